What follows belongs to an exercise in optimizing a design on an open flow for small area; a production flow would make more cautious choices.
Where RTL was checked, it was by simulation tests only, not by an equivalence proof against the original.
The runs stand in the order in which they began. Some may have run side by side, so a run need not build on the results above it, and the first need not be the original design.
Some runs may be left out. An edit can pass the tests and still lose a function that they never use.
Only the layout flow was run in runs 6, 7 and 17; the RTL was not checked for function there.
No activity file was given, so power comes from the tool's default toggle rates. No driver is modelled on the clock port, so clocking that relies on it looks cheaper here than on a real chip.

## flow/design.v

```verilog
package nvme_host_pkg;
  localparam int host_addr_bits = 8;
  typedef enum logic [host_addr_bits-1:0] {
    CONTROL   = 8'h00,
    STATUS    = 8'h04,
    SQ_LEVEL  = 8'h08,
    DPTR_LOW  = 8'h10,
    DPTR_HIGH = 8'h14,
    LBA_LOW   = 8'h18,
    LBA_HIGH  = 8'h1C,
    NLB       = 8'h20,
    COMMAND   = 8'h24
  } reg_addr_e;
  localparam int ctrl_error_on_full = 0;
  localparam int ctrl_clear_error   = 1;
  localparam int stat_sq_overflow   = 0;
  localparam int stat_sq_full       = 4;
  localparam int cmd_type_bit   = 0;
  localparam int cmd_queue_lsb  = 4;
  localparam int cmd_action_lsb = 8;
  typedef enum logic [7:0] {
    NVME_WRITE = 8'h01,
    NVME_READ  = 8'h02
  } nvme_opcode_e;
  localparam int cqe_sq_head_lsb = 64;
  localparam int cqe_cid_lsb     = 96;
  localparam logic [31:0] doorbell_base = 32'h0000_1000;
  function automatic logic [31:0] doorbell_addr(input int q, input logic is_cq);
    doorbell_addr = doorbell_base + 8 * (q + 1) + (is_cq ? 4 : 0);
  endfunction
  function automatic int rx_cq_limit(input int num_queues, input int sq_depth);
    rx_cq_limit = num_queues * sq_depth;
  endfunction
endpackage
`timescale 1ns/10ps
import nvme_host_pkg::*;
module host_axil_port (
  input  logic                      axi_aclk,
  input  logic                      axi_aresetn,
  input  logic [host_addr_bits-1:0] awaddr,
  input  logic                      awvalid,
  output logic                      awready,
  input  logic [31:0]               wdata,
  input  logic [3:0]                wstrb,
  input  logic                      wvalid,
  output logic                      wready,
  output logic [1:0]                bresp,
  output logic                      bvalid,
  input  logic                      bready,
  input  logic [host_addr_bits-1:0] araddr,
  input  logic                      arvalid,
  output logic                      arready,
  output logic [31:0]               rdata,
  output logic [1:0]                rresp,
  output logic                      rvalid,
  input  logic                      rready,
  output logic                      bus_cyc,
  output logic                      bus_stb,
  output logic                      bus_we,
  output logic [host_addr_bits-1:0] bus_adr,
  output logic [31:0]               bus_dat_w,
  input  logic [31:0]               bus_dat_r,
  input  logic                      bus_ack,
  input  logic                      bus_err
);
  typedef enum logic [1:0] {ST_IDLE, ST_BUS, ST_RESP} state_e;
  state_e                    state;
  logic                      aw_got;
  logic                      w_got;
  logic [host_addr_bits-1:0] aw_addr_q;
  logic [31:0]               w_data_q;
  logic                      cyc_q;
  logic                      aw_hs;
  logic                      w_hs;
  logic                      ar_hs;
  logic                      aw_have;
  logic                      w_have;
  logic [31:0]               strb_mask;
  assign aw_hs   = awvalid & awready;
  assign w_hs    = wvalid & wready;
  assign ar_hs   = arvalid & arready;
  assign aw_have = aw_got | aw_hs;
  assign w_have  = w_got | w_hs;
  assign strb_mask = {{8{wstrb[3]}}, {8{wstrb[2]}}, {8{wstrb[1]}}, {8{wstrb[0]}}};
  assign bus_cyc = cyc_q;
  assign bus_stb = cyc_q;
  always_ff @(posedge axi_aclk or negedge axi_aresetn) begin
    if (!axi_aresetn) begin
      state   <= ST_IDLE;
      aw_got  <= 1'b0;
      w_got   <= 1'b0;
      cyc_q   <= 1'b0;
      awready <= 1'b0;
      wready  <= 1'b0;
      arready <= 1'b0;
      bvalid  <= 1'b0;
      rvalid  <= 1'b0;
    end else begin
      case (state)
        ST_IDLE: begin
          if (aw_hs) begin
            aw_got    <= 1'b1;
            aw_addr_q <= awaddr;
          end
          if (w_hs) begin
            w_got    <= 1'b1;
            w_data_q <= wdata & strb_mask;
          end
          if (ar_hs) begin
            bus_adr <= araddr;
            bus_we  <= 1'b0;
          end else if (aw_have && w_have) begin
            bus_adr   <= aw_hs ? awaddr : aw_addr_q;
            bus_dat_w <= w_hs ? (wdata & strb_mask) : w_data_q;
            bus_we    <= 1'b1;
            aw_got    <= 1'b0;
            w_got     <= 1'b0;
          end
          if (ar_hs || (aw_have && w_have)) begin
            cyc_q   <= 1'b1;
            state   <= ST_BUS;
            awready <= 1'b0;
            wready  <= 1'b0;
            arready <= 1'b0;
          end else begin
            awready <= !aw_have;
            wready  <= !w_have;
            arready <= !aw_have && !w_have;
          end
        end
        ST_BUS: begin
          if (bus_ack || bus_err) begin
            cyc_q <= 1'b0;
            state <= ST_RESP;
            if (bus_we) begin
              bvalid <= 1'b1;
              bresp  <= bus_err ? 2'b10 : 2'b00;
            end else begin
              rvalid <= 1'b1;
              rresp  <= bus_err ? 2'b10 : 2'b00;
              rdata  <= bus_dat_r;
            end
          end
        end
        default: begin
          if (bvalid && bready) begin
            bvalid <= 1'b0;
            state  <= ST_IDLE;
          end
          if (rvalid && rready) begin
            rvalid <= 1'b0;
            state  <= ST_IDLE;
          end
        end
      endcase
    end
  end
endmodule
`timescale 1ns/10ps
import nvme_host_pkg::*;
module host_regs #(
  parameter int NUM_QUEUES = 2,
  parameter int SQ_DEPTH   = 16
) (
  input  logic                                 axi_aclk,
  input  logic                                 axi_aresetn,
  input  logic                                 bus_cyc,
  input  logic                                 bus_stb,
  input  logic                                 bus_we,
  input  logic [host_addr_bits-1:0]            bus_adr,
  input  logic [31:0]                          bus_dat_w,
  output logic [31:0]                          bus_dat_r,
  output logic                                 bus_ack,
  output logic                                 bus_err,
  output logic                                 cmd_valid,
  input  logic                                 cmd_ready,
  output logic [((NUM_QUEUES > 1) ? $clog2(NUM_QUEUES) : 1)-1:0] cmd_queue,
  output logic [7:0]                           cmd_opcode,
  output logic [15:0]                          cmd_cid,
  output logic [63:0]                          cmd_dptr,
  output logic [63:0]                          cmd_lba,
  output logic [15:0]                          cmd_nlb,
  input  logic [NUM_QUEUES-1:0]                sq_full,
  input  logic [NUM_QUEUES*$clog2(SQ_DEPTH)-1:0] sq_level
);
  localparam int QB = (NUM_QUEUES > 1) ? $clog2(NUM_QUEUES) : 1;
  localparam int LB = $clog2(SQ_DEPTH);
  logic [31:0] control;
  logic [31:0] dptr_lo;
  logic [31:0] dptr_hi;
  logic [31:0] lba_lo;
  logic [31:0] lba_hi;
  logic [31:0] nlb_q;
  logic [31:0] command;
  logic        overflow;
  logic        cmd_pend;
  logic [7:0]  seq [16];
  logic        req;
  logic [3:0]  action;
  logic [QB-1:0] queue;
  logic [31:0] status_w;
  logic [31:0] level_w;
  assign req    = bus_cyc & bus_stb & ~bus_ack & ~bus_err;
  assign action = bus_dat_w[cmd_action_lsb +: 4];
  assign queue  = bus_dat_w[cmd_queue_lsb +: QB];
  assign cmd_valid = cmd_pend & ~sq_full[cmd_queue];
  always_comb begin
    status_w = '0;
    level_w  = '0;
    status_w[stat_sq_overflow] = overflow;
    for (int q = 0; q < NUM_QUEUES; q++) begin
      status_w[stat_sq_full + q] = sq_full[q];
      level_w[8*q +: 8] = 8'(sq_level[q*LB +: LB]);
    end
  end
  always_ff @(posedge axi_aclk or negedge axi_aresetn) begin
    if (!axi_aresetn) begin
      control  <= '0;
      overflow <= 1'b0;
      cmd_pend <= 1'b0;
      bus_ack  <= 1'b0;
      bus_err  <= 1'b0;
      for (int i = 0; i < 16; i++) begin
        seq[i] <= '0;
      end
    end else begin
      bus_ack <= 1'b0;
      bus_err <= 1'b0;
      if (cmd_valid && cmd_ready) begin
        cmd_pend <= 1'b0;
        bus_ack  <= 1'b1;
      end else if (req && !cmd_pend && bus_we) begin
        bus_ack <= 1'b1;
        case (bus_adr)
          CONTROL: begin
            control <= bus_dat_w & ~(32'd1 << ctrl_clear_error);
            if (bus_dat_w[ctrl_clear_error]) begin
              overflow <= 1'b0;
            end
          end
          DPTR_LOW:  dptr_lo <= bus_dat_w;
          DPTR_HIGH: dptr_hi <= bus_dat_w;
          LBA_LOW:   lba_lo  <= bus_dat_w;
          LBA_HIGH:  lba_hi  <= bus_dat_w;
          NLB:       nlb_q   <= bus_dat_w;
          COMMAND: begin
            command <= bus_dat_w;
            bus_ack <= 1'b0;
            if (sq_full[queue] && control[ctrl_error_on_full]) begin
              bus_err  <= 1'b1;
              overflow <= 1'b1;
            end else begin
              cmd_pend    <= 1'b1;
              cmd_queue   <= queue;
              cmd_opcode  <= bus_dat_w[cmd_type_bit] ? NVME_WRITE : NVME_READ;
              cmd_cid     <= {seq[action], action, 4'(queue)};
              cmd_dptr    <= {dptr_hi, dptr_lo};
              cmd_lba     <= {lba_hi, lba_lo};
              cmd_nlb     <= nlb_q[15:0];
              seq[action] <= seq[action] + 8'd1;
            end
          end
          default: begin
            bus_ack <= 1'b0;
            bus_err <= 1'b1;
          end
        endcase
      end else if (req && !cmd_pend) begin
        bus_ack <= 1'b1;
        case (bus_adr)
          CONTROL:   bus_dat_r <= control;
          STATUS:    bus_dat_r <= status_w;
          SQ_LEVEL:  bus_dat_r <= level_w;
          DPTR_LOW:  bus_dat_r <= dptr_lo;
          DPTR_HIGH: bus_dat_r <= dptr_hi;
          LBA_LOW:   bus_dat_r <= lba_lo;
          LBA_HIGH:  bus_dat_r <= lba_hi;
          NLB:       bus_dat_r <= nlb_q;
          COMMAND:   bus_dat_r <= command;
          default: begin
            bus_ack   <= 1'b0;
            bus_err   <= 1'b1;
            bus_dat_r <= '0;
          end
        endcase
      end
    end
  end
endmodule
`timescale 1ns/10ps
import nvme_host_pkg::*;
module queue_tracker #(
  parameter int NUM_QUEUES   = 2,
  parameter int SQ_DEPTH     = 16,
  parameter int RX_ADDR_BITS = 6
) (
  input  logic                                   axi_aclk,
  input  logic                                   axi_aresetn,
  input  logic                                   rx_write_valid,
  input  logic [RX_ADDR_BITS-1:0]                rx_waddr,
  input  logic [127:0]                           rx_wdata,
  input  logic                                   entry_done,
  input  logic [((NUM_QUEUES > 1) ? $clog2(NUM_QUEUES) : 1)-1:0] entry_queue,
  output logic [NUM_QUEUES*$clog2(SQ_DEPTH)-1:0] sq_tail,
  output logic [NUM_QUEUES-1:0]                  sq_full,
  output logic [NUM_QUEUES*$clog2(SQ_DEPTH)-1:0] sq_level,
  output logic [2*NUM_QUEUES-1:0]                db_req,
  output logic [2*NUM_QUEUES*32-1:0]             db_addr,
  output logic [2*NUM_QUEUES*32-1:0]             db_data,
  input  logic [2*NUM_QUEUES-1:0]                db_done
);
  localparam int QB = (NUM_QUEUES > 1) ? $clog2(NUM_QUEUES) : 1;
  localparam int PB = $clog2(SQ_DEPTH);
  logic [PB-1:0] tail    [NUM_QUEUES];
  logic [PB-1:0] head    [NUM_QUEUES];
  logic [PB-1:0] cq_head [NUM_QUEUES];
  logic          cqe_hit;
  logic [QB-1:0] cqe_queue;
  assign cqe_hit   = rx_write_valid &&
                     (rx_waddr < RX_ADDR_BITS'(NUM_QUEUES * SQ_DEPTH));
  assign cqe_queue = rx_wdata[cqe_cid_lsb +: QB];
  always_comb begin
    for (int q = 0; q < NUM_QUEUES; q++) begin
      sq_tail[q*PB +: PB]  = tail[q];
      sq_level[q*PB +: PB] = (tail[q] >= head[q]) ? tail[q] - head[q]
                                                  : PB'(SQ_DEPTH + tail[q] - head[q]);
      sq_full[q] = (sq_level[q*PB +: PB] == PB'(SQ_DEPTH - 1));
      db_addr[q*32 +: 32]              = doorbell_base + 32'(8 * (q + 1)) + 32'd4;
      db_data[q*32 +: 32]              = 32'(cq_head[q]);
      db_addr[(NUM_QUEUES + q)*32 +: 32] = doorbell_base + 32'(8 * (q + 1));
      db_data[(NUM_QUEUES + q)*32 +: 32] = 32'(tail[q]);
    end
  end
  always_ff @(posedge axi_aclk or negedge axi_aresetn) begin
    if (!axi_aresetn) begin
      db_req <= '0;
      for (int q = 0; q < NUM_QUEUES; q++) begin
        tail[q]    <= '0;
        head[q]    <= '0;
        cq_head[q] <= '0;
      end
    end else begin
      db_req <= db_req & ~db_done;
      if (entry_done) begin
        tail[entry_queue] <= (tail[entry_queue] == PB'(SQ_DEPTH - 1)) ? '0
                                                                      : tail[entry_queue] + 1'b1;
        db_req[NUM_QUEUES + int'(entry_queue)] <= 1'b1;
      end
      if (cqe_hit) begin
        head[cqe_queue]    <= rx_wdata[cqe_sq_head_lsb +: PB];
        cq_head[cqe_queue] <= (cq_head[cqe_queue] == PB'(SQ_DEPTH - 1)) ? '0
                                                                        : cq_head[cqe_queue] + 1'b1;
        db_req[cqe_queue]  <= 1'b1;
      end
    end
  end
endmodule
`timescale 1ns/10ps
import nvme_host_pkg::*;
module sq_cmd_builder #(
  parameter int NUM_QUEUES   = 2,
  parameter int SQ_DEPTH     = 16,
  parameter int TX_ADDR_BITS = 7
) (
  input  logic                                   axi_aclk,
  input  logic                                   axi_aresetn,
  input  logic                                   cmd_valid,
  output logic                                   cmd_ready,
  input  logic [((NUM_QUEUES > 1) ? $clog2(NUM_QUEUES) : 1)-1:0] cmd_queue,
  input  logic [7:0]                             cmd_opcode,
  input  logic [15:0]                            cmd_cid,
  input  logic [63:0]                            cmd_dptr,
  input  logic [63:0]                            cmd_lba,
  input  logic [15:0]                            cmd_nlb,
  input  logic [NUM_QUEUES*$clog2(SQ_DEPTH)-1:0] sq_tail,
  output logic [3:0]                             tx_write,
  output logic [TX_ADDR_BITS-1:0]                tx_waddr,
  output logic [127:0]                           tx_wdata,
  output logic                                   entry_done,
  output logic [((NUM_QUEUES > 1) ? $clog2(NUM_QUEUES) : 1)-1:0] entry_queue
);
  localparam int PB = $clog2(SQ_DEPTH);
  typedef enum logic {ST_IDLE, ST_BUILD} state_e;
  state_e       state;
  logic [1:0]   beat;
  logic [7:0]   opcode;
  logic [15:0]  cid;
  logic [63:0]  dptr;
  logic [63:0]  lba;
  logic [15:0]  nlb;
  assign cmd_ready = (state == ST_IDLE);
  always_ff @(posedge axi_aclk or negedge axi_aresetn) begin
    if (!axi_aresetn) begin
      state      <= ST_IDLE;
      beat       <= '0;
      tx_write   <= 4'h0;
      entry_done <= 1'b0;
    end else begin
      tx_write   <= 4'h0;
      entry_done <= 1'b0;
      if (state == ST_IDLE && cmd_valid) begin
        state       <= ST_BUILD;
        beat        <= '0;
        entry_queue <= cmd_queue;
        opcode      <= cmd_opcode;
        cid         <= cmd_cid;
        dptr        <= cmd_dptr;
        lba         <= cmd_lba;
        nlb         <= cmd_nlb;
      end else if (state == ST_BUILD) begin
        tx_write <= 4'hf;
        tx_waddr <= TX_ADDR_BITS'((int'(entry_queue) * SQ_DEPTH +
                                  int'(sq_tail[entry_queue*PB +: PB])) * 4 + int'(beat));
        case (beat)
          2'd0:    tx_wdata <= {96'd0, cid, 2'b00, 4'b0000, 2'b00, opcode};
          2'd1:    tx_wdata <= {dptr, 64'd0};
          2'd2:    tx_wdata <= {lba, 64'd0};
          default: tx_wdata <= {112'd0, nlb};
        endcase
        beat <= beat + 2'd1;
        if (beat == 2'd3) begin
          state      <= ST_IDLE;
          entry_done <= 1'b1;
        end
      end
    end
  end
endmodule
`timescale 1ns/10ps
module doorbell_writer #(
  parameter int NUM_QUEUES = 2
) (
  input  logic        axi_aclk,
  input  logic        axi_aresetn,
  input  logic [2*NUM_QUEUES-1:0]    db_req,
  input  logic [2*NUM_QUEUES*32-1:0] db_addr,
  input  logic [2*NUM_QUEUES*32-1:0] db_data,
  output logic [2*NUM_QUEUES-1:0]    db_done,
  output logic        pcie_write,
  output logic [31:0] pcie_waddr,
  output logic [31:0] pcie_wdata,
  input  logic        pcie_wdone
);
  localparam int NS = 2 * NUM_QUEUES;
  localparam int SB = $clog2(NS);
  typedef enum logic {ST_IDLE, ST_WAIT} state_e;
  state_e        state;
  logic [SB-1:0] sel;
  logic [SB-1:0] pick;
  always_comb begin
    pick = '0;
    for (int i = NS - 1; i >= 0; i--) begin
      if (db_req[i]) begin
        pick = SB'(i);
      end
    end
  end
  always_comb begin
    db_done = '0;
    if (state == ST_WAIT && pcie_wdone) begin
      db_done[sel] = 1'b1;
    end
  end
  always_ff @(posedge axi_aclk or negedge axi_aresetn) begin
    if (!axi_aresetn) begin
      state      <= ST_IDLE;
      sel        <= '0;
      pcie_write <= 1'b0;
    end else begin
      pcie_write <= 1'b0;
      if (state == ST_IDLE && |db_req) begin
        sel        <= pick;
        pcie_write <= 1'b1;
        pcie_waddr <= db_addr[pick*32 +: 32];
        pcie_wdata <= db_data[pick*32 +: 32];
        state      <= ST_WAIT;
      end else if (state == ST_WAIT && pcie_wdone) begin
        state <= ST_IDLE;
      end
    end
  end
endmodule
`timescale 1ns/10ps
import nvme_host_pkg::*;
module nvme_host_slave #(
  parameter int NUM_QUEUES = 2,
  parameter int SQ_DEPTH   = 16,
  parameter int TX_ADDR_BITS = $clog2(NUM_QUEUES * SQ_DEPTH * 4),
  parameter int RX_ADDR_BITS = $clog2(NUM_QUEUES * SQ_DEPTH) + 1
) (
  input  logic                      axi_aclk,
  input  logic                      axi_aresetn,
  input  logic [host_addr_bits-1:0] awaddr,
  input  logic                      awvalid,
  output logic                      awready,
  input  logic [31:0]               wdata,
  input  logic [3:0]                wstrb,
  input  logic                      wvalid,
  output logic                      wready,
  output logic [1:0]                bresp,
  output logic                      bvalid,
  input  logic                      bready,
  input  logic [host_addr_bits-1:0] araddr,
  input  logic                      arvalid,
  output logic                      arready,
  output logic [31:0]               rdata,
  output logic [1:0]                rresp,
  output logic                      rvalid,
  input  logic                      rready,
  output logic [3:0]                tx_write,
  output logic [TX_ADDR_BITS-1:0]   tx_waddr,
  output logic [127:0]              tx_wdata,
  input  logic                      rx_write_valid,
  input  logic [RX_ADDR_BITS-1:0]   rx_waddr,
  input  logic [127:0]              rx_wdata,
  output logic                      pcie_write,
  output logic [31:0]               pcie_waddr,
  output logic [31:0]               pcie_wdata,
  input  logic                      pcie_wdone
);
  localparam int QB = (NUM_QUEUES > 1) ? $clog2(NUM_QUEUES) : 1;
  localparam int PB = $clog2(SQ_DEPTH);
  logic [NUM_QUEUES*PB-1:0] sq_tail;
  logic [NUM_QUEUES*PB-1:0] sq_level;
  logic [NUM_QUEUES-1:0]    sq_full;
  logic                     entry_done;
  logic [QB-1:0]            entry_queue;
  logic                      bus_cyc;
  logic                      bus_stb;
  logic                      bus_we;
  logic [host_addr_bits-1:0] bus_adr;
  logic [31:0]               bus_dat_w;
  logic [31:0]               bus_dat_r;
  logic                      bus_ack;
  logic                      bus_err;
  logic                      cmd_valid;
  logic                      cmd_ready;
  logic [QB-1:0]             cmd_queue;
  logic [7:0]                cmd_opcode;
  logic [15:0]               cmd_cid;
  logic [63:0]               cmd_dptr;
  logic [63:0]               cmd_lba;
  logic [15:0]               cmd_nlb;
  logic [2*NUM_QUEUES-1:0]    db_req;
  logic [2*NUM_QUEUES*32-1:0] db_addr;
  logic [2*NUM_QUEUES*32-1:0] db_data;
  logic [2*NUM_QUEUES-1:0]    db_done;
  host_axil_port host_axil_port_i (.*);
  host_regs #(.NUM_QUEUES(NUM_QUEUES), .SQ_DEPTH(SQ_DEPTH)) host_regs_i (
    .axi_aclk, .axi_aresetn, .bus_cyc, .bus_stb, .bus_we, .bus_adr, .bus_dat_w, .bus_dat_r,
    .bus_ack, .bus_err, .cmd_valid, .cmd_ready, .cmd_queue, .cmd_opcode, .cmd_cid, .cmd_dptr,
    .cmd_lba, .cmd_nlb, .sq_full, .sq_level
  );
  queue_tracker #(
    .NUM_QUEUES(NUM_QUEUES), .SQ_DEPTH(SQ_DEPTH), .RX_ADDR_BITS(RX_ADDR_BITS)
  ) queue_tracker_i (
    .axi_aclk, .axi_aresetn, .rx_write_valid, .rx_waddr, .rx_wdata, .entry_done,
    .entry_queue, .sq_tail, .sq_full, .sq_level, .db_req, .db_addr, .db_data, .db_done
  );
  sq_cmd_builder #(
    .NUM_QUEUES(NUM_QUEUES), .SQ_DEPTH(SQ_DEPTH), .TX_ADDR_BITS(TX_ADDR_BITS)
  ) sq_cmd_builder_i (
    .axi_aclk, .axi_aresetn, .cmd_valid, .cmd_ready, .cmd_queue, .cmd_opcode, .cmd_cid,
    .cmd_dptr, .cmd_lba, .cmd_nlb, .sq_tail, .tx_write, .tx_waddr,
    .tx_wdata, .entry_done, .entry_queue
  );
  doorbell_writer #(.NUM_QUEUES(NUM_QUEUES)) doorbell_writer_i (
    .axi_aclk, .axi_aresetn, .db_req, .db_addr, .db_data, .db_done, .pcie_write, .pcie_waddr, .pcie_wdata,
    .pcie_wdone
  );
endmodule
```

## flow/run.sh

```bash
#!/bin/bash
# synth_recipe.tcl (not shown) runs the flow's synth.tcl, then flattens the netlist and writes it again
# the make line also repeats each setting of config.mk as NAME=value (left out here)
make -C /OpenROAD-flow-scripts/flow DESIGN_CONFIG=/design/flow/config.mk WORK_HOME=/design/flow/orfs CLKGATE_MAP_FILE= SYNTH_SCRIPT=/design/flow/synth_recipe.tcl finish
```

## flow/config.mk

```make
export PLATFORM = sky130hd
export DESIGN_NAME = nvme_host_slave
export DESIGN_NICKNAME = nvme_host_slave
export VERILOG_FILES = /design/flow/design.v
export SDC_FILE = /design/flow/constraint.sdc
export NUM_CORES = 4
export LEC_CHECK = 0
export CAP_MARGIN = 20
export CORE_MARGIN = 2
export CORE_UTILIZATION = 40
export SLEW_MARGIN = 20
```

## flow/constraint.sdc

```tcl
create_clock -name core_clock -period 8.0 [get_ports {axi_aclk}]
set_input_delay 1.6000 -clock core_clock [delete_from_list [all_inputs] [get_ports {axi_aclk}]]
set_output_delay 1.6000 -clock core_clock [all_outputs]
set_load 0.01 [all_outputs]
```

==> flow_metrics.py, run 1 <==
metrics = {
    "timing": {
        "timing.setup.tns_ns": 0,
        "slew_headroom_pct": 22.5,
        "min_period_ns": 5.21,
        "setup_viol": 0,
        "clock_skew_ns": 0.0422,
        "finalHoldViolCount": 0,
        "max_freq_mhz": 192,
        "setup_ws_ns": 2.79,
        "finalCritPeriodShare_pct": 65.1,
        "worstMarginPinSlew_ns": 1.16,
        "rsz0062_at_grt": "no",
        "slew_viol_final": 0,
    },
    "setup_path": {
        "max_stage_delay_ns": 1.07,
        "arrival_ns": 5.49,
        "cp_common_cell": "buf_4",
        "critPathLaunchType": "flip-flop",
        "worst-path-buf-inv": 3,
        "crit_fanout": 159,
        "endpoint_kind": "flip-flop",
        "cp_slowest_cell": "and4_2",
        "crit_family": "simple AND/OR/NAND/NOR gates",
        "rr_worst_depth": 8,
        "rr_startpoint": "host_axil_port_i.bus_adr[3]",
        "crit_chain": "buf_4 -> nor3_1 -> and4_2 -> nand3_1 -> or2_1 -> buf_4 -> nor2_4 -> buf_12",
        "crit_path_start": "host_axil_port_i.bus_adr[3]",
        "r2r_end": "host_regs_i.cmd_lba[15]",
        "cp_data_required_time_ns": 8.28,
        "path_class": "flip-flop to flip-flop",
        "r2r_slack_ns": 2.79,
    },
    "yosys": {
        "synth_area_leaders": "edfxtp_1, dfrtp_1, mux2_2",
        "syn_area_mm2": 0.0374,
        "synth_edf_count": 764,
        "syn_inst": 2373,
        "ys_warn_count": 9,
        "postSynth.asyncResetShare_pct": 21.6,
        "synth_top_area_cell": "edfxtp_1",
        "syn_area_per_cell_um2": 15.8,
        "synth.yosys.seq_area_share_pct": 75.4,
        "yosysUniqueCellTypes": 82,
        "netlist.area_leader.share_pct": 61.4,
        "synth-seq-cells": 974,
        "synth_flop_cell": "edfxtp_1",
    },
    "finish": {
        "drive_above_1_share_pct": 15.4,
        "fin_cells": 3944,
        "nets": 2813,
        "area_growth_pct": 18.0,
    },
    "min_path": {
        "hold_start": "host_regs_i.cmd_nlb[8]",
        "min_to": "sq_cmd_builder_i.nlb[8]",
        "hold_path_depth": 0,
        "hold_class": "flip-flop to flip-flop",
    },
    "power_and_ir_drop": {
        "ir_drop_v": 0.000219,
        "p_total_mw": 12.9,
        "power.leakage_nw": 16.2,
        "powerDensity_mw_per_mm2": 293,
    },
    "grt": {
        "grt_pass1_vias": 20436,
        "antenna_found_initial": 1,
        "grt_pass1_wl_um": 130000,
        "grt_max_degree": 160,
        "gr-total-overflow": 0,
        "grt_util_all_layers_pct": 18.3,
    },
    "die": {
        "ios": 440,
        "core-area_mm2": 0.0929,
        "fp-row-count": 112,
        "die_w_um": 310,
        "initial_core_util_pct": 40.2,
        "dieHeight_um": 310,
        "design.die.area_mm2": 0.0959,
    },
    "place": {
        "gp_congestion": 0.821,
        "hpwl_um": 54500,
        "place_ws_ns": 2.99,
        "port_buffers": 217,
        "place_inst": 3757,
    },
    "clock_network": {
        "holdBufCountCts": 0,
        "clock_sinks": 974,
        "cts_root_buffer": "clkbuf_16",
        "tritoncts": "built",
        "clkTransAtPathRegs_ns": 0.06,
        "cts_buffers": 98,
        "htree_levels": 3,
        "cts_setup_buffers": 0,
        "clk_latency_ns": 0.69,
        "cts-resized-gates": 0,
        "clock_path_buffers": 3,
    },
    "routing": {
        "drc": 0,
        "firstDrtPassIters": 6,
        "num_vias": 20274,
        "wirelength_um": 87800,
        "drt-wirelength-per-cell_um": 22.3,
        "vias_per_cell": 5.14,
        "initialDrtViolationCount": 1714,
        "ant_nets": 0,
    },
    "run": {
        "cap_violations": 0,
    },
    "status": {
        "status": "complete, no violations",
    },
}
==> layout make-up <==
cell class / instances / area (um2)
diodes: 1 / 2.50
flip-flops and latches: 974 / 28200
inverters: 31 / 116
clock inverters: 71 / 912
clock buffers: 115 / 2580
fillers: 7852 / 48800
well taps: 1254 / 1570
repair buffers: 263 / 2550
multi-input cells: 1235 / 8200
==> state kept, by name, indices dropped and copies added, names as in the netlist, 64 cells and up <==
signal	cells
host_regs_i.cmd_dptr	64
host_regs_i.cmd_lba	64
host_regs_i.seq	128
sq_cmd_builder_i.dptr	64
sq_cmd_builder_i.lba	64
sq_cmd_builder_i.tx_wdata	93
==> worst max path at each step <==
stage	endpoint	slack [ns]	depth (start not counted)
after floorplan	host_regs_i.cmd_cid[0]	1.10	11
after global placement	host_regs_i.cmd_dptr[16]	3.02	8
after detailed placement	host_regs_i.cmd_nlb[13]	2.99	8
after CTS	host_regs_i.cmd_dptr[40]	2.94	8
after global routing	host_regs_i.cmd_lba[16]	2.62	8
final	host_regs_i.cmd_lba[15]	2.79	8
==> cells in the final DEF, fill, tap and decap left out, types with 7 or more instances in the layout <==
cell type        instances
a21oi_1                 42
a221oi_1                29
a222oi_1                11
a22oi_1                 97
a31oi_1                  8
and2_1                  34
and3_1                   8
buf_4                   43
bufinv_16               17
clkbuf_1                11
clkbuf_16               98
clkdlybuf4s50_1        216
clkinv_1                17
clkinv_2                22
conb_1                  94
dfrtp_1                210
edfxtp_1               764
ha_1                    10
inv_1                   30
mux2_2                 138
mux2_4                   7
mux2i_1                 46
nand2_1                221
nand2b_1                 8
nand3_1                 57
nor2_1                 119
nor2b_1                 14
nor3_1                   7
nor3_2                  15
o21ai_0                101
o22ai_1                  8
or4_1                   14
xnor2_1                 12
==> stage by stage <==
stage | instance area, um2 | hold slack, ns | util (%)
CTS | 44100 | 0.397 | 47.5
global route | 44100 | 0.392 | 47.5
floorplan | 37700 | 0.400 | -
finish | 44100 | 0.391 | 47.5
global placement | 40600 | 0.402 | 43.7
detailed placement | 40600 | 0.405 | 43.7
==> layer usage <==
layer	wire (um)	GRT usage [%]
met1	36600	24.3
met2	43100	30.3
met3	5670	3.48
met4	2330	6.24
met5	0	0
==> cells in the mapped netlist (8+ instances only) <==
| cell type | count |
|---|---|
| edfxtp_1 | 764 |
| nand2_1 | 222 |
| dfrtp_1 | 210 |
| mux2_2 | 138 |
| nor2_1 | 123 |
| buf_4 | 107 |
| o21ai_0 | 101 |
| a22oi_1 | 97 |
| clkbuf_1 | 77 |
| nand3_1 | 58 |
| mux2i_1 | 46 |
| a21oi_1 | 42 |
| and2_1 | 37 |
| inv_1 | 30 |
| a221oi_1 | 29 |
| buf_2 | 24 |
| nor2b_1 | 18 |
| or4_1 | 14 |
| ha_1 | 13 |
| nor3_1 | 12 |
| xnor2_1 | 12 |
| a222oi_1 | 11 |
| and3_1 | 10 |
| nor3_2 | 10 |
| buf_1 | 9 |
| a31oi_1 | 8 |
| buf_6 | 8 |
| nand2b_1 | 8 |
| o22ai_1 | 8 |
==> power breakdown <==
group / leakage [nW] / switching [mW] / total, mW / internal (mW)
combinational: 4.63 / 1.20 / 1.89 / 0.684
sequential: 9.82 / 0.223 / 6.21 / 5.99
clock: 1.70 / 1.97 / 4.85 / 2.88
==> logic make-up after synthesis <==
group                    after synthesis  share of synthesized area [%]
multiplexers                         194                           5.85
AND/OR/NAND/NOR                      568                           7.60
other                                  2                         0.0201
adder cells (fa/ha/maj)               15                          0.542
flip-flops                           974                           75.4
XOR/XNOR                              15                          0.392
AO/OA/AOI/OAI                        349                           6.28
buffers and inverters                256                           3.89
==> run 2, diff against run 1 <==
==> flow/design.v (replaced) <==
package nvme_host_pkg;
  localparam int host_addr_bits = 8;
  typedef enum logic [host_addr_bits-1:0] {
    CONTROL   = 8'h00,
    STATUS    = 8'h04,
    SQ_LEVEL  = 8'h08,
    DPTR_LOW  = 8'h10,
    DPTR_HIGH = 8'h14,
    LBA_LOW   = 8'h18,
    LBA_HIGH  = 8'h1C,
    NLB       = 8'h20,
    COMMAND   = 8'h24
  } reg_addr_e;
  localparam int ctrl_error_on_full = 0;
  localparam int ctrl_clear_error   = 1;
  localparam int stat_sq_overflow   = 0;
  localparam int stat_sq_full       = 4;
  localparam int cmd_type_bit   = 0;
  localparam int cmd_queue_lsb  = 4;
  localparam int cmd_action_lsb = 8;
  typedef enum logic [7:0] {
    NVME_WRITE = 8'h01,
    NVME_READ  = 8'h02
  } nvme_opcode_e;
  localparam int cqe_sq_head_lsb = 64;
  localparam int cqe_cid_lsb     = 96;
  localparam logic [31:0] doorbell_base = 32'h0000_1000;
  function automatic logic [31:0] doorbell_addr(input int q, input logic is_cq);
    doorbell_addr = doorbell_base + 8 * (q + 1) + (is_cq ? 4 : 0);
  endfunction
  function automatic int rx_cq_limit(input int num_queues, input int sq_depth);
    rx_cq_limit = num_queues * sq_depth;
  endfunction
endpackage
`timescale 1ns/10ps
import nvme_host_pkg::*;
module nvme_host_slave #(
  parameter int NUM_QUEUES = 2,
  parameter int SQ_DEPTH   = 16,
  parameter int TX_ADDR_BITS = $clog2(NUM_QUEUES * SQ_DEPTH * 4),
  parameter int RX_ADDR_BITS = $clog2(NUM_QUEUES * SQ_DEPTH) + 1
) (
  input  logic                      axi_aclk,
  input  logic                      axi_aresetn,
  input  logic [host_addr_bits-1:0] awaddr,
  input  logic                      awvalid,
  output logic                      awready,
  input  logic [31:0]               wdata,
  input  logic [3:0]                wstrb,
  input  logic                      wvalid,
  output logic                      wready,
  output logic [1:0]                bresp,
  output logic                      bvalid,
  input  logic                      bready,
  input  logic [host_addr_bits-1:0] araddr,
  input  logic                      arvalid,
  output logic                      arready,
  output logic [31:0]               rdata,
  output logic [1:0]                rresp,
  output logic                      rvalid,
  input  logic                      rready,
  output logic [3:0]                tx_write,
  output logic [TX_ADDR_BITS-1:0]   tx_waddr,
  output logic [127:0]              tx_wdata,
  input  logic                      rx_write_valid,
  input  logic [RX_ADDR_BITS-1:0]   rx_waddr,
  input  logic [127:0]              rx_wdata,
  output logic                      pcie_write,
  output logic [31:0]               pcie_waddr,
  output logic [31:0]               pcie_wdata,
  input  logic                      pcie_wdone
);
  localparam logic [3:0] R_CTRL = 4'd0;
  localparam logic [3:0] R_STAT = 4'd1;
  localparam logic [3:0] R_LVL  = 4'd2;
  localparam logic [3:0] R_DLO  = 4'd3;
  localparam logic [3:0] R_DHI  = 4'd4;
  localparam logic [3:0] R_LLO  = 4'd5;
  localparam logic [3:0] R_LHI  = 4'd6;
  localparam logic [3:0] R_NLB  = 4'd7;
  localparam logic [3:0] R_CMD  = 4'd8;
  localparam logic [3:0] R_BAD  = 4'd15;
  function automatic logic [3:0] reg_code(input logic [7:0] a);
    case (a)
      8'h00:   reg_code = R_CTRL;
      8'h04:   reg_code = R_STAT;
      8'h08:   reg_code = R_LVL;
      8'h10:   reg_code = R_DLO;
      8'h14:   reg_code = R_DHI;
      8'h18:   reg_code = R_LLO;
      8'h1C:   reg_code = R_LHI;
      8'h20:   reg_code = R_NLB;
      8'h24:   reg_code = R_CMD;
      default: reg_code = R_BAD;
    endcase
  endfunction
  logic        armed;       
  logic        aw_got, w_got;
  logic        st_b1;       
  logic        st_b2;       
  logic        bv, rv;      
  logic        we;
  logic [3:0]  wa, ra;
  logic [31:0] wd;
  logic        err;
  logic [7:0]  lvl_snap;
  logic [31:2] ctrl_hi;
  logic        eof;
  logic        overflow;
  logic [31:0] dptr_lo, dptr_hi, lba_lo, lba_hi, nlb_q, command;
  logic [7:0]  seq   [16];
  logic [15:0] seq_v;
  logic        pend;
  logic        bw, t0, t1, t2, t3;
  logic [3:0]  tail [2];
  logic [3:0]  head [2];
  logic [3:0]  cqh  [2];
  logic [3:0]  db_req;
  logic        db_wait;
  logic [1:0]  sel;
  logic [3:0]  db_val;
  logic idle, aw_hs, w_hs, ar_hs, aw_have, w_have, go_rd, go_wr;
  assign idle    = ~(st_b1 | st_b2 | pend | bv | rv);
  assign awready = armed & ~aw_got;
  assign wready  = armed & ~w_got;
  assign arready = armed & ~aw_got & ~w_got;
  assign aw_hs   = awvalid & awready;
  assign w_hs    = wvalid & wready;
  assign ar_hs   = arvalid & arready;
  assign aw_have = aw_got | aw_hs;
  assign w_have  = w_got | w_hs;
  assign go_rd   = idle & ar_hs;
  assign go_wr   = idle & ~ar_hs & aw_have & w_have;
  assign bvalid = bv;
  assign rvalid = rv;
  assign bresp  = {err, 1'b0};
  assign rresp  = {err, 1'b0};
  logic [3:0] lvl0, lvl1;
  logic [1:0] full;
  assign lvl0 = tail[0] - head[0];
  assign lvl1 = tail[1] - head[1];
  assign full = {&lvl1, &lvl0};
  logic [3:0] a_code;
  logic       cmd_q;
  assign a_code = command[11:8];
  assign cmd_q  = command[4];
  logic wr_cmd_err, b1_err, cmd_go;
  assign wr_cmd_err = full[wd[4]] & eof;
  always_comb begin
    if (we) begin
      case (wa)
        R_CTRL, R_DLO, R_DHI, R_LLO, R_LHI, R_NLB: b1_err = 1'b0;
        R_CMD:   b1_err = wr_cmd_err;
        default: b1_err = 1'b1;
      endcase
    end else begin
      b1_err = (ra == R_BAD);
    end
  end
  assign cmd_go = pend & ~full[cmd_q];
  always_ff @(posedge axi_aclk or negedge axi_aresetn) begin
    if (!axi_aresetn) begin
      armed    <= 1'b0;
      aw_got   <= 1'b0;
      w_got    <= 1'b0;
      st_b1    <= 1'b0;
      st_b2    <= 1'b0;
      bv       <= 1'b0;
      rv       <= 1'b0;
      pend     <= 1'b0;
      eof      <= 1'b0;
      ctrl_hi  <= '0;
      overflow <= 1'b0;
    end else begin
      armed <= idle & ~go_rd & ~go_wr;
      if (idle) begin
        if (aw_hs) aw_got <= 1'b1;
        if (w_hs)  w_got  <= 1'b1;
        if (go_wr) begin
          aw_got <= 1'b0;
          w_got  <= 1'b0;
        end
      end
      st_b1 <= go_rd | go_wr;
      st_b2 <= (st_b1 & ~(we & (wa == R_CMD) & ~wr_cmd_err)) | cmd_go;
      if (st_b1 & we & (wa == R_CMD) & ~wr_cmd_err) pend <= 1'b1;
      if (cmd_go) pend <= 1'b0;
      if (st_b2) begin
        bv <= we;
        rv <= ~we;
      end
      if (bv & bready) bv <= 1'b0;
      if (rv & rready) rv <= 1'b0;
      if (st_b1 & we) begin
        if (wa == R_CTRL) begin
          eof     <= wd[0];
          ctrl_hi <= wd[31:2];
          if (wd[1]) overflow <= 1'b0;
        end
        if (wa == R_CMD && wr_cmd_err) overflow <= 1'b1;
      end
    end
  end
  always_ff @(posedge axi_aclk) begin
    if (go_rd | go_wr) we <= go_wr;
    if (aw_hs) wa <= reg_code(awaddr);
    if (ar_hs) ra <= reg_code(araddr);
    if (w_hs)  wd <= wdata & {{8{wstrb[3]}}, {8{wstrb[2]}}, {8{wstrb[1]}}, {8{wstrb[0]}}};
    if (st_b1) begin
      err      <= b1_err;
      lvl_snap <= {lvl1, lvl0};
    end
    if (st_b1 & we) begin
      case (wa)
        R_DLO: dptr_lo <= wd;
        R_DHI: dptr_hi <= wd;
        R_LLO: lba_lo  <= wd;
        R_LHI: lba_hi  <= wd;
        R_NLB: nlb_q   <= wd;
        R_CMD: command <= wd;
        default: ;
      endcase
    end
  end
  always_comb begin
    rdata = '0;
    case (ra)
      R_CTRL: rdata = {ctrl_hi, 1'b0, eof};
      R_STAT: rdata = {26'd0, &lvl_snap[7:4], &lvl_snap[3:0], 3'd0, overflow};
      R_LVL:  rdata = {16'd0, 4'd0, lvl_snap[7:4], 4'd0, lvl_snap[3:0]};
      R_DLO:  rdata = dptr_lo;
      R_DHI:  rdata = dptr_hi;
      R_LLO:  rdata = lba_lo;
      R_LHI:  rdata = lba_hi;
      R_NLB:  rdata = nlb_q;
      R_CMD:  rdata = command;
      default: rdata = '0;
    endcase
  end
  logic [7:0] seq_cur;
  assign seq_cur = seq_v[a_code] ? seq[a_code] : 8'd0;
  always_ff @(posedge axi_aclk or negedge axi_aresetn) begin
    if (!axi_aresetn) begin
      bw    <= 1'b0;
      t0    <= 1'b0;
      t1    <= 1'b0;
      t2    <= 1'b0;
      t3    <= 1'b0;
      seq_v <= '0;
    end else begin
      bw <= cmd_go;
      t0 <= bw;
      t1 <= t0;
      t2 <= t1;
      t3 <= t2;
      if (t0) seq_v[a_code] <= 1'b1;
    end
  end
  always_ff @(posedge axi_aclk) begin
    if (t0) seq[a_code] <= seq_cur + 8'd1;
  end
  assign tx_write = {4{t0 | t1 | t2 | t3}};
  assign tx_waddr = {cmd_q, tail[cmd_q], t2 | t3, t1 | t3};
  assign tx_wdata = {({dptr_hi, dptr_lo} & {64{t1}}) | ({lba_hi, lba_lo} & {64{t2}}),
                     32'd0,
                     {seq_cur, a_code, 3'b000, cmd_q} & {16{t0}},
                     (nlb_q[15:0] & {16{t3}}) | {14'd0, t0 & ~command[0], t0 & command[0]}};
  logic       cqe_hit;
  logic       cqe_q;
  logic [3:0] db_done;
  assign cqe_hit = rx_write_valid & ~rx_waddr[RX_ADDR_BITS-1];
  assign cqe_q   = rx_wdata[cqe_cid_lsb];
  always_comb begin
    db_done = '0;
    if (db_wait & pcie_wdone) db_done[sel] = 1'b1;
  end
  always_ff @(posedge axi_aclk or negedge axi_aresetn) begin
    if (!axi_aresetn) begin
      db_req  <= '0;
      tail[0] <= '0;
      tail[1] <= '0;
      head[0] <= '0;
      head[1] <= '0;
      cqh[0]  <= '0;
      cqh[1]  <= '0;
    end else begin
      db_req <= db_req & ~db_done;
      if (t3) begin
        tail[cmd_q]     <= tail[cmd_q] + 4'd1;
        db_req[2 + cmd_q] <= 1'b1;
      end
      if (cqe_hit) begin
        head[cqe_q]   <= rx_wdata[cqe_sq_head_lsb +: 4];
        cqh[cqe_q]    <= cqh[cqe_q] + 4'd1;
        db_req[cqe_q] <= 1'b1;
      end
    end
  end
  logic [1:0] pick;
  logic [3:0] pick_val;
  always_comb begin
    if (db_req[0])      pick = 2'd0;
    else if (db_req[1]) pick = 2'd1;
    else if (db_req[2]) pick = 2'd2;
    else                pick = 2'd3;
    case (pick)
      2'd0:    pick_val = cqh[0];
      2'd1:    pick_val = cqh[1];
      2'd2:    pick_val = tail[0];
      default: pick_val = tail[1];
    endcase
  end
  always_ff @(posedge axi_aclk or negedge axi_aresetn) begin
    if (!axi_aresetn) begin
      db_wait    <= 1'b0;
      pcie_write <= 1'b0;
    end else begin
      pcie_write <= ~db_wait & (|db_req);
      if (~db_wait & (|db_req)) db_wait <= 1'b1;
      else if (db_wait & pcie_wdone) db_wait <= 1'b0;
    end
  end
  always_ff @(posedge axi_aclk) begin
    if (~db_wait) begin
      sel    <= pick;
      db_val <= pick_val;
    end
  end
  assign pcie_waddr = {19'd0, 1'b1, 7'd0, sel[0], ~sel[0], ~sel[1], 2'b00};
  assign pcie_wdata = {28'd0, db_val};
endmodule
==> run 2 against run 1 <==
Compared with the run above: largest cell class unchanged; die area shrank 45%; via count fell by 39%; clock power shrank 52%; sequential power down 52%; first-iteration DRC count down 28%; global-route usage increased by 2.0 points; clock-buffer cell count fell by 44; register-to-register slack improved by 1.5 ns; still clean; combinational power is 68% lower; core utilization rose by 1.5 points.
==> flow_metrics.py, run 2 <==
metrics = {
    "status": {
        "status": "complete, no violations",
    },
    "clock_network": {
        "htree_levels": 2,
        "clk_latency_ns": 0.61,
        "cts_buffers": 49,
        "clock_path_buffers": 3,
        "clkTransAtPathRegs_ns": 0.06,
        "clock_sinks": 471,
        "cts_root_buffer": "clkbuf_16",
        "cts_setup_buffers": 0,
        "tritoncts": "built",
        "holdBufCountCts": 0,
        "cts-resized-gates": 0,
    },
    "yosys": {
        "synth_top_area_cell": "edfxtp_1",
        "synth_edf_count": 376,
        "postSynth.asyncResetShare_pct": 19.3,
        "syn_inst": 1364,
        "synth_flop_cell": "edfxtp_1",
        "syn_area_mm2": 0.0203,
        "netlist.area_leader.share_pct": 55.7,
        "synth-compound-area-share_pct": 9.78,
        "yosysUniqueCellTypes": 63,
        "ys_warn_count": 4,
        "synth-simple-area-share_pct": 7.63,
        "synth-seq-cells": 471,
        "syn_area_per_cell_um2": 14.9,
        "synthAdderAreaFrac_pct": 1.06,
        "synth_comb_area_leader": "compound AO/OA/AOI/OAI gates",
        "synth.yosys.seq_area_share_pct": 67.3,
        "synth_commonest_cells": "edfxtp_1, buf_4, dfrtp_1, a22oi_1, a22o_1",
        "synth_most_common_cell": "edfxtp_1",
        "synth_xor_area_share_pct": 0.993,
        "muxShareOfSynthArea_pct": 7.37,
        "synth_area_leaders": "edfxtp_1, dfrtp_1, buf_4",
    },
    "routing": {
        "vias_per_cell": 5.43,
        "wirelength_um": 53700,
        "drc": 0,
        "ant_nets": 0,
        "num_vias": 12449,
        "firstDrtPassIters": 6,
        "drt-wirelength-per-cell_um": 23.4,
        "initialDrtViolationCount": 1230,
    },
    "setup_path": {
        "endpoint_kind": "output pin",
        "worst-path-buf-inv": 2,
        "critPathLaunchType": "flip-flop",
        "cp_data_required_time_ns": 6.40,
        "cp.depth": 7,
        "max_stage_delay_ns": 0.67,
        "crit_family": "buffers and inverters",
        "crit_fanout": 17,
        "crit_chain": "mux4_2 -> a22oi_1 -> nand3_1 -> o211a_1 -> inv_1 -> nor2_1 -> clkdlybuf4s50_1",
        "rr_worst_depth": 8,
        "arrival_ns": 3.74,
        "cp_slowest_cell": "edfxtp_1",
        "path_class": "flip-flop to output pin",
    },
    "timing": {
        "rsz0062_at_grt": "no",
        "slew_viol_final": 0,
        "setup_ws_ns": 2.66,
        "worstMarginPinSlew_ns": 1.11,
        "timing.setup.tns_ns": 0,
        "max_freq_mhz": 187,
        "slew_headroom_pct": 25.8,
        "setup_viol": 0,
        "finalHoldViolCount": 0,
        "min_period_ns": 5.34,
        "finalCritPeriodShare_pct": 66.7,
        "clock_skew_ns": 0.0222,
    },
    "finish": {
        "drive_above_1_share_pct": 12.9,
        "fill_cells": 4385,
        "regArea_mm2": 0.0137,
        "largest_reg_flops": 128,
        "area_growth_pct": 20.9,
        "final_cell_mix": "edfxtp_1, clkdlybuf4s50_1, conb_1, dfrtp_1, a22oi_1",
        "top_register": "seq",
        "nets": 1788,
        "final_common_cell": "edfxtp_1",
        "multi_input_area_mm2": 0.00591,
    },
    "run": {
        "cap_violations": 0,
    },
    "power_and_ir_drop": {
        "power.leakage_nw": 9.15,
        "ir_drop_v": 0.000193,
        "powerDensity_mw_per_mm2": 241,
    },
    "die": {
        "initial_core_util_pct": 40.5,
        "ios": 440,
        "dieHeight_um": 229,
        "core-area_mm2": 0.0501,
        "design.die.area_mm2": 0.0525,
        "die_w_um": 229,
        "fp-row-count": 82,
    },
    "grt": {
        "grt_pass1_vias": 12620,
        "antenna_found_initial": 3,
        "grt_pass1_wl_um": 79800,
        "grt_util_all_layers_pct": 20.3,
        "gr-total-overflow": 0,
        "grt_max_degree": 66,
    },
    "min_path": {
        "hold_path_depth": 0,
        "hold_class": "flip-flop to flip-flop",
    },
    "place": {
        "gp_congestion": 0.813,
        "port_buffers": 217,
        "place_ws_ns": 3.29,
        "hpwl_um": 33800,
    },
}
run 2: changes by cell type in the layout (fill, tap and decap cells not counted), moves of 20 or more:
cell       previous run  this run
mux2i_1              46         8
nor2_1              119        49
nand2_1             221        63
dfrtp_1             210        89
mux2_2              138        50
a22o_1                6        65
clkbuf_16            98        49
mux4_2                3        28
edfxtp_1            764       376
a21oi_1              42        16
o21ai_0             101        28
a221oi_1             29         1
and2_1               34        54
run 2: final timing paths:
path                        startpoint      endpoint  slack (ns)
setup / recovery            command[8]  tx_wdata[24]        2.66
hold reg to reg                     bw            t0        0.35
min in group asynchronous  axi_aresetn   ctrl_hi[25]        1.04
max in group asynchronous  axi_aresetn            t1        5.83
setup reg to reg            command[8]     seq[1][6]        4.31
hold / removal                      bw            t0        0.35
run 2: power breakdown:
group | internal (mW) | switching, mW | total (mW)
sequential | 2.83 | 0.152 | 2.99
clock | 1.35 | 0.966 | 2.32
combinational | 0.278 | 0.321 | 0.599
total | 4.46 | 1.44 | 5.90
run 2: layout make-up:
| type | count | share of cell area (%) |
|---|---|---|
| flip-flops and latches | 471 | 55.7 |
| multi-input cells | 787 | 24.1 |
| repair buffers | 241 | 9.64 |
| clock buffers | 71 | 5.54 |
| well taps | 672 | 3.43 |
| clock inverters | 20 | 1.12 |
| inverters | 27 | 0.413 |
| diodes | 3 | 0.0306 |
run 2: worst register-to-register path, cell delays in order (launching register included):
cell	delay, ns
edfxtp_1	0.67
mux4_2	0.57
a22oi_1	0.18
nand3_1	0.44
o211a_1	0.31
ha_1	0.27
nand2_1	0.10
nor3_2	0.04
xor2_1	0.77
run 2: cell families after synthesis:
kind of cell	after synthesis
flip-flops	471
multiplexers	95
XOR/XNOR	23
AO/OA/AOI/OAI	258
buffers and inverters	198
AND/OR/NAND/NOR	301
adder cells (fa/ha/maj)	16
other	2
run 2: layer usage:
layer / GRT usage, % / wire, um / vias up
met5: 0 / 0 / -
met4: 6.80 / 1340 / 0
met3: 4.37 / 4080 / 90
met2: 32.2 / 25600 / 498
met1: 27.7 / 22700 / 6370
li1: - / - / 5491
run 2: metrics by stage:
step	instance area [um2]	hold WS [ns]	std cells	power, mW	util, %
2_1_floorplan	20600	0.331	1456	3.34	-
3_3_place_gp	22800	0.332	2197	3.62	45.6
3_5_place_dp	22800	0.340	2197	3.63	45.6
4_1_cts	24500	0.353	2288	5.95	48.9
5_1_grt	24500	0.367	2291	6.11	48.9
6_report	24500	0.350	2292	5.90	49.0
==> run 3, diff against run 2 <==
--- a/flow/design.v
+++ b/flow/design.v
@@ -105,6 +105,8 @@
   logic        err;
   logic [7:0]  lvl_snap;
   logic [31:2] ctrl_hi;
+  logic        eof_q;       
+  logic        ctrl_ok;     
   logic        eof;
   logic        overflow;
   logic [31:0] dptr_lo, dptr_hi, lba_lo, lba_hi, nlb_q, command;
@@ -140,6 +142,7 @@
   assign lvl0 = tail[0] - head[0];
   assign lvl1 = tail[1] - head[1];
   assign full = {&lvl1, &lvl0};
+  assign eof = eof_q & ctrl_ok;
   logic [3:0] a_code;
   logic       cmd_q;
   assign a_code = command[11:8];
@@ -168,8 +171,7 @@
       bv       <= 1'b0;
       rv       <= 1'b0;
       pend     <= 1'b0;
-      eof      <= 1'b0;
-      ctrl_hi  <= '0;
+      ctrl_ok  <= 1'b0;
       overflow <= 1'b0;
     end else begin
       armed <= idle & ~go_rd & ~go_wr;
@@ -193,8 +195,7 @@
       if (rv & rready) rv <= 1'b0;
       if (st_b1 & we) begin
         if (wa == R_CTRL) begin
-          eof     <= wd[0];
-          ctrl_hi <= wd[31:2];
+          ctrl_ok <= 1'b1;
           if (wd[1]) overflow <= 1'b0;
         end
         if (wa == R_CMD && wr_cmd_err) overflow <= 1'b1;
@@ -218,25 +219,33 @@
         R_LHI: lba_hi  <= wd;
         R_NLB: nlb_q   <= wd;
         R_CMD: command <= wd;
+        R_CTRL: begin
+          eof_q   <= wd[0];
+          ctrl_hi <= wd[31:2];
+        end
         default: ;
       endcase
     end
   end
-  always_comb begin
-    rdata = '0;
-    case (ra)
-      R_CTRL: rdata = {ctrl_hi, 1'b0, eof};
-      R_STAT: rdata = {26'd0, &lvl_snap[7:4], &lvl_snap[3:0], 3'd0, overflow};
-      R_LVL:  rdata = {16'd0, 4'd0, lvl_snap[7:4], 4'd0, lvl_snap[3:0]};
-      R_DLO:  rdata = dptr_lo;
-      R_DHI:  rdata = dptr_hi;
-      R_LLO:  rdata = lba_lo;
-      R_LHI:  rdata = lba_hi;
-      R_NLB:  rdata = nlb_q;
-      R_CMD:  rdata = command;
-      default: rdata = '0;
-    endcase
-  end
+  logic rs_ctrl, rs_stat, rs_lvl, rs_cmd;
+  logic s_dlo, s_dhi, s_llo, s_lhi, s_nlb;
+  logic [31:0] x_lo, x_hi, x_nlb;
+  assign rs_ctrl = rv & (ra == R_CTRL) & ctrl_ok;
+  assign rs_stat = rv & (ra == R_STAT);
+  assign rs_lvl  = rv & (ra == R_LVL);
+  assign rs_cmd  = rv & (ra == R_CMD);
+  assign s_dlo   = t1 | (rv & (ra == R_DLO));
+  assign s_dhi   = t1 | (rv & (ra == R_DHI));
+  assign s_llo   = t2 | (rv & (ra == R_LLO));
+  assign s_lhi   = t2 | (rv & (ra == R_LHI));
+  assign s_nlb   = t3 | (rv & (ra == R_NLB));
+  assign x_lo    = (dptr_lo & {32{s_dlo}}) | (lba_lo & {32{s_llo}});
+  assign x_hi    = (dptr_hi & {32{s_dhi}}) | (lba_hi & {32{s_lhi}});
+  assign x_nlb   = nlb_q & {32{s_nlb}};
+  assign rdata = x_lo | x_hi | x_nlb | (command & {32{rs_cmd}}) |
+                 ({ctrl_hi, 1'b0, eof_q} & {32{rs_ctrl}}) |
+                 ({26'd0, &lvl_snap[7:4], &lvl_snap[3:0], 3'd0, overflow} & {32{rs_stat}}) |
+                 ({20'd0, lvl_snap[7:4], 4'd0, lvl_snap[3:0]} & {32{rs_lvl}});
   logic [7:0] seq_cur;
   assign seq_cur = seq_v[a_code] ? seq[a_code] : 8'd0;
   always_ff @(posedge axi_aclk or negedge axi_aresetn) begin
@@ -261,10 +270,9 @@
   end
   assign tx_write = {4{t0 | t1 | t2 | t3}};
   assign tx_waddr = {cmd_q, tail[cmd_q], t2 | t3, t1 | t3};
-  assign tx_wdata = {({dptr_hi, dptr_lo} & {64{t1}}) | ({lba_hi, lba_lo} & {64{t2}}),
-                     32'd0,
+  assign tx_wdata = {x_hi, x_lo, 32'd0,
                      {seq_cur, a_code, 3'b000, cmd_q} & {16{t0}},
-                     (nlb_q[15:0] & {16{t3}}) | {14'd0, t0 & ~command[0], t0 & command[0]}};
+                     x_nlb[15:0] | {14'd0, t0 & ~command[0], t0 & command[0]}};
   logic       cqe_hit;
   logic       cqe_q;
   logic [3:0] db_done;
--- a/flow/config.mk
+++ b/flow/config.mk
@@ -7,5 +7,8 @@
 export LEC_CHECK = 0
 export CAP_MARGIN = 20
 export CORE_MARGIN = 2
-export CORE_UTILIZATION = 40
+export CORE_UTILIZATION = 60
+export CTS_BUF_LIST = sky130_fd_sc_hd__clkbuf_8
+export CTS_CLUSTER_DIAMETER = 60
+export CTS_CLUSTER_SIZE = 20
 export SLEW_MARGIN = 20
==> run 3 against run 2 <==
Compared with the run above: critical path type unchanged; register-to-register slack better by 0.12 ns; highest routed layer is now met5; still clean on timing, DRC and antenna; first-iteration DRC count is 8.8% lower; setup slack better by 0.19 ns; via count is 11% lower.
==> flow_metrics.py, run 3 <==
metrics = {
    "status": {
        "status": "complete, no violations",
    },
    "setup_path": {
        "cp_slowest_cell": "a31o_2",
        "worst-path-buf-inv": 1,
        "max_stage_delay_ns": 0.88,
        "critPathLaunchType": "flip-flop",
        "arrival_ns": 3.54,
        "r2r_slack_ns": 4.43,
        "crit_family": "compound AO/OA/AOI/OAI gates",
        "cp_common_cell": "nor2b_1",
        "crit_fanout": 32,
        "path_class": "flip-flop to output pin",
        "cp_data_required_time_ns": 6.40,
        "endpoint_kind": "output pin",
        "crit_chain": "nor2b_1 -> nor2b_1 -> a31o_2 -> a22o_1 -> or3b_2 -> clkdlybuf4s50_1",
    },
    "clock_network": {
        "tritoncts": "built",
        "htree_levels": 2,
        "cts_root_buffer": "clkbuf_8",
        "clkTransAtPathRegs_ns": 0.11,
        "cts_setup_buffers": 0,
        "holdBufCountCts": 0,
        "clk_latency_ns": 0.57,
        "clock_path_buffers": 3,
        "clock_sinks": 472,
        "cts-resized-gates": 0,
        "cts_buffers": 36,
    },
    "die": {
        "core-area_mm2": 0.0324,
        "design.die.area_mm2": 0.0342,
        "dieHeight_um": 185,
        "initial_core_util_pct": 60.7,
        "ios": 440,
        "fp-row-count": 66,
        "die_w_um": 185,
    },
    "routing": {
        "firstDrtPassIters": 9,
        "num_vias": 11140,
        "drc": 0,
        "initialDrtViolationCount": 1122,
        "drt-wirelength-per-cell_um": 22.3,
        "wirelength_um": 43100,
        "vias_per_cell": 5.78,
        "ant_nets": 0,
    },
    "grt": {
        "antenna_found_initial": 4,
        "top_usage_layer": "met2",
        "use_met3_pct": 4.29,
        "grt_util_all_layers_pct": 25.3,
        "gr-total-overflow": 0,
        "gr-usage-met2_pct": 42.4,
        "grt_max_degree": 62,
        "use_met1_pct": 35.4,
        "grt_pass1_wl_um": 64300,
        "grt_pass1_vias": 10915,
    },
    "min_path": {
        "hold_class": "flip-flop to flip-flop",
    },
    "yosys": {
        "syn_area_mm2": 0.0196,
        "synth_area_leaders": "edfxtp_1, dfrtp_1, buf_4",
        "syn_area_per_cell_um2": 15.8,
        "synth_edf_count": 407,
        "synth.yosys.seq_area_share_pct": 70.4,
        "synth-seq-cells": 472,
        "synth_commonest_cells": "edfxtp_1, buf_4, a22o_1, dfrtp_1, nand2_1",
        "synth_most_common_cell": "edfxtp_1",
        "postSynth.asyncResetShare_pct": 12.9,
        "synth_top_area_cell": "edfxtp_1",
        "syn_inst": 1240,
        "synth_flop_cell": "edfxtp_1",
        "ys_warn_count": 4,
        "yosysUniqueCellTypes": 62,
        "netlist.area_leader.share_pct": 62.2,
    },
    "finish": {
        "final_util_pct": 70.0,
        "regArea_mm2": 0.0138,
        "largest_reg_flops": 128,
        "top_register": "seq",
        "drive_above_1_share_pct": 11.5,
        "fill_cells": 2210,
        "nets": 1671,
        "area_growth_pct": 15.5,
        "multi_input_area_mm2": 0.00511,
        "final_common_cell": "edfxtp_1",
        "final_cell_mix": "edfxtp_1, clkdlybuf4s50_1, conb_1, a22o_1, dfrtp_1",
    },
    "timing": {
        "rsz0062_at_grt": "no",
        "clock_skew_ns": 0.0328,
        "min_period_ns": 5.14,
        "setup_viol": 0,
        "max_freq_mhz": 194,
        "finalCritPeriodShare_pct": 64.3,
        "finalHoldViolCount": 0,
        "slew_viol_final": 0,
        "slew_headroom_pct": 30.2,
        "worstMarginPinSlew_ns": 1.04,
        "timing.setup.tns_ns": 0,
    },
    "power_and_ir_drop": {
        "power.leakage_nw": 8.49,
        "p_total_mw": 4.97,
        "powerDensity_mw_per_mm2": 219,
        "ir_drop_v": 0.000163,
    },
    "place": {
        "gp_congestion": 0.793,
        "hpwl_um": 27600,
        "port_buffers": 217,
    },
    "run": {
        "cap_violations": 0,
    },
}
run 3: worst paths after layout:
check                                  from        end  cells after the start
worst max-delay path                     rv  rdata[21]                      6
worst min-delay path                     bw         t0                      0
worst max register to register   command[8]  seq[0][6]                      9
worst min register to register           bw         t0                      0
max in group asynchronous       axi_aresetn  seq_v[15]                      2
min in group asynchronous       axi_aresetn      st_b1                      2
run 3: stage by stage:
step,worst slack [ns],instances,hold WS [ns],area [um2]
after floorplan,3.73,1332,0.331,20000
after global placement,3.48,1863,0.334,21900
after detailed placement,3.49,1863,0.345,21900
after CTS,2.86,1925,0.371,22700
after global routing,2.68,1927,0.381,22700
final,2.86,1928,0.365,22700
run 3: routing by layer:
| layer | share of wire (%) | routed length (um) |
|---|---|---|
| met2 | 49 | 21200 |
| met1 | 42 | 17900 |
| met3 | 7.2 | 3120 |
| met5 | 0.070 | 30 |
| met4 | 1.9 | 831 |
run 3: cell type report:
class                           instances  area share, %
Timing Repair Buffer                  239           10.3
Tap cell                              442           2.44
Multi-Input combinational cell        683           22.5
Clock inverter                         24          0.982
Clock buffer                           38           2.31
Antenna cell                            2         0.0221
Sequential cell                       472           61.0
Inverter                               28          0.464
run 3: cells by family (layout without fill, tap and decap cells):
kind of cell | Yosys count | in the layout | share of synthesized area (%)
compound gates | 194 | 194 | 7.81
xor+xnor | 25 | 25 | 1.12
fa+ha+maj | 16 | 16 | 1.10
buf+inv | 177 | 329 | 5.59
flops | 472 | 472 | 70.4
mux | 66 | 66 | 5.91
other cells | 2 | 96 | 0.0382
simple gates | 288 | 288 | 8.02
run 3: report_power, final:
part / internal [mW] / switching, mW
Combinational: 0.321 / 0.333
Sequential: 2.84 / 0.134
Clock: 0.536 / 0.802
Total: 3.70 / 1.27
==> run 4, diff against run 3 <==
--- a/flow/config.mk
+++ b/flow/config.mk
@@ -8,7 +8,7 @@
 export CAP_MARGIN = 20
 export CORE_MARGIN = 2
 export CORE_UTILIZATION = 60
-export CTS_BUF_LIST = sky130_fd_sc_hd__clkbuf_8
-export CTS_CLUSTER_DIAMETER = 60
-export CTS_CLUSTER_SIZE = 20
+export CTS_BUF_LIST = sky130_fd_sc_hd__clkbuf_16
+export CTS_CLUSTER_DIAMETER = 80
+export CTS_CLUSTER_SIZE = 28
 export SLEW_MARGIN = 20
==> run 4 against run 3 <==
Compared with the run above: still clean; via count fell by 0.13%; die area did not move; total power fell by 3.1%; combinational power barely moved; critical endpoint unchanged.
==> flow_metrics.py, run 4 <==
metrics = {
    "yosys": {
        "synth_most_common_cell": "edfxtp_1",
        "synth_edf_count": 407,
        "syn_inst": 1240,
        "synth_top_area_cell": "edfxtp_1",
        "synth_commonest_cells": "edfxtp_1, buf_4, a22o_1, dfrtp_1, nand2_1",
        "syn_area_per_cell_um2": 15.8,
        "syn_area_mm2": 0.0196,
        "synth-seq-cells": 472,
        "ys_warn_count": 4,
        "yosysUniqueCellTypes": 62,
        "synth_flop_cell": "edfxtp_1",
        "synth_area_leaders": "edfxtp_1, dfrtp_1, buf_4",
        "synth.yosys.seq_area_share_pct": 70.4,
        "postSynth.asyncResetShare_pct": 12.9,
        "netlist.area_leader.share_pct": 62.2,
    },
    "timing": {
        "timing.setup.tns_ns": 0,
        "finalHoldViolCount": 0,
        "setup_viol": 0,
        "slew_headroom_pct": 28.4,
        "worstMarginPinSlew_ns": 1.07,
        "finalCritPeriodShare_pct": 64.1,
        "slew_viol_final": 0,
        "setup_ws_ns": 2.87,
        "clock_skew_ns": 0.0106,
        "max_freq_mhz": 195,
        "rsz0062_at_grt": "no",
        "min_period_ns": 5.13,
    },
    "power_and_ir_drop": {
        "swShare_pct": 24.2,
        "pwr-share-seq_pct": 61.9,
        "power.leakage_nw": 8.43,
        "p_clk_share_pct": 24.6,
        "p_int_mw": 3.65,
        "ir_drop_v": 0.000181,
        "combPwrFrac_pct": 13.6,
        "powerDensity_mw_per_mm2": 214,
        "p_switching_mw": 1.17,
    },
    "grt": {
        "antenna_found_initial": 5,
        "top_usage_layer": "met2",
        "gr-total-overflow": 0,
        "gr-usage-met2_pct": 41.9,
        "grt_util_all_layers_pct": 25.0,
        "grt_pass1_wl_um": 63800,
        "grt_max_degree": 62,
        "use_met1_pct": 35.5,
        "use_met3_pct": 3.64,
        "grt_pass1_vias": 10779,
    },
    "finish": {
        "drive_above_1_share_pct": 9.27,
        "final_cell_mix": "edfxtp_1, clkdlybuf4s50_1, conb_1, a22o_1, dfrtp_1",
        "area_growth_pct": 14.6,
        "final_common_cell": "edfxtp_1",
        "top_register": "seq",
        "fin_cells": 1901,
        "largest_reg_flops": 128,
        "fill_cells": 2226,
        "nets": 1654,
    },
    "routing": {
        "vias_per_cell": 5.85,
        "drt-wirelength-per-cell_um": 22.5,
        "drc": 0,
        "num_vias": 11126,
        "firstDrtPassIters": 5,
        "ant_nets": 0,
        "initialDrtViolationCount": 1194,
        "wirelength_um": 42900,
    },
    "setup_path": {
        "endpoint_kind": "output pin",
        "cp_data_required_time_ns": 6.40,
        "critPathLaunchType": "flip-flop",
        "arrival_ns": 3.53,
        "crit_fanout": 32,
        "path_class": "flip-flop to output pin",
    },
    "die": {
        "fp-row-count": 66,
        "core-area_mm2": 0.0324,
        "die_w_um": 185,
        "initial_core_util_pct": 60.7,
        "dieHeight_um": 185,
        "design.die.area_mm2": 0.0342,
        "ios": 440,
    },
    "place": {
        "port_buffers": 217,
        "gp_congestion": 0.793,
        "place_ws_ns": 3.49,
        "place_inst": 1863,
        "hpwl_um": 27600,
    },
    "clock_network": {
        "cts_root_buffer": "clkbuf_16",
        "holdBufCountCts": 0,
        "clock_sinks": 472,
        "tritoncts": "built",
        "cts-resized-gates": 0,
        "cts_setup_buffers": 0,
        "clk_latency_ns": 0.53,
        "clock_path_buffers": 3,
        "clkTransAtPathRegs_ns": 0.10,
        "htree_levels": 1,
        "cts_buffers": 20,
    },
    "min_path": {
        "hold_class": "flip-flop to flip-flop",
    },
    "run": {
        "cap_violations": 0,
    },
    "status": {
        "status": "complete, no violations",
    },
}
[run 4: cell counts after synthesis]
Identical to the previous run, type by type.
[run 4: through the flow]
| step | hold slack (ns) | power, mW | area (um2) | utilization, % |
|---|---|---|---|---|
| after floorplan | 0.331 | 3.38 | 20000 | - |
| after global placement | 0.334 | 3.66 | 21900 | 67.7 |
| after detailed placement | 0.345 | 3.68 | 21900 | 67.7 |
| after CTS | 0.368 | 4.83 | 22500 | 69.5 |
| after global routing | 0.380 | 5.00 | 22500 | 69.5 |
| final | 0.363 | 4.81 | 22500 | 69.5 |
[run 4: cell type report]
class	count	area, um2	share of cell area, %
clock buffer	21	526	2.34
clock inverter	14	52.6	0.234
tap	442	553	2.46
inverter	28	105	0.467
sequential	472	13800	61.4
timing repair buffer	238	2320	10.3
multi-input combinational	683	5110	22.7
antenna	3	7.51	0.0334
[run 4: metal layers]
metal / up-vias / part of all wire [%]
li1: 4958 / -
met1: 5660 / 41
met2: 461 / 50
met3: 43 / 7.1
met4: 4 / 1.7
met5: - / 0.070
[run 4: cells by family (layout without fill, tap and decap cells)]
logic type	Yosys count	in the layout	synth area share [%]
compound gates	194	194	7.81
simple gates	288	288	8.02
fa+ha+maj	16	16	1.10
xor+xnor	25	25	1.12
other cells	2	97	0.0382
mux	66	66	5.91
buf+inv	177	301	5.59
flops	472	472	70.4
[run 4: final timing paths]
check,start,to,slack [ns],depth (start not counted)
setup / recovery,rv,rdata[21],2.87,6
max in group asynchronous,axi_aresetn,seq_v[13],6.27,2
hold / removal,bw,t0,0.36,0
min in group asynchronous,axi_aresetn,armed,1.20,2
setup reg to reg,command[8],seq[0][6],4.40,9
hold reg to reg,bw,t0,0.36,0
[run 4: power groups by stage]
| stage | Sequential [mW] | Clock [mW] | Combinational, mW |
|---|---|---|---|
| 2_1_floorplan | 2.98 | 0 | 0.395 |
| 3_5_place_dp | 3.03 | 0 | 0.652 |
| 6_report | 2.98 | 1.18 | 0.653 |
| 4_1_cts | 2.98 | 1.20 | 0.657 |
| 3_3_place_gp | 3.02 | 0 | 0.643 |
| 5_1_grt | 3.00 | 1.29 | 0.715 |
[run 4: worst max-delay path, cell delays in order, from the launching register on]
cell,delay [ns]
dfrtp_1,0.44
nor2b_1,0.31
nor2b_1,0.29
a31o_2,0.88
a22o_1,0.33
or3b_2,0.15
clkdlybuf4s50_1,0.59
==> run 5, diff against run 4 <==
==> flow/flow/run.sh (new file) <==
#!/bin/bash
# Standard layout with buf_1 port buffers and a clock tree without dummy loads.
# The tools' output goes to standard.log in the work folder.
export BUFFER_PORTS_ARGS="-buffer_cell sky130_fd_sc_hd__buf_1"
export CTS_ARGS="-sink_clustering_enable -repair_clock_nets -dont_use_dummy_load -sink_clustering_size 28 -sink_clustering_max_diameter 80 -buf_list sky130_fd_sc_hd__clkbuf_16"
bash standard.sh > standard.log 2>&1
==> flow/standard.sh (new file) <==
#!/bin/bash
# synth_recipe.tcl (not shown) runs the flow's synth.tcl, then flattens the netlist and writes it again
# the make line also repeats each setting of config.mk as NAME=value (left out here)
make -C /OpenROAD-flow-scripts/flow DESIGN_CONFIG=/design/flow/config.mk WORK_HOME=/design/flow/orfs CLKGATE_MAP_FILE= SYNTH_SCRIPT=/design/flow/synth_recipe.tcl "${@:-finish}"
removed: flow/run.sh
==> run 5 against run 4 <==
Compared with the run above: total power decreased by 2.9%; clock power hardly changed; still clean on timing, DRC and antenna; flip-flop and latch count did not move; maximum frequency is 7.0% higher; critical path type unchanged; largest cell class unchanged.
==> flow_metrics.py, run 5 <==
metrics = {
    "clock_network": {
        "tritoncts": "built",
        "cts_setup_buffers": 0,
        "clk_latency_ns": 0.55,
        "holdBufCountCts": 0,
        "clock_path_buffers": 3,
        "cts-resized-gates": 0,
        "htree_levels": 1,
        "clock_sinks": 472,
        "clkTransAtPathRegs_ns": 0.10,
        "cts_root_buffer": "clkbuf_16",
        "cts_buffers": 21,
    },
    "timing": {
        "setup_viol": 0,
        "max_freq_mhz": 209,
        "finalHoldViolCount": 0,
        "min_period_ns": 4.80,
        "slew_viol_final": 0,
        "worstMarginPinSlew_ns": 1.06,
        "finalCritPeriodShare_pct": 60.0,
        "rsz0062_at_grt": "no",
        "clock_skew_ns": 0.0630,
        "setup_ws_ns": 3.20,
        "timing.setup.tns_ns": 0,
        "slew_headroom_pct": 29.7,
    },
    "min_path": {
        "hold_path_depth": 0,
        "hold_class": "flip-flop to flip-flop",
        "min_to": "t0",
        "hold_start": "bw",
    },
    "finish": {
        "multi_input_area_mm2": 0.00511,
        "final_common_cell": "edfxtp_1",
        "fin_area_mm2": 0.0211,
        "nets": 1654,
        "regArea_mm2": 0.0138,
        "area_growth_pct": 7.40,
        "final_cell_mix": "edfxtp_1, buf_1, conb_1, a22o_1, dfrtp_1",
        "drive_above_1_share_pct": 9.37,
        "top_register": "seq",
        "largest_reg_flops": 128,
        "fill_cells": 2421,
    },
    "die": {
        "initial_core_util_pct": 60.7,
        "dieHeight_um": 185,
        "ios": 440,
        "core-area_mm2": 0.0324,
        "fp-row-count": 66,
        "die_w_um": 185,
        "design.die.area_mm2": 0.0342,
    },
    "power_and_ir_drop": {
        "power.leakage_nw": 7.84,
        "ir_drop_v": 0.000216,
        "powerDensity_mw_per_mm2": 221,
    },
    "run": {
        "cap_violations": 0,
    },
    "grt": {
        "grt_max_degree": 62,
        "gr-total-overflow": 0,
        "grt_pass1_vias": 10512,
        "grt_util_all_layers_pct": 24.7,
        "grt_pass1_wl_um": 62900,
        "antenna_found_initial": 2,
    },
    "yosys": {
        "synth_area_leaders": "edfxtp_1, dfrtp_1, buf_4",
        "synth.yosys.seq_area_share_pct": 70.4,
        "synth_flop_cell": "edfxtp_1",
        "syn_inst": 1240,
        "synth-seq-cells": 472,
        "netlist.area_leader.share_pct": 62.2,
        "ys_warn_count": 4,
        "postSynth.asyncResetShare_pct": 12.9,
        "synth_top_area_cell": "edfxtp_1",
        "synth_commonest_cells": "edfxtp_1, buf_4, a22o_1, dfrtp_1, nand2_1",
        "synth_edf_count": 407,
        "yosysUniqueCellTypes": 62,
        "synth_most_common_cell": "edfxtp_1",
        "syn_area_mm2": 0.0196,
        "syn_area_per_cell_um2": 15.8,
    },
    "routing": {
        "firstDrtPassIters": 6,
        "drc": 0,
        "ant_nets": 0,
        "drt-wirelength-per-cell_um": 22.7,
        "initialDrtViolationCount": 975,
        "vias_per_cell": 5.86,
        "num_vias": 11031,
        "wirelength_um": 42700,
    },
    "status": {
        "status": "complete, no violations",
    },
    "place": {
        "hpwl_um": 27100,
        "port_buffers": 217,
        "place_ws_ns": 3.74,
        "placed_cell_area_mm2": 0.0206,
        "gp_congestion": 0.791,
    },
    "setup_path": {
        "endpoint_kind": "output pin",
        "r2r_slack_ns": 4.23,
        "cp_data_required_time_ns": 6.40,
        "crit_fanout": 32,
        "critPathLaunchType": "flip-flop",
        "rr_worst_depth": 7,
        "arrival_ns": 3.20,
        "r2r_end": "seq[6][5]",
        "path_class": "flip-flop to output pin",
    },
}
-- run 5: cell counts after synthesis --
No cell type changed its count.
-- run 5: critical path, cell delays in order, from the launching register on --
cell and delay (ns):
dfrtp_1 0.44, nor2b_1 0.32, nor2b_1 0.31, a31o_2 0.89, a22o_1 0.36, or4b_1 0.17
buf_1 0.15
-- run 5: layout make-up --
cell class	count	area share (%)
diodes	1	0.0119
clock buffers	21	2.49
inverters	28	0.498
multi-input cells	683	24.2
flip-flops and latches	472	65.6
well taps	442	2.62
repair buffers	237	4.58
-- run 5: through the flow --
step	hold slack (ns)	instances	total power, mW	util [%]
3_3_place_gp	0.332	1862	3.54	63.5
2_1_floorplan	0.331	1332	3.38	-
5_1_grt	0.369	1884	4.85	65.1
4_1_cts	0.361	1883	4.69	65.1
6_report	0.361	1884	4.67	65.1
3_5_place_dp	0.338	1862	3.55	63.5
-- run 5: worst max path at each step --
| stage | depth (start not counted) | startpoint | endpoint |
|---|---|---|---|
| after floorplan | 2 | st_b1 | dptr_lo[0] |
| after global placement | 6 | flip-flop | tx_wdata[26] |
| after detailed placement | 6 | flip-flop | tx_wdata[26] |
| after CTS | 6 | flip-flop | tx_wdata[26] |
| after global routing | 6 | rv | rdata[11] |
| final | 6 | rv | rdata[11] |
-- run 5: layer usage --
metal	global-route usage [%]	vias up	part of all wire, %
li1	-	4932	-
met1	36.3	5565	43
met5	0	-	0
met2	40.1	484	48
met4	6.13	0	2.0
met3	3.05	50	6.8
-- run 5: cells by family after synthesis --
| kind of cell | after synthesis | synth area share (%) |
|---|---|---|
| AO/OA/AOI/OAI | 194 | 7.81 |
| XOR/XNOR | 25 | 1.12 |
| adder cells (fa/ha/maj) | 16 | 1.10 |
| buffers and inverters | 177 | 5.59 |
| flip-flops | 472 | 70.4 |
| multiplexers | 66 | 5.91 |
| other | 2 | 0.0382 |
| AND/OR/NAND/NOR | 288 | 8.02 |
-- run 5: power by group --
group	switching, mW	internal (mW)	leakage [nW]
combinational	0.326	0.197	2.80
sequential	0.133	2.84	4.78
clock	0.698	0.474	0.259
==> run 6, diff against run 5 <==
--- a/flow/design.v
+++ b/flow/design.v
@@ -101,15 +101,26 @@
   logic        bv, rv;      
   logic        we;
   logic [3:0]  wa, ra;
+  logic [31:0] wd_n;        
   logic [31:0] wd;
+  assign wd = ~wd_n;
   logic        err;
   logic [7:0]  lvl_snap;
-  logic [31:2] ctrl_hi;
-  logic        eof_q;       
+  logic [31:2] ctrl_hi_n, ctrl_hi;
+  logic        eof_n, eof_q;       
   logic        ctrl_ok;     
   logic        eof;
   logic        overflow;
+  logic [31:0] dptr_lo_n, dptr_hi_n, lba_lo_n, lba_hi_n, nlb_n, command_n;
   logic [31:0] dptr_lo, dptr_hi, lba_lo, lba_hi, nlb_q, command;
+  assign ctrl_hi = ~ctrl_hi_n;
+  assign eof_q   = ~eof_n;
+  assign dptr_lo = ~dptr_lo_n;
+  assign dptr_hi = ~dptr_hi_n;
+  assign lba_lo  = ~lba_lo_n;
+  assign lba_hi  = ~lba_hi_n;
+  assign nlb_q   = ~nlb_n;
+  assign command = ~command_n;
   logic [7:0]  seq   [16];
   logic [15:0] seq_v;
   logic        pend;
@@ -206,22 +217,22 @@
     if (go_rd | go_wr) we <= go_wr;
     if (aw_hs) wa <= reg_code(awaddr);
     if (ar_hs) ra <= reg_code(araddr);
-    if (w_hs)  wd <= wdata & {{8{wstrb[3]}}, {8{wstrb[2]}}, {8{wstrb[1]}}, {8{wstrb[0]}}};
+    if (w_hs)  wd_n <= ~(wdata & {{8{wstrb[3]}}, {8{wstrb[2]}}, {8{wstrb[1]}}, {8{wstrb[0]}}});
     if (st_b1) begin
       err      <= b1_err;
       lvl_snap <= {lvl1, lvl0};
     end
     if (st_b1 & we) begin
       case (wa)
-        R_DLO: dptr_lo <= wd;
-        R_DHI: dptr_hi <= wd;
-        R_LLO: lba_lo  <= wd;
-        R_LHI: lba_hi  <= wd;
-        R_NLB: nlb_q   <= wd;
-        R_CMD: command <= wd;
+        R_DLO: dptr_lo_n <= wd_n;
+        R_DHI: dptr_hi_n <= wd_n;
+        R_LLO: lba_lo_n  <= wd_n;
+        R_LHI: lba_hi_n  <= wd_n;
+        R_NLB: nlb_n     <= wd_n;
+        R_CMD: command_n <= wd_n;
         R_CTRL: begin
-          eof_q   <= wd[0];
-          ctrl_hi <= wd[31:2];
+          eof_n     <= wd_n[0];
+          ctrl_hi_n <= wd_n[31:2];
         end
         default: ;
       endcase
@@ -329,10 +340,8 @@
     end
   end
   always_ff @(posedge axi_aclk) begin
-    if (~db_wait) begin
-      sel    <= pick;
-      db_val <= pick_val;
-    end
+    if (~db_wait) sel <= pick;
+    db_val <= pick_val;
   end
   assign pcie_waddr = {19'd0, 1'b1, 7'd0, sel[0], ~sel[0], ~sel[1], 2'b00};
   assign pcie_wdata = {28'd0, db_val};
==> flow/flow/run.sh (replaced) <==
#!/bin/bash
# Standard layout with buf_1 port buffers and a clock tree without dummy loads.
# The tools' output goes to standard.log in the work folder.
export BUFFER_PORTS_ARGS="-buffer_cell sky130_fd_sc_hd__buf_1"
export CTS_ARGS="-sink_clustering_enable -repair_clock_nets -dont_use_dummy_load -sink_clustering_size 32 -sink_clustering_max_diameter 90 -buf_list sky130_fd_sc_hd__clkbuf_16"
bash standard.sh > standard.log 2>&1
==> run 6 against run 5 <==
Compared with the run above: still clean; sequential share of layout area is 0.98 points higher; area after synthesis decreased by 2.5%; total power fell by 6.2%; critical path type unchanged; highest routed layer unchanged.
==> flow_metrics.py, run 6 <==
metrics = {
    "finish": {
        "nets": 1671,
        "final_cell_mix": "edfxtp_1, buf_1, nand2_1, conb_1, o22ai_1",
        "largest_reg_flops": 128,
        "area_growth_pct": 7.55,
        "drive_above_1_share_pct": 8.09,
        "fill_cells": 2304,
        "final_common_cell": "edfxtp_1",
        "top_register": "seq",
    },
    "clock_network": {
        "clkTransAtPathRegs_ns": 0.11,
        "cts_setup_buffers": 0,
        "holdBufCountCts": 0,
        "cts_buffers": 18,
        "clock_sinks": 468,
        "clk_latency_ns": 0.54,
        "htree_levels": 1,
        "cts-resized-gates": 0,
        "cts_root_buffer": "clkbuf_16",
        "tritoncts": "built",
        "clock_path_buffers": 3,
    },
    "yosys": {
        "netlist.area_leader.share_pct": 63.2,
        "yosysUniqueCellTypes": 57,
        "synth_xor_area_share_pct": 0.915,
        "synth-compound-area-share_pct": 7.48,
        "synth-seq-cells": 468,
        "synth.yosys.seq_area_share_pct": 71.6,
        "muxShareOfSynthArea_pct": 5.82,
        "ys_warn_count": 4,
        "synth_comb_area_leader": "compound AO/OA/AOI/OAI gates",
        "synth_most_common_cell": "edfxtp_1",
        "syn_inst": 1259,
        "synth_area_leaders": "edfxtp_1, dfrtp_1, mux4_2",
        "postSynth.asyncResetShare_pct": 13.0,
        "syn_area_per_cell_um2": 15.2,
        "synth_commonest_cells": "edfxtp_1, buf_4, nand2_1, o22ai_1, nor2_1",
        "synth-simple-area-share_pct": 7.22,
        "synthAdderAreaFrac_pct": 1.18,
        "syn_area_mm2": 0.0191,
        "synth_top_area_cell": "edfxtp_1",
        "synth_flop_cell": "edfxtp_1",
        "synth_edf_count": 403,
    },
    "setup_path": {
        "max_stage_delay_ns": 0.57,
        "cp_slowest_cell": "nor3b_1",
        "worst-path-buf-inv": 2,
        "rr_startpoint": "command_n[9]",
        "crit_chain": "nor3b_1 -> nand3_1 -> buf_4 -> o221ai_1 -> or4_1 -> buf_1",
        "critPathLaunchType": "flip-flop",
        "path_class": "flip-flop to output pin",
        "endpoint_kind": "output pin",
        "crit_fanout": 23,
        "rr_worst_depth": 10,
        "cp_data_required_time_ns": 6.40,
        "cp.depth": 6,
        "r2r_slack_ns": 4.24,
        "arrival_ns": 3.31,
        "r2r_end": "seq[10][4]",
        "crit_family": "simple AND/OR/NAND/NOR gates",
    },
    "place": {
        "port_buffers": 217,
        "gp_congestion": 0.815,
        "hpwl_um": 26500,
    },
    "timing": {
        "min_period_ns": 4.91,
        "finalHoldViolCount": 0,
        "timing.setup.tns_ns": 0,
        "rsz0062_at_grt": "no",
        "worstMarginPinSlew_ns": 1.04,
        "slew_headroom_pct": 30.5,
        "setup_viol": 0,
        "clock_skew_ns": 0.0473,
        "finalCritPeriodShare_pct": 61.3,
        "slew_viol_final": 0,
        "max_freq_mhz": 204,
    },
    "status": {
        "status": "complete, no violations",
    },
    "routing": {
        "num_vias": 11025,
        "wirelength_um": 41600,
        "drt-wirelength-per-cell_um": 22.3,
        "initialDrtViolationCount": 1051,
        "firstDrtPassIters": 5,
        "vias_per_cell": 5.92,
        "drc": 0,
        "ant_nets": 0,
    },
    "die": {
        "fp-row-count": 65,
        "design.die.area_mm2": 0.0334,
        "initial_core_util_pct": 60.8,
        "ios": 440,
        "die_w_um": 183,
        "core-area_mm2": 0.0315,
        "dieHeight_um": 183,
    },
    "grt": {
        "grt_pass1_wl_um": 62200,
        "antenna_found_initial": 1,
        "gr-total-overflow": 0,
        "grt_max_degree": 62,
        "grt_util_all_layers_pct": 24.8,
        "grt_pass1_vias": 10541,
    },
    "min_path": {
        "min_to": "t0",
        "hold_path_depth": 0,
        "hold_class": "flip-flop to flip-flop",
        "hold_start": "bw",
    },
    "power_and_ir_drop": {
        "ir_drop_v": 0.000184,
        "power.leakage_nw": 7.60,
        "powerDensity_mw_per_mm2": 213,
        "p_total_mw": 4.38,
    },
    "run": {
        "cap_violations": 0,
    },
}
-- run 6: cell count changes in the layout (fill, tap and decap cells not counted), moves of 16 or more --
cell | before | now
a22o_1 | 72 | 3
o22a_1 | 0 | 18
o22ai_1 | 2 | 76
or3b_2 | 16 | 0
or3_1 | 5 | 22
and2_1 | 54 | 7
a222oi_1 | 23 | 0
nand2_1 | 58 | 100
-- run 6: final cells by class --
cell class,count,area (um2),share of cell area [%]
Timing Repair Buffer,242,1010,4.91
Sequential cell,468,13700,66.6
Clock buffer,18,450,2.19
Inverter,30,113,0.547
Antenna cell,2,5.00,0.0243
Multi-Input combinational cell,700,4800,23.3
Tap cell,402,503,2.44
-- run 6: per-layer routing --
metal / global-route usage (%) / up-vias / part of all wire (%)
met2: 38.6 / 468 / 47
met5: 0 / - / 0
li1: - / 4979 / -
met4: 5.94 / 0 / 1.8
met1: 38.3 / 5534 / 45
met3: 2.69 / 44 / 6.9
-- run 6: kinds of logic (layout without fill, tap and decap cells) --
| logic type | count (synthesis) | count (layout) |
|---|---|---|
| flip-flops | 468 | 468 |
| AND/OR/NAND/NOR | 287 | 287 |
| AO/OA/AOI/OAI | 219 | 219 |
| buffers and inverters | 183 | 290 |
| multiplexers | 63 | 63 |
| XOR/XNOR | 20 | 20 |
| adder cells (fa/ha/maj) | 17 | 17 |
| other | 2 | 96 |
-- run 6: how the worst max path moves through the flow --
stage / from / endpoint / slack [ns]
2_1_floorplan: st_b1 / dptr_lo_n[0] / 3.66
3_3_place_gp: command_n[9] / tx_wdata[24] / 3.28
3_5_place_dp: command_n[9] / tx_wdata[24] / 3.25
4_1_cts: command_n[9] / tx_wdata[24] / 2.69
5_1_grt: rv / rdata[9] / 2.92
6_report: rv / rdata[9] / 3.09
-- run 6: report_power, final --
group | leakage [nW] | switching (mW) | total (mW) | internal, mW
clock network | 0.222 | 0.669 | 1.08 | 0.410
logic | 2.61 | 0.237 | 0.371 | 0.133
registers | 4.77 | 0.127 | 2.93 | 2.80
-- run 6: through the flow --
step	hold slack (ns)	util, %	worst slack, ns	cell area (um2)	instances
4_1_cts	0.365	65.3	2.69	20600	1859
2_1_floorplan	0.331	-	3.66	19500	1351
3_3_place_gp	0.336	63.9	3.28	20100	1841
3_5_place_dp	0.339	63.9	3.25	20100	1841
5_1_grt	0.367	65.4	2.92	20600	1861
6_report	0.364	65.4	3.09	20600	1862
==> run 7, diff against run 6 <==
==> flow/flow/run.sh (replaced) <==
#!/bin/bash
# Standard layout with buf_1 port buffers and a clock tree without dummy loads.
# The tools' output goes to standard.log in the work folder.
export BUFFER_PORTS_ARGS="-buffer_cell sky130_fd_sc_hd__buf_1"
export CTS_ARGS="-sink_clustering_enable -repair_clock_nets -dont_use_dummy_load -sink_clustering_size 18 -sink_clustering_max_diameter 60 -buf_list sky130_fd_sc_hd__clkbuf_8"
bash standard.sh > standard.log 2>&1
==> run 7 against run 6 <==
Compared with the run above: total power rose by 0.36%; sequential power barely moved; clock-buffer cell count increased by 17; via count increased by 0.82%; worst hold slack improved by 0.0011 ns; critical endpoint is now tx_wdata[24]; final cell count up 0.91%; area after synthesis unchanged; routed wire length increased by 1.0%; first-iteration DRC count shrank 5.1%; largest power group unchanged; non-clock buffer count unchanged; setup slack worse by 0.023 ns; clock power about the same; highest routed layer unchanged.
==> flow_metrics.py, run 7 <==
metrics = {
    "status": {
        "status": "complete, no violations",
    },
    "die": {
        "dieHeight_um": 183,
        "core-area_mm2": 0.0315,
        "fp-row-count": 65,
        "initial_core_util_pct": 60.8,
        "ios": 440,
        "design.die.area_mm2": 0.0334,
        "die_w_um": 183,
    },
    "grt": {
        "grt_pass1_vias": 10676,
        "antenna_found_initial": 1,
        "grt_max_degree": 62,
        "grt_pass1_wl_um": 62700,
        "gr-total-overflow": 0,
        "grt_util_all_layers_pct": 25.1,
    },
    "place": {
        "gp_congestion": 0.815,
        "hpwl_um": 26500,
        "place_inst": 1841,
        "placed_cell_area_mm2": 0.0201,
        "port_buffers": 217,
    },
    "routing": {
        "num_vias": 11115,
        "initialDrtViolationCount": 997,
        "firstDrtPassIters": 8,
        "wirelength_um": 42000,
        "vias_per_cell": 5.92,
        "drt-wirelength-per-cell_um": 22.3,
        "drc": 0,
        "ant_nets": 0,
    },
    "timing": {
        "min_period_ns": 4.93,
        "rsz0062_at_grt": "no",
        "slew_headroom_pct": 31.9,
        "slew_viol_final": 0,
        "finalCritPeriodShare_pct": 61.6,
        "setup_viol": 0,
        "max_freq_mhz": 203,
        "worstMarginPinSlew_ns": 1.02,
        "finalHoldViolCount": 0,
        "clock_skew_ns": 0.0492,
        "timing.setup.tns_ns": 0,
    },
    "setup_path": {
        "path_class": "flip-flop to output pin",
        "r2r_slack_ns": 4.18,
        "cp_data_required_time_ns": 6.40,
        "arrival_ns": 3.33,
        "rr_startpoint": "command_n[9]",
        "rr_worst_depth": 10,
        "endpoint_kind": "output pin",
        "r2r_end": "seq[12][4]",
        "crit_fanout": 21,
        "critPathLaunchType": "flip-flop",
    },
    "yosys": {
        "ys_warn_count": 4,
        "synth_top_area_cell": "edfxtp_1",
        "synth_most_common_cell": "edfxtp_1",
        "postSynth.asyncResetShare_pct": 13.0,
        "syn_area_per_cell_um2": 15.2,
        "syn_area_mm2": 0.0191,
        "synth_commonest_cells": "edfxtp_1, buf_4, nand2_1, o22ai_1, nor2_1",
        "synth_edf_count": 403,
        "netlist.area_leader.share_pct": 63.2,
        "synth.yosys.seq_area_share_pct": 71.6,
        "syn_inst": 1259,
        "synth_flop_cell": "edfxtp_1",
        "yosysUniqueCellTypes": 57,
        "synth_area_leaders": "edfxtp_1, dfrtp_1, mux4_2",
        "synth-seq-cells": 468,
    },
    "power_and_ir_drop": {
        "p_int_mw": 3.33,
        "power.leakage_nw": 7.63,
        "powerDensity_mw_per_mm2": 213,
        "p_switching_mw": 1.06,
        "p_clk_share_pct": 24.9,
        "combPwrFrac_pct": 8.4,
        "swShare_pct": 24.2,
        "pwr-share-seq_pct": 66.7,
        "ir_drop_v": 0.000217,
    },
    "clock_network": {
        "holdBufCountCts": 0,
        "clk_latency_ns": 0.57,
        "clock_path_buffers": 3,
        "cts_buffers": 35,
        "cts_root_buffer": "clkbuf_8",
        "cts-resized-gates": 0,
        "clkTransAtPathRegs_ns": 0.11,
        "cts_setup_buffers": 0,
        "clock_sinks": 468,
        "tritoncts": "built",
        "htree_levels": 2,
    },
    "finish": {
        "fin_area_mm2": 0.0206,
        "final_cell_mix": "edfxtp_1, buf_1, nand2_1, conb_1, o22ai_1",
        "drive_above_1_share_pct": 9.15,
        "top_register": "seq",
        "nets": 1688,
        "area_growth_pct": 7.72,
        "largest_reg_flops": 128,
        "final_util_pct": 65.5,
        "fill_cells": 2330,
        "fin_cells": 1879,
        "final_common_cell": "edfxtp_1",
        "regArea_mm2": 0.0137,
        "multi_input_area_mm2": 0.00480,
    },
    "min_path": {
        "hold_path_depth": 0,
        "hold_start": "bw",
        "hold_class": "flip-flop to flip-flop",
        "min_to": "t0",
    },
    "run": {
        "cap_violations": 0,
    },
}
run 7: cell count changes in the layout (fill, tap and decap cells not counted):
cell and delta:
clkbuf_8 +35, clkbuf_16 -18
run 7: cell type report:
class / count / area share [%]
timing repair buffer: 242 / 4.90
inverter: 30 / 0.546
multi-input combinational: 700 / 23.3
sequential: 468 / 66.5
clock buffer: 35 / 2.34
antenna: 2 / 0.0243
tap: 402 / 2.44
run 7: cell families (layout without fill, tap and decap cells):
logic type	count (synthesis)	after routing	synth area share [%]
fa+ha+maj	17	17	1.18
simple gates	287	287	7.22
xor+xnor	20	20	0.915
flops	468	468	71.6
other cells	2	96	0.0392
buf+inv	183	307	5.76
mux	63	63	5.82
compound gates	219	219	7.48
run 7: power groups by stage:
stage / Combinational, mW / Clock [mW] / Sequential, mW
global placement: 0.365 / 0 / 2.98
CTS: 0.373 / 1.12 / 2.93
finish: 0.370 / 1.09 / 2.93
global route: 0.417 / 1.20 / 2.95
detailed placement: 0.370 / 0 / 2.98
floorplan: 0.293 / 0 / 2.94
run 7: worst max-delay path by stage:
stage                         endpoint  cells past startpoint  slack [ns]          from
after floorplan           dptr_lo_n[0]                      2        3.66         st_b1
after global placement    tx_wdata[24]                      8        3.28  command_n[9]
after detailed placement  tx_wdata[24]                      8        3.25  command_n[9]
after CTS                 tx_wdata[24]                      8        2.64  command_n[9]
after global routing          rdata[9]                      6        2.92            rv
final                     tx_wdata[24]                      9        3.07  command_n[9]
run 7: critical path: stages, from the launching register on:
cell	delay, ns
edfxtp_1	0.59
buf_8	0.24
buf_4	0.33
mux4_2	0.25
mux2i_1	0.07
mux2_2	0.38
a21oi_1	0.27
inv_2	0.20
nor2_1	0.24
buf_1	0.18
run 7: layer usage:
| layer | global-route usage [%] | wire (um) | vias up |
|---|---|---|---|
| met5 | 0 | 0 | - |
| met4 | 6.48 | 917 | 0 |
| met3 | 3.73 | 3110 | 59 |
| met2 | 38.5 | 19400 | 478 |
| met1 | 38.5 | 18600 | 5574 |
| li1 | - | - | 5004 |
run 7: stage by stage:
stage          total power, mW  worst slack, ns  hold WS [ns]
2_1_floorplan             3.23             3.66         0.331
3_3_place_gp              3.34             3.28         0.336
3_5_place_dp              3.35             3.25         0.339
4_1_cts                   4.42             2.64         0.365
5_1_grt                   4.57             2.92         0.366
6_report                  4.40             3.07         0.365
==> run 8, diff against run 7 <==
--- a/flow/design.v
+++ b/flow/design.v
@@ -122,7 +122,7 @@
   assign nlb_q   = ~nlb_n;
   assign command = ~command_n;
   logic [7:0]  seq   [16];
-  logic [15:0] seq_v;
+  logic        seq_clr;     
   logic        pend;
   logic        bw, t0, t1, t2, t3;
   logic [3:0]  tail [2];
@@ -258,26 +258,30 @@
                  ({26'd0, &lvl_snap[7:4], &lvl_snap[3:0], 3'd0, overflow} & {32{rs_stat}}) |
                  ({20'd0, lvl_snap[7:4], 4'd0, lvl_snap[3:0]} & {32{rs_lvl}});
   logic [7:0] seq_cur;
-  assign seq_cur = seq_v[a_code] ? seq[a_code] : 8'd0;
+  assign seq_cur = seq[a_code];
   always_ff @(posedge axi_aclk or negedge axi_aresetn) begin
     if (!axi_aresetn) begin
-      bw    <= 1'b0;
-      t0    <= 1'b0;
-      t1    <= 1'b0;
-      t2    <= 1'b0;
-      t3    <= 1'b0;
-      seq_v <= '0;
+      bw      <= 1'b0;
+      t0      <= 1'b0;
+      t1      <= 1'b0;
+      t2      <= 1'b0;
+      t3      <= 1'b0;
+      seq_clr <= 1'b1;
     end else begin
-      bw <= cmd_go;
-      t0 <= bw;
-      t1 <= t0;
-      t2 <= t1;
-      t3 <= t2;
-      if (t0) seq_v[a_code] <= 1'b1;
+      bw      <= cmd_go;
+      t0      <= bw;
+      t1      <= t0;
+      t2      <= t1;
+      t3      <= t2;
+      seq_clr <= 1'b0;
     end
   end
+  logic [7:0] seq_d;
+  assign seq_d = (seq_cur + 8'd1) & {8{~seq_clr}};
   always_ff @(posedge axi_aclk) begin
-    if (t0) seq[a_code] <= seq_cur + 8'd1;
+    for (int i = 0; i < 16; i++) begin
+      if (seq_clr || (t0 && a_code == 4'(i))) seq[i] <= seq_d;
+    end
   end
   assign tx_write = {4{t0 | t1 | t2 | t3}};
   assign tx_waddr = {cmd_q, tail[cmd_q], t2 | t3, t1 | t3};
==> flow/run.sh (new file) <==
#!/bin/bash
# synth_recipe.tcl (not shown) runs the flow's synth.tcl, then flattens the netlist and writes it again
# the make line also repeats each setting of config.mk as NAME=value (left out here)
make -C /OpenROAD-flow-scripts/flow DESIGN_CONFIG=/design/flow/config.mk WORK_HOME=/design/flow/orfs CLKGATE_MAP_FILE= SYNTH_SCRIPT=/design/flow/synth_recipe.tcl finish
removed: flow/flow/run.sh
removed: flow/standard.sh
==> run 8 against run 7 <==
Compared with the run above: combinational power is 110% higher; setup slack worse by 0.82 ns; worst hold slack worse by 0.029 ns; critical path depth is 1 lower; register-to-register slack worse by 0.44 ns; still clean on timing, DRC and antenna; area after synthesis is 2.3% lower; global-route usage is 1.5 points higher.
==> flow_metrics.py, run 8 <==
metrics = {
    "yosys": {
        "syn_area_mm2": 0.0187,
        "syn_area_per_cell_um2": 14.3,
        "synth_most_common_cell": "edfxtp_1",
        "synth-seq-cells": 453,
        "postSynth.asyncResetShare_pct": 10.2,
        "synth_flop_cell": "edfxtp_1",
        "synth_edf_count": 403,
        "syn_inst": 1309,
        "yosysUniqueCellTypes": 74,
        "ys_warn_count": 5,
        "synth_top_area_cell": "edfxtp_1",
        "synth.yosys.seq_area_share_pct": 71.3,
        "netlist.area_leader.share_pct": 64.7,
        "synth_commonest_cells": "edfxtp_1, buf_4, nand2_1, o22ai_1, o21ai_0",
        "synth_area_leaders": "edfxtp_1, dfrtp_1, buf_4",
    },
    "place": {
        "hpwl_um": 28300,
        "port_buffers": 217,
        "place_ws_ns": 2.84,
        "gp_congestion": 0.841,
    },
    "setup_path": {
        "arrival_ns": 4.15,
        "max_stage_delay_ns": 0.94,
        "path_class": "flip-flop to output pin",
        "endpoint_kind": "output pin",
        "worst-path-buf-inv": 2,
        "cp_data_required_time_ns": 6.40,
        "crit_fanout": 36,
        "critPathLaunchType": "flip-flop",
        "crit_family": "buffers and inverters",
        "cp_slowest_cell": "edfxtp_1",
        "crit_chain": "buf_4 -> nand3b_1 -> a21oi_1 -> a2111oi_0 -> nand4_1 -> o21a_1 -> and2_1 -> clkdlybuf4s50_1",
    },
    "clock_network": {
        "clk_latency_ns": 0.55,
        "clock_path_buffers": 3,
        "cts_setup_buffers": 0,
        "tritoncts": "built",
        "cts_root_buffer": "clkbuf_16",
        "clkTransAtPathRegs_ns": 0.10,
        "holdBufCountCts": 0,
        "cts_buffers": 20,
        "cts-resized-gates": 0,
        "clock_sinks": 453,
        "htree_levels": 1,
    },
    "timing": {
        "worstMarginPinSlew_ns": 1.12,
        "finalHoldViolCount": 0,
        "timing.setup.tns_ns": 0,
        "rsz0062_at_grt": "no",
        "max_freq_mhz": 174,
        "setup_ws_ns": 2.25,
        "min_period_ns": 5.75,
        "slew_viol_final": 0,
        "clock_skew_ns": 0.0343,
        "setup_viol": 0,
        "slew_headroom_pct": 24.2,
        "finalCritPeriodShare_pct": 71.9,
    },
    "finish": {
        "area_growth_pct": 15.6,
        "multi_input_area_mm2": 0.00469,
        "nets": 1710,
        "top_register": "seq",
        "final_cell_mix": "edfxtp_1, clkdlybuf4s50_1, nand2_1, conb_1, o22ai_1",
        "largest_reg_flops": 128,
        "diodes": 0,
        "fill_cells": 2121,
        "regArea_mm2": 0.0133,
        "final_common_cell": "edfxtp_1",
        "drive_above_1_share_pct": 6.72,
    },
    "routing": {
        "firstDrtPassIters": 6,
        "drc": 0,
        "num_vias": 11562,
        "drt-wirelength-per-cell_um": 23.1,
        "vias_per_cell": 6.04,
        "initialDrtViolationCount": 1395,
        "wirelength_um": 44200,
        "ant_nets": 0,
    },
    "power_and_ir_drop": {
        "power.leakage_nw": 7.68,
        "p_int_mw": 3.68,
        "combPwrFrac_pct": 15.6,
        "p_total_mw": 4.92,
        "pwr-share-seq_pct": 59.8,
        "p_switching_mw": 1.24,
        "ir_drop_v": 0.000260,
        "powerDensity_mw_per_mm2": 228,
        "swShare_pct": 25.3,
        "p_clk_share_pct": 24.7,
    },
    "die": {
        "dieHeight_um": 181,
        "ios": 440,
        "die_w_um": 181,
        "fp-row-count": 64,
        "initial_core_util_pct": 61.0,
        "design.die.area_mm2": 0.0326,
        "core-area_mm2": 0.0307,
    },
    "grt": {
        "gr-usage-met2_pct": 42.9,
        "grt_util_all_layers_pct": 26.6,
        "gr-total-overflow": 0,
        "use_met1_pct": 38.5,
        "antenna_found_initial": 0,
        "use_met3_pct": 4.87,
        "grt_pass1_wl_um": 66100,
        "grt_pass1_vias": 11068,
        "top_usage_layer": "met2",
        "grt_max_degree": 47,
    },
    "min_path": {
        "hold_class": "flip-flop to flip-flop",
    },
    "status": {
        "status": "complete, no violations",
    },
    "run": {
        "cap_violations": 0,
    },
}
[run 8: path summary, 6_finish.rpt]
path                          startpoint  slack, ns            to  cells after the start
max in group asynchronous    axi_aresetn       6.50     cqh[1][3]                      1
setup / recovery           command_n[10]       2.25  tx_wdata[27]                      8
min in group asynchronous    axi_aresetn       1.06            t0                      1
hold / removal                        bw       0.34            t0                      0
hold reg to reg                       bw       0.34            t0                      0
setup reg to reg           command_n[11]       3.74     seq[0][4]                      9
[run 8: power by group through the flow]
stage,sequential (mW),combinational (mW),clock [mW]
2_1_floorplan,2.94,0.444,0
3_3_place_gp,2.98,0.752,0
3_5_place_dp,2.99,0.766,0
4_1_cts,2.94,0.772,1.23
5_1_grt,2.97,0.830,1.31
6_report,2.94,0.766,1.21
[run 8: stage by stage]
step	cells	utilization, %	instance area, um2	hold WS, ns
floorplan	1402	-	19100	0.331
global placement	1875	68.3	21000	0.333
detailed placement	1877	68.4	21000	0.335
CTS	1913	70.5	21600	0.337
global route	1914	70.5	21600	0.359
finish	1914	70.5	21600	0.336
[run 8: worst reg2reg max path, cell delays in order, from the launching register on]
cell      delay [ns]
edfxtp_1        0.89
nor2b_1         0.83
a22oi_1         0.30
o22ai_1         0.29
a221o_1         0.31
o21a_1          0.23
ha_1            0.21
nand4_1         0.14
xor2_1          0.20
nor2_2          0.55
[run 8: final cells by class]
cell class / instances / area share, %
sequential: 453 / 61.6
multi-input combinational: 756 / 21.7
timing repair buffer: 243 / 11.0
clock buffer: 21 / 2.43
tap: 396 / 2.29
inverter: 30 / 0.521
clock inverter: 15 / 0.457
[run 8: cell families after synthesis]
logic type      synth area share, %
compound gates                 9.76
xor+xnor                      0.889
fa+ha+maj                     0.869
buf+inv                        6.16
flops                          71.3
mux                            2.33
other cells                  0.0401
simple gates                   8.68
[run 8: routing by layer]
layer  wire (um)  vias to the layer above
li1            -                     5172
met5           0                        -
met1       18400                     5757
met4         923                        0
met2       21200                      575
met3        3690                       58
==> run 9, diff against run 8 <==
==> flow/flow/run.sh (new file) <==
#!/bin/bash
# Layout of the design with three changes to the standard flow:
#  - synthesis maps logic with an area-oriented ABC script (flow/synth_area.tcl);
#  - ports are buffered with sky130_fd_sc_hd__buf_1;
#  - clock tree synthesis inserts no dummy loads and uses larger sink clusters.
# All tool output goes to standard.log here and to ORFS's logs under orfs/logs.
set -euo pipefail
export FLOW_WORK="$(pwd)"
export AREA_ABC_SCRIPT="$FLOW_WORK/flow/abc_area.script"
export BUFFER_PORTS_ARGS="-buffer_cell sky130_fd_sc_hd__buf_1"
export CTS_ARGS="-sink_clustering_enable -repair_clock_nets -dont_use_dummy_load -sink_clustering_size 32 -sink_clustering_max_diameter 90 -buf_list sky130_fd_sc_hd__clkbuf_16"
sed "s#SYNTH_SCRIPT=[^ ]*#SYNTH_SCRIPT=$FLOW_WORK/flow/synth_area.tcl#" standard.sh > standard_area.sh
bash standard_area.sh > standard.log 2>&1
==> flow/flow/abc_area.script (new file) <==
strash
&get -n
&st
&synch2
&dch -f
&nf -a
&put
topo
stime -c
==> flow/flow/synth_area.tcl (new file) <==
# The standard flow's synthesis script, with ABC's technology mapping run from an area-oriented
# script (flow/abc_area.script) instead of ORFS's speed script. Registers are mapped
# before ABC runs, so they are the same as in the standard synthesis.
proc abc {args} {
  set i [lsearch -exact $args -script]
  if {$i >= 0} { lset args [expr {$i + 1}] $::env(AREA_ABC_SCRIPT) }
  yosys abc {*}$args
}
source $::env(FLOW_WORK)/synth_recipe.tcl
==> flow/standard.sh (new file) <==
#!/bin/bash
# synth_recipe.tcl (not shown) runs the flow's synth.tcl, then flattens the netlist and writes it again
# the make line also repeats each setting of config.mk as NAME=value (left out here)
make -C /OpenROAD-flow-scripts/flow DESIGN_CONFIG=/design/flow/config.mk WORK_HOME=/design/flow/orfs CLKGATE_MAP_FILE= SYNTH_SCRIPT=/design/flow/synth_recipe.tcl "${@:-finish}"
removed: flow/run.sh
==> run 9 against run 8 <==
Compared with the run above: first-iteration DRC count down 15%; largest power group unchanged; maximum frequency up 2.5%; critical endpoint is now tx_wdata[24]; register-to-register slack worse by 0.28 ns; combinational power down 1%; still clean.
==> flow_metrics.py, run 9 <==
metrics = {
    "grt": {
        "gr-total-overflow": 0,
        "grt_max_degree": 53,
        "grt_pass1_vias": 10685,
        "grt_util_all_layers_pct": 26.0,
        "grt_pass1_wl_um": 62000,
        "antenna_found_initial": 1,
    },
    "yosys": {
        "ys_warn_count": 5,
        "netlist.area_leader.share_pct": 66.2,
        "syn_inst": 1245,
        "synth_commonest_cells": "edfxtp_1, buf_4, nand2_1, o22ai_1, nor2_1",
        "synth-seq-cells": 453,
        "postSynth.asyncResetShare_pct": 10.2,
        "synth_area_leaders": "edfxtp_1, dfrtp_1, buf_4",
        "synth_flop_cell": "edfxtp_1",
        "yosysUniqueCellTypes": 61,
        "synth_most_common_cell": "edfxtp_1",
        "synth_top_area_cell": "edfxtp_1",
        "syn_area_mm2": 0.0183,
        "syn_area_per_cell_um2": 14.7,
        "synth.yosys.seq_area_share_pct": 72.9,
        "synth_edf_count": 403,
    },
    "routing": {
        "ant_nets": 0,
        "wirelength_um": 41700,
        "initialDrtViolationCount": 1185,
        "drc": 0,
        "vias_per_cell": 5.95,
        "firstDrtPassIters": 5,
        "num_vias": 11234,
        "drt-wirelength-per-cell_um": 22.1,
    },
    "clock_network": {
        "clock_sinks": 453,
        "cts_buffers": 18,
        "holdBufCountCts": 0,
        "clock_path_buffers": 3,
        "cts_setup_buffers": 0,
        "clk_latency_ns": 0.53,
        "tritoncts": "built",
        "clkTransAtPathRegs_ns": 0.11,
        "cts-resized-gates": 0,
        "cts_root_buffer": "clkbuf_16",
        "htree_levels": 1,
    },
    "die": {
        "design.die.area_mm2": 0.0319,
        "dieHeight_um": 179,
        "initial_core_util_pct": 61.3,
        "die_w_um": 179,
        "core-area_mm2": 0.0298,
        "fp-row-count": 63,
        "ios": 440,
    },
    "setup_path": {
        "critPathLaunchType": "flip-flop",
        "r2r_slack_ns": 3.46,
        "path_class": "flip-flop to output pin",
        "endpoint_kind": "output pin",
        "crit_chain": "buf_4 -> and4b_1 -> o2bb2ai_1 -> a2111oi_0 -> a21oi_1 -> and2_0 -> buf_1",
        "crit_fanout": 52,
        "cp_data_required_time_ns": 6.40,
        "max_stage_delay_ns": 1.11,
        "cp_slowest_cell": "a2111oi_0",
        "arrival_ns": 4.01,
    },
    "finish": {
        "top_register": "seq",
        "nets": 1705,
        "fin_cells": 1888,
        "area_growth_pct": 9.09,
        "final_cell_mix": "edfxtp_1, buf_1, conb_1, nand2_1, o22ai_1",
        "fin_area_mm2": 0.0199,
        "final_util_pct": 66.9,
        "drive_above_1_share_pct": 4.14,
        "largest_reg_flops": 128,
        "final_common_cell": "edfxtp_1",
    },
    "place": {
        "place_inst": 1869,
        "hpwl_um": 26800,
        "gp_congestion": 0.822,
        "port_buffers": 217,
        "place_ws_ns": 3.24,
        "placed_cell_area_mm2": 0.0195,
    },
    "timing": {
        "slew_headroom_pct": 8.37,
        "fin_hold_ws_ns": 0.371,
        "worstMarginPinSlew_ns": 1.34,
        "finalCritPeriodShare_pct": 70.1,
        "timing.setup.tns_ns": 0,
        "slew_viol_final": 0,
        "setup_viol": 0,
        "min_period_ns": 5.61,
        "clock_skew_ns": 0.0544,
        "setup_ws_ns": 2.39,
        "finalHoldViolCount": 0,
        "rsz0062_at_grt": "no",
        "max_freq_mhz": 178,
    },
    "power_and_ir_drop": {
        "ir_drop_v": 0.000243,
        "power.leakage_nw": 6.90,
        "p_total_mw": 4.78,
        "powerDensity_mw_per_mm2": 240,
    },
    "min_path": {
        "hold_class": "flip-flop to flip-flop",
    },
    "status": {
        "status": "complete, no violations",
    },
    "run": {
        "cap_violations": 0,
    },
}
run 9: cell count changes after synthesis, sizes merged, moves of 10 or more:
cell	previous run	this run
or4	18	8
o21ai	62	46
inv	30	0
a21oi	28	45
nor2	60	75
buf	122	101
clkinv	0	29
clkbuf	41	0
run 9: power by group:
group	leakage (nW)	switching (mW)	internal, mW
clock	0.222	0.649	0.409
sequential	4.37	0.160	2.81
combinational	2.31	0.499	0.258
total	6.90	1.31	3.47
run 9: cell type report:
cell class	count	area, um2
antenna	1	2.50
clock buffer	18	450
fill	2242	9860
inverter	29	109
multi-input combinational	755	4550
sequential	453	13300
tap	390	488
timing repair buffer	242	1000
run 9: path summary, 6_finish.rpt:
| path | start | to | cells past startpoint |
|---|---|---|---|
| min in group asynchronous | axi_aresetn | armed | 2 |
| worst min register to register | bw | t0 | 0 |
| worst max register to register | command_n[8] | seq[12][6] | 8 |
| worst min-delay path | bw | t0 | 0 |
| worst max-delay path | command_n[8] | tx_wdata[24] | 7 |
| max in group asynchronous | axi_aresetn | cqh[0][2] | 2 |
run 9: cells by family after synthesis:
kind of cell             synth area share, %
multiplexers                            1.53
adder cells (fa/ha/maj)                0.835
buffers and inverters                   4.74
flip-flops                              72.9
AND/OR/NAND/NOR                         9.02
XOR/XNOR                               0.862
AO/OA/AOI/OAI                           10.0
other                                 0.0411
run 9: routing by layer:
| layer | routed length [um] | global-route usage (%) | vias up |
|---|---|---|---|
| met2 | 20100 | 42.4 | 474 |
| met5 | 0 | 0 | - |
| met4 | 840 | 5.83 | 0 |
| li1 | - | - | 5119 |
| met1 | 17800 | 38.3 | 5591 |
| met3 | 2870 | 3.15 | 50 |
run 9: critical path: cells and delay by family (launching register included):
| family | cells | cell delay (ns) |
|---|---|---|
| flip-flops | 1 | 0.37 |
| AND/OR/NAND/NOR | 2 | 0.69 |
| buffers and inverters | 2 | 0.64 |
| AO/OA/AOI/OAI | 3 | 1.75 |
==> run 10, diff against run 9 <==
--- a/flow/design.v
+++ b/flow/design.v
@@ -121,7 +121,8 @@
   assign lba_hi  = ~lba_hi_n;
   assign nlb_q   = ~nlb_n;
   assign command = ~command_n;
-  logic [7:0]  seq   [16];
+  logic [7:0]  ring [4][4];
+  logic [1:0]  phase;
   logic        seq_clr;     
   logic        pend;
   logic        bw, t0, t1, t2, t3;
@@ -257,8 +258,14 @@
                  ({ctrl_hi, 1'b0, eof_q} & {32{rs_ctrl}}) |
                  ({26'd0, &lvl_snap[7:4], &lvl_snap[3:0], 3'd0, overflow} & {32{rs_stat}}) |
                  ({20'd0, lvl_snap[7:4], 4'd0, lvl_snap[3:0]} & {32{rs_lvl}});
+  logic       busy;
+  logic [1:0] slot;
   logic [7:0] seq_cur;
-  assign seq_cur = seq[a_code];
+  logic [7:0] seq_d;
+  assign busy    = t0 | t1 | t2 | t3;
+  assign slot    = a_code[3:2] + phase;
+  assign seq_cur = ring[a_code[1:0]][slot];
+  assign seq_d   = (seq_cur + 8'd1) & {8{~seq_clr}};
   always_ff @(posedge axi_aclk or negedge axi_aresetn) begin
     if (!axi_aresetn) begin
       bw      <= 1'b0;
@@ -266,6 +273,7 @@
       t1      <= 1'b0;
       t2      <= 1'b0;
       t3      <= 1'b0;
+      phase   <= 2'd0;
       seq_clr <= 1'b1;
     end else begin
       bw      <= cmd_go;
@@ -273,17 +281,20 @@
       t1      <= t0;
       t2      <= t1;
       t3      <= t2;
-      seq_clr <= 1'b0;
+      phase   <= phase + 2'd1;
+      if (phase == 2'd3) seq_clr <= 1'b0;
     end
   end
-  logic [7:0] seq_d;
-  assign seq_d = (seq_cur + 8'd1) & {8{~seq_clr}};
   always_ff @(posedge axi_aclk) begin
-    for (int i = 0; i < 16; i++) begin
-      if (seq_clr || (t0 && a_code == 4'(i))) seq[i] <= seq_d;
+    for (int r = 0; r < 4; r++) begin
+      if (seq_clr || (busy && a_code[1:0] == 2'(r) && slot == 2'd3)) ring[r][0] <= seq_d;
+      else                                                           ring[r][0] <= ring[r][3];
+      ring[r][1] <= ring[r][0];
+      ring[r][2] <= ring[r][1];
+      ring[r][3] <= ring[r][2];
     end
   end
-  assign tx_write = {4{t0 | t1 | t2 | t3}};
+  assign tx_write = {4{busy}};
   assign tx_waddr = {cmd_q, tail[cmd_q], t2 | t3, t1 | t3};
   assign tx_wdata = {x_hi, x_lo, 32'd0,
                      {seq_cur, a_code, 3'b000, cmd_q} & {16{t0}},
==> run 10 against run 9 <==
Compared with the run above: still clean on timing, DRC and antenna; total power down 4.2%; first-iteration DRC count down 2.2%; global-route usage up 0.14 points; clock power about the same; maximum frequency up 4.3%; final cell count down 0.42%; largest power group unchanged.
==> flow_metrics.py, run 10 <==
metrics = {
    "setup_path": {
        "max_stage_delay_ns": 0.86,
        "crit_family": "simple AND/OR/NAND/NOR gates",
        "cp_data_required_time_ns": 6.40,
        "endpoint_kind": "output pin",
        "crit_chain": "clkinv_1 -> ha_1 -> xnor3_1 -> nor2_1 -> a22oi_1 -> a21oi_1 -> o32a_1 -> and2_0 -> buf_1",
        "cp_slowest_cell": "nor2_1",
        "arrival_ns": 3.78,
        "critPathLaunchType": "flip-flop",
        "worst-path-buf-inv": 2,
        "crit_fanout": 19,
        "path_class": "flip-flop to output pin",
    },
    "grt": {
        "antenna_found_initial": 0,
        "grt_pass1_wl_um": 60500,
        "grt_util_all_layers_pct": 26.2,
        "gr-total-overflow": 0,
        "grt_max_degree": 49,
        "grt_pass1_vias": 10413,
    },
    "power_and_ir_drop": {
        "powerDensity_mw_per_mm2": 245,
        "swShare_pct": 27.1,
        "combPwrFrac_pct": 14.9,
        "power.leakage_nw": 6.58,
        "ir_drop_v": 0.000205,
        "pwr-share-seq_pct": 62.0,
        "p_int_mw": 3.34,
        "p_total_mw": 4.58,
        "p_clk_share_pct": 23.1,
        "p_switching_mw": 1.24,
    },
    "timing": {
        "setup_ws_ns": 2.62,
        "timing.setup.tns_ns": 0,
        "clock_skew_ns": 0.0352,
        "finalHoldViolCount": 0,
        "min_period_ns": 5.38,
        "max_freq_mhz": 186,
        "worstMarginPinSlew_ns": 1.09,
        "slew_headroom_pct": 27.0,
        "slew_viol_final": 0,
        "setup_viol": 0,
        "finalCritPeriodShare_pct": 67.2,
        "rsz0062_at_grt": "no",
    },
    "clock_network": {
        "clock_sinks": 455,
        "cts_root_buffer": "clkbuf_16",
        "htree_levels": 1,
        "holdBufCountCts": 0,
        "clk_latency_ns": 0.52,
        "tritoncts": "built",
        "cts_buffers": 18,
        "clock_path_buffers": 3,
        "clkTransAtPathRegs_ns": 0.11,
        "cts-resized-gates": 0,
        "cts_setup_buffers": 0,
    },
    "finish": {
        "fill_cells": 2137,
        "final_util_pct": 66.9,
        "drive_above_1_share_pct": 3.66,
        "largest_reg_flops": 128,
        "nets": 1712,
        "final_common_cell": "edfxtp_1",
        "area_growth_pct": 9.15,
        "final_cell_mix": "edfxtp_1, buf_1, dfxtp_1, nand2_1, conb_1",
        "diodes": 0,
        "top_register": "ring",
    },
    "yosys": {
        "synth.yosys.seq_area_share_pct": 70.7,
        "yosysUniqueCellTypes": 60,
        "synth_comb_area_leader": "compound AO/OA/AOI/OAI gates",
        "synth_flop_cell": "edfxtp_1",
        "muxShareOfSynthArea_pct": 0.914,
        "synth-seq-cells": 455,
        "netlist.area_leader.share_pct": 48.3,
        "syn_area_per_cell_um2": 13.7,
        "synth-compound-area-share_pct": 12.0,
        "synth_top_area_cell": "edfxtp_1",
        "synth_edf_count": 275,
        "synth_most_common_cell": "edfxtp_1",
        "syn_inst": 1253,
        "synth_area_leaders": "edfxtp_1, dfxtp_1, dfrtp_1",
        "ys_warn_count": 5,
        "synthAdderAreaFrac_pct": 1.04,
        "syn_area_mm2": 0.0171,
        "synth-simple-area-share_pct": 9.00,
        "synth_commonest_cells": "edfxtp_1, dfxtp_1, nand2_1, buf_4, o22ai_1",
        "postSynth.asyncResetShare_pct": 10.5,
        "synth_xor_area_share_pct": 1.19,
    },
    "run": {
        "cap_violations": 0,
    },
    "min_path": {
        "hold_class": "flip-flop to flip-flop",
    },
    "die": {
        "core-area_mm2": 0.0279,
        "die_w_um": 173,
        "fp-row-count": 61,
        "design.die.area_mm2": 0.0299,
        "ios": 440,
        "dieHeight_um": 173,
        "initial_core_util_pct": 61.3,
    },
    "place": {
        "place_ws_ns": 3.21,
        "gp_congestion": 0.831,
        "hpwl_um": 25600,
        "port_buffers": 217,
    },
    "routing": {
        "drt-wirelength-per-cell_um": 21.2,
        "num_vias": 11131,
        "initialDrtViolationCount": 1159,
        "wirelength_um": 39900,
        "firstDrtPassIters": 6,
        "vias_per_cell": 5.92,
        "ant_nets": 0,
        "drc": 0,
    },
    "status": {
        "status": "complete, no violations",
    },
}
run 10: cell count changes after synthesis, sizes merged, moves of 6 or more:
cell / previous run / this run
nand2: 93 / 111
a22oi: 16 / 22
a21oi: 45 / 38
dfxtp: 4 / 132
nor3b: 11 / 4
o41ai: 0 / 8
o22ai: 82 / 72
a22o: 2 / 22
edfxtp: 403 / 275
nor2: 75 / 66
o21ai: 46 / 55
nand4: 7 / 15
nand3: 18 / 11
mux2i: 11 / 1
run 10: power groups by stage:
stage,sequential [mW],clock [mW],combinational [mW]
after floorplan,2.85,0,0.481
after global placement,2.88,0,0.679
after detailed placement,2.89,0,0.685
after CTS,2.84,1.08,0.688
after global routing,2.86,1.15,0.759
final,2.84,1.06,0.682
run 10: cells by family (layout without fill, tap and decap cells):
kind of cell / count (synthesis) / after routing
compound gates: 299 / 299
xor+xnor: 20 / 20
fa+ha+maj: 13 / 13
buf+inv: 131 / 288
flops: 455 / 455
mux: 14 / 14
other cells: 2 / 94
simple gates: 319 / 319
run 10: path summary, 6_finish.rpt:
check / cells after the start / slack, ns / startpoint / end
max: 9 / 2.62 / command_n[10] / tx_wdata[28]
min: 0 / 0.34 / ring[5][6] / ring[6][6]
max reg2reg: 10 / 4.05 / command_n[10] / ring[4][5]
min reg2reg: 0 / 0.34 / ring[5][6] / ring[6][6]
max in group asynchronous: 2 / 6.36 / axi_aresetn / head[1][1]
min in group asynchronous: 2 / 1.17 / axi_aresetn / pcie_write
run 10: layout make-up:
| type | count | area, um2 | share of cell area [%] |
|---|---|---|---|
| clock buffer | 18 | 450 | 2.41 |
| inverter | 29 | 109 | 0.583 |
| multi-input combinational | 759 | 4550 | 24.3 |
| sequential | 455 | 12100 | 64.8 |
| tap | 378 | 473 | 2.53 |
| timing repair buffer | 241 | 996 | 5.33 |
run 10: routing by layer:
metal / vias to the layer above / share of wire, % / GRT usage (%)
met5: - / 0 / 0
met4: 0 / 1.9 / 5.61
met3: 50 / 8.7 / 4.27
met2: 549 / 45 / 40.8
met1: 5464 / 44 / 39.4
li1: 5068 / - / -
run 10: metrics by stage:
step	cell area, um2	instances	hold WS, ns
6_report	18700	1880	0.344
5_1_grt	18700	1880	0.353
4_1_cts	18700	1880	0.340
3_5_place_dp	18200	1862	0.333
3_3_place_gp	18200	1862	0.328
2_1_floorplan	17500	1345	0.323
==> run 11, diff against run 10 <==
--- a/flow/design.v
+++ b/flow/design.v
@@ -106,21 +106,18 @@
   assign wd = ~wd_n;
   logic        err;
   logic [7:0]  lvl_snap;
-  logic [31:2] ctrl_hi_n, ctrl_hi;
-  logic        eof_n, eof_q;       
+  logic        dph;
+  logic [31:0] pa_n [2];    
+  logic [31:0] pb_n [2];    
+  logic [31:0] pc_n [2];    
   logic        ctrl_ok;     
+  logic        eof_q;       
   logic        eof;
   logic        overflow;
-  logic [31:0] dptr_lo_n, dptr_hi_n, lba_lo_n, lba_hi_n, nlb_n, command_n;
-  logic [31:0] dptr_lo, dptr_hi, lba_lo, lba_hi, nlb_q, command;
-  assign ctrl_hi = ~ctrl_hi_n;
-  assign eof_q   = ~eof_n;
-  assign dptr_lo = ~dptr_lo_n;
-  assign dptr_hi = ~dptr_hi_n;
-  assign lba_lo  = ~lba_lo_n;
-  assign lba_hi  = ~lba_hi_n;
-  assign nlb_q   = ~nlb_n;
+  logic [31:0] command_n;
+  logic [31:0] command;
   assign command = ~command_n;
+  assign eof_q   = ~(dph ? pc_n[0][0] : pc_n[1][0]);
   logic [7:0]  ring [4][4];
   logic [1:0]  phase;
   logic        seq_clr;     
@@ -223,25 +220,26 @@
       err      <= b1_err;
       lvl_snap <= {lvl1, lvl0};
     end
-    if (st_b1 & we) begin
-      case (wa)
-        R_DLO: dptr_lo_n <= wd_n;
-        R_DHI: dptr_hi_n <= wd_n;
-        R_LLO: lba_lo_n  <= wd_n;
-        R_LHI: lba_hi_n  <= wd_n;
-        R_NLB: nlb_n     <= wd_n;
-        R_CMD: command_n <= wd_n;
-        R_CTRL: begin
-          eof_n     <= wd_n[0];
-          ctrl_hi_n <= wd_n[31:2];
-        end
-        default: ;
-      endcase
-    end
+    if (st_b1 & we & (wa == R_CMD)) command_n <= wd_n;
+  end
+  logic wr_any, wr_next, land_a, land_b, land_c;
+  assign wr_any = (st_b1 & we) | wr_next;
+  assign land_a = wr_any & (((wa == R_DLO) & dph) | ((wa == R_LLO) & ~dph));
+  assign land_b = wr_any & (((wa == R_DHI) & dph) | ((wa == R_LHI) & ~dph));
+  assign land_c = wr_any & (((wa == R_NLB) & dph) | ((wa == R_CTRL) & ~dph));
+  always_ff @(posedge axi_aclk) begin
+    dph     <= ~dph;
+    wr_next <= st_b1 & we;
+    pa_n[0] <= land_a ? wd_n : pa_n[1];
+    pa_n[1] <= pa_n[0];
+    pb_n[0] <= land_b ? wd_n : pb_n[1];
+    pb_n[1] <= pb_n[0];
+    pc_n[0] <= land_c ? (wd_n | {30'd0, ~dph, 1'b0}) : pc_n[1];
+    pc_n[1] <= pc_n[0];
   end
   logic rs_ctrl, rs_stat, rs_lvl, rs_cmd;
   logic s_dlo, s_dhi, s_llo, s_lhi, s_nlb;
-  logic [31:0] x_lo, x_hi, x_nlb;
+  logic [31:0] x_lo, x_hi, x_nc;
   assign rs_ctrl = rv & (ra == R_CTRL) & ctrl_ok;
   assign rs_stat = rv & (ra == R_STAT);
   assign rs_lvl  = rv & (ra == R_LVL);
@@ -251,11 +249,10 @@
   assign s_llo   = t2 | (rv & (ra == R_LLO));
   assign s_lhi   = t2 | (rv & (ra == R_LHI));
   assign s_nlb   = t3 | (rv & (ra == R_NLB));
-  assign x_lo    = (dptr_lo & {32{s_dlo}}) | (lba_lo & {32{s_llo}});
-  assign x_hi    = (dptr_hi & {32{s_dhi}}) | (lba_hi & {32{s_lhi}});
-  assign x_nlb   = nlb_q & {32{s_nlb}};
-  assign rdata = x_lo | x_hi | x_nlb | (command & {32{rs_cmd}}) |
-                 ({ctrl_hi, 1'b0, eof_q} & {32{rs_ctrl}}) |
+  assign x_lo = (~pa_n[0] & {32{dph ? s_llo : s_dlo}}) | (~pa_n[1] & {32{dph ? s_dlo : s_llo}});
+  assign x_hi = (~pb_n[0] & {32{dph ? s_lhi : s_dhi}}) | (~pb_n[1] & {32{dph ? s_dhi : s_lhi}});
+  assign x_nc = (~pc_n[0] & {32{dph ? rs_ctrl : s_nlb}}) | (~pc_n[1] & {32{dph ? s_nlb : rs_ctrl}});
+  assign rdata = x_lo | x_hi | x_nc | (command & {32{rs_cmd}}) |
                  ({26'd0, &lvl_snap[7:4], &lvl_snap[3:0], 3'd0, overflow} & {32{rs_stat}}) |
                  ({20'd0, lvl_snap[7:4], 4'd0, lvl_snap[3:0]} & {32{rs_lvl}});
   logic       busy;
@@ -298,7 +295,7 @@
   assign tx_waddr = {cmd_q, tail[cmd_q], t2 | t3, t1 | t3};
   assign tx_wdata = {x_hi, x_lo, 32'd0,
                      {seq_cur, a_code, 3'b000, cmd_q} & {16{t0}},
-                     x_nlb[15:0] | {14'd0, t0 & ~command[0], t0 & command[0]}};
+                     x_nc[15:0] | {14'd0, t0 & ~command[0], t0 & command[0]}};
   logic       cqe_hit;
   logic       cqe_q;
   logic [3:0] db_done;
==> run 11 against run 10 <==
Compared with the run above: still clean; non-clock buffer count decreased by 7; clock skew increased by 0.020 ns; setup slack got worse by 0.44 ns; final cell count increased by 4.5%; maximum frequency decreased by 7.5%; critical endpoint is now tx_wdata[25]; largest power group unchanged.
==> flow_metrics.py, run 11 <==
metrics = {
    "grt": {
        "gr-total-overflow": 0,
        "grt_max_degree": 49,
        "grt_util_all_layers_pct": 26.8,
        "antenna_found_initial": 1,
        "grt_pass1_wl_um": 60000,
        "grt_pass1_vias": 10733,
    },
    "finish": {
        "fin_cells": 1964,
        "final_util_pct": 66.7,
        "drive_above_1_share_pct": 3.08,
        "fill_cells": 2146,
        "top_register": "ring",
        "multi_input_area_mm2": 0.00577,
        "final_cell_mix": "dfxtp_1, buf_1, nand2_1, mux2_1, o22ai_1",
        "regArea_mm2": 0.0103,
        "largest_reg_flops": 128,
        "final_common_cell": "dfxtp_1",
        "area_growth_pct": 9.09,
        "nets": 1832,
    },
    "yosys": {
        "synth-seq-cells": 458,
        "synth_most_common_cell": "dfxtp_1",
        "yosysUniqueCellTypes": 63,
        "synth_commonest_cells": "dfxtp_1, mux2_1, nand2_1, buf_4, o22ai_1",
        "postSynth.asyncResetShare_pct": 10.5,
        "syn_area_mm2": 0.0165,
        "synth.yosys.seq_area_share_pct": 62.2,
        "synth_edf_count": 84,
        "ys_warn_count": 8,
        "syn_inst": 1380,
        "synth_top_area_cell": "dfxtp_1",
        "netlist.area_leader.share_pct": 39.6,
        "synth_flop_cell": "dfxtp_1",
        "syn_area_per_cell_um2": 11.9,
        "synth_area_leaders": "dfxtp_1, edfxtp_1, mux2_1",
    },
    "timing": {
        "rsz0062_at_grt": "no",
        "finalHoldViolCount": 0,
        "timing.setup.tns_ns": 0,
        "finalCritPeriodShare_pct": 72.7,
        "worstMarginPinSlew_ns": 1.08,
        "clock_skew_ns": 0.0551,
        "fin_hold_ws_ns": 0.295,
        "setup_viol": 0,
        "slew_viol_final": 0,
        "min_period_ns": 5.82,
        "max_freq_mhz": 172,
        "slew_headroom_pct": 27.2,
    },
    "clock_network": {
        "clkTransAtPathRegs_ns": 0.12,
        "htree_levels": 1,
        "clk_latency_ns": 0.54,
        "clock_path_buffers": 3,
        "cts-resized-gates": 0,
        "holdBufCountCts": 0,
        "cts_buffers": 18,
        "tritoncts": "built",
        "clock_sinks": 458,
        "cts_root_buffer": "clkbuf_16",
        "cts_setup_buffers": 0,
    },
    "die": {
        "core-area_mm2": 0.0270,
        "design.die.area_mm2": 0.0288,
        "ios": 440,
        "die_w_um": 170,
        "dieHeight_um": 170,
        "initial_core_util_pct": 61.1,
        "fp-row-count": 60,
    },
    "setup_path": {
        "max_stage_delay_ns": 0.97,
        "path_class": "flip-flop to output pin",
        "r2r_slack_ns": 3.61,
        "crit_chain": "clkinv_1 -> ha_1 -> clkinv_1 -> nor3_1 -> nand2_1 -> and3_1 -> a31oi_1 -> and2_0 -> buf_1",
        "crit_fanout": 25,
        "cp_common_cell": "clkinv_1",
        "endpoint_kind": "output pin",
        "critPathLaunchType": "flip-flop",
        "cp_data_required_time_ns": 6.40,
        "arrival_ns": 4.22,
        "worst-path-buf-inv": 3,
        "crit_family": "simple AND/OR/NAND/NOR gates",
        "cp_slowest_cell": "nor3_1",
    },
    "min_path": {
        "hold_class": "flip-flop to flip-flop",
    },
    "power_and_ir_drop": {
        "power.leakage_nw": 7.29,
        "powerDensity_mw_per_mm2": 281,
        "ir_drop_v": 0.000237,
    },
    "routing": {
        "drc": 0,
        "firstDrtPassIters": 5,
        "wirelength_um": 39500,
        "vias_per_cell": 5.82,
        "num_vias": 11439,
        "ant_nets": 0,
        "drt-wirelength-per-cell_um": 20.1,
        "initialDrtViolationCount": 1026,
    },
    "status": {
        "status": "complete, no violations",
    },
    "run": {
        "cap_violations": 0,
    },
    "place": {
        "gp_congestion": 0.839,
        "place_inst": 1945,
        "hpwl_um": 26000,
        "port_buffers": 217,
    },
}
[run 11: changes by cell type after synthesis, sizes merged, moves of 18 or more]
cell    previous run  this run
edfxtp           275        84
o22a              21         3
o22ai             72        98
mux2              13       105
dfxtp            132       326
or4                8        32
[run 11: path summary, 6_finish.rpt]
kind                               start            to  depth (start not counted)
max                        command_n[10]  tx_wdata[25]                          9
min in group asynchronous    axi_aresetn         w_got                          2
min                                   bw            t0                          0
min reg2reg                           bw            t0                          0
max in group asynchronous    axi_aresetn       ctrl_ok                          2
max reg2reg                command_n[10]    ring[8][4]                         11
[run 11: logic make-up after synthesis]
| logic type | synth area share [%] |
|---|---|
| flops | 62.2 |
| fa+ha+maj | 1.08 |
| mux | 7.24 |
| compound gates | 12.1 |
| buf+inv | 5.40 |
| xor+xnor | 1.34 |
| other cells | 0.0456 |
| simple gates | 10.6 |
[run 11: area by class of cell]
type	instances	area share [%]
multi-input combinational	879	32.1
tap	341	2.37
inverter	33	0.689
antenna	1	0.0139
clock buffer	18	2.51
timing repair buffer	234	5.25
sequential	458	57.1
[run 11: metrics by stage]
| stage | instance area, um2 | total power [mW] | worst slack (ns) |
|---|---|---|---|
| 2_1_floorplan | 16800 | 3.64 | 1.19 |
| 3_3_place_gp | 17500 | 4.01 | 2.79 |
| 3_5_place_dp | 17500 | 4.04 | 2.82 |
| 4_1_cts | 18000 | 5.08 | 2.23 |
| 5_1_grt | 18000 | 5.31 | 1.85 |
| 6_report | 18000 | 5.05 | 2.18 |
[run 11: per-layer routing]
metal	GRT usage (%)	vias up	routed length (um)
li1	-	5398	-
met1	38.4	5535	17700
met2	43.9	456	18200
met3	3.29	50	2900
met4	6.28	0	736
met5	0	-	0
[run 11: report_power, final]
| group | leakage, nW | internal [mW] | switching (mW) | total (mW) |
|---|---|---|---|---|
| Combinational | 3.09 | 0.394 | 0.644 | 1.04 |
| Clock | 0.222 | 0.410 | 0.659 | 1.07 |
| Sequential | 3.98 | 2.73 | 0.221 | 2.95 |
| Total | 7.29 | 3.53 | 1.52 | 5.05 |
==> run 12, diff against run 11 <==
==> flow/config.mk (replaced) <==
export PLATFORM = sky130hd
export DESIGN_NAME = nvme_host_slave
export DESIGN_NICKNAME = nvme_host_slave
export VERILOG_FILES = /design/flow/design.v
export SDC_FILE = /design/flow/constraint.sdc
export NUM_CORES = 4
export LEC_CHECK = 0
export CAP_MARGIN = 0
export CORE_MARGIN = 2
export CORE_UTILIZATION = 70
export SLEW_MARGIN = 0
==> run 12 against run 11 <==
Compared with the run above: core utilization is 10 points higher; non-clock buffer count stayed put; critical path depth is 1 higher; final area is 0.14% lower; still clean; sequential share of layout area is 0.079 points higher; highest routed layer unchanged; clock skew is 0.0064 ns higher; flip-flop and latch count stayed put; critical endpoint is now tx_wdata[26].
==> flow_metrics.py, run 12 <==
metrics = {
    "yosys": {
        "synth_area_leaders": "dfxtp_1, edfxtp_1, mux2_1",
        "synth_top_area_cell": "dfxtp_1",
        "syn_inst": 1380,
        "synth.yosys.seq_area_share_pct": 62.2,
        "postSynth.asyncResetShare_pct": 10.5,
        "netlist.area_leader.share_pct": 39.6,
        "synth_flop_cell": "dfxtp_1",
        "synth_edf_count": 84,
        "synth_most_common_cell": "dfxtp_1",
        "syn_area_per_cell_um2": 11.9,
        "yosysUniqueCellTypes": 63,
        "synth-seq-cells": 458,
        "ys_warn_count": 8,
        "syn_area_mm2": 0.0165,
        "synth_commonest_cells": "dfxtp_1, mux2_1, nand2_1, buf_4, o22ai_1",
    },
    "clock_network": {
        "cts_root_buffer": "clkbuf_16",
        "clock_path_buffers": 3,
        "cts_buffers": 18,
        "clk_latency_ns": 0.54,
        "holdBufCountCts": 0,
        "tritoncts": "built",
        "htree_levels": 1,
        "clkTransAtPathRegs_ns": 0.12,
        "clock_sinks": 458,
        "cts-resized-gates": 0,
        "cts_setup_buffers": 0,
    },
    "timing": {
        "max_freq_mhz": 169,
        "slew_headroom_pct": 18.8,
        "finalCritPeriodShare_pct": 73.8,
        "clock_skew_ns": 0.0615,
        "timing.setup.tns_ns": 0,
        "min_period_ns": 5.90,
        "setup_ws_ns": 2.10,
        "slew_viol_final": 0,
        "worstMarginPinSlew_ns": 1.22,
        "fin_hold_ws_ns": 0.331,
        "setup_viol": 0,
        "finalHoldViolCount": 0,
        "rsz0062_at_grt": "no",
    },
    "finish": {
        "fin_area_mm2": 0.0179,
        "nets": 1832,
        "multi_input_area_mm2": 0.00577,
        "drive_above_1_share_pct": 3.02,
        "final_util_pct": 77.1,
        "final_common_cell": "dfxtp_1",
        "final_cell_mix": "dfxtp_1, buf_1, nand2_1, mux2_1, o22ai_1",
        "area_growth_pct": 8.94,
        "regArea_mm2": 0.0103,
        "top_register": "ring",
        "fill_cells": 1601,
        "largest_reg_flops": 128,
        "fin_cells": 1944,
    },
    "die": {
        "ios": 440,
        "fp-row-count": 56,
        "design.die.area_mm2": 0.0248,
        "core-area_mm2": 0.0233,
        "initial_core_util_pct": 70.8,
        "die_w_um": 157,
        "dieHeight_um": 157,
    },
    "run": {
        "cap_violations": 0,
    },
    "setup_path": {
        "crit_fanout": 25,
        "arrival_ns": 4.30,
        "rr_startpoint": "command_n[10]",
        "critPathLaunchType": "flip-flop",
        "cp_data_required_time_ns": 6.40,
        "rr_worst_depth": 12,
        "crit_path_start": "command_n[10]",
        "r2r_slack_ns": 3.58,
        "endpoint_kind": "output pin",
        "path_class": "flip-flop to output pin",
    },
    "grt": {
        "gr-total-overflow": 0,
        "top_usage_layer": "met2",
        "use_met3_pct": 5.40,
        "gr-usage-met2_pct": 50.8,
        "grt_pass1_vias": 11062,
        "use_met1_pct": 42.8,
        "grt_util_all_layers_pct": 31.2,
        "grt_max_degree": 49,
        "grt_pass1_wl_um": 60000,
        "antenna_found_initial": 2,
    },
    "min_path": {
        "hold_start": "ring[2][2]",
        "hold_path_depth": 0,
        "hold_class": "flip-flop to flip-flop",
    },
    "status": {
        "status": "complete, no violations",
    },
    "place": {
        "place_inst": 1923,
        "place_ws_ns": 2.79,
        "gp_congestion": 0.871,
        "placed_cell_area_mm2": 0.0175,
        "hpwl_um": 26100,
        "port_buffers": 217,
    },
    "routing": {
        "drt-wirelength-per-cell_um": 20.4,
        "firstDrtPassIters": 7,
        "vias_per_cell": 6.03,
        "drc": 0,
        "ant_nets": 0,
        "initialDrtViolationCount": 1023,
        "wirelength_um": 39600,
        "num_vias": 11715,
    },
    "power_and_ir_drop": {
        "p_total_mw": 5.07,
        "ir_drop_v": 0.000242,
        "powerDensity_mw_per_mm2": 282,
        "power.leakage_nw": 7.29,
    },
}
-- run 12: layout make-up --
| type | count | area share [%] |
|---|---|---|
| flip-flops and latches | 458 | 57.1 |
| diodes | 3 | 0.0418 |
| repair buffers | 234 | 5.26 |
| inverters | 33 | 0.690 |
| multi-input cells | 879 | 32.1 |
| well taps | 319 | 2.22 |
| clock buffers | 18 | 2.51 |
-- run 12: power by group --
group	switching [mW]	total (mW)	leakage (nW)	internal, mW
sequential	0.229	2.96	3.98	2.73
clock	0.654	1.06	0.222	0.410
combinational	0.655	1.05	3.09	0.394
-- run 12: logic make-up after synthesis --
| logic type | Yosys count | share of synthesized area [%] |
|---|---|---|
| simple gates | 343 | 10.6 |
| flops | 458 | 62.2 |
| fa+ha+maj | 13 | 1.08 |
| other cells | 2 | 0.0456 |
| mux | 106 | 7.24 |
| compound gates | 301 | 12.1 |
| xor+xnor | 22 | 1.34 |
| buf+inv | 135 | 5.40 |
-- run 12: worst max-delay path, cell delays in order, from the launching register on --
cell,delay [ns]
edfxtp_1,0.41
clkinv_1,0.08
ha_1,0.75
clkinv_1,0.40
nor3_1,0.74
buf_4,0.28
a2111oi_0,0.11
and4_1,0.18
a21oi_1,0.45
and2_0,0.19
buf_1,0.15
-- run 12: worst paths after layout --
path                                endpoint
min in group asynchronous         tail[1][0]
max in group asynchronous                 rv
worst min register to register    ring[3][2]
worst max-delay path            tx_wdata[26]
worst min-delay path              ring[3][2]
worst max register to register    ring[8][6]
-- run 12: metal layers --
metal,vias to the layer above,wire length [um]
met5,-,0
li1,5399,-
met2,550,18600
met4,0,1140
met1,5682,16500
met3,84,3330
==> run 13, diff against run 12 <==
--- a/flow/flow/run.sh
+++ b/flow/flow/run.sh
@@ -3,10 +3,12 @@
 #  - synthesis maps logic with an area-oriented ABC script (flow/synth_area.tcl);
 #  - ports are buffered with sky130_fd_sc_hd__buf_1;
 #  - clock tree synthesis inserts no dummy loads and uses larger sink clusters.
+#  - repair_tie_fanout is skipped, so one tie cell drives the constant outputs.
 # All tool output goes to standard.log here and to ORFS's logs under orfs/logs.
 set -euo pipefail
 export FLOW_WORK="$(pwd)"
 export AREA_ABC_SCRIPT="$FLOW_WORK/flow/abc_area.script"
+export SKIP_REPAIR_TIE_FANOUT=1
 export BUFFER_PORTS_ARGS="-buffer_cell sky130_fd_sc_hd__buf_1"
 export CTS_ARGS="-sink_clustering_enable -repair_clock_nets -dont_use_dummy_load -sink_clustering_size 32 -sink_clustering_max_diameter 90 -buf_list sky130_fd_sc_hd__clkbuf_16"
 sed "s#SYNTH_SCRIPT=[^ ]*#SYNTH_SCRIPT=$FLOW_WORK/flow/synth_area.tcl#" standard.sh > standard_area.sh
--- a/flow/config.mk
+++ b/flow/config.mk
@@ -5,7 +5,10 @@
 export SDC_FILE = /design/flow/constraint.sdc
 export NUM_CORES = 4
 export LEC_CHECK = 0
-export CAP_MARGIN = 0
+export CAP_MARGIN = 20
 export CORE_MARGIN = 2
-export CORE_UTILIZATION = 70
-export SLEW_MARGIN = 0
+export CORE_UTILIZATION = 60
+export CTS_BUF_LIST = sky130_fd_sc_hd__clkbuf_16
+export CTS_CLUSTER_DIAMETER = 80
+export CTS_CLUSTER_SIZE = 28
+export SLEW_MARGIN = 20
==> run 13 against run 12 <==
Compared with the run above: clock power is essentially flat; sequential share of layout area up 1.0 points; final area shrank 1.7%; total power rose by 0.36%; non-clock buffer count up 1; global-route usage fell by 3.3 points; sequential power is essentially flat; synthesized cell count unchanged; register-to-register slack lost 0.05 ns.
==> flow_metrics.py, run 13 <==
metrics = {
    "routing": {
        "drc": 0,
        "wirelength_um": 41100,
        "firstDrtPassIters": 5,
        "initialDrtViolationCount": 809,
        "num_vias": 11253,
        "vias_per_cell": 6.01,
        "ant_nets": 0,
        "drt-wirelength-per-cell_um": 21.9,
    },
    "die": {
        "core-area_mm2": 0.0270,
        "dieHeight_um": 170,
        "design.die.area_mm2": 0.0288,
        "fp-row-count": 60,
        "ios": 440,
        "initial_core_util_pct": 61.1,
        "die_w_um": 170,
    },
    "finish": {
        "final_cell_mix": "dfxtp_1, buf_1, nand2_1, mux2_1, o22ai_1",
        "fin_cells": 1873,
        "nets": 1741,
        "drive_above_1_share_pct": 3.33,
        "area_growth_pct": 7.06,
        "fill_cells": 2213,
        "final_common_cell": "dfxtp_1",
        "largest_reg_flops": 128,
        "fin_area_mm2": 0.0176,
        "top_register": "ring",
    },
    "place": {
        "gp_congestion": 0.849,
        "place_ws_ns": 2.72,
        "place_inst": 1854,
        "hpwl_um": 27000,
        "port_buffers": 217,
        "placed_cell_area_mm2": 0.0172,
    },
    "clock_network": {
        "cts_setup_buffers": 0,
        "cts-resized-gates": 0,
        "clock_sinks": 458,
        "clk_latency_ns": 0.54,
        "cts_buffers": 18,
        "htree_levels": 1,
        "tritoncts": "built",
        "cts_root_buffer": "clkbuf_16",
        "clkTransAtPathRegs_ns": 0.12,
        "holdBufCountCts": 0,
        "clock_path_buffers": 3,
    },
    "power_and_ir_drop": {
        "ir_drop_v": 0.000239,
        "combPwrFrac_pct": 20.7,
        "swShare_pct": 30.6,
        "p_clk_share_pct": 21.3,
        "p_switching_mw": 1.56,
        "power.leakage_nw": 6.99,
        "powerDensity_mw_per_mm2": 288,
        "pwr-share-seq_pct": 58.1,
        "p_int_mw": 3.53,
    },
    "timing": {
        "worstMarginPinSlew_ns": 1.08,
        "slew_viol_final": 0,
        "timing.setup.tns_ns": 0,
        "clock_skew_ns": 0.0469,
        "setup_viol": 0,
        "finalHoldViolCount": 0,
        "max_freq_mhz": 169,
        "slew_headroom_pct": 27.7,
        "rsz0062_at_grt": "no",
        "min_period_ns": 5.90,
        "setup_ws_ns": 2.10,
        "finalCritPeriodShare_pct": 73.8,
    },
    "setup_path": {
        "endpoint_kind": "output pin",
        "cp_data_required_time_ns": 6.40,
        "path_class": "flip-flop to output pin",
        "cp_slowest_cell": "nor3_1",
        "critPathLaunchType": "flip-flop",
        "crit_fanout": 25,
        "max_stage_delay_ns": 0.96,
        "crit_chain": "clkinv_1 -> ha_1 -> clkinv_1 -> nor3_1 -> nand2_1 -> and3_1 -> a31oi_1 -> and2_0 -> buf_1",
        "arrival_ns": 4.30,
        "cp_common_cell": "clkinv_1",
    },
    "yosys": {
        "yosysUniqueCellTypes": 63,
        "synth_most_common_cell": "dfxtp_1",
        "ys_warn_count": 8,
        "synth_edf_count": 84,
        "synth-seq-cells": 458,
        "synth_top_area_cell": "dfxtp_1",
        "synth.yosys.seq_area_share_pct": 62.2,
        "synth_flop_cell": "dfxtp_1",
        "syn_area_mm2": 0.0165,
        "synth_area_leaders": "dfxtp_1, edfxtp_1, mux2_1",
        "postSynth.asyncResetShare_pct": 10.5,
        "netlist.area_leader.share_pct": 39.6,
        "synth_commonest_cells": "dfxtp_1, mux2_1, nand2_1, buf_4, o22ai_1",
        "syn_area_per_cell_um2": 11.9,
        "syn_inst": 1380,
    },
    "grt": {
        "grt_max_degree": 94,
        "antenna_found_initial": 1,
        "grt_pass1_vias": 10939,
        "grt_util_all_layers_pct": 28.0,
        "gr-total-overflow": 0,
        "grt_pass1_wl_um": 61900,
    },
    "run": {
        "cap_violations": 0,
    },
    "status": {
        "status": "complete, no violations",
    },
    "min_path": {
        "hold_class": "flip-flop to flip-flop",
    },
}
[run 13: kinds of logic (layout without fill, tap and decap cells)]
| kind of cell | count (synthesis) | after routing | share of synthesized area [%] |
|---|---|---|---|
| AOI/OAI and AO/OA | 301 | 301 | 12.1 |
| DFF | 458 | 458 | 62.2 |
| muxes | 106 | 106 | 7.24 |
| buffers and inverters | 135 | 286 | 5.40 |
| adders and majority gates | 13 | 13 | 1.08 |
| xor gates and xnor gates | 22 | 22 | 1.34 |
| and+or+nand+nor | 343 | 343 | 10.6 |
| other | 2 | 3 | 0.0456 |
[run 13: final timing paths]
check                                    from      endpoint  slack (ns)  depth (start not counted)
worst max-delay path            command_n[10]  tx_wdata[25]        2.10                          9
worst min-delay path               ring[5][6]    ring[6][6]        0.34                          0
worst max register to register  command_n[10]   ring[12][4]        3.53                         11
worst min register to register     ring[5][6]    ring[6][6]        0.34                          0
max in group asynchronous         axi_aresetn            rv        6.39                          2
min in group asynchronous         axi_aresetn     cqh[0][2]        1.16                          2
[run 13: stage by stage]
stage | utilization (%) | hold WS (ns) | power (mW)
floorplan | - | 0.323 | 3.64
global placement | 63.8 | 0.325 | 4.02
CTS | 65.4 | 0.347 | 5.10
finish | 65.4 | 0.345 | 5.09
global route | 65.4 | 0.352 | 5.31
detailed placement | 63.8 | 0.330 | 4.05
[run 13: cell type report]
type,count,area [um2],area share (%)
Tap cell,341,427,2.42
Antenna cell,1,2.50,0.0142
Inverter,33,124,0.702
Sequential cell,458,10300,58.1
Clock buffer,18,450,2.55
Multi-Input combinational cell,787,5430,30.8
Timing Repair Buffer,235,951,5.39
[run 13: power by group through the flow]
stage	Combinational (mW)	Sequential [mW]	Clock, mW
after floorplan	0.707	2.94	0
after global placement	1.04	2.98	0
after detailed placement	1.05	3.00	0
after CTS	1.06	2.95	1.09
after global routing	1.15	3.00	1.17
final	1.05	2.95	1.08
[run 13: worst max-delay path: cells and delay by family (launching register included)]
family / cells / cell delay [ns]
and+or+nand+nor: 4 / 1.44
DFF: 1 / 0.39
adders and majority gates: 1 / 0.84
AOI/OAI and AO/OA: 1 / 0.43
buffers and inverters: 3 / 0.65
[run 13: metal layers]
layer	vias up	GRT usage (%)	routed length, um
met3	56	3.24	2090
met2	325	46.5	19400
met5	-	0	0
li1	5287	-	-
met4	0	8.55	1270
met1	5585	38.7	18400
==> run 14, diff against run 13 <==
==> flow/flow/abc_area.script (replaced) <==
strash
dch -f
amap -F 20 -A 30
topo
stime -c
==> run 14 against run 13 <==
Compared with the run above: flip-flop and latch count is the same; clock-buffer cell count is the same; routed wire length grew 3.4%; critical path type unchanged; largest cell class unchanged.
==> flow_metrics.py, run 14 <==
metrics = {
    "die": {
        "ios": 440,
        "dieHeight_um": 167,
        "fp-row-count": 59,
        "core-area_mm2": 0.0261,
        "design.die.area_mm2": 0.0279,
        "die_w_um": 167,
        "initial_core_util_pct": 61.2,
    },
    "yosys": {
        "synth.yosys.seq_area_share_pct": 64.2,
        "synth_most_common_cell": "dfxtp_1",
        "postSynth.asyncResetShare_pct": 10.5,
        "synth-compound-area-share_pct": 19.0,
        "synthAdderAreaFrac_pct": 1.11,
        "synth_top_area_cell": "dfxtp_1",
        "yosysUniqueCellTypes": 41,
        "synth_flop_cell": "dfxtp_1",
        "synth_edf_count": 84,
        "netlist.area_leader.share_pct": 40.9,
        "synth-seq-cells": 458,
        "syn_inst": 1407,
        "syn_area_mm2": 0.0160,
        "synth-simple-area-share_pct": 7.82,
        "synth_area_leaders": "dfxtp_1, edfxtp_1, dfrtp_1",
        "synth_xor_area_share_pct": 0,
        "synth_commonest_cells": "dfxtp_1, o22ai_1, clkinv_1, o22a_1, buf_4",
        "ys_warn_count": 8,
        "muxShareOfSynthArea_pct": 0,
        "syn_area_per_cell_um2": 11.3,
        "synth_comb_area_leader": "compound AO/OA/AOI/OAI gates",
    },
    "routing": {
        "drt-wirelength-per-cell_um": 22.4,
        "highest_layer": "met4",
        "firstDrtPassIters": 7,
        "ant_nets": 0,
        "vias_per_cell": 6.14,
        "wl_met3_um": 4170,
        "initialDrtViolationCount": 1341,
        "drc": 0,
        "wl_met2_um": 18500,
        "met1_length_um": 19000,
        "wirelength_um": 42500,
        "num_vias": 11643,
    },
    "finish": {
        "final_cell_mix": "dfxtp_1, buf_1, o22ai_1, clkinv_1, o22a_1",
        "area_growth_pct": 6.91,
        "nets": 1771,
        "largest_reg_flops": 128,
        "multi_input_area_mm2": 0.00449,
        "drive_above_1_share_pct": 3.01,
        "final_common_cell": "dfxtp_1",
        "final_util_pct": 65.5,
        "fill_cells": 2134,
        "regArea_mm2": 0.0103,
        "top_register": "ring",
        "diodes": 0,
    },
    "setup_path": {
        "critPathLaunchType": "flip-flop",
        "crit_fanout": 8,
        "worst-path-buf-inv": 3,
        "endpoint_kind": "output pin",
        "crit_family": "simple AND/OR/NAND/NOR gates",
        "crit_chain": "clkinv_1 -> ha_1 -> nor2_1 -> a21oi_1 -> nand2_1 -> o21ai_0 -> clkinv_1 -> nand2_1 -> nor3_1 -> a221oi_1 -> nand4_1 -> o22ai_1 -> nor2_1 -> buf_1",
        "cp_slowest_cell": "nor3_1",
        "cp_data_required_time_ns": 6.40,
        "path_class": "flip-flop to output pin",
        "max_stage_delay_ns": 0.81,
        "arrival_ns": 3.66,
        "r2r_slack_ns": 3.63,
    },
    "clock_network": {
        "holdBufCountCts": 0,
        "clock_path_buffers": 3,
        "clkTransAtPathRegs_ns": 0.11,
        "tritoncts": "built",
        "clk_latency_ns": 0.53,
        "cts_setup_buffers": 0,
        "cts_root_buffer": "clkbuf_16",
        "cts_buffers": 18,
        "htree_levels": 1,
        "cts-resized-gates": 0,
        "clock_sinks": 458,
    },
    "power_and_ir_drop": {
        "p_total_mw": 5.02,
        "powerDensity_mw_per_mm2": 294,
        "power.leakage_nw": 6.15,
        "ir_drop_v": 0.000214,
    },
    "place": {
        "hpwl_um": 29100,
        "place_ws_ns": 3.28,
        "port_buffers": 217,
        "gp_congestion": 0.866,
    },
    "run": {
        "cap_violations": 0,
    },
    "min_path": {
        "hold_class": "flip-flop to flip-flop",
    },
    "timing": {
        "timing.setup.tns_ns": 0,
        "clock_skew_ns": 0.0363,
        "slew_headroom_pct": 26.4,
        "setup_ws_ns": 2.74,
        "worstMarginPinSlew_ns": 1.10,
        "min_period_ns": 5.26,
        "rsz0062_at_grt": "no",
        "finalCritPeriodShare_pct": 65.8,
        "max_freq_mhz": 190,
        "setup_viol": 0,
        "slew_viol_final": 0,
        "finalHoldViolCount": 0,
    },
    "grt": {
        "grt_max_degree": 94,
        "grt_pass1_vias": 10884,
        "gr-total-overflow": 0,
        "grt_pass1_wl_um": 63600,
        "grt_util_all_layers_pct": 29.5,
        "antenna_found_initial": 0,
    },
    "status": {
        "status": "complete, no violations",
    },
}
run 14: cell families after synthesis:
kind of cell / Yosys count
flip-flops: 458
AO/OA/AOI/OAI: 432
AND/OR/NAND/NOR: 272
buffers and inverters: 230
adder cells (fa/ha/maj): 13
other: 2
run 14: report_power, final:
group / internal [mW] / total, mW / switching [mW]
registers: 2.58 / 2.74 / 0.155
clock network: 0.410 / 1.06 / 0.653
logic: 0.398 / 1.21 / 0.816
total: 3.39 / 5.02 / 1.62
run 14: area by class of cell:
class	count	share of cell area, %
inverters	128	2.82
clock buffers	18	2.64
multi-input cells	719	26.3
repair buffers	238	5.69
well taps	335	2.46
flip-flops and latches	458	60.1
run 14: metrics by stage:
stage / std cells / hold WS [ns] / instance area, um2
after detailed placement: 1877 / 0.336 / 16600
after floorplan: 1407 / 0.330 / 16000
final: 1896 / 0.320 / 17100
after global routing: 1896 / 0.327 / 17100
after CTS: 1895 / 0.327 / 17000
after global placement: 1877 / 0.332 / 16600
run 14: path summary, 6_finish.rpt:
check	startpoint	end	cells after the start
hold / removal	pc_n[0][7]	pc_n[1][7]	0
hold reg to reg	pc_n[0][7]	pc_n[1][7]	0
setup reg to reg	command_n[10]	ring[12][7]	17
min in group asynchronous	axi_aresetn	phase[1]	2
setup / recovery	command_n[10]	tx_wdata[30]	14
max in group asynchronous	axi_aresetn	tail[0][3]	2
run 14: per-layer routing:
metal	vias to the layer above	GRT usage, %
met2	468	44.6
li1	5424	-
met1	5704	43.3
met5	-	0
met4	0	6.22
met3	47	7.63
==> run 15, diff against run 14 <==
--- a/flow/flow/run.sh
+++ b/flow/flow/run.sh
@@ -1,6 +1,6 @@
 #!/bin/bash
 # Layout of the design with three changes to the standard flow:
-#  - synthesis maps logic with an area-oriented ABC script (flow/synth_area.tcl);
+#  - synthesis maps logic with an area-oriented ABC script (flow/synth_area.tcl, amap);
 #  - ports are buffered with sky130_fd_sc_hd__buf_1;
 #  - clock tree synthesis inserts no dummy loads and uses larger sink clusters.
 #  - repair_tie_fanout is skipped, so one tie cell drives the constant outputs.
==> run 15 against run 14 <==
Compared with the run above: still clean on timing, DRC and antenna; setup slack did not move; register-to-register slack about the same; routed wire length unchanged; first-iteration DRC count unchanged; area after synthesis did not move; maximum frequency is the same; combinational power barely moved; clock power hardly changed; worst hold slack unchanged; clock skew unchanged; via count did not move; critical path type unchanged; highest routed layer unchanged.
==> flow_metrics.py, run 15 <==
metrics = {
    "timing": {
        "clock_skew_ns": 0.0363,
        "max_freq_mhz": 190,
        "rsz0062_at_grt": "no",
        "finalHoldViolCount": 0,
        "worstMarginPinSlew_ns": 1.10,
        "min_period_ns": 5.26,
        "slew_viol_final": 0,
        "slew_headroom_pct": 26.4,
        "finalCritPeriodShare_pct": 65.8,
        "setup_ws_ns": 2.74,
        "setup_viol": 0,
        "timing.setup.tns_ns": 0,
    },
    "finish": {
        "drive_above_1_share_pct": 3.01,
        "nets": 1771,
        "top_register": "ring",
        "final_common_cell": "dfxtp_1",
        "largest_reg_flops": 128,
        "fin_area_mm2": 0.0171,
        "area_growth_pct": 6.91,
        "final_cell_mix": "dfxtp_1, buf_1, o22ai_1, clkinv_1, o22a_1",
        "diodes": 0,
        "fin_cells": 1896,
    },
    "setup_path": {
        "critPathLaunchType": "flip-flop",
        "arrival_ns": 3.66,
        "crit_chain": "clkinv_1 -> ha_1 -> nor2_1 -> a21oi_1 -> nand2_1 -> o21ai_0 -> clkinv_1 -> nand2_1 -> nor3_1 -> a221oi_1 -> nand4_1 -> o22ai_1 -> nor2_1 -> buf_1",
        "worst-path-buf-inv": 3,
        "max_stage_delay_ns": 0.81,
        "crit_fanout": 8,
        "crit_path_start": "command_n[10]",
        "crit_family": "simple AND/OR/NAND/NOR gates",
        "endpoint_kind": "output pin",
        "r2r_end": "ring[12][7]",
        "r2r_slack_ns": 3.63,
        "cp_slowest_cell": "nor3_1",
        "cp_data_required_time_ns": 6.40,
        "rr_startpoint": "command_n[10]",
        "rr_worst_depth": 17,
        "path_class": "flip-flop to output pin",
    },
    "clock_network": {
        "cts_root_buffer": "clkbuf_16",
        "cts_buffers": 18,
        "tritoncts": "built",
        "clk_latency_ns": 0.53,
        "clock_path_buffers": 3,
        "clock_sinks": 458,
        "holdBufCountCts": 0,
        "htree_levels": 1,
        "cts_setup_buffers": 0,
        "clkTransAtPathRegs_ns": 0.11,
        "cts-resized-gates": 0,
    },
    "yosys": {
        "synth_commonest_cells": "dfxtp_1, o22ai_1, clkinv_1, o22a_1, buf_4",
        "synth_most_common_cell": "dfxtp_1",
        "postSynth.asyncResetShare_pct": 10.5,
        "synth_area_leaders": "dfxtp_1, edfxtp_1, dfrtp_1",
        "synth_edf_count": 84,
        "synth_flop_cell": "dfxtp_1",
        "synth_top_area_cell": "dfxtp_1",
        "synth.yosys.seq_area_share_pct": 64.2,
        "yosysUniqueCellTypes": 41,
        "ys_warn_count": 8,
        "netlist.area_leader.share_pct": 40.9,
        "synth-seq-cells": 458,
        "syn_inst": 1407,
        "syn_area_per_cell_um2": 11.3,
        "syn_area_mm2": 0.0160,
    },
    "routing": {
        "ant_nets": 0,
        "initialDrtViolationCount": 1341,
        "drt-wirelength-per-cell_um": 22.4,
        "num_vias": 11643,
        "wirelength_um": 42500,
        "firstDrtPassIters": 7,
        "drc": 0,
        "vias_per_cell": 6.14,
    },
    "die": {
        "ios": 440,
        "dieHeight_um": 167,
        "design.die.area_mm2": 0.0279,
        "core-area_mm2": 0.0261,
        "fp-row-count": 59,
        "die_w_um": 167,
        "initial_core_util_pct": 61.2,
    },
    "power_and_ir_drop": {
        "power.leakage_nw": 6.15,
        "ir_drop_v": 0.000214,
        "p_total_mw": 5.02,
        "powerDensity_mw_per_mm2": 294,
    },
    "place": {
        "port_buffers": 217,
        "hpwl_um": 29100,
        "gp_congestion": 0.866,
        "place_inst": 1877,
        "placed_cell_area_mm2": 0.0166,
        "place_ws_ns": 3.28,
    },
    "min_path": {
        "hold_path_depth": 0,
        "hold_class": "flip-flop to flip-flop",
        "hold_start": "pc_n[0][7]",
        "min_to": "pc_n[1][7]",
    },
    "grt": {
        "grt_pass1_wl_um": 63600,
        "gr-total-overflow": 0,
        "grt_max_degree": 94,
        "grt_pass1_vias": 10884,
        "grt_util_all_layers_pct": 29.5,
        "antenna_found_initial": 0,
    },
    "run": {
        "cap_violations": 0,
    },
    "status": {
        "status": "complete, no violations",
    },
}
-- run 15: cell families after synthesis --
logic type | synth area share [%]
other | 0.0471
DFF | 64.2
AOI/OAI and AO/OA | 19.0
adders and majority gates | 1.11
buffers and inverters | 7.81
and+or+nand+nor | 7.82
-- run 15: routing by layer --
metal,track usage (%),vias to the layer above,share of wire (%)
met4,6.22,0,1.8
met2,44.6,468,44
met1,43.3,5704,45
met5,0,-,0
met3,7.63,47,9.8
li1,-,5424,-
-- run 15: metrics by stage --
stage,utilization (%),hold WS (ns)
2_1_floorplan,-,0.330
3_3_place_gp,63.7,0.332
3_5_place_dp,63.7,0.336
4_1_cts,65.4,0.327
5_1_grt,65.5,0.327
6_report,65.5,0.320
-- run 15: power by group --
group | total [mW] | switching (mW) | internal, mW
Combinational | 1.21 | 0.816 | 0.398
Clock | 1.06 | 0.653 | 0.410
Sequential | 2.74 | 0.155 | 2.58
-- run 15: how the worst max path moves through the flow --
| stage | to | cells past startpoint | slack, ns |
|---|---|---|---|
| 2_1_floorplan | pb_n[0][0] | 6 | 2.50 |
| 3_3_place_gp | tx_wdata[26] | 14 | 3.32 |
| 3_5_place_dp | tx_wdata[26] | 14 | 3.28 |
| 4_1_cts | tx_wdata[26] | 14 | 2.70 |
| 5_1_grt | tx_wdata[30] | 14 | 2.40 |
| 6_report | tx_wdata[30] | 14 | 2.74 |
-- run 15: area by class of cell --
| class | instances | area (um2) |
|---|---|---|
| Tap cell | 335 | 419 |
| Clock buffer | 18 | 450 |
| Sequential cell | 458 | 10300 |
| Inverter | 128 | 480 |
| Timing Repair Buffer | 238 | 971 |
| Multi-Input combinational cell | 719 | 4490 |
| Fill cell | 2134 | 9000 |
==> run 16, diff against run 15 <==
--- a/flow/flow/run.sh
+++ b/flow/flow/run.sh
@@ -1,6 +1,6 @@
 #!/bin/bash
 # Layout of the design with three changes to the standard flow:
-#  - synthesis maps logic with an area-oriented ABC script (flow/synth_area.tcl, amap);
+#  - synthesis maps logic with an area-oriented ABC script (flow/synth_area.tcl);
 #  - ports are buffered with sky130_fd_sc_hd__buf_1;
 #  - clock tree synthesis inserts no dummy loads and uses larger sink clusters.
 #  - repair_tie_fanout is skipped, so one tie cell drives the constant outputs.
==> flow/flow/abc_area.script (replaced) <==
strash
&get -n
&st
&synch2
&put
dch -f
amap -F 20 -A 30
topo
stime -c
==> run 16 against run 15 <==
Compared with the run above: maximum frequency decreased by 15%; clock skew increased by 0.011 ns; combinational power decreased by 29%; first-iteration DRC count decreased by 4.8%; setup slack got worse by 0.94 ns; sequential share of layout area decreased by 0.13 points; register-to-register slack got worse by 0.53 ns; core utilization increased by 0.14 points; final cell count decreased by 0.84%.
==> flow_metrics.py, run 16 <==
metrics = {
    "status": {
        "status": "complete, no violations",
    },
    "place": {
        "hpwl_um": 31100,
        "placed_cell_area_mm2": 0.0166,
        "gp_congestion": 0.922,
        "place_ws_ns": 2.50,
        "port_buffers": 217,
    },
    "yosys": {
        "muxShareOfSynthArea_pct": 0,
        "netlist.area_leader.share_pct": 40.9,
        "syn_inst": 1391,
        "syn_area_mm2": 0.0159,
        "synth_most_common_cell": "dfxtp_1",
        "synth_top_area_cell": "dfxtp_1",
        "synth_flop_cell": "dfxtp_1",
        "synthAdderAreaFrac_pct": 1.11,
        "synth_comb_area_leader": "compound AO/OA/AOI/OAI gates",
        "synth-compound-area-share_pct": 19.3,
        "yosysUniqueCellTypes": 49,
        "synth_edf_count": 84,
        "synth_xor_area_share_pct": 0,
        "synth.yosys.seq_area_share_pct": 64.3,
        "synth-seq-cells": 458,
        "synth_commonest_cells": "dfxtp_1, o22ai_1, o22a_1, buf_4",
        "syn_area_per_cell_um2": 11.5,
        "synth_area_leaders": "dfxtp_1, edfxtp_1, dfrtp_1",
        "postSynth.asyncResetShare_pct": 10.5,
        "ys_warn_count": 8,
        "synth-simple-area-share_pct": 8.20,
    },
    "grt": {
        "gr-total-overflow": 0,
        "grt_max_degree": 94,
        "grt_pass1_wl_um": 67600,
        "grt_util_all_layers_pct": 31.7,
        "grt_pass1_vias": 11295,
        "antenna_found_initial": 2,
    },
    "power_and_ir_drop": {
        "powerDensity_mw_per_mm2": 283,
        "ir_drop_v": 0.000291,
        "power.leakage_nw": 6.31,
    },
    "routing": {
        "vias_per_cell": 6.28,
        "initialDrtViolationCount": 1277,
        "firstDrtPassIters": 7,
        "num_vias": 11810,
        "ant_nets": 0,
        "drc": 0,
        "drt-wirelength-per-cell_um": 24.2,
        "wirelength_um": 45400,
    },
    "setup_path": {
        "rr_worst_depth": 19,
        "crit_fanout": 13,
        "r2r_slack_ns": 3.10,
        "critPathLaunchType": "flip-flop",
        "rr_startpoint": "command_n[10]",
        "path_class": "flip-flop to output pin",
        "r2r_end": "ring[8][4]",
        "arrival_ns": 4.60,
        "cp_data_required_time_ns": 6.40,
        "endpoint_kind": "output pin",
    },
    "finish": {
        "area_growth_pct": 7.23,
        "final_cell_mix": "dfxtp_1, buf_1, o22ai_1, o22a_1",
        "drive_above_1_share_pct": 3.24,
        "fill_cells": 2099,
        "nets": 1754,
        "multi_input_area_mm2": 0.00465,
        "regArea_mm2": 0.0103,
        "top_register": "ring",
        "fin_area_mm2": 0.0171,
        "final_util_pct": 65.6,
        "largest_reg_flops": 128,
        "final_common_cell": "dfxtp_1",
    },
    "clock_network": {
        "cts_buffers": 18,
        "clock_path_buffers": 3,
        "clock_sinks": 458,
        "tritoncts": "built",
        "cts-resized-gates": 0,
        "clk_latency_ns": 0.54,
        "clkTransAtPathRegs_ns": 0.12,
        "holdBufCountCts": 0,
        "htree_levels": 1,
        "cts_root_buffer": "clkbuf_16",
        "cts_setup_buffers": 0,
    },
    "die": {
        "dieHeight_um": 167,
        "fp-row-count": 59,
        "core-area_mm2": 0.0261,
        "die_w_um": 167,
        "design.die.area_mm2": 0.0279,
        "ios": 440,
        "initial_core_util_pct": 61.2,
    },
    "timing": {
        "clock_skew_ns": 0.0477,
        "slew_headroom_pct": 34.3,
        "min_period_ns": 6.20,
        "max_freq_mhz": 161,
        "setup_viol": 0,
        "finalHoldViolCount": 0,
        "finalCritPeriodShare_pct": 77.6,
        "setup_ws_ns": 1.80,
        "rsz0062_at_grt": "no",
        "worstMarginPinSlew_ns": 0.985,
        "slew_viol_final": 0,
        "timing.setup.tns_ns": 0,
    },
    "min_path": {
        "hold_start": "pc_n[0][6]",
        "hold_class": "flip-flop to flip-flop",
        "min_to": "pc_n[1][6]",
        "hold_path_depth": 0,
    },
    "run": {
        "cap_violations": 0,
    },
}
run 16: cell count changes in the layout (fill, tap and decap cells not counted), sizes merged, moves of 13 or more:
cell	before	now
nor3	60	24
or3	20	3
nor2	75	98
a221oi	25	6
o22ai	167	123
o21ai	58	71
or4	2	31
a22oi	1	16
nand2	76	98
clkinv	128	97
run 16: report_power, final:
| group | switching, mW | internal [mW] |
|---|---|---|
| registers | 0.203 | 2.70 |
| logic | 0.540 | 0.325 |
| clock network | 0.664 | 0.410 |
run 16: cells by family after synthesis:
kind of cell	after synthesis
flip-flops	458
AO/OA/AOI/OAI	433
AND/OR/NAND/NOR	286
buffers and inverters	199
adder cells (fa/ha/maj)	13
other	2
run 16: worst max-delay path by stage:
| stage | startpoint | to | cells after the start |
|---|---|---|---|
| 2_1_floorplan | st_b1 | pb_n[0][0] | 6 |
| 4_1_cts | command_n[10] | tx_wdata[31] | 15 |
| 6_report | command_n[10] | tx_wdata[31] | 15 |
| 3_3_place_gp | command_n[10] | tx_wdata[31] | 15 |
| 5_1_grt | command_n[10] | tx_wdata[31] | 15 |
| 3_5_place_dp | command_n[10] | tx_wdata[31] | 15 |
run 16: worst max-delay path, stage by stage, from the launching register on:
cell      delay, ns
edfxtp_1       0.39
clkinv_1       0.07
ha_1           0.21
nor2_1         0.09
a21oi_1        0.06
o21ai_1        0.63
nor2_1         0.36
nand2_1        0.50
clkinv_1       0.44
a221oi_1       0.32
nand2_1        0.09
a221oi_1       0.28
nand3_1        0.15
o22ai_1        0.25
nor2_1         0.07
buf_1          0.14
run 16: layout make-up:
type | count | area share [%]
sequential | 458 | 60.0
multi-input combinational | 734 | 27.2
timing repair buffer | 237 | 5.65
clock buffer | 18 | 2.63
tap | 335 | 2.45
inverter | 97 | 2.13
antenna | 1 | 0.0146
run 16: metal layers:
metal / vias to the layer above / track usage [%] / part of all wire [%] / wire [um]
met1: 5760 / 47.4 / 44 / 19900
met2: 600 / 47.1 / 44 / 19800
met3: 48 / 7.46 / 11 / 4770
li1: 5402 / - / - / -
met4: 0 / 7.27 / 2.0 / 923
met5: - / 0 / 0 / 0
run 16: per-stage QoR:
| step | total power, mW | hold WS, ns | cells |
|---|---|---|---|
| final | 4.84 | 0.296 | 1880 |
| after global routing | 5.05 | 0.306 | 1879 |
| after CTS | 4.86 | 0.299 | 1879 |
| after detailed placement | 3.82 | 0.335 | 1861 |
| after global placement | 3.79 | 0.331 | 1861 |
| after floorplan | 3.49 | 0.326 | 1391 |
==> run 17, diff against run 16 <==
--- a/flow/design.v
+++ b/flow/design.v
@@ -109,15 +109,25 @@
   logic        dph;
   logic [31:0] pa_n [2];    
   logic [31:0] pb_n [2];    
-  logic [31:0] pc_n [2];    
+  logic [1:0]  tph;
+  logic [31:0] pc_n [3];
   logic        ctrl_ok;     
   logic        eof_q;       
   logic        eof;
   logic        overflow;
-  logic [31:0] command_n;
   logic [31:0] command;
-  assign command = ~command_n;
-  assign eof_q   = ~(dph ? pc_n[0][0] : pc_n[1][0]);
+  logic [2:0]  at_nlb, at_ctrl, at_cmd;    
+  always_comb begin
+    case (tph)
+      2'd1:    begin at_nlb = 3'b010; at_ctrl = 3'b100; at_cmd = 3'b001; end
+      2'd2:    begin at_nlb = 3'b100; at_ctrl = 3'b001; at_cmd = 3'b010; end
+      default: begin at_nlb = 3'b001; at_ctrl = 3'b010; at_cmd = 3'b100; end
+    endcase
+  end
+  assign command = ~((pc_n[0] & {32{at_cmd[0]}}) | (pc_n[1] & {32{at_cmd[1]}}) |
+                     (pc_n[2] & {32{at_cmd[2]}}));
+  assign eof_q   = ~((pc_n[0][0] & at_ctrl[0]) | (pc_n[1][0] & at_ctrl[1]) |
+                     (pc_n[2][0] & at_ctrl[2]));
   logic [7:0]  ring [4][4];
   logic [1:0]  phase;
   logic        seq_clr;     
@@ -169,7 +179,7 @@
       b1_err = (ra == R_BAD);
     end
   end
-  assign cmd_go = pend & ~full[cmd_q];
+  assign cmd_go = pend & ~full[wd[4]];
   always_ff @(posedge axi_aclk or negedge axi_aresetn) begin
     if (!axi_aresetn) begin
       armed    <= 1'b0;
@@ -220,22 +230,25 @@
       err      <= b1_err;
       lvl_snap <= {lvl1, lvl0};
     end
-    if (st_b1 & we & (wa == R_CMD)) command_n <= wd_n;
   end
-  logic wr_any, wr_next, land_a, land_b, land_c;
-  assign wr_any = (st_b1 & we) | wr_next;
+  logic wr_any, wr_next, wr_next2, land_a, land_b, land_c;
+  assign wr_any = (st_b1 & we) | wr_next | wr_next2;
   assign land_a = wr_any & (((wa == R_DLO) & dph) | ((wa == R_LLO) & ~dph));
   assign land_b = wr_any & (((wa == R_DHI) & dph) | ((wa == R_LHI) & ~dph));
-  assign land_c = wr_any & (((wa == R_NLB) & dph) | ((wa == R_CTRL) & ~dph));
+  assign land_c = wr_any & (((wa == R_NLB) & at_nlb[2]) | ((wa == R_CTRL) & at_ctrl[2]) |
+                            ((wa == R_CMD) & at_cmd[2]));
   always_ff @(posedge axi_aclk) begin
     dph     <= ~dph;
-    wr_next <= st_b1 & we;
+    wr_next  <= st_b1 & we;
+    wr_next2 <= wr_next;
+    tph      <= (tph == 2'd2 || tph == 2'd3) ? 2'd0 : tph + 2'd1;
     pa_n[0] <= land_a ? wd_n : pa_n[1];
     pa_n[1] <= pa_n[0];
     pb_n[0] <= land_b ? wd_n : pb_n[1];
     pb_n[1] <= pb_n[0];
-    pc_n[0] <= land_c ? (wd_n | {30'd0, ~dph, 1'b0}) : pc_n[1];
+    pc_n[0] <= land_c ? (wd_n | {30'd0, wa == R_CTRL, 1'b0}) : pc_n[2];
     pc_n[1] <= pc_n[0];
+    pc_n[2] <= pc_n[1];
   end
   logic rs_ctrl, rs_stat, rs_lvl, rs_cmd;
   logic s_dlo, s_dhi, s_llo, s_lhi, s_nlb;
@@ -251,8 +264,10 @@
   assign s_nlb   = t3 | (rv & (ra == R_NLB));
   assign x_lo = (~pa_n[0] & {32{dph ? s_llo : s_dlo}}) | (~pa_n[1] & {32{dph ? s_dlo : s_llo}});
   assign x_hi = (~pb_n[0] & {32{dph ? s_lhi : s_dhi}}) | (~pb_n[1] & {32{dph ? s_dhi : s_lhi}});
-  assign x_nc = (~pc_n[0] & {32{dph ? rs_ctrl : s_nlb}}) | (~pc_n[1] & {32{dph ? s_nlb : rs_ctrl}});
-  assign rdata = x_lo | x_hi | x_nc | (command & {32{rs_cmd}}) |
+  logic [2:0] s_c;
+  assign s_c  = (at_nlb & {3{s_nlb}}) | (at_ctrl & {3{rs_ctrl}}) | (at_cmd & {3{rs_cmd}});
+  assign x_nc = (~pc_n[0] & {32{s_c[0]}}) | (~pc_n[1] & {32{s_c[1]}}) | (~pc_n[2] & {32{s_c[2]}});
+  assign rdata = x_lo | x_hi | x_nc |
                  ({26'd0, &lvl_snap[7:4], &lvl_snap[3:0], 3'd0, overflow} & {32{rs_stat}}) |
                  ({20'd0, lvl_snap[7:4], 4'd0, lvl_snap[3:0]} & {32{rs_lvl}});
   logic       busy;
--- a/flow/flow/run.sh
+++ b/flow/flow/run.sh
@@ -1,6 +1,6 @@
 #!/bin/bash
 # Layout of the design with three changes to the standard flow:
-#  - synthesis maps logic with an area-oriented ABC script (flow/synth_area.tcl);
+#  - synthesis maps logic with an area-oriented ABC script (flow/synth_area.tcl, amap);
 #  - ports are buffered with sky130_fd_sc_hd__buf_1;
 #  - clock tree synthesis inserts no dummy loads and uses larger sink clusters.
 #  - repair_tie_fanout is skipped, so one tie cell drives the constant outputs.
==> flow/flow/abc_area.script (replaced) <==
strash
dch -f
amap -F 20 -A 30
topo
stime -c
==> run 17 against run 16 <==
Compared with the run above: via count is 0.79% lower; largest cell class unchanged; routed wire length is 9.8% lower; synthesized cell count is 3.3% higher; flip-flop and latch count is 3 higher; critical path depth stayed put; global-route usage is 3.2 points lower.
==> flow_metrics.py, run 17 <==
metrics = {
    "power_and_ir_drop": {
        "p_int_mw": 3.52,
        "p_clk_share_pct": 20.4,
        "p_total_mw": 5.22,
        "powerDensity_mw_per_mm2": 306,
        "swShare_pct": 32.5,
        "pwr-share-seq_pct": 54.7,
        "power.leakage_nw": 6.34,
        "combPwrFrac_pct": 24.9,
        "p_switching_mw": 1.70,
        "ir_drop_v": 0.000250,
    },
    "grt": {
        "antenna_found_initial": 0,
        "grt_pass1_wl_um": 62500,
        "use_met3_pct": 4.04,
        "gr-usage-met2_pct": 45.8,
        "grt_max_degree": 94,
        "use_met1_pct": 41.7,
        "grt_util_all_layers_pct": 28.5,
        "top_usage_layer": "met2",
        "gr-total-overflow": 0,
        "grt_pass1_vias": 11088,
    },
    "timing": {
        "max_freq_mhz": 158,
        "clock_skew_ns": 0.0572,
        "finalHoldViolCount": 0,
        "setup_viol": 0,
        "min_period_ns": 6.32,
        "rsz0062_at_grt": "no",
        "finalCritPeriodShare_pct": 79.0,
        "slew_viol_final": 0,
        "timing.setup.tns_ns": 0,
        "worstMarginPinSlew_ns": 1.08,
        "slew_headroom_pct": 26.9,
    },
    "yosys": {
        "yosysUniqueCellTypes": 38,
        "syn_area_per_cell_um2": 11.1,
        "synthAdderAreaFrac_pct": 1.43,
        "synth_flop_cell": "dfxtp_1",
        "synth-compound-area-share_pct": 19.4,
        "syn_area_mm2": 0.0160,
        "synth_xor_area_share_pct": 0,
        "ys_warn_count": 8,
        "syn_inst": 1437,
        "synth_commonest_cells": "dfxtp_1, o22ai_1, clkinv_1, o22a_1, buf_4",
        "synth-seq-cells": 461,
        "synth_area_leaders": "dfxtp_1, edfxtp_1, dfrtp_1",
        "muxShareOfSynthArea_pct": 0,
        "synth-simple-area-share_pct": 8.45,
        "netlist.area_leader.share_pct": 45.3,
        "synth_top_area_cell": "dfxtp_1",
        "synth_edf_count": 52,
        "synth_most_common_cell": "dfxtp_1",
        "postSynth.asyncResetShare_pct": 10.4,
        "synth_comb_area_leader": "compound AO/OA/AOI/OAI gates",
        "synth.yosys.seq_area_share_pct": 62.6,
    },
    "finish": {
        "multi_input_area_mm2": 0.00471,
        "fin_area_mm2": 0.0170,
        "largest_reg_flops": 128,
        "reg_top3": "ring x128, pc_n x96",
        "final_common_cell": "dfxtp_1",
        "drive_above_1_share_pct": 2.65,
        "final_cell_mix": "dfxtp_1, buf_1, o22ai_1, clkinv_1, o22a_1",
        "nets": 1801,
        "fill_cells": 2219,
        "area_growth_pct": 6.74,
        "top_register": "ring",
        "regArea_mm2": 0.00999,
    },
    "routing": {
        "initialDrtViolationCount": 1132,
        "vias_per_cell": 6.09,
        "wirelength_um": 41000,
        "num_vias": 11717,
        "drt-wirelength-per-cell_um": 21.3,
        "ant_nets": 0,
        "firstDrtPassIters": 6,
        "drc": 0,
    },
    "run": {
        "cap_violations": 0,
    },
    "min_path": {
        "hold_path_depth": 0,
        "min_to": "pb_n[1][12]",
        "hold_class": "flip-flop to flip-flop",
        "hold_start": "pb_n[0][12]",
    },
    "setup_path": {
        "endpoint_kind": "output pin",
        "r2r_slack_ns": 2.44,
        "cp_data_required_time_ns": 6.40,
        "critPathLaunchType": "flip-flop",
        "rr_worst_depth": 20,
        "arrival_ns": 4.72,
        "path_class": "flip-flop to output pin",
        "r2r_end": "ring[8][6]",
        "crit_fanout": 12,
        "rr_startpoint": "tph[0]",
    },
    "die": {
        "initial_core_util_pct": 61.2,
        "ios": 440,
        "dieHeight_um": 167,
        "die_w_um": 167,
        "design.die.area_mm2": 0.0279,
        "fp-row-count": 59,
        "core-area_mm2": 0.0261,
    },
    "place": {
        "gp_congestion": 0.929,
        "hpwl_um": 27900,
        "port_buffers": 217,
        "placed_cell_area_mm2": 0.0166,
    },
    "status": {
        "status": "complete, no violations",
    },
    "clock_network": {
        "cts_setup_buffers": 0,
        "clock_path_buffers": 3,
        "clock_sinks": 461,
        "cts_root_buffer": "clkbuf_16",
        "holdBufCountCts": 0,
        "clk_latency_ns": 0.53,
        "htree_levels": 1,
        "clkTransAtPathRegs_ns": 0.11,
        "cts_buffers": 18,
        "tritoncts": "built",
        "cts-resized-gates": 0,
    },
}
==> run 17: power by group through the flow <==
stage / Combinational [mW] / Clock (mW) / Sequential [mW]
final: 1.30 / 1.07 / 2.85
after global routing: 1.42 / 1.16 / 2.89
after CTS: 1.29 / 1.09 / 2.85
after detailed placement: 1.29 / 0 / 2.90
after global placement: 1.28 / 0 / 2.89
after floorplan: 0.842 / 0 / 2.85
==> run 17: final cells by class <==
| cell class | instances | area share [%] |
|---|---|---|
| tap | 335 | 2.46 |
| clock buffer | 18 | 2.64 |
| antenna | 1 | 0.0147 |
| timing repair buffer | 234 | 5.54 |
| multi-input combinational | 735 | 27.6 |
| sequential | 461 | 58.6 |
| inverter | 139 | 3.06 |
==> run 17: routing by layer <==
metal | up-vias | share of wire [%]
li1 | 5504 | -
met1 | 5674 | 45
met4 | 0 | 1.9
met3 | 49 | 7.7
met2 | 490 | 45
met5 | - | 0
==> run 17: stage by stage <==
stage	util [%]	worst slack, ns	hold WS, ns	std cells
finish	65.4	1.68	0.300	1923
global route	65.4	1.23	0.306	1922
CTS	65.3	1.58	0.306	1922
detailed placement	63.6	2.18	0.335	1904
global placement	63.6	2.28	0.333	1904
floorplan	-	2.33	0.330	1437
==> run 17: worst max-delay path by stage <==
stage,from,end,slack (ns),cells past startpoint
2_1_floorplan,st_b1,pb_n[0][0],2.33,6
6_report,tph[0],tx_wdata[29],1.68,15
3_5_place_dp,tph[0],tx_wdata[26],2.18,15
3_3_place_gp,tph[0],tx_wdata[26],2.28,15
4_1_cts,tph[0],tx_wdata[26],1.58,15
5_1_grt,tph[0],tx_wdata[27],1.23,15
==> run 17: cell families after synthesis <==
kind of cell    count (synthesis)
compound gates                428
flops                         461
fa+ha+maj                      17
buf+inv                       241
other cells                     2
simple gates                  288
==> run 17: worst max-delay path: stages (launching register included) <==
cell	delay [ns]
dfxtp_1	0.40
clkinv_1	0.11
ha_1	0.49
a222oi_1	0.46
ha_1	0.26
nor2_1	0.04
a21oi_1	0.15
nand2_1	0.07
o21ai_0	0.17
nand2_1	0.20
nor3_1	0.83
a221oi_1	0.34
nand4_1	0.17
o22ai_1	0.15
nor2_1	0.16
buf_1	0.17
==> run 18, diff against run 17 <==
==> flow/design.v: back to that of run 11 <==
--- a/flow/flow/run.sh
+++ b/flow/flow/run.sh
@@ -10,6 +10,6 @@
 export AREA_ABC_SCRIPT="$FLOW_WORK/flow/abc_area.script"
 export SKIP_REPAIR_TIE_FANOUT=1
 export BUFFER_PORTS_ARGS="-buffer_cell sky130_fd_sc_hd__buf_1"
-export CTS_ARGS="-sink_clustering_enable -repair_clock_nets -dont_use_dummy_load -sink_clustering_size 32 -sink_clustering_max_diameter 90 -buf_list sky130_fd_sc_hd__clkbuf_16"
+export CTS_ARGS="-sink_clustering_enable -repair_clock_nets -dont_use_dummy_load -sink_clustering_size 34 -sink_clustering_max_diameter 70 -buf_list sky130_fd_sc_hd__clkbuf_16"
 sed "s#SYNTH_SCRIPT=[^ ]*#SYNTH_SCRIPT=$FLOW_WORK/flow/synth_area.tcl#" standard.sh > standard_area.sh
 bash standard_area.sh > standard.log 2>&1
==> run 18 against run 17 <==
Compared with the run above: still clean on timing, DRC and antenna; clock-buffer cell count increased by 1; die area unchanged; final area increased by 0.31%; flip-flop and latch count decreased by 3; non-clock buffer count increased by 4; total power decreased by 3.5%; final cell count decreased by 1.4%; critical endpoint is now tx_wdata[30]; largest cell class unchanged.
==> flow_metrics.py, run 18 <==
metrics = {
    "status": {
        "status": "complete, no violations",
    },
    "finish": {
        "largest_reg_flops": 128,
        "area_growth_pct": 7.07,
        "multi_input_area_mm2": 0.00449,
        "final_util_pct": 65.6,
        "nets": 1772,
        "final_common_cell": "dfxtp_1",
        "diodes": 0,
        "final_cell_mix": "dfxtp_1, buf_1, o22ai_1, clkinv_1, o22a_1",
        "fill_cells": 2134,
        "drive_above_1_share_pct": 3.07,
        "top_register": "ring",
        "regArea_mm2": 0.0103,
    },
    "yosys": {
        "synth_most_common_cell": "dfxtp_1",
        "synth_area_leaders": "dfxtp_1, edfxtp_1, dfrtp_1",
        "postSynth.asyncResetShare_pct": 10.5,
        "synth.yosys.seq_area_share_pct": 64.2,
        "synth_flop_cell": "dfxtp_1",
        "syn_area_per_cell_um2": 11.3,
        "synth_commonest_cells": "dfxtp_1, o22ai_1, clkinv_1, o22a_1, buf_4",
        "syn_area_mm2": 0.0160,
        "syn_inst": 1407,
        "synth-seq-cells": 458,
        "yosysUniqueCellTypes": 41,
        "synth_edf_count": 84,
        "ys_warn_count": 8,
        "netlist.area_leader.share_pct": 40.9,
        "synth_top_area_cell": "dfxtp_1",
    },
    "place": {
        "port_buffers": 217,
        "hpwl_um": 29100,
        "gp_congestion": 0.866,
    },
    "clock_network": {
        "tritoncts": "built",
        "cts-resized-gates": 0,
        "cts_buffers": 19,
        "clk_latency_ns": 0.54,
        "cts_setup_buffers": 0,
        "htree_levels": 1,
        "clkTransAtPathRegs_ns": 0.12,
        "clock_sinks": 458,
        "clock_path_buffers": 3,
        "cts_root_buffer": "clkbuf_16",
        "holdBufCountCts": 0,
    },
    "routing": {
        "drc": 0,
        "ant_nets": 0,
        "initialDrtViolationCount": 1205,
        "vias_per_cell": 6.13,
        "firstDrtPassIters": 6,
        "wirelength_um": 42400,
        "drt-wirelength-per-cell_um": 22.3,
        "num_vias": 11630,
    },
    "setup_path": {
        "crit_chain": "clkinv_1 -> ha_1 -> nor2_1 -> a21oi_1 -> nand2_1 -> o21ai_0 -> clkinv_1 -> nand2_1 -> nor3_1 -> a221oi_1 -> nand4_1 -> o22ai_1 -> nor2_1 -> buf_1",
        "arrival_ns": 3.63,
        "rr_worst_depth": 18,
        "crit_path_start": "command_n[10]",
        "cp_slowest_cell": "nor3_1",
        "critPathLaunchType": "flip-flop",
        "cp_data_required_time_ns": 6.40,
        "rr_startpoint": "command_n[10]",
        "path_class": "flip-flop to output pin",
        "r2r_end": "ring[8][4]",
        "r2r_slack_ns": 3.64,
        "endpoint_kind": "output pin",
        "max_stage_delay_ns": 0.81,
        "crit_fanout": 8,
    },
    "timing": {
        "setup_viol": 0,
        "slew_headroom_pct": 25.0,
        "clock_skew_ns": 0.0358,
        "min_period_ns": 5.23,
        "slew_viol_final": 0,
        "finalCritPeriodShare_pct": 65.3,
        "worstMarginPinSlew_ns": 1.13,
        "max_freq_mhz": 191,
        "rsz0062_at_grt": "no",
        "finalHoldViolCount": 0,
        "timing.setup.tns_ns": 0,
    },
    "die": {
        "dieHeight_um": 167,
        "ios": 440,
        "fp-row-count": 59,
        "design.die.area_mm2": 0.0279,
        "initial_core_util_pct": 61.2,
        "core-area_mm2": 0.0261,
        "die_w_um": 167,
    },
    "grt": {
        "grt_pass1_vias": 10965,
        "antenna_found_initial": 0,
        "grt_max_degree": 94,
        "grt_util_all_layers_pct": 29.5,
        "gr-total-overflow": 0,
        "grt_pass1_wl_um": 63600,
    },
    "power_and_ir_drop": {
        "ir_drop_v": 0.000245,
        "powerDensity_mw_per_mm2": 295,
        "power.leakage_nw": 6.16,
        "p_total_mw": 5.04,
    },
    "min_path": {
        "hold_class": "flip-flop to flip-flop",
        "hold_start": "pa_n[0][9]",
        "hold_path_depth": 0,
        "min_to": "pa_n[1][9]",
    },
    "run": {
        "cap_violations": 0,
    },
}
-- run 18: cell count changes in the layout (fill, tap and decap cells not counted), sizes merged, moves of 14 or more --
cell	change
nor2	-18
dfxtp	-35
o21ai	+14
edfxtp	+32
o22ai	+17
o21bai	-14
-- run 18: cell families after synthesis --
| family | synth area share (%) |
|---|---|
| AOI/OAI and AO/OA | 19.0 |
| buffers and inverters | 7.81 |
| other | 0.0471 |
| and+or+nand+nor | 7.82 |
| DFF | 64.2 |
| adders and majority gates | 1.11 |
-- run 18: where the power goes --
part | internal, mW | switching, mW | leakage [nW]
logic | 0.398 | 0.811 | 1.96
registers | 2.58 | 0.155 | 3.96
clock network | 0.431 | 0.659 | 0.234
-- run 18: worst max path at each step --
| stage | to | slack (ns) | cells past startpoint |
|---|---|---|---|
| after floorplan | pb_n[0][0] | 2.50 | 6 |
| after global placement | tx_wdata[26] | 3.32 | 14 |
| after detailed placement | tx_wdata[26] | 3.28 | 14 |
| after CTS | tx_wdata[26] | 2.73 | 14 |
| after global routing | tx_wdata[30] | 2.46 | 14 |
| final | tx_wdata[30] | 2.77 | 14 |
-- run 18: routing by layer --
layer,vias up,global-route usage [%],share of wire [%]
li1,5420,-,-
met5,-,0,0
met4,0,6.11,1.6
met3,45,8.13,11
met2,519,44.7,44
met1,5646,42.9,44
-- run 18: through the flow --
step,cell area (um2),hold slack [ns],setup WS [ns],instances
2_1_floorplan,16000,0.330,2.50,1407
4_1_cts,17100,0.321,2.73,1896
6_report,17100,0.315,2.77,1897
3_3_place_gp,16600,0.332,3.32,1877
5_1_grt,17100,0.318,2.46,1897
3_5_place_dp,16600,0.336,3.28,1877
-- run 18: critical path, delay by kind of cell (launching register included) --
family | cells | cell delay (ns)
flip-flops | 1 | 0.49
AND/OR/NAND/NOR | 6 | 1.39
buffers and inverters | 3 | 0.36
adder cells (fa/ha/maj) | 1 | 0.21
AO/OA/AOI/OAI | 4 | 0.65
-- run 18: layout make-up --
class	count	area share [%]
sequential	458	60.0
tap	335	2.45
inverter	128	2.81
multi-input combinational	719	26.3
timing repair buffer	238	5.68
clock buffer	19	2.78

-- afterwards: timing with drivers on the ports --
Ports are ideal in the flow. The routed layouts listed here were re-timed in OpenROAD.
Step 1 (the two cells are an assumption about what drives the block):
set clk [get_ports {axi_aclk}]
set_driving_cell -lib_cell sky130_fd_sc_hd__clkbuf_16 $clk
set_driving_cell -lib_cell sky130_fd_sc_hd__buf_2 [delete_from_list [all_inputs] $clk]
Step 2 moves the port delays by t, midway between the first and last clock arrival at a register: inputs arrive t later, outputs are due t later. That takes back most of the time a late clock gives input paths.
Three values: no drivers, after step 1, after step 2; two values: the first two.
run	t (ns)	setup slack, ns	clock arrival spread, ns	cell pins on the clock port's net
run 1	0.730	2.789 / 2.789 / 2.789	0.044 / 0.043	1
run 2	0.655	2.662 / 2.608 / 3.262	0.024 / 0.025	1
run 3	0.603	2.857 / 2.810 / 3.413	0.037 / 0.037	1
run 4	0.584	2.869 / 2.815 / 3.399	0.015 / 0.014	1
run 5	0.579	3.204 / 3.147 / 3.725	0.070 / 0.071	1
run 6	0.566	3.093 / 3.044 / 3.610	0.047 / 0.048	1
run 7	0.593	3.070 / 3.022 / 3.615	0.050 / 0.049	1
run 8	0.589	2.247 / 2.192 / 2.780	0.041 / 0.041	1
run 9	0.559	2.388 / 2.336 / 2.895	0.054 / 0.055	1
run 10	0.564	2.620 / 2.569 / 3.133	0.052 / 0.052	1
run 11	0.562	2.185 / 2.134 / 2.696	0.056 / 0.056	1
run 12	0.560	2.100 / 2.049 / 2.610	0.069 / 0.069	1
run 13	0.574	2.099 / 2.045 / 2.619	0.047 / 0.048	1
run 14	0.561	2.737 / 2.688 / 3.249	0.037 / 0.036	1
run 15	0.561	2.737 / 2.688 / 3.249	0.037 / 0.036	1
run 16	0.573	1.795 / 1.742 / 2.315	0.050 / 0.050	1
run 17	0.550	1.682 / 1.632 / 2.182	0.061 / 0.060	1
run 18	0.569	2.774 / 2.725 / 3.294	0.042 / 0.042	1
After both steps setup and hold are still met in every run listed.
